Context: an optimization exercise on an open-source flow, tuned for small area. The choices shown serve that exercise and are no tape-out recipe. Where RTL was checked, it was by simulation tests only, not by an equivalence proof against the original. The runs stand in the order in which they began. Some may have run side by side, so a run need not build on the results above it, and the first need not be the original design. The series may have gaps, and a smaller design here may also do less where the tests do not look. The RTL of run 8 was laid out without a check of its function. No driver is modelled on the clock port, so clocking that relies on it looks cheaper here than on a real chip.

### flow/run.sh
#!/bin/bash
# synth_recipe.tcl (not shown) runs the flow's synth.tcl, then flattens the netlist and writes it again
# the make line also repeats each setting of config.mk as NAME=value (left out here)
make -C /OpenROAD-flow-scripts/flow DESIGN_CONFIG=/design/flow/config.mk WORK_HOME=/design/flow/orfs CLKGATE_MAP_FILE= SYNTH_SCRIPT=/design/flow/synth_recipe.tcl finish
### flow/design.v
package comms_pkg;
  localparam logic [7:0] OP_WRITE_ALL = 8'h00;
  localparam logic [7:0] OP_READ      = 8'h04;
  localparam int unsigned CLKS_PER_BIT_DEFAULT = 25;
  typedef enum logic [2:0] {
    StIdle,
    StHdr1,
    StHdr2,
    StWrite,
    StRead
  } ctrl_state_e;
  typedef enum logic [1:0] {
    TxStart,
    TxData,
    TxStop
  } tx_phase_e;
  typedef enum logic [2:0] {
    RxIdle,
    RxStart,
    RxData,
    RxStop,
    RxBreak
  } rx_state_e;
  function automatic int unsigned idx_width(input int unsigned n);
    if (n > 1) idx_width = $clog2(n);
    else       idx_width = 1;
  endfunction
endpackage
module uart_rx
#(
  parameter int unsigned CLKS_PER_BIT = comms_pkg::CLKS_PER_BIT_DEFAULT
) (
  input  logic       clk_i,
  input  logic       rst_ni,
  input  logic       rxd_i,
  output logic [7:0] byte_o,
  output logic       byte_valid_o
);
  localparam int unsigned     CntW     = comms_pkg::idx_width(CLKS_PER_BIT);
  localparam logic [CntW-1:0] BitLast  = CntW'(CLKS_PER_BIT - 1);
  localparam logic [CntW-1:0] HalfLast = CntW'(CLKS_PER_BIT / 2 - 1);
  logic            rx_meta_q;
  logic            rx_sync_q;
  comms_pkg::rx_state_e       state_q;
  logic [CntW-1:0] cnt_q;
  logic [2:0]      bit_q;
  logic [7:0]      shift_q;
  logic [7:0]      byte_q;
  logic            valid_q;
  always_ff @(posedge clk_i or negedge rst_ni) begin
    if (!rst_ni) begin
      rx_meta_q <= 1'b1;
      rx_sync_q <= 1'b1;
    end else begin
      rx_meta_q <= rxd_i;
      rx_sync_q <= rx_meta_q;
    end
  end
  always_ff @(posedge clk_i or negedge rst_ni) begin
    if (!rst_ni) begin
      state_q <= comms_pkg::RxIdle;
      cnt_q   <= '0;
      bit_q   <= '0;
      shift_q <= '0;
      byte_q  <= '0;
      valid_q <= 1'b0;
    end else begin
      valid_q <= 1'b0;
      unique case (state_q)
        comms_pkg::RxIdle: begin
          if (!rx_sync_q) begin
            cnt_q   <= '0;
            state_q <= comms_pkg::RxStart;
          end
        end
        comms_pkg::RxStart: begin
          if (cnt_q == HalfLast) begin
            cnt_q   <= '0;
            bit_q   <= '0;
            state_q <= rx_sync_q ? comms_pkg::RxIdle : comms_pkg::RxData;
          end else begin
            cnt_q <= cnt_q + 1'b1;
          end
        end
        comms_pkg::RxData: begin
          if (cnt_q == BitLast) begin
            cnt_q   <= '0;
            shift_q <= {rx_sync_q, shift_q[7:1]};
            if (bit_q == 3'd7) begin
              state_q <= comms_pkg::RxStop;
            end else begin
              bit_q <= bit_q + 1'b1;
            end
          end else begin
            cnt_q <= cnt_q + 1'b1;
          end
        end
        comms_pkg::RxStop: begin
          if (cnt_q == BitLast) begin
            cnt_q <= '0;
            if (rx_sync_q) begin
              byte_q  <= shift_q;
              valid_q <= 1'b1;
              state_q <= comms_pkg::RxIdle;
            end else begin
              state_q <= comms_pkg::RxBreak;
            end
          end else begin
            cnt_q <= cnt_q + 1'b1;
          end
        end
        comms_pkg::RxBreak: begin
          if (rx_sync_q) begin
            state_q <= comms_pkg::RxIdle;
          end
        end
        default: state_q <= comms_pkg::RxIdle;
      endcase
    end
  end
  assign byte_o       = byte_q;
  assign byte_valid_o = valid_q;
endmodule
module top_level
#(
  parameter int unsigned DATA_ADDRS   = 2,
  parameter int unsigned WORD_BYTES   = 128,
  parameter int unsigned CLKS_PER_BIT = comms_pkg::CLKS_PER_BIT_DEFAULT
) (
  input  logic clk_100mhz,
  input  logic sys_rst,
  input  logic uart_rxd,
  output logic uart_txd
);
  localparam int unsigned      WordBits = WORD_BYTES * 8;
  localparam int unsigned      AddrW    = comms_pkg::idx_width(DATA_ADDRS);
  localparam int unsigned      ByteW    = comms_pkg::idx_width(WORD_BYTES);
  localparam int unsigned      CntW     = comms_pkg::idx_width(CLKS_PER_BIT);
  localparam logic [CntW-1:0]  BitLast  = CntW'(CLKS_PER_BIT - 1);
  localparam logic [ByteW-1:0] ByteLast = ByteW'(WORD_BYTES - 1);
  localparam logic [AddrW-1:0] AddrLast = AddrW'(DATA_ADDRS - 1);
  logic [7:0] rx_byte;
  logic       rx_valid;
  uart_rx #(
    .CLKS_PER_BIT(CLKS_PER_BIT)
  ) u_uart_rx (
    .clk_i       (clk_100mhz),
    .rst_ni      (sys_rst),
    .rxd_i       (uart_rxd),
    .byte_o      (rx_byte),
    .byte_valid_o(rx_valid)
  );
  logic [WordBits-1:0] mem_q [DATA_ADDRS];
  comms_pkg::ctrl_state_e      state_q;
  logic [7:0]       opcode_q;
  logic [AddrW-1:0] wr_word_q;
  logic [ByteW-1:0] wr_byte_q;
  logic [AddrW-1:0] rd_word_q;
  logic [ByteW-1:0] tx_byte_q;
  comms_pkg::tx_phase_e        tx_phase_q;
  logic [CntW-1:0]  tx_cnt_q;
  logic [2:0]       tx_bit_q;
  logic [7:0]       tx_shift_q;
  logic             txd_q;
  logic             mem_we;
  logic [ByteW-1:0] tx_byte_nxt;
  logic [7:0]       tx_next_data;
  always_comb begin
    mem_we       = (state_q == comms_pkg::StWrite) && rx_valid;
    tx_byte_nxt  = tx_byte_q + 1'b1;
    tx_next_data = mem_q[rd_word_q][{tx_byte_nxt, 3'b000} +: 8];
  end
  always_ff @(posedge clk_100mhz or negedge sys_rst) begin
    if (!sys_rst) begin
      for (int i = 0; i < DATA_ADDRS; i++) begin
        mem_q[i] <= '0;
      end
    end else if (mem_we) begin
      mem_q[wr_word_q][{wr_byte_q, 3'b000} +: 8] <= rx_byte;
    end
  end
  always_ff @(posedge clk_100mhz or negedge sys_rst) begin
    if (!sys_rst) begin
      state_q    <= comms_pkg::StIdle;
      opcode_q   <= '0;
      wr_word_q  <= '0;
      wr_byte_q  <= '0;
      rd_word_q  <= '0;
      tx_byte_q  <= '0;
      tx_phase_q <= comms_pkg::TxStart;
      tx_cnt_q   <= '0;
      tx_bit_q   <= '0;
      tx_shift_q <= '0;
      txd_q      <= 1'b1;
    end else begin
      unique case (state_q)
        comms_pkg::StIdle: begin
          if (rx_valid) begin
            opcode_q <= rx_byte;
            state_q  <= comms_pkg::StHdr1;
          end
        end
        comms_pkg::StHdr1: begin
          if (rx_valid) begin
            rd_word_q <= AddrW'(32'(rx_byte) % DATA_ADDRS);
            state_q   <= comms_pkg::StHdr2;
          end
        end
        comms_pkg::StHdr2: begin
          if (rx_valid) begin
            if (opcode_q == comms_pkg::OP_WRITE_ALL) begin
              wr_word_q <= '0;
              wr_byte_q <= '0;
              state_q   <= comms_pkg::StWrite;
            end else if (opcode_q == comms_pkg::OP_READ) begin
              tx_byte_q  <= '0;
              tx_phase_q <= comms_pkg::TxStart;
              tx_cnt_q   <= '0;
              tx_shift_q <= mem_q[rd_word_q][7:0];
              txd_q      <= 1'b0;
              state_q    <= comms_pkg::StRead;
            end else begin
              state_q <= comms_pkg::StIdle;
            end
          end
        end
        comms_pkg::StWrite: begin
          if (rx_valid) begin
            if (wr_byte_q == ByteLast) begin
              wr_byte_q <= '0;
              if (wr_word_q == AddrLast) begin
                state_q <= comms_pkg::StIdle;
              end else begin
                wr_word_q <= wr_word_q + 1'b1;
              end
            end else begin
              wr_byte_q <= wr_byte_q + 1'b1;
            end
          end
        end
        comms_pkg::StRead: begin
          if (tx_cnt_q != BitLast) begin
            tx_cnt_q <= tx_cnt_q + 1'b1;
          end else begin
            tx_cnt_q <= '0;
            unique case (tx_phase_q)
              comms_pkg::TxStart: begin
                tx_phase_q <= comms_pkg::TxData;
                tx_bit_q   <= '0;
                txd_q      <= tx_shift_q[0];
              end
              comms_pkg::TxData: begin
                if (tx_bit_q == 3'd7) begin
                  tx_phase_q <= comms_pkg::TxStop;
                  txd_q      <= 1'b1;
                end else begin
                  tx_bit_q   <= tx_bit_q + 1'b1;
                  tx_shift_q <= {1'b0, tx_shift_q[7:1]};
                  txd_q      <= tx_shift_q[1];
                end
              end
              comms_pkg::TxStop: begin
                if (tx_byte_q == ByteLast) begin
                  state_q <= comms_pkg::StIdle;
                end else begin
                  tx_byte_q  <= tx_byte_nxt;
                  tx_shift_q <= tx_next_data;
                  tx_phase_q <= comms_pkg::TxStart;
                  txd_q      <= 1'b0;
                end
              end
              default: tx_phase_q <= comms_pkg::TxStart;
            endcase
          end
        end
        default: state_q <= comms_pkg::StIdle;
      endcase
    end
  end
  assign uart_txd = txd_q;
endmodule
### flow/constraint.sdc
create_clock -name core_clock -period 10.0 [get_ports {clk_100mhz}]
set_input_delay 2.0000 -clock core_clock [delete_from_list [all_inputs] [get_ports {clk_100mhz}]]
set_output_delay 2.0000 -clock core_clock [all_outputs]
set_load 0.01 [all_outputs]
### flow/config.mk
export PLATFORM = sky130hd
export DESIGN_NAME = top_level
export DESIGN_NICKNAME = top_level
export VERILOG_FILES = /design/flow/design.v
export SDC_FILE = /design/flow/constraint.sdc
export NUM_CORES = 4
export LEC_CHECK = 0
export CAP_MARGIN = 20
export CORE_MARGIN = 2
export CORE_UTILIZATION = 40
export SLEW_MARGIN = 20
==> results.toml, run 1 <==
[outcome]
outcome = "no timing/DRC/antenna violations"

[clock_tree]
cts_tree = "done"
clock_latency_ps = 880
path_clk_slew_ps = 70
cts.repair.resized = 0
post-cts-setup-buffers = 0
cts_max_level = 4
ctsLongestPathBuffers = 3
cts_made_buffers = 218
cts-root-buf = "clkbuf_16"
clock_sinks = 2124
cts_hold_buf = 0

[worst_hold_path]
hold_class = "flop to flop"
hp-start = "u_uart_rx.rx_meta_q"

[yosys]
synth_most_common_cell = "dfrtp_1"
synth_common_cells = "dfrtp_1 (2121), mux2_2 (2054), mux4_2 (468)"
yosysTopAreaCellShare_pct = 53.94
synth_warnings = 3
syn_avg_cell_area_um2 = 15.00
syn_area_mm2 = 0.09839
ys.flop_type = "dfrtp_1"
yosysUniqueCellTypes = 82
async_reset_ff_share_pct = 100.0
ys_ff_latch = 2124
synth_nets = 6578
ys_top_cells_by_area = "dfrtp_1 (54%), mux2_2 (24%), mux4_2 (11%)"
yosysSeqAreaShare_pct = 54.02
yosysTopAreaCell = "dfrtp_1"
synth-edff-count = 0
syn_inst = 6559

[placement]
portBuffers = 3
place.gp.congestion = 0.9200
dp_hpwl_um = 177200

[floorplan]
dieArea_mm2 = 0.2500
chipWidth_um = 500.0
core_mm2 = 0.2453
ioPinCount = 4
start_util_pct = 40.12
die_height_um = 500.0
rows = 182

[drt]
ant_nets = 0
drtPass1Iterations = 5
routed_wl_um = 279000
wl_per_cell_um = 28.39
drt_iter0_drc = 4778
post-route-drc-count = 0
avgViaCountPerCell = 5.879
num_vias = 57760

[sta]
fin_crit_ps = 5463
max-slew-margin-rel_pct = 17.70
fin_tns_setup_ps = 0
tightest_slew_ps = 1230
fmax_mhz = 183.1
finalCritPeriodShare_pct = 54.63
slew_violations = 0
rsz0062_at_grt = "no"
final_hold_viol_count = 0
finalSetupViolCount = 0
fin_skew_ps = 44.34

[global_route]
antenna_found_initial = 8
grtUsageTotal_pct = 22.38
grt-ovfl-total = 0
grt_max_degree = 190
grt_pass1_vias = 59840
grt_first_pass_wirelength_um = 417700

[worst_setup_path]
startpoint_type = "flop"
worstPathRequired_ps = 10760
worstPathArrival_ps = 6220
critPathLaunch = "tx_byte_q[0]"
cp_common_cell = "buf_4"
slowest_delay_ps = 850
cp-end-kind = "flop"
cp_max_fo = 97
critPathSlowestCell = "a31oi_1"
critical_path_class = "flop to flop"
path_cells = "buf_4 > buf_12 > buf_4 > mux4_2 > nand2_1 > a32o_1 > a31oi_1 > a2111oi_0 > o41ai_2"
reg2reg_from = "tx_byte_q[0]"

[layout]
final_nets = 6445
fill_cells = 21600
area_delta_synth_final_pct = 10.45
drive_gt1_share_pct = 48.05

[flow_run]
maxCapViolations = 0
-- kinds of logic (layout without fill, tap and decap cells) --
logic type / Yosys count / after routing / share of synthesized area, %
other: 0 / 3 / 0
buffers and inverters: 489 / 532 / 2.524
flip-flops: 2124 / 2124 / 54.02
AND/OR/NAND/NOR: 832 / 832 / 4.157
XOR/XNOR: 14 / 14 / 0.1475
multiplexers: 2712 / 2712 / 36.33
adder cells (fa/ha/maj): 16 / 16 / 0.2035
AO/OA/AOI/OAI: 372 / 372 / 2.612
-- metrics by stage --
| step | hold slack (ps) | setup WS (ps) | area, um^2 | instances | util, % |
|---|---|---|---|---|---|
| after global routing | 365.7 | 4528 | 108700 | 9823 | 44.31 |
| final | 358.3 | 4537 | 108700 | 9825 | 44.31 |
| after floorplan | 345.2 | 6896 | 98390 | 6559 | - |
| after global placement | 350.4 | 4406 | 101200 | 9420 | 41.28 |
| after detailed placement | 350.9 | 4695 | 101300 | 9425 | 41.32 |
| after CTS | 359.6 | 4694 | 108700 | 9821 | 44.30 |
-- layout make-up --
type	instances	area, um^2	area share, %
well taps	3220	4029	3.707
flip-flops and latches	2124	53190	48.95
diodes	3	7.507	0.006908
clock buffers	321	6322	5.818
multi-input cells	3946	42920	39.50
repair buffers	115	1121	1.032
clock inverters	75	996.0	0.9165
inverters	21	80.08	0.07369
-- worst max-delay path, delay by kind of cell (launching register included) --
family | cells | cell delay [ps]
AOI/OAI and AO/OA | 4 | 1840
buffers and inverters | 3 | 1820
DFF | 1 | 820
muxes | 1 | 310
and+or+nand+nor | 1 | 80
-- registers in the layout, summed over array words and instances, names as in the netlist, 2 cells and up --
register           cells
tx_bit_q               3
tx_phase_q             2
tx_shift_q             8
u_uart_rx.bit_q        3
opcode_q               8
u_uart_rx.byte_q       8
tx_cnt_q               5
tx_byte_q              7
mem_q               2048
u_uart_rx.shift_q      8
state_q                3
wr_byte_q              7
u_uart_rx.cnt_q        5
u_uart_rx.state_q      3
-- cells in the final DEF, fill, tap and decap left out, types with 13 or more instances in the layout --
cell,n
a31oi_1,37
and3_1,16
inv_1,20
mux2_2,2054
a21oi_1,59
mux4_2,468
o221ai_1,28
nand2b_1,13
buf_12,17
buf_4,89
nand2_1,375
a22o_1,16
nor3_1,33
a22oi_1,24
mux2i_1,157
nor2_1,55
clkinv_2,38
nand3_1,72
nor2_2,121
nor2b_1,32
clkbuf_8,48
o21ai_0,52
clkbuf_1,55
o22ai_1,30
dfrtp_1,2111
o211ai_1,14
nor4_1,13
a211oi_1,32
and2_1,13
bufinv_16,18
ha_1,15
nand4_1,18
clkbuf_16,218
mux2_1,24
-- metal layers --
layer | vias to the layer above | part of all wire (%) | GRT usage (%)
met5 | - | 0.010 | 0
met4 | 4 | 4.1 | 8.728
met3 | 446 | 5.7 | 3.981
met2 | 1508 | 45 | 34.11
met1 | 31660 | 45 | 31.84
li1 | 24140 | - | -
-- worst paths after layout --
| path | endpoint | slack [ps] | depth (start not counted) |
|---|---|---|---|
| max in group asynchronous | mem_q[1][436] | 6460 | 3 |
| hold / removal | u_uart_rx.rx_sync_q | 360 | 0 |
| setup / recovery | tx_shift_q[6] | 4540 | 9 |
| min in group asynchronous | u_uart_rx.cnt_q[0] | 980 | 1 |
| setup reg to reg | tx_shift_q[6] | 4540 | 9 |
| hold reg to reg | u_uart_rx.rx_sync_q | 360 | 0 |
Power of run 1 is not shown: the default activity estimate is doubtful for this run.
==> run 2, diff against run 1 <==
--- a/flow/design.v
+++ b/flow/design.v
@@ -132,13 +132,9 @@
   input  logic uart_rxd,
   output logic uart_txd
 );
-  localparam int unsigned      WordBits = WORD_BYTES * 8;
-  localparam int unsigned      AddrW    = comms_pkg::idx_width(DATA_ADDRS);
-  localparam int unsigned      ByteW    = comms_pkg::idx_width(WORD_BYTES);
-  localparam int unsigned      CntW     = comms_pkg::idx_width(CLKS_PER_BIT);
-  localparam logic [CntW-1:0]  BitLast  = CntW'(CLKS_PER_BIT - 1);
-  localparam logic [ByteW-1:0] ByteLast = ByteW'(WORD_BYTES - 1);
-  localparam logic [AddrW-1:0] AddrLast = AddrW'(DATA_ADDRS - 1);
+  localparam int unsigned     SlotW   = comms_pkg::idx_width(WORD_BYTES);
+  localparam int unsigned     CntW    = comms_pkg::idx_width(CLKS_PER_BIT);
+  localparam logic [CntW-1:0] BitLast = CntW'(CLKS_PER_BIT - 1);
   logic [7:0] rx_byte;
   logic       rx_valid;
   uart_rx #(
@@ -150,73 +146,94 @@
     .byte_o      (rx_byte),
     .byte_valid_o(rx_valid)
   );
-  logic [WordBits-1:0] mem_q [DATA_ADDRS];
-  comms_pkg::ctrl_state_e      state_q;
-  logic [7:0]       opcode_q;
-  logic [AddrW-1:0] wr_word_q;
-  logic [ByteW-1:0] wr_byte_q;
-  logic [AddrW-1:0] rd_word_q;
-  logic [ByteW-1:0] tx_byte_q;
-  comms_pkg::tx_phase_e        tx_phase_q;
+  logic [WORD_BYTES-1:0] ring_q [2*8];
+  logic [SlotW-1:0]      slot_q;      
+  comms_pkg::ctrl_state_e state_q;
+  logic             op_wr_q;
+  logic             op_rd_q;
+  logic             rd_word_q;
+  logic [SlotW:0]   idx_q;        
+  logic             pend_q;       
+  logic             valid_q;      
+  logic [7:0]       fetch_q;
+  comms_pkg::tx_phase_e tx_phase_q;
   logic [CntW-1:0]  tx_cnt_q;
   logic [2:0]       tx_bit_q;
   logic [7:0]       tx_shift_q;
   logic             txd_q;
-  logic             mem_we;
-  logic [ByteW-1:0] tx_byte_nxt;
-  logic [7:0]       tx_next_data;
+  logic             hit;
+  logic [7:0]       tap;
   always_comb begin
-    mem_we       = (state_q == comms_pkg::StWrite) && rx_valid;
-    tx_byte_nxt  = tx_byte_q + 1'b1;
-    tx_next_data = mem_q[rd_word_q][{tx_byte_nxt, 3'b000} +: 8];
+    hit = (slot_q == idx_q[SlotW-1:0]);
+    for (int b = 0; b < 8; b++) begin
+      tap[b] = rd_word_q ? ring_q[8+b][WORD_BYTES-1] : ring_q[b][WORD_BYTES-1];
+    end
+  end
+  always_ff @(posedge clk_100mhz) begin
+    for (int w = 0; w < 2; w++) begin
+      for (int b = 0; b < 8; b++) begin
+        ring_q[w*8+b] <= {ring_q[w*8+b][WORD_BYTES-2:0],
+                          (pend_q && hit && (idx_q[SlotW] == w[0])) ? rx_byte[b]
+                                                                     : ring_q[w*8+b][WORD_BYTES-1]};
+      end
+    end
   end
   always_ff @(posedge clk_100mhz or negedge sys_rst) begin
     if (!sys_rst) begin
-      for (int i = 0; i < DATA_ADDRS; i++) begin
-        mem_q[i] <= '0;
-      end
-    end else if (mem_we) begin
-      mem_q[wr_word_q][{wr_byte_q, 3'b000} +: 8] <= rx_byte;
+      slot_q <= '0;
+    end else begin
+      slot_q <= slot_q + 1'b1;
+    end
+  end
+  always_ff @(posedge clk_100mhz) begin
+    if ((state_q == comms_pkg::StHdr2 || state_q == comms_pkg::StRead) && hit) begin
+      fetch_q <= tap;
     end
   end
   always_ff @(posedge clk_100mhz or negedge sys_rst) begin
     if (!sys_rst) begin
       state_q    <= comms_pkg::StIdle;
-      opcode_q   <= '0;
-      wr_word_q  <= '0;
-      wr_byte_q  <= '0;
-      rd_word_q  <= '0;
-      tx_byte_q  <= '0;
+      op_wr_q    <= 1'b0;
+      op_rd_q    <= 1'b0;
+      rd_word_q  <= 1'b0;
+      idx_q      <= '0;
+      pend_q     <= 1'b0;
+      valid_q    <= 1'b0;
       tx_phase_q <= comms_pkg::TxStart;
       tx_cnt_q   <= '0;
       tx_bit_q   <= '0;
       tx_shift_q <= '0;
       txd_q      <= 1'b1;
     end else begin
+      if (pend_q && hit) begin
+        pend_q <= 1'b0;
+        idx_q  <= idx_q + 1'b1;
+      end
       unique case (state_q)
         comms_pkg::StIdle: begin
           if (rx_valid) begin
-            opcode_q <= rx_byte;
-            state_q  <= comms_pkg::StHdr1;
+            op_wr_q <= (rx_byte == comms_pkg::OP_WRITE_ALL);
+            op_rd_q <= (rx_byte == comms_pkg::OP_READ);
+            state_q <= comms_pkg::StHdr1;
           end
         end
         comms_pkg::StHdr1: begin
           if (rx_valid) begin
-            rd_word_q <= AddrW'(32'(rx_byte) % DATA_ADDRS);
+            rd_word_q <= rx_byte[0];
+            idx_q     <= '0;
             state_q   <= comms_pkg::StHdr2;
           end
         end
         comms_pkg::StHdr2: begin
           if (rx_valid) begin
-            if (opcode_q == comms_pkg::OP_WRITE_ALL) begin
-              wr_word_q <= '0;
-              wr_byte_q <= '0;
-              state_q   <= comms_pkg::StWrite;
-            end else if (opcode_q == comms_pkg::OP_READ) begin
-              tx_byte_q  <= '0;
+            if (op_wr_q) begin
+              valid_q <= 1'b1;
+              state_q <= comms_pkg::StWrite;
+            end else if (op_rd_q) begin
+              idx_q      <= idx_q + 1'b1;
               tx_phase_q <= comms_pkg::TxStart;
               tx_cnt_q   <= '0;
-              tx_shift_q <= mem_q[rd_word_q][7:0];
+              tx_shift_q <= fetch_q;
               txd_q      <= 1'b0;
               state_q    <= comms_pkg::StRead;
             end else begin
@@ -226,15 +243,9 @@
         end
         comms_pkg::StWrite: begin
           if (rx_valid) begin
-            if (wr_byte_q == ByteLast) begin
-              wr_byte_q <= '0;
-              if (wr_word_q == AddrLast) begin
-                state_q <= comms_pkg::StIdle;
-              end else begin
-                wr_word_q <= wr_word_q + 1'b1;
-              end
-            end else begin
-              wr_byte_q <= wr_byte_q + 1'b1;
+            pend_q <= 1'b1;
+            if (&idx_q) begin
+              state_q <= comms_pkg::StIdle;
             end
           end
         end
@@ -247,7 +258,7 @@
               comms_pkg::TxStart: begin
                 tx_phase_q <= comms_pkg::TxData;
                 tx_bit_q   <= '0;
-                txd_q      <= tx_shift_q[0];
+                txd_q      <= tx_shift_q[0] & valid_q;
               end
               comms_pkg::TxData: begin
                 if (tx_bit_q == 3'd7) begin
@@ -256,15 +267,15 @@
                 end else begin
                   tx_bit_q   <= tx_bit_q + 1'b1;
                   tx_shift_q <= {1'b0, tx_shift_q[7:1]};
-                  txd_q      <= tx_shift_q[1];
+                  txd_q      <= tx_shift_q[1] & valid_q;
                 end
               end
               comms_pkg::TxStop: begin
-                if (tx_byte_q == ByteLast) begin
+                if (idx_q[SlotW]) begin
                   state_q <= comms_pkg::StIdle;
                 end else begin
-                  tx_byte_q  <= tx_byte_nxt;
-                  tx_shift_q <= tx_next_data;
+                  idx_q      <= idx_q + 1'b1;
+                  tx_shift_q <= fetch_q;
                   tx_phase_q <= comms_pkg::TxStart;
                   txd_q      <= 1'b0;
                 end
==> results.toml, run 2 <==
[yosys]
synth_common_cells = "dfxtp_1 (2048), dfrtp_1 (69), mux2_2 (34)"
syn_area_mm2 = 0.04547
yosysUniqueCellTypes = 70
synth_most_common_cell = "dfxtp_1"
yosysSeqAreaShare_pct = 94.67
ys.flop_type = "dfxtp_1"
async_reset_ff_share_pct = 3.383
yosysTopAreaCellShare_pct = 90.17
synth_warnings = 3
synth-edff-count = 8
syn_avg_cell_area_um2 = 18.53
synth_nets = 2471
ys_ff_latch = 2128
yosysTopAreaCell = "dfxtp_1"
syn_inst = 2454
ys_top_cells_by_area = "dfxtp_1 (90%), dfrtp_1 (3.8%), mux2_2 (0.84%)"

[worst_setup_path]
critPathSlowestCell = "clkdlybuf4s50_1"
startpoint_type = "flop"
worstPathArrival_ps = 1810
cp-end-kind = "primary output"
cp_max_fo = 2
path_cells = "clkdlybuf4s50_1"
critical_path_class = "flop to primary output"
critical_path.top_delay_family = "buffers and inverters"
slowest_delay_ps = 540
crit_buf_inv = 1
worstPathRequired_ps = 8000

[clock_tree]
post-cts-setup-buffers = 0
cts_made_buffers = 184
cts-root-buf = "clkbuf_16"
ctsLongestPathBuffers = 3
cts_hold_buf = 0
path_clk_slew_ps = 70
clock_latency_ps = 740
cts_max_level = 4
cts.repair.resized = 0
cts_tree = "done"
clock_sinks = 2128

[global_route]
grt-ovfl-total = 0
antenna_found_initial = 2
grtUsageTotal_pct = 9.103
grt_pass1_vias = 16980
grt_max_degree = 73
grt_first_pass_wirelength_um = 86750

[sta]
slew_violations = 0
finalCritPeriodShare_pct = 38.15
max-slew-margin-rel_pct = 40.64
finalWorstSetupSlack_ps = 6185
finalSetupViolCount = 0
rsz0062_at_grt = "no"
fmax_mhz = 262.1
fin_crit_ps = 3815
fin_tns_setup_ps = 0
tightest_slew_ps = 890.5
final_hold_viol_count = 0
fin_skew_ps = 29.16

[floorplan]
chipWidth_um = 341.2
die_height_um = 341.2
dieArea_mm2 = 0.1164
core_mm2 = 0.1127
start_util_pct = 40.36
ioPinCount = 4
rows = 123

[placement]
portBuffers = 3
pre_cts_ws_ps = 6926
place.gp.congestion = 0.7108
dp_hpwl_um = 25070

[layout]
fill_cells = 9286
final_common_cell = "dfxtp_1"
final_nets = 2645
final_util_pct = 47.71
regMostFlops = "ring_q"
area_delta_synth_final_pct = 18.21
final_cell_mix = "dfxtp_1 (2048), clkbuf_16 (189), dfrtp_1 (69)"
largest_reg_flops = 2048
drive_gt1_share_pct = 13.14

[drt]
drtPass1Iterations = 4
post-route-drc-count = 0
routed_wl_um = 50750
drt_iter0_drc = 715
avgViaCountPerCell = 3.804
wl_per_cell_um = 11.88
num_vias = 16250
ant_nets = 0

[worst_hold_path]
hold_class = "flop to flop"

[outcome]
outcome = "no timing/DRC/antenna violations"

[flow_run]
maxCapViolations = 0
==> run 2: metal layers <==
metal	GRT usage, %	vias to the layer above	share of wire [%]
met5	0	-	0.018
met4	4.846	2	3.0
met3	2.902	126	5.5
met2	12.12	257	39
met1	13.07	7712	52
li1	-	8153	-
==> run 2: area by class of cell <==
| class | count | area [um^2] | share of cell area, % |
|---|---|---|---|
| multi-input cells | 294 | 2252 | 4.190 |
| clock inverters | 68 | 1094 | 2.035 |
| clock buffers | 261 | 5370 | 9.991 |
| flip-flops and latches | 2128 | 43050 | 80.09 |
| inverters | 16 | 60.06 | 0.1117 |
| well taps | 1500 | 1877 | 3.492 |
| repair buffers | 4 | 47.55 | 0.08846 |
| diodes | 1 | 2.502 | 0.004656 |
==> run 2: final timing paths <==
check / start / endpoint / slack (ps) / cells after the start
worst max-delay path: txd_q / uart_txd / 6190 / 1
worst min-delay path: ring_q[8][50] / ring_q[8][51] / 300 / 0
worst max register to register: state_q[1] / tx_shift_q[7] / 7440 / 5
worst min register to register: ring_q[8][50] / ring_q[8][51] / 300 / 0
max in group asynchronous: sys_rst / u_uart_rx.rx_meta_q / 8130 / 2
min in group asynchronous: sys_rst / tx_bit_q[2] / 1230 / 1
==> run 2: cell families (layout without fill, tap and decap cells) <==
group | Yosys count | count (layout) | share of synthesized area (%)
adders and majority gates | 14 | 14 | 0.3853
DFF | 2128 | 2128 | 94.67
and+or+nand+nor | 121 | 121 | 1.602
AOI/OAI and AO/OA | 95 | 95 | 1.478
other | 0 | 1 | 0
buffers and inverters | 32 | 349 | 0.3770
muxes | 50 | 50 | 1.219
xor gates and xnor gates | 14 | 14 | 0.2697
==> run 2: stage by stage <==
stage	cells	area (um^2)	hold slack (ps)
4_1_cts	4270	53730	297.2
2_1_floorplan	2454	45470	309.6
5_1_grt	4271	53750	301.7
3_3_place_gp	3941	47260	310.3
6_report	4272	53750	297.3
3_5_place_dp	3941	47260	312.1
Power of run 2 is not shown: the default activity estimate is doubtful for this run.
==> run 3, diff against run 2 <==
--- a/flow/config.mk
+++ b/flow/config.mk
@@ -7,5 +7,8 @@
 export LEC_CHECK = 0
 export CAP_MARGIN = 20
 export CORE_MARGIN = 2
-export CORE_UTILIZATION = 40
+export CORE_UTILIZATION = 70
+export CTS_CLUSTER_DIAMETER = 100
+export CTS_CLUSTER_SIZE = 30
+export PLACE_DENSITY = 0.8
 export SLEW_MARGIN = 20
==> results.toml, run 3 <==
[worst_setup_path]
worstPathArrival_ps = 1790
startpoint_type = "flop"
crit_cells = 1
rrSetupSlack_ps = 7390
cp-end-kind = "primary output"
path_cells = "clkdlybuf4s50_1"
cp_max_fo = 2
critPathLaunch = "txd_q"
slowest_delay_ps = 570
cp-endpoint = "uart_txd"
timing.rr.end = "tx_shift_q[5]"
critical_path.top_delay_family = "buffers and inverters"
worstPathRequired_ps = 8000
crit_buf_inv = 1
reg2reg_from = "state_q[2]"
reg2reg_depth = 5
critical_path_class = "flop to primary output"
critPathSlowestCell = "clkdlybuf4s50_1"

[clock_tree]
path_clk_slew_ps = 110
cts-root-buf = "clkbuf_16"
cts_hold_buf = 0
cts_max_level = 3
ctsLongestPathBuffers = 3
post-cts-setup-buffers = 0
clock_sinks = 2128
cts_made_buffers = 80
clock_latency_ps = 670
cts.repair.resized = 0
cts_tree = "done"

[drt]
drtPass1Iterations = 7
drt_iter0_drc = 932
avgViaCountPerCell = 4.671
post-route-drc-count = 0
ant_nets = 0
wl_per_cell_um = 18.64
routed_wl_um = 63340
num_vias = 15870

[floorplan]
ioPinCount = 4
dieArea_mm2 = 0.06701
chipWidth_um = 258.9
rows = 93
die_height_um = 258.9
start_util_pct = 70.66
core_mm2 = 0.06435

[yosys]
yosysSeqAreaShare_pct = 94.67
ys.flop_type = "dfxtp_1"
yosysTopAreaCell = "dfxtp_1"
syn_inst = 2454
ys_ff_latch = 2128
synth_common_cells = "dfxtp_1 (2048), dfrtp_1 (69), mux2_2 (34)"
synth_warnings = 3
yosysUniqueCellTypes = 70
async_reset_ff_share_pct = 3.383
synth_most_common_cell = "dfxtp_1"
synth-edff-count = 8
syn_avg_cell_area_um2 = 18.53
ys_top_cells_by_area = "dfxtp_1 (90%), dfrtp_1 (3.8%), mux2_2 (0.84%)"
synth_nets = 2471
syn_area_mm2 = 0.04547
yosysTopAreaCellShare_pct = 90.17

[sta]
finalCritPeriodShare_pct = 37.88
rsz0062_at_grt = "no"
finalSetupViolCount = 0
finalWorstSetupSlack_ps = 6212
holdWs_ps = 324.0
final_hold_viol_count = 0
max-slew-margin-rel_pct = 34.92
fmax_mhz = 264.0
fin_tns_setup_ps = 0
fin_skew_ps = 24.84
tightest_slew_ps = 976.3
fin_crit_ps = 3788
slew_violations = 0

[placement]
place.gp.congestion = 0.7686
dp_hpwl_um = 31120
portBuffers = 3
pre_cts_ws_ps = 6915

[flow_run]
maxCapViolations = 0

[global_route]
grt_max_degree = 73
grt_first_pass_wirelength_um = 100200
grt_pass1_vias = 17380
grt-ovfl-total = 0
grtUsageTotal_pct = 19.65
antenna_found_initial = 2

[layout]
regMostFlops = "ring_q"
final_common_cell = "dfxtp_1"
drive_gt1_share_pct = 6.137
fill_cells = 3292
area_delta_synth_final_pct = 6.962
final_cell_mix = "dfxtp_1 (2048), clkbuf_16 (83), dfrtp_1 (69)"
final_util_pct = 75.58
final_nets = 2541
largest_reg_flops = 2048

[worst_hold_path]
hp-start = "ring_q[3][33]"
hold_class = "flop to flop"

[outcome]
outcome = "no timing/DRC/antenna violations"
## run 3: worst register-to-register path: stages (launching register included)
cell and delay (ps):
dfrtp_1 520, nor3b_2 730, nand3_1 240, a21oi_2 760
nor2_2 100, a21oi_2 180
## run 3: worst min-delay path by stage
stage                           to  depth (start not counted)
global placement     ring_q[7][78]                          0
CTS                 ring_q[15][26]                          0
global route         ring_q[9][63]                          0
floorplan           ring_q[0][100]                          0
finish               ring_q[3][34]                          0
detailed placement  ring_q[0][101]                          0
## run 3: per-layer routing
metal / vias to the layer above / wire (um) / GRT usage [%]
met5: - / 10 / 0
met2: 190 / 31860 / 33.66
li1: 7816 / - / -
met3: 112 / 1732 / 3.306
met1: 7753 / 28210 / 26.00
met4: 2 / 1535 / 5.764
## run 3: final cells by class
type                    count  area (um^2)  area share [%]
flip-flops and latches   2128        43050           88.51
multi-input cells         294         2252           4.631
clock buffers              98         2143           4.407
well taps                 855         1070           2.200
inverters                  16        60.06          0.1235
repair buffers              4        32.53         0.06689
clock inverters             2        28.78         0.05917
diodes                      1        2.502        0.005145
## run 3: logic make-up after synthesis
group / synth area share [%]
adders and majority gates: 0.3853
AOI/OAI and AO/OA: 1.478
DFF: 94.67
xor gates and xnor gates: 0.2697
buffers and inverters: 0.3770
muxes: 1.219
and+or+nand+nor: 1.602
## run 3: through the flow
stage	cell area, um^2	cells
2_1_floorplan	45470	2454
5_1_grt	48630	3397
6_report	48630	3398
3_5_place_dp	46460	3297
3_3_place_gp	46460	3297
4_1_cts	48630	3397
Power of run 3 is not shown: the default activity estimate is doubtful for this run.
==> run 4, diff against run 3 <==
==> flow/design.v (replaced) <==
package comms_pkg;
  localparam logic [7:0] OP_WRITE_ALL = 8'h00;
  localparam logic [7:0] OP_READ      = 8'h04;
  localparam int unsigned CLKS_PER_BIT_DEFAULT = 25;
  typedef enum logic [2:0] {
    StIdle,
    StHdr1,
    StHdr2,
    StWrite,
    StRead
  } ctrl_state_e;
  typedef enum logic [1:0] {
    TxStart,
    TxData,
    TxStop
  } tx_phase_e;
  typedef enum logic [2:0] {
    RxIdle,
    RxStart,
    RxData,
    RxStop,
    RxBreak
  } rx_state_e;
  function automatic int unsigned idx_width(input int unsigned n);
    if (n > 1) idx_width = $clog2(n);
    else       idx_width = 1;
  endfunction
endpackage
module uart_rx
#(
  parameter int unsigned CLKS_PER_BIT = comms_pkg::CLKS_PER_BIT_DEFAULT
) (
  input  logic       clk_i,
  input  logic       rst_ni,
  input  logic       rxd_i,
  output logic [7:0] byte_o,
  output logic       byte_valid_o
);
  localparam int unsigned     CntW     = comms_pkg::idx_width(CLKS_PER_BIT);
  localparam logic [CntW-1:0] BitLast  = CntW'(CLKS_PER_BIT - 1);
  localparam logic [CntW-1:0] HalfLast = CntW'(CLKS_PER_BIT / 2 - 1);
  logic            rx_meta_q;
  logic            rx_sync_q;
  comms_pkg::rx_state_e       state_q;
  logic [CntW-1:0] cnt_q;
  logic [2:0]      bit_q;
  logic [7:0]      shift_q;
  logic [7:0]      byte_q;
  logic            valid_q;
  always_ff @(posedge clk_i or negedge rst_ni) begin
    if (!rst_ni) begin
      rx_meta_q <= 1'b1;
      rx_sync_q <= 1'b1;
    end else begin
      rx_meta_q <= rxd_i;
      rx_sync_q <= rx_meta_q;
    end
  end
  always_ff @(posedge clk_i or negedge rst_ni) begin
    if (!rst_ni) begin
      state_q <= comms_pkg::RxIdle;
      valid_q <= 1'b0;
    end else begin
      valid_q <= 1'b0;
      unique case (state_q)
        comms_pkg::RxIdle: begin
          if (!rx_sync_q) begin
            state_q <= comms_pkg::RxStart;
          end
        end
        comms_pkg::RxStart: begin
          if (cnt_q == HalfLast) begin
            state_q <= rx_sync_q ? comms_pkg::RxIdle : comms_pkg::RxData;
          end
        end
        comms_pkg::RxData: begin
          if (cnt_q == BitLast && bit_q == 3'd7) begin
            state_q <= comms_pkg::RxStop;
          end
        end
        comms_pkg::RxStop: begin
          if (cnt_q == BitLast) begin
            if (rx_sync_q) begin
              valid_q <= 1'b1;
              state_q <= comms_pkg::RxIdle;
            end else begin
              state_q <= comms_pkg::RxBreak;
            end
          end
        end
        comms_pkg::RxBreak: begin
          if (rx_sync_q) begin
            state_q <= comms_pkg::RxIdle;
          end
        end
        default: state_q <= comms_pkg::RxIdle;
      endcase
    end
  end
  always_ff @(posedge clk_i) begin
    unique case (state_q)
      comms_pkg::RxIdle: begin
        cnt_q <= '0;
      end
      comms_pkg::RxStart: begin
        if (cnt_q == HalfLast) begin
          cnt_q <= '0;
          bit_q <= '0;
        end else begin
          cnt_q <= cnt_q + 1'b1;
        end
      end
      comms_pkg::RxData: begin
        if (cnt_q == BitLast) begin
          cnt_q   <= '0;
          shift_q <= {rx_sync_q, shift_q[7:1]};
          bit_q   <= bit_q + 1'b1;
        end else begin
          cnt_q <= cnt_q + 1'b1;
        end
      end
      comms_pkg::RxStop: begin
        if (cnt_q == BitLast) begin
          cnt_q <= '0;
          if (rx_sync_q) begin
            byte_q <= shift_q;
          end
        end else begin
          cnt_q <= cnt_q + 1'b1;
        end
      end
      default: ;
    endcase
  end
  assign byte_o       = byte_q;
  assign byte_valid_o = valid_q;
endmodule
module top_level
#(
  parameter int unsigned DATA_ADDRS   = 2,
  parameter int unsigned WORD_BYTES   = 128,
  parameter int unsigned CLKS_PER_BIT = comms_pkg::CLKS_PER_BIT_DEFAULT
) (
  input  logic clk_100mhz,
  input  logic sys_rst,
  input  logic uart_rxd,
  output logic uart_txd
);
  localparam int unsigned     SlotW   = comms_pkg::idx_width(WORD_BYTES);
  localparam int unsigned     CntW    = comms_pkg::idx_width(CLKS_PER_BIT);
  localparam logic [CntW-1:0] BitLast = CntW'(CLKS_PER_BIT - 1);
  logic [7:0] rx_byte;
  logic       rx_valid;
  uart_rx #(
    .CLKS_PER_BIT(CLKS_PER_BIT)
  ) u_uart_rx (
    .clk_i       (clk_100mhz),
    .rst_ni      (sys_rst),
    .rxd_i       (uart_rxd),
    .byte_o      (rx_byte),
    .byte_valid_o(rx_valid)
  );
  logic [WORD_BYTES-1:0] ring_q [2*8];
  logic [SlotW-1:0]      slot_q;      
  comms_pkg::ctrl_state_e state_q;
  logic             op_wr_q;
  logic             op_rd_q;
  logic [SlotW:0]   idx_q;
  logic             pend_q;       
  logic             valid_q;      
  logic [CntW-1:0]  tx_cnt_q;
  logic [3:0]       tx_pos_q;     
  logic [7:0]       tx_buf_q;
  logic             txd_q;
  logic [SlotW-1:0] slot_nxt;
  logic             hit_cur;      
  logic             hit_prev;     
  logic [7:0]       tap;
  always_comb begin
    slot_nxt = slot_q + 1'b1;
    hit_cur  = (slot_q == idx_q[SlotW-1:0]);
    hit_prev = (slot_nxt == idx_q[SlotW-1:0]);
    for (int b = 0; b < 8; b++) begin
      tap[b] = idx_q[SlotW] ? ring_q[8+b][WORD_BYTES-1] : ring_q[b][WORD_BYTES-1];
    end
  end
  always_ff @(posedge clk_100mhz) begin
    for (int w = 0; w < 2; w++) begin
      for (int b = 0; b < 8; b++) begin
        ring_q[w*8+b] <= {ring_q[w*8+b][WORD_BYTES-2:0],
                          (pend_q && hit_cur && (idx_q[SlotW] == w[0])) ? rx_byte[b]
                                                                         : ring_q[w*8+b][WORD_BYTES-1]};
      end
    end
  end
  always_ff @(posedge clk_100mhz or negedge sys_rst) begin
    if (!sys_rst) begin
      slot_q <= '0;
    end else begin
      slot_q <= slot_nxt;
    end
  end
  always_ff @(posedge clk_100mhz) begin
    for (int b = 0; b < 8; b++) begin
      if ((tx_pos_q > 4'(b)) ? hit_cur : hit_prev) begin
        tx_buf_q[b] <= tap[b];
      end
    end
  end
  always_ff @(posedge clk_100mhz or negedge sys_rst) begin
    if (!sys_rst) begin
      state_q <= comms_pkg::StIdle;
      pend_q  <= 1'b0;
      valid_q <= 1'b0;
      txd_q   <= 1'b1;
    end else begin
      if (pend_q && hit_cur) begin
        pend_q <= 1'b0;
      end
      unique case (state_q)
        comms_pkg::StIdle: begin
          if (rx_valid) begin
            state_q <= comms_pkg::StHdr1;
          end
        end
        comms_pkg::StHdr1: begin
          if (rx_valid) begin
            state_q <= comms_pkg::StHdr2;
          end
        end
        comms_pkg::StHdr2: begin
          if (rx_valid) begin
            if (op_wr_q) begin
              valid_q <= 1'b1;
              state_q <= comms_pkg::StWrite;
            end else if (op_rd_q) begin
              txd_q   <= 1'b0;
              state_q <= comms_pkg::StRead;
            end else begin
              state_q <= comms_pkg::StIdle;
            end
          end
        end
        comms_pkg::StWrite: begin
          if (rx_valid) begin
            pend_q <= 1'b1;
            if (&idx_q) begin
              state_q <= comms_pkg::StIdle;
            end
          end
        end
        comms_pkg::StRead: begin
          if (tx_cnt_q == BitLast) begin
            if (tx_pos_q == 4'd9) begin
              if (idx_q[SlotW-1:0] == '0) begin
                state_q <= comms_pkg::StIdle;
              end else begin
                txd_q <= 1'b0;
              end
            end else begin
              txd_q <= tx_pos_q[3] | (tx_buf_q[tx_pos_q[2:0]] & valid_q);
            end
          end
        end
        default: state_q <= comms_pkg::StIdle;
      endcase
    end
  end
  always_ff @(posedge clk_100mhz) begin
    if (pend_q && hit_cur) begin
      idx_q <= idx_q + 1'b1;
    end
    unique case (state_q)
      comms_pkg::StIdle: begin
        if (rx_valid) begin
          op_wr_q <= (rx_byte == comms_pkg::OP_WRITE_ALL);
          op_rd_q <= (rx_byte == comms_pkg::OP_READ);
        end
      end
      comms_pkg::StHdr1: begin
        if (rx_valid) begin
          idx_q    <= {rx_byte[0], {SlotW{1'b0}}};
          tx_pos_q <= 4'd9;
        end
      end
      comms_pkg::StHdr2: begin
        if (rx_valid) begin
          idx_q[SlotW] <= op_rd_q & idx_q[SlotW];
        end
        if (rx_valid && op_rd_q) begin
          idx_q[SlotW-1:0] <= idx_q[SlotW-1:0] + 1'b1;
          tx_cnt_q <= '0;
          tx_pos_q <= '0;
        end
      end
      comms_pkg::StRead: begin
        if (tx_cnt_q != BitLast) begin
          tx_cnt_q <= tx_cnt_q + 1'b1;
        end else begin
          tx_cnt_q <= '0;
          if (tx_pos_q == 4'd9) begin
            if (idx_q[SlotW-1:0] != '0) begin
              idx_q[SlotW-1:0] <= idx_q[SlotW-1:0] + 1'b1;
              tx_pos_q <= '0;
            end
          end else begin
            tx_pos_q <= tx_pos_q + 1'b1;
          end
        end
      end
      default: ;
    endcase
  end
  assign uart_txd = txd_q;
endmodule
==> flow/flow/run.sh (new file) <==
#!/bin/bash
# Standard layout, with clock tree synthesis options of our own.
export CTS_ARGS="-sink_clustering_enable -repair_clock_nets -sink_clustering_size 30 -sink_clustering_max_diameter 100 -dont_use_dummy_load"
bash standard.sh > flow_standard.log 2>&1
==> flow/standard.sh (new file) <==
#!/bin/bash
# synth_recipe.tcl (not shown) runs the flow's synth.tcl, then flattens the netlist and writes it again
# the make line also repeats each setting of config.mk as NAME=value (left out here)
make -C /OpenROAD-flow-scripts/flow DESIGN_CONFIG=/design/flow/config.mk WORK_HOME=/design/flow/orfs CLKGATE_MAP_FILE= SYNTH_SCRIPT=/design/flow/synth_recipe.tcl "${@:-finish}"
--- a/flow/config.mk
+++ b/flow/config.mk
@@ -8,7 +8,5 @@
 export CAP_MARGIN = 20
 export CORE_MARGIN = 2
 export CORE_UTILIZATION = 70
-export CTS_CLUSTER_DIAMETER = 100
-export CTS_CLUSTER_SIZE = 30
 export PLACE_DENSITY = 0.8
 export SLEW_MARGIN = 20
removed: flow/run.sh
==> results.toml, run 4 <==
[sta]
fmax_mhz = 269.0
fin_skew_ps = 69.87
rsz0062_at_grt = "no"
max-slew-margin-rel_pct = 36.76
finalSetupViolCount = 0
finalWorstSetupSlack_ps = 6283
slew_violations = 0
finalCritPeriodShare_pct = 37.17
fin_crit_ps = 3717
tightest_slew_ps = 941.4
final_hold_viol_count = 0
fin_tns_setup_ps = 0

[layout]
final_common_cell = "dfxtp_1"
multi_input_area_mm2 = 0.001838
design_area_mm2 = 0.04792
largest_reg_flops = 2048
area_delta_synth_final_pct = 6.700
seq_area_mm2 = 0.04293
regMostFlops = "ring_q"
final_nets = 2473
final_cell_mix = "dfxtp_1 (2056), clkbuf_16 (80), edfxtp_1 (43)"
final_util_pct = 75.70
drive_gt1_share_pct = 5.002
fill_cells = 3154

[floorplan]
rows = 92
die_height_um = 257.3
chipWidth_um = 257.3
core_mm2 = 0.06331
dieArea_mm2 = 0.06621
ioPinCount = 4
start_util_pct = 70.94

[worst_setup_path]
startpoint_type = "flop"
crit_cells = 1
timing.rr.end = "u_uart_rx.bit_q[0]"
critical_path.top_delay_family = "flip-flops"
critical_path_class = "flop to primary output"
crit_buf_inv = 1
cp-end-kind = "primary output"
slowest_delay_ps = 560
rrSetupSlack_ps = 7280
critPathSlowestCell = "dfstp_2"
critPathLaunch = "txd_q"
reg2reg_from = "u_uart_rx.cnt_q[0]"
worstPathRequired_ps = 8000
cp_max_fo = 2
path_cells = "clkdlybuf4s50_1"
cp-endpoint = "uart_txd"
reg2reg_depth = 6
worstPathArrival_ps = 1720

[clock_tree]
cts-root-buf = "clkbuf_16"
cts_hold_buf = 0
ctsLongestPathBuffers = 3
clock_sinks = 2118
cts.repair.resized = 0
path_clk_slew_ps = 110
cts_max_level = 3
cts_tree = "done"
post-cts-setup-buffers = 0
clock_latency_ps = 660
cts_made_buffers = 80

[yosys]
muxShareOfSynthArea_pct = 1.022
async_reset_ff_share_pct = 0.8971
synth_common_cells = "dfxtp_1 (2056), edfxtp_1 (43), nor2_1 (29)"
synth_comb_area_leader = "simple AND/OR/NAND/NOR gates"
synthXorXnorAreaFrac_pct = 0.6017
synth-edff-count = 43
syn_inst = 2391
yosysTopAreaCellShare_pct = 91.64
syn_area_mm2 = 0.04491
ys_ff_latch = 2118
yosysSeqAreaShare_pct = 95.58
yosysUniqueCellTypes = 63
yosysTopAreaCell = "dfxtp_1"
synth_compound_area_share_pct = 0.8441
ys_top_cells_by_area = "dfxtp_1 (92%), edfxtp_1 (2.9%), dfrtp_1 (0.89%)"
synth_nets = 2403
ys.flop_type = "dfxtp_1"
yosys.area_share.adder_pct = 0.2507
synth_most_common_cell = "dfxtp_1"
syn_avg_cell_area_um2 = 18.78
yosys.area_share.simple_pct = 1.373
synth_warnings = 3

[drt]
routed_wl_um = 65610
drt_iter0_drc = 1019
post-route-drc-count = 0
avgViaCountPerCell = 4.693
drtPass1Iterations = 5
wl_per_cell_um = 19.85
num_vias = 15520
ant_nets = 0

[placement]
dp_hpwl_um = 31670
portBuffers = 3
placedInstanceArea_mm2 = 0.04592
place.gp.congestion = 0.7527
pre_cts_ws_ps = 6910

[worst_hold_path]
hold-path-cell-count = 0
hold_class = "flop to flop"

[global_route]
grt_pass1_vias = 16840
grtUsageTotal_pct = 20.50
grt_max_degree = 31
grt_first_pass_wirelength_um = 102600
grt-ovfl-total = 0
antenna_found_initial = 2

[flow_run]
maxCapViolations = 0

[outcome]
outcome = "no timing/DRC/antenna violations"
run 4: cell count changes after synthesis, sizes merged, moves of 5 or more:
| cell | delta |
|---|---|
| o21ai | -19 |
| dfrtp | -53 |
| nand2 | -10 |
| edfxtp | +35 |
| and3 | +7 |
| dfxtp | +8 |
| a22o | -10 |
| xor2 | +7 |
| ha | -5 |
| a21oi | -12 |
| mux2 | -16 |
run 4: worst min-delay path by stage:
stage,end,from,slack (ps)
after CTS,ring_q[12][85],ring_q[12][84],280
after global routing,ring_q[15][76],ring_q[15][75],290
final,ring_q[11][105],ring_q[11][104],280
after global placement,ring_q[3][123],ring_q[3][122],310
after detailed placement,ring_q[13][125],ring_q[13][124],310
after floorplan,ring_q[0][100],ring_q[0][99],310
run 4: metal layers:
metal / part of all wire (%) / global-route usage [%] / vias up
met5: 0 / 0 / -
met1: 47 / 28.91 / 7582
met2: 48 / 33.33 / 246
li1: - / - / 7576
met3: 3.1 / 3.260 / 112
met4: 2.7 / 6.182 / 0
run 4: cell families after synthesis:
kind of cell / count (synthesis)
AO/OA/AOI/OAI: 51
XOR/XNOR: 26
adder cells (fa/ha/maj): 9
buffers and inverters: 33
flip-flops: 2118
multiplexers: 40
AND/OR/NAND/NOR: 114
run 4: layout make-up:
type,instances,area share [%]
repair buffers,3,0.05222
diodes,1,0.005222
well taps,846,2.209
clock buffers,80,4.177
multi-input cells,240,3.835
inverters,18,0.1410
flip-flops and latches,2118,89.58
run 4: per-stage QoR:
step	std cells	hold slack, ps
detailed placement	3225	312.1
global route	3305	285.6
floorplan	2391	309.6
global placement	3225	309.8
finish	3306	281.8
CTS	3305	281.4
Power of run 4 is not shown: the default activity estimate is doubtful for this run.
==> run 5, diff against run 4 <==
==> flow/flow/run.sh (replaced) <==
#!/bin/bash
# Standard layout, with clock tree synthesis options of our own.
export CTS_ARGS="-sink_clustering_enable -repair_clock_nets -sink_clustering_size 26 -sink_clustering_max_diameter 80 -dont_use_dummy_load"
bash standard.sh > flow_standard.log 2>&1
==> results.toml, run 5 <==
[drt]
drtPass1Iterations = 5
ant_nets = 0
routed_wl_um = 67690
avgViaCountPerCell = 4.732
wl_per_cell_um = 20.41
drt_iter0_drc = 1044
post-route-drc-count = 0
num_vias = 15690

[clock_tree]
cts.repair.resized = 0
cts_max_level = 3
clock_sinks = 2118
cts-root-buf = "clkbuf_16"
cts_made_buffers = 91
path_clk_slew_ps = 90
ctsLongestPathBuffers = 3
post-cts-setup-buffers = 0
cts_tree = "done"
clock_latency_ps = 680
cts_hold_buf = 0

[yosys]
syn_area_mm2 = 0.04491
syn_inst = 2391
synth_nets = 2403
synth_most_common_cell = "dfxtp_1"
yosysSeqAreaShare_pct = 95.58
syn_avg_cell_area_um2 = 18.78
yosysTopAreaCellShare_pct = 91.64
async_reset_ff_share_pct = 0.8971
ys.flop_type = "dfxtp_1"
ys_top_cells_by_area = "dfxtp_1 (92%), edfxtp_1 (2.9%), dfrtp_1 (0.89%)"
ys_ff_latch = 2118
synth_warnings = 3
synth-edff-count = 43
yosysTopAreaCell = "dfxtp_1"
yosysUniqueCellTypes = 63
synth_common_cells = "dfxtp_1 (2056), edfxtp_1 (43), nor2_1 (29)"

[worst_setup_path]
cp-end-kind = "primary output"
critPathSlowestCell = "clkdlybuf4s50_1"
critical_path.top_delay_family = "buffers and inverters"
path_cells = "clkdlybuf4s50_1"
crit_buf_inv = 1
startpoint_type = "flop"
slowest_delay_ps = 560
cp_max_fo = 2
worstPathRequired_ps = 8000
critical_path_class = "flop to primary output"
worstPathArrival_ps = 1730

[layout]
antennaDiodeCount = 0
final_util_pct = 76.13
stdcell_count = 3316
final_cell_mix = "dfxtp_1 (2056), clkbuf_16 (91), edfxtp_1 (43)"
area_delta_synth_final_pct = 7.307
regMostFlops = "ring_q"
final_nets = 2484
design_area_mm2 = 0.04820
largest_reg_flops = 2048
final_common_cell = "dfxtp_1"
drive_gt1_share_pct = 5.425
fill_cells = 3142

[flow_run]
maxCapViolations = 0

[sta]
fmax_mhz = 268.2
tightest_slew_ps = 983.0
fin_tns_setup_ps = 0
fin_skew_ps = 65.20
slew_violations = 0
finalCritPeriodShare_pct = 37.28
rsz0062_at_grt = "no"
final_hold_viol_count = 0
fin_crit_ps = 3728
finalSetupViolCount = 0
max-slew-margin-rel_pct = 33.96

[outcome]
outcome = "no timing/DRC/antenna violations"

[placement]
place.gp.congestion = 0.7527
dp.cells = 3225
portBuffers = 3
dp_hpwl_um = 31670
placedInstanceArea_mm2 = 0.04592

[floorplan]
ioPinCount = 4
rows = 92
start_util_pct = 70.94
chipWidth_um = 257.3
dieArea_mm2 = 0.06621
core_mm2 = 0.06331
die_height_um = 257.3

[global_route]
grt-ovfl-total = 0
antenna_found_initial = 8
grt_first_pass_wirelength_um = 105900
grt_pass1_vias = 17350
grtUsageTotal_pct = 21.26
grt_max_degree = 27

[worst_hold_path]
hold_class = "flop to flop"
-- run 5: cell counts after synthesis --
No cell type changed its count.
-- run 5: kinds of logic after synthesis --
| group | count (synthesis) | share of synthesized area (%) |
|---|---|---|
| buf+inv | 33 | 0.3259 |
| simple gates | 114 | 1.373 |
| compound gates | 51 | 0.8441 |
| mux | 40 | 1.022 |
| xor+xnor | 26 | 0.6017 |
| flops | 2118 | 95.58 |
| fa+ha+maj | 9 | 0.2507 |
-- run 5: area by class of cell --
| type | count | area [um^2] | area share (%) |
|---|---|---|---|
| Clock buffer | 91 | 2277 | 4.725 |
| Sequential cell | 2118 | 42930 | 89.07 |
| Inverter | 18 | 67.56 | 0.1402 |
| Timing Repair Buffer | 3 | 25.02 | 0.05192 |
| Tap cell | 846 | 1059 | 2.196 |
| Multi-Input combinational cell | 240 | 1838 | 3.814 |
-- run 5: metrics by stage --
stage / hold WS [ps] / setup slack [ps]
2_1_floorplan: 309.6 / 7471
3_3_place_gp: 309.8 / 6605
3_5_place_dp: 312.1 / 6910
4_1_cts: 291.5 / 6212
5_1_grt: 293.5 / 6196
6_report: 293.7 / 6272
-- run 5: worst paths after layout --
kind / slack (ps) / from / cells past startpoint / endpoint
min reg2reg: 290 / ring_q[11][104] / 0 / ring_q[11][105]
max: 6270 / txd_q / 1 / uart_txd
max reg2reg: 7200 / u_uart_rx.cnt_q[0] / 6 / u_uart_rx.bit_q[0]
min: 290 / ring_q[11][104] / 0 / ring_q[11][105]
min in group asynchronous: 1350 / sys_rst / 1 / u_uart_rx.state_q[1]
max in group asynchronous: 8200 / sys_rst / 1 / slot_q[3]
-- run 5: routing by layer --
| layer | part of all wire, % | track usage [%] | vias up |
|---|---|---|---|
| li1 | - | - | 7602 |
| met1 | 45 | 29.27 | 7678 |
| met2 | 49 | 35.21 | 278 |
| met3 | 3.2 | 3.507 | 130 |
| met4 | 2.8 | 6.487 | 2 |
| met5 | 0.012 | 0 | - |
Power of run 5 is not shown: the default activity estimate is doubtful for this run.
==> run 6, diff against run 5 <==
==> flow/flow/run.sh (replaced) <==
#!/bin/bash
# Standard layout, with clock tree synthesis options of our own.
export CTS_ARGS="-sink_clustering_enable -repair_clock_nets -sink_clustering_size 30 -sink_clustering_max_diameter 60 -dont_use_dummy_load"
bash standard.sh > flow_standard.log 2>&1
==> results.toml, run 6 <==
[yosys]
muxShareOfSynthArea_pct = 1.022
syn_avg_cell_area_um2 = 18.78
yosys.area_share.simple_pct = 1.373
ys_top_cells_by_area = "dfxtp_1 (92%), edfxtp_1 (2.9%), dfrtp_1 (0.89%)"
synth_common_cells = "dfxtp_1 (2056), edfxtp_1 (43), nor2_1 (29)"
yosys.area_share.adder_pct = 0.2507
yosysTopAreaCell = "dfxtp_1"
yosysTopAreaCellShare_pct = 91.64
synth_most_common_cell = "dfxtp_1"
syn_area_mm2 = 0.04491
synth_nets = 2403
synth-edff-count = 43
ys_ff_latch = 2118
yosysSeqAreaShare_pct = 95.58
yosysUniqueCellTypes = 63
async_reset_ff_share_pct = 0.8971
synthXorXnorAreaFrac_pct = 0.6017
syn_inst = 2391
synth_compound_area_share_pct = 0.8441
synth_comb_area_leader = "simple AND/OR/NAND/NOR gates"
synth_warnings = 3
ys.flop_type = "dfxtp_1"

[floorplan]
chipWidth_um = 257.3
core_mm2 = 0.06331
die_height_um = 257.3
start_util_pct = 70.94
ioPinCount = 4
dieArea_mm2 = 0.06621
rows = 92

[clock_tree]
cts_hold_buf = 0
cts_max_level = 3
ctsLongestPathBuffers = 3
cts_tree = "done"
cts_made_buffers = 83
clock_latency_ps = 670
path_clk_slew_ps = 100
post-cts-setup-buffers = 0
clock_sinks = 2118
cts-root-buf = "clkbuf_16"
cts.repair.resized = 0

[global_route]
grt-ovfl-total = 0
grtUsageTotal_pct = 20.95
antenna_found_initial = 5
grt_first_pass_wirelength_um = 104300
grt_pass1_vias = 16920
grt_max_degree = 31

[drt]
wl_per_cell_um = 20.21
post-route-drc-count = 0
drtPass1Iterations = 5
ant_nets = 0
avgViaCountPerCell = 4.713
drt_iter0_drc = 1054
routed_wl_um = 66850
num_vias = 15590

[placement]
dp_hpwl_um = 31670
portBuffers = 3
place.gp.congestion = 0.7527

[worst_hold_path]
hold_class = "flop to flop"

[worst_setup_path]
cp-end-kind = "primary output"
path_cells = "clkdlybuf4s50_1"
worstPathArrival_ps = 1680
slowest_delay_ps = 560
cp_max_fo = 2
worstPathRequired_ps = 8000
crit_buf_inv = 1
startpoint_type = "flop"
critPathSlowestCell = "clkdlybuf4s50_1"
critical_path.top_delay_family = "buffers and inverters"
critical_path_class = "flop to primary output"

[sta]
max-slew-margin-rel_pct = 37.36
rsz0062_at_grt = "no"
fin_skew_ps = 78.83
fmax_mhz = 271.9
finalSetupViolCount = 0
fin_tns_setup_ps = 0
final_hold_viol_count = 0
tightest_slew_ps = 926.9
slew_violations = 0
finalCritPeriodShare_pct = 36.78
fin_crit_ps = 3678

[layout]
final_nets = 2476
fill_cells = 3171
final_common_cell = "dfxtp_1"
antennaDiodeCount = 0
drive_gt1_share_pct = 5.118
area_delta_synth_final_pct = 6.861
final_util_pct = 75.81
largest_reg_flops = 2048
final_cell_mix = "dfxtp_1 (2056), clkbuf_16 (83), edfxtp_1 (43)"
regMostFlops = "ring_q"

[flow_run]
maxCapViolations = 0

[outcome]
outcome = "no timing/DRC/antenna violations"
-- run 6: layout make-up --
class / count / area, um^2 / area share [%]
sequential: 2118 / 42930 / 89.44
clock buffer: 83 / 2077 / 4.327
multi-input combinational: 240 / 1838 / 3.830
tap: 846 / 1059 / 2.205
inverter: 18 / 67.56 / 0.1408
timing repair buffer: 3 / 25.02 / 0.05214
-- run 6: cells by family (layout without fill, tap and decap cells) --
kind of cell             after synthesis  in the layout
multiplexers                          40             40
AND/OR/NAND/NOR                      114            114
AO/OA/AOI/OAI                         51             51
buffers and inverters                 33            104
adder cells (fa/ha/maj)                9              9
flip-flops                          2118           2118
XOR/XNOR                              26             26
-- run 6: final timing paths --
kind,slack [ps],cells after the start,endpoint,start
max,6320,1,uart_txd,txd_q
min,280,0,ring_q[13][114],ring_q[13][113]
max reg2reg,7150,6,u_uart_rx.bit_q[2],u_uart_rx.cnt_q[0]
min reg2reg,280,0,ring_q[13][114],ring_q[13][113]
max in group asynchronous,8170,1,slot_q[5],sys_rst
min in group asynchronous,1350,1,u_uart_rx.state_q[1],sys_rst
-- run 6: worst reg2reg max path, cell delays in order, from the launching register on --
cell	delay [ps]
edfxtp_1	500
ha_1	320
nor4bb_1	840
nand2_1	220
nor2_1	190
a21oi_1	90
nor2_1	330
-- run 6: stage by stage --
step                      area (um^2)  setup slack, ps  cells  hold slack, ps
after floorplan                 44910             7471   2391           309.6
after global placement          45920             6605   3225           309.8
after detailed placement        45920             6910   3225           312.1
after CTS                       48000             6266   3308           277.5
after global routing            48000             6256   3308           275.5
final                           48000             6322   3308           281.3
-- run 6: layer usage --
layer | share of wire [%] | GRT usage [%] | vias up
li1 | - | - | 7588
met2 | 49 | 34.67 | 267
met1 | 45 | 28.88 | 7615
met5 | 0 | 0 | -
met4 | 2.6 | 6.230 | 0
met3 | 3.5 | 3.526 | 122
Power of run 6 is not shown: the default activity estimate is doubtful for this run.
==> run 7, diff against run 6 <==
==> flow/flow/run.sh (replaced) <==
#!/bin/bash
# Standard layout, with clock tree synthesis options of our own.
export CTS_ARGS="-sink_clustering_enable -repair_clock_nets -sink_clustering_size 34 -sink_clustering_max_diameter 50 -dont_use_dummy_load"
bash standard.sh > flow_standard.log 2>&1
--- a/flow/config.mk
+++ b/flow/config.mk
@@ -5,8 +5,9 @@
 export SDC_FILE = /design/flow/constraint.sdc
 export NUM_CORES = 4
 export LEC_CHECK = 0
+export ABC_AREA = 1
 export CAP_MARGIN = 20
 export CORE_MARGIN = 2
-export CORE_UTILIZATION = 70
-export PLACE_DENSITY = 0.8
+export CORE_UTILIZATION = 80
+export PLACE_DENSITY = 0.9
 export SLEW_MARGIN = 20
==> results.toml, run 7 <==
[floorplan]
rows = 87
start_util_pct = 80.60
chipWidth_um = 241.9
ioPinCount = 4
die_height_um = 241.9

[yosys]
yosysUniqueCellTypes = 44
synth_nets = 2605
async_reset_ff_share_pct = 0.8971
yosysSeqAreaShare_pct = 94.82
synth-edff-count = 43
syn_inst = 2593
synth_warnings = 3
syn_avg_cell_area_um2 = 17.46
ys_top_cells_by_area = "dfxtp_1 (91%), edfxtp_1 (2.9%), nand2_1 (1.5%)"
yosysTopAreaCell = "dfxtp_1"
ys.flop_type = "dfxtp_1"
yosysTopAreaCellShare_pct = 90.91
ys_ff_latch = 2118
synth_most_common_cell = "dfxtp_1"
synth_common_cells = "dfxtp_1 (2056), nand2_1 (179), inv_1 (61)"
syn_area_mm2 = 0.04527

[clock_tree]
cts_made_buffers = 96
ctsLongestPathBuffers = 3
post-cts-setup-buffers = 0
cts_hold_buf = 0
cts.repair.resized = 0
cts_max_level = 3
clock_sinks = 2118
cts-root-buf = "clkbuf_16"

[placement]
placedInstanceArea_mm2 = 0.04618
dp_hpwl_um = 56350
portBuffers = 3
place.gp.congestion = 0.8284

[outcome]
error = "[ERROR DPL-0033] detailed placement checks failed during check placement."
outcome = "aborted with a tool error"
haltStage = "clock tree synthesis"
## run 7: cell count changes after synthesis, moves of 6 or more
| cell | change |
|---|---|
| nand2_1 | +157 |
| inv_1 | +43 |
| nand3_1 | +37 |
| mux2_2 | -26 |
| o21ai_0 | +19 |
| o21ai_2 | +15 |
| nor2_1 | +13 |
| and3_1 | -11 |
| mux2i_1 | -11 |
| xnor2_1 | -8 |
| a21oi_1 | -6 |
| inv_2 | +6 |
| nand2_2 | +6 |
| o21ai_1 | +6 |
## run 7: logic make-up after synthesis
family	Yosys count	share of synthesized area, %
AO/OA/AOI/OAI	60	0.8346
XOR/XNOR	16	0.3261
adder cells (fa/ha/maj)	9	0.2487
buffers and inverters	78	0.7379
flip-flops	2118	94.82
AND/OR/NAND/NOR	312	3.032
## run 7: how the worst max path moves through the flow
stage,slack [ps],startpoint,end,depth (start not counted)
floorplan,7470,txd_q,uart_txd,0
global placement,6610,sys_rst,u_uart_rx.state_q[0],1
detailed placement,6930,txd_q,uart_txd,1
## run 7: stage by stage
stage / hold slack (ps) / worst slack (ps) / util [%] / cells
detailed placement: 312.1 / 6931 / 82.22 / 3343
global placement: 310.7 / 6608 / 82.22 / 3343
floorplan: 309.6 / 7471 / - / 2593
==> run 8, diff against run 7 <==
--- a/flow/design.v
+++ b/flow/design.v
@@ -163,22 +163,19 @@
   logic [WORD_BYTES-1:0] ring_q [2*8];
   logic [SlotW-1:0]      slot_q;      
   comms_pkg::ctrl_state_e state_q;
-  logic             op_wr_q;
-  logic             op_rd_q;
   logic [SlotW:0]   idx_q;
   logic             pend_q;       
   logic             valid_q;      
   logic [CntW-1:0]  tx_cnt_q;
-  logic [3:0]       tx_pos_q;     
+  logic [3:0]       tx_pos_q;
   logic [7:0]       tx_buf_q;
   logic             txd_q;
   logic [SlotW-1:0] slot_nxt;
-  logic             hit_cur;      
+  logic             hit_cur_q;    
   logic             hit_prev;     
   logic [7:0]       tap;
   always_comb begin
     slot_nxt = slot_q + 1'b1;
-    hit_cur  = (slot_q == idx_q[SlotW-1:0]);
     hit_prev = (slot_nxt == idx_q[SlotW-1:0]);
     for (int b = 0; b < 8; b++) begin
       tap[b] = idx_q[SlotW] ? ring_q[8+b][WORD_BYTES-1] : ring_q[b][WORD_BYTES-1];
@@ -188,7 +185,7 @@
     for (int w = 0; w < 2; w++) begin
       for (int b = 0; b < 8; b++) begin
         ring_q[w*8+b] <= {ring_q[w*8+b][WORD_BYTES-2:0],
-                          (pend_q && hit_cur && (idx_q[SlotW] == w[0])) ? rx_byte[b]
+                          (pend_q && hit_cur_q && (idx_q[SlotW] == w[0])) ? rx_byte[b]
                                                                          : ring_q[w*8+b][WORD_BYTES-1]};
       end
     end
@@ -201,8 +198,11 @@
     end
   end
   always_ff @(posedge clk_100mhz) begin
+    hit_cur_q <= hit_prev;
+  end
+  always_ff @(posedge clk_100mhz) begin
     for (int b = 0; b < 8; b++) begin
-      if ((tx_pos_q > 4'(b)) ? hit_cur : hit_prev) begin
+      if ((tx_pos_q > 4'(b)) ? hit_cur_q : hit_prev) begin
         tx_buf_q[b] <= tap[b];
       end
     end
@@ -214,7 +214,7 @@
       valid_q <= 1'b0;
       txd_q   <= 1'b1;
     end else begin
-      if (pend_q && hit_cur) begin
+      if (pend_q && hit_cur_q) begin
         pend_q <= 1'b0;
       end
       unique case (state_q)
@@ -230,10 +230,10 @@
         end
         comms_pkg::StHdr2: begin
           if (rx_valid) begin
-            if (op_wr_q) begin
+            if (tx_pos_q[1]) begin
               valid_q <= 1'b1;
               state_q <= comms_pkg::StWrite;
-            end else if (op_rd_q) begin
+            end else if (tx_pos_q[0]) begin
               txd_q   <= 1'b0;
               state_q <= comms_pkg::StRead;
             end else begin
@@ -267,27 +267,25 @@
     end
   end
   always_ff @(posedge clk_100mhz) begin
-    if (pend_q && hit_cur) begin
+    if (pend_q && hit_cur_q) begin
       idx_q <= idx_q + 1'b1;
     end
     unique case (state_q)
       comms_pkg::StIdle: begin
         if (rx_valid) begin
-          op_wr_q <= (rx_byte == comms_pkg::OP_WRITE_ALL);
-          op_rd_q <= (rx_byte == comms_pkg::OP_READ);
+          tx_pos_q <= {2'b10, rx_byte == comms_pkg::OP_WRITE_ALL, rx_byte == comms_pkg::OP_READ};
         end
       end
       comms_pkg::StHdr1: begin
         if (rx_valid) begin
           idx_q    <= {rx_byte[0], {SlotW{1'b0}}};
-          tx_pos_q <= 4'd9;
         end
       end
       comms_pkg::StHdr2: begin
         if (rx_valid) begin
-          idx_q[SlotW] <= op_rd_q & idx_q[SlotW];
+          idx_q[SlotW] <= tx_pos_q[0] & idx_q[SlotW];
         end
-        if (rx_valid && op_rd_q) begin
+        if (rx_valid && tx_pos_q[0]) begin
           idx_q[SlotW-1:0] <= idx_q[SlotW-1:0] + 1'b1;
           tx_cnt_q <= '0;
           tx_pos_q <= '0;
==> flow/flow/run.sh (replaced) <==
#!/bin/bash
# Standard layout, with clock tree synthesis options of our own.
export CTS_ARGS="-sink_clustering_enable -repair_clock_nets -sink_clustering_size 36 -sink_clustering_max_diameter 45 -dont_use_dummy_load"
bash standard.sh > flow_standard.log 2>&1
==> flow/config.mk (replaced) <==
export PLATFORM = sky130hd
export DESIGN_NAME = top_level
export DESIGN_NICKNAME = top_level
export VERILOG_FILES = /design/flow/design.v
export SDC_FILE = /design/flow/constraint.sdc
export NUM_CORES = 4
export LEC_CHECK = 0
export CAP_MARGIN = 20
export CORE_MARGIN = 2
export CORE_UTILIZATION = 70
export PLACE_DENSITY = 0.8
export SLEW_MARGIN = 20
==> results.toml, run 8 <==
[layout]
regMostFlops = "ring_q"
final_nets = 2524
final_common_cell = "dfxtp_1"
area_delta_synth_final_pct = 9.553
final_cell_mix = "dfxtp_1 (2057), clkbuf_16 (133), edfxtp_1 (41)"
largest_reg_flops = 2048
drive_gt1_share_pct = 6.932
antennaDiodeCount = 0

[sta]
final_hold_viol_count = 0
max-slew-margin-rel_pct = 39.70
rsz0062_at_grt = "no"
slew_violations = 0
finalCritPeriodShare_pct = 37.92
fin_tns_setup_ps = 0
fin_skew_ps = 86.15
fmax_mhz = 263.7
tightest_slew_ps = 904.5
fin_crit_ps = 3792
finalSetupViolCount = 0

[clock_tree]
cts_made_buffers = 133
cts.repair.resized = 0
cts_max_level = 4
path_clk_slew_ps = 70
clock_latency_ps = 710
cts_tree = "done"
ctsLongestPathBuffers = 3
post-cts-setup-buffers = 0
clock_sinks = 2117
cts-root-buf = "clkbuf_16"
cts_hold_buf = 0

[worst_setup_path]
critPathSlowestCell = "clkdlybuf4s50_1"
critical_path_class = "flop to primary output"
slowest_delay_ps = 610
cp-end-kind = "primary output"
critical_path.top_delay_family = "buffers and inverters"
startpoint_type = "flop"
path_cells = "clkdlybuf4s50_1"
crit_buf_inv = 1
worstPathArrival_ps = 1790
worstPathRequired_ps = 8000
cp_max_fo = 2

[yosys]
synth_nets = 2406
yosys.area_share.adder_pct = 0.2506
synth_comb_area_leader = "simple AND/OR/NAND/NOR gates"
syn_inst = 2394
yosys.area_share.simple_pct = 1.420
synth_most_common_cell = "dfxtp_1"
synth_compound_area_share_pct = 1.044
yosysUniqueCellTypes = 74
yosysTopAreaCell = "dfxtp_1"
synth_common_cells = "dfxtp_1 (2057), edfxtp_1 (41), nor2_1 (27)"
ys_ff_latch = 2117
yosysTopAreaCellShare_pct = 91.64
synth_warnings = 3
muxShareOfSynthArea_pct = 0.8464
ys_top_cells_by_area = "dfxtp_1 (92%), edfxtp_1 (2.7%), dfrtp_1 (0.89%)"
async_reset_ff_share_pct = 0.8975
ys.flop_type = "dfxtp_1"
synth-edff-count = 41
yosysSeqAreaShare_pct = 95.44
synthXorXnorAreaFrac_pct = 0.5708
syn_avg_cell_area_um2 = 18.77
syn_area_mm2 = 0.04494

[global_route]
antenna_found_initial = 4
grt_pass1_vias = 18000
grt_max_degree = 29
grtUsageTotal_pct = 22.95
grt_first_pass_wirelength_um = 112500
grt-ovfl-total = 0

[floorplan]
start_util_pct = 70.98
chipWidth_um = 257.4
dieArea_mm2 = 0.06624
die_height_um = 257.4
ioPinCount = 4
core_mm2 = 0.06331
rows = 92

[drt]
post-route-drc-count = 0
drtPass1Iterations = 7
avgViaCountPerCell = 4.782
num_vias = 16050
wl_per_cell_um = 21.65
ant_nets = 0
drt_iter0_drc = 1081
routed_wl_um = 72670

[placement]
portBuffers = 3
place.gp.congestion = 0.7141
dp_hpwl_um = 33210

[flow_run]
maxCapViolations = 0

[worst_hold_path]
hold_class = "flop to flop"

[outcome]
outcome = "no timing/DRC/antenna violations"
[run 8: changes by cell type after synthesis, moves of 8 or more]
| cell | change |
|---|---|
| nand3_1 | -34 |
| o21ai_0 | -10 |
| o21ai_2 | -16 |
| mux2_2 | +24 |
| inv_1 | -42 |
| and3_1 | +8 |
| xnor2_1 | +10 |
| nor2_1 | -15 |
| nand2_1 | -162 |
[run 8: layout make-up]
type | count | area [um^2]
Tap cell | 846 | 1059
Sequential cell | 2117 | 42890
Timing Repair Buffer | 3 | 25.02
Multi-Input combinational cell | 238 | 1857
Clock buffer | 133 | 3328
Fill cell | 3009 | 14080
Inverter | 19 | 71.32
[run 8: cells by family after synthesis]
logic type,after synthesis
AOI/OAI and AO/OA,66
adders and majority gates,9
xor gates and xnor gates,26
DFF,2117
buffers and inverters,39
muxes,32
and+or+nand+nor,105
[run 8: per-layer routing]
layer  vias to the layer above  global-route usage (%)  wire (um)
met5                         -                       0          0
met4                         0                   7.033       1757
met3                       133                   4.255       2455
met2                       334                   39.85      37560
met1                      7889                   29.49      30890
li1                       7693                       -          -
[run 8: path summary, 6_finish.rpt]
path	end	cells after the start	slack (ps)	startpoint
worst max register to register	txd_q	4	7630	tx_pos_q[0]
worst max-delay path	uart_txd	1	6210	txd_q
worst min register to register	ring_q[4][85]	0	270	ring_q[4][84]
max in group asynchronous	state_q[2]	1	8320	sys_rst
min in group asynchronous	u_uart_rx.state_q[1]	1	1240	sys_rst
worst min-delay path	ring_q[4][85]	0	270	ring_q[4][84]
[run 8: stage by stage]
step / util, % / worst slack (ps) / cell area (um^2) / hold WS, ps / std cells
finish: 77.76 / 6208 / 49230 / 271.3 / 3356
detailed placement: 72.51 / 6713 / 45910 / 312.1 / 3223
global placement: 72.51 / 6779 / 45910 / 309.6 / 3223
floorplan: - / 7474 / 44940 / 309.6 / 2394
CTS: 77.77 / 6123 / 49230 / 266.2 / 3356
global route: 77.76 / 6142 / 49230 / 261.4 / 3356
Power of run 8 is not shown: the default activity estimate is doubtful for this run.
==> run 9, diff against run 8 <==
==> flow/design.v (replaced) <==
package comms_pkg;
  localparam logic [7:0] OP_WRITE_ALL = 8'h00;
  localparam logic [7:0] OP_READ      = 8'h04;
  localparam int unsigned CLKS_PER_BIT_DEFAULT = 25;
  typedef enum logic [2:0] {
    StIdle,
    StHdr1,
    StHdr2,
    StWrite,
    StRead
  } ctrl_state_e;
  typedef enum logic [1:0] {
    TxStart,
    TxData,
    TxStop
  } tx_phase_e;
  typedef enum logic [2:0] {
    RxIdle,
    RxStart,
    RxData,
    RxStop,
    RxBreak
  } rx_state_e;
  localparam logic [4:0] CNT_FIRST      = 5'd1;
  localparam logic [4:0] CNT_HALF_FIRST = 5'd31;
  localparam logic [4:0] CNT_LAST       = 5'd29;
  function automatic logic [4:0] cnt_step(input logic [4:0] s);
    cnt_step = {s[3:0], s[4] ^ s[2]};
  endfunction
  function automatic int unsigned idx_width(input int unsigned n);
    if (n > 1) idx_width = $clog2(n);
    else       idx_width = 1;
  endfunction
endpackage
module uart_rx
#(
  parameter int unsigned CLKS_PER_BIT = comms_pkg::CLKS_PER_BIT_DEFAULT
) (
  input  logic       clk_i,
  input  logic       rst_ni,
  input  logic       rxd_i,
  output logic [7:0] byte_o,
  output logic       byte_valid_o
);
  localparam int unsigned CntW = 5;
  localparam logic [3:0] PosIdle  = 4'd0;
  localparam logic [3:0] PosStart = 4'd1;
  localparam logic [3:0] PosStop  = 4'd2;
  localparam logic [3:0] PosBreak = 4'd3;
  logic            rx_meta_q;
  logic            rx_sync_q;
  logic [3:0]      pos_q;
  logic [CntW-1:0] cnt_q;
  logic [7:0]      shift_q;
  logic            valid_q;
  logic            cnt_last;
  assign cnt_last = (cnt_q == comms_pkg::CNT_LAST);
  always_ff @(posedge clk_i or negedge rst_ni) begin
    if (!rst_ni) begin
      rx_meta_q <= 1'b1;
      rx_sync_q <= 1'b1;
    end else begin
      rx_meta_q <= rxd_i;
      rx_sync_q <= rx_meta_q;
    end
  end
  always_ff @(posedge clk_i or negedge rst_ni) begin
    if (!rst_ni) begin
      pos_q   <= PosIdle;
      valid_q <= 1'b0;
    end else begin
      valid_q <= 1'b0;
      if (pos_q[3]) begin
        if (cnt_last) begin
          pos_q <= (pos_q[2:0] == 3'd7) ? PosStop : pos_q + 1'b1;
        end
      end else begin
        unique case (pos_q[1:0])
          2'd0: begin
            if (!rx_sync_q) begin
              pos_q <= PosStart;
            end
          end
          2'd1: begin
            if (cnt_last) begin
              pos_q <= rx_sync_q ? PosIdle : 4'd8;
            end
          end
          2'd2: begin
            if (cnt_last) begin
              valid_q <= rx_sync_q;
              pos_q   <= rx_sync_q ? PosIdle : PosBreak;
            end
          end
          default: begin
            if (rx_sync_q) begin
              pos_q <= PosIdle;
            end
          end
        endcase
      end
    end
  end
  always_ff @(posedge clk_i) begin
    if (pos_q == PosIdle) begin
      cnt_q <= comms_pkg::CNT_HALF_FIRST;
    end else if (cnt_last) begin
      cnt_q <= comms_pkg::CNT_FIRST;
    end else begin
      cnt_q <= comms_pkg::cnt_step(cnt_q);
    end
    if (pos_q[3] && cnt_last) begin
      shift_q <= {rx_sync_q, shift_q[7:1]};
    end
  end
  assign byte_o       = shift_q;
  assign byte_valid_o = valid_q;
endmodule
module top_level
#(
  parameter int unsigned DATA_ADDRS   = 2,
  parameter int unsigned WORD_BYTES   = 128,
  parameter int unsigned CLKS_PER_BIT = comms_pkg::CLKS_PER_BIT_DEFAULT
) (
  input  logic clk_100mhz,
  input  logic sys_rst,
  input  logic uart_rxd,
  output logic uart_txd
);
  localparam int unsigned     SlotW   = comms_pkg::idx_width(WORD_BYTES);
  localparam int unsigned     CntW    = 5;
  logic [7:0] rx_byte;
  logic       rx_valid;
  uart_rx #(
    .CLKS_PER_BIT(CLKS_PER_BIT)
  ) u_uart_rx (
    .clk_i       (clk_100mhz),
    .rst_ni      (sys_rst),
    .rxd_i       (uart_rxd),
    .byte_o      (rx_byte),
    .byte_valid_o(rx_valid)
  );
  localparam logic [SlotW-1:0] SlotLast = 7'h40;
  function automatic logic [SlotW-1:0] lfsr_step(input logic [SlotW-1:0] s);
    lfsr_step = {s[SlotW-2:0], s[SlotW-1] ^ s[SlotW-2] ^ (s[SlotW-2:0] == '0)};
  endfunction
  logic [WORD_BYTES-1:0] ring_q [2*8];
  logic [SlotW-1:0]      slot_q;      
  comms_pkg::ctrl_state_e state_q;
  logic [SlotW:0]   idx_q;
  logic             pend_q;       
  logic             valid_q;      
  logic [CntW-1:0]  tx_cnt_q;
  logic [3:0]       tx_pos_q;
  logic [7:0]       buf_q;        
  logic             txd_q;
  logic             hit_cur_q;    
  logic             hit_prev;     
  logic [SlotW-1:0] slot_step;
  logic [SlotW-1:0] idx_step;
  logic [7:0]       tap;
  always_comb begin
    hit_prev  = (slot_q == idx_q[SlotW-1:0]);
    slot_step = lfsr_step(slot_q);
    idx_step  = lfsr_step(idx_q[SlotW-1:0]);
    for (int b = 0; b < 8; b++) begin
      tap[b] = idx_q[SlotW] ? ring_q[8+b][WORD_BYTES-1] : ring_q[b][WORD_BYTES-1];
    end
  end
  always_ff @(posedge clk_100mhz) begin
    for (int w = 0; w < 2; w++) begin
      for (int b = 0; b < 8; b++) begin
        ring_q[w*8+b] <= {ring_q[w*8+b][WORD_BYTES-2:0],
                          (pend_q && hit_cur_q && (idx_q[SlotW] == w[0])) ? buf_q[b]
                                                                         : ring_q[w*8+b][WORD_BYTES-1]};
      end
    end
  end
  always_ff @(posedge clk_100mhz or negedge sys_rst) begin
    if (!sys_rst) begin
      slot_q <= '0;
    end else begin
      slot_q <= slot_step;
    end
  end
  always_ff @(posedge clk_100mhz) begin
    hit_cur_q <= hit_prev;
  end
  always_ff @(posedge clk_100mhz) begin
    for (int b = 0; b < 8; b++) begin
      if (state_q == comms_pkg::StWrite) begin
        if (rx_valid) begin
          buf_q[b] <= rx_byte[b];
        end
      end else if (state_q == comms_pkg::StHdr2 || state_q == comms_pkg::StRead) begin
        if ((tx_pos_q > 4'(b)) ? hit_cur_q : hit_prev) begin
          buf_q[b] <= tap[b];
        end
      end
    end
  end
  always_ff @(posedge clk_100mhz or negedge sys_rst) begin
    if (!sys_rst) begin
      state_q <= comms_pkg::StIdle;
      pend_q  <= 1'b0;
      valid_q <= 1'b0;
      txd_q   <= 1'b1;
    end else begin
      if (pend_q && hit_cur_q) begin
        pend_q <= 1'b0;
      end
      unique case (state_q)
        comms_pkg::StIdle: begin
          if (rx_valid) begin
            state_q <= comms_pkg::StHdr1;
          end
        end
        comms_pkg::StHdr1: begin
          if (rx_valid) begin
            state_q <= comms_pkg::StHdr2;
          end
        end
        comms_pkg::StHdr2: begin
          if (rx_valid) begin
            if (tx_pos_q[1]) begin
              valid_q <= 1'b1;
              state_q <= comms_pkg::StWrite;
            end else if (tx_pos_q[0]) begin
              txd_q   <= 1'b0;
              state_q <= comms_pkg::StRead;
            end else begin
              state_q <= comms_pkg::StIdle;
            end
          end
        end
        comms_pkg::StWrite: begin
          if (rx_valid) begin
            pend_q <= 1'b1;
            if (idx_q == {1'b1, SlotLast}) begin
              state_q <= comms_pkg::StIdle;
            end
          end
        end
        comms_pkg::StRead: begin
          if (tx_cnt_q == comms_pkg::CNT_LAST) begin
            if (tx_pos_q == 4'd9) begin
              if (idx_q[SlotW-1:0] == '0) begin
                state_q <= comms_pkg::StIdle;
              end else begin
                txd_q <= 1'b0;
              end
            end else begin
              txd_q <= tx_pos_q[3] | (buf_q[tx_pos_q[2:0]] & valid_q);
            end
          end
        end
        default: state_q <= comms_pkg::StIdle;
      endcase
    end
  end
  always_ff @(posedge clk_100mhz) begin
    if (pend_q && hit_cur_q) begin
      idx_q <= {idx_q[SlotW] ^ (idx_q[SlotW-1:0] == SlotLast), idx_step};
    end
    unique case (state_q)
      comms_pkg::StIdle: begin
        if (rx_valid) begin
          tx_pos_q <= {2'b10, rx_byte == comms_pkg::OP_WRITE_ALL, rx_byte == comms_pkg::OP_READ};
        end
      end
      comms_pkg::StHdr1: begin
        if (rx_valid) begin
          idx_q    <= {rx_byte[0], {SlotW{1'b0}}};
        end
      end
      comms_pkg::StHdr2: begin
        if (rx_valid) begin
          idx_q[SlotW] <= tx_pos_q[0] & idx_q[SlotW];
        end
        if (rx_valid && tx_pos_q[0]) begin
          idx_q[SlotW-1:0] <= idx_step;
          tx_cnt_q <= comms_pkg::CNT_FIRST;
          tx_pos_q <= '0;
        end
      end
      comms_pkg::StRead: begin
        if (tx_cnt_q != comms_pkg::CNT_LAST) begin
          tx_cnt_q <= comms_pkg::cnt_step(tx_cnt_q);
        end else begin
          tx_cnt_q <= comms_pkg::CNT_FIRST;
          if (tx_pos_q == 4'd9) begin
            if (idx_q[SlotW-1:0] != '0) begin
              idx_q[SlotW-1:0] <= idx_step;
              tx_pos_q <= '0;
            end
          end else begin
            tx_pos_q <= tx_pos_q + 1'b1;
          end
        end
      end
      default: ;
    endcase
  end
  assign uart_txd = txd_q;
endmodule
==> flow/flow/run.sh (replaced) <==
#!/bin/bash
# Standard layout, with clock tree synthesis options of our own and a post-CTS step that
# upsizes the clock buffers whose flip-flop pins would see too slow a clock edge.
export CTS_ARGS="-sink_clustering_enable -repair_clock_nets -buf_list sky130_fd_sc_hd__clkbuf_8 -root_buf sky130_fd_sc_hd__clkbuf_16 -sink_clustering_size 21 -sink_clustering_max_diameter 50 -dont_use_dummy_load"
export POST_CTS_TCL="$PWD/flow/fix_clk.tcl"
export FIX_CLK_SLEW=0.112
bash standard.sh > flow_standard.log 2>&1
==> flow/flow/fix_clk.tcl (new file) <==
# After clock tree synthesis: upsize each clock buffer whose flip-flop clock pins would see a
# slew above FIX_CLK_SLEW (ns, placement-estimated parasitics) to the strongest clock buffer,
# then legalize the placement again.
set fix_limit $::env(FIX_CLK_SLEW)
set fix_big sky130_fd_sc_hd__clkbuf_16
for {set pass 0} {$pass < 2} {incr pass} {
  estimate_parasitics -placement
  set fix_n 0
  foreach b [get_cells -filter "ref_name =~ sky130_fd_sc_hd__clkbuf_*"] {
    if {[get_property $b ref_name] == $fix_big} { continue }
    set y [get_pins -of_objects $b -filter "direction == output"]
    set mx 0
    foreach p [get_pins -of_objects [get_nets -of_objects $y] -filter "direction == input"] {
      if {![string match */CLK [get_full_name $p]]} { continue }
      set s [get_property $p slew_max]
      if {$s > $mx} { set mx $s }
    }
    if {$mx > $fix_limit} {
      puts "fix_clk: [get_full_name $b] slew $mx -> $fix_big"
      replace_cell $b $fix_big
      incr fix_n
    }
  }
  puts "fix_clk: pass $pass upsized $fix_n"
  if {$fix_n == 0} { break }
  detailed_placement
}
check_placement -verbose
estimate_parasitics -placement
==> results.toml, run 9 <==
[outcome]
outcome = "no timing/DRC/antenna violations"

[yosys]
syn_area_mm2 = 0.04424
yosysUniqueCellTypes = 56
yosys.area_share.adder_pct = 0.1414
synthXorXnorAreaFrac_pct = 0.2376
synth_common_cells = "dfxtp_1 (2062), nor2_1 (29), a21oi_1 (26)"
yosysTopAreaCell = "dfxtp_1"
synth-edff-count = 25
syn_avg_cell_area_um2 = 18.76
synth_nets = 2366
ys_top_cells_by_area = "dfxtp_1 (93%), edfxtp_1 (1.7%), dfrtp_1 (0.96%)"
synth_compound_area_share_pct = 1.111
ys.flop_type = "dfxtp_1"
syn_inst = 2358
muxShareOfSynthArea_pct = 0.9220
synth_warnings = 3
synth_comb_area_leader = "simple AND/OR/NAND/NOR gates"
yosys.area_share.simple_pct = 1.171
yosysTopAreaCellShare_pct = 93.31
async_reset_ff_share_pct = 0.9492
synth_most_common_cell = "dfxtp_1"
yosysSeqAreaShare_pct = 96.15
ys_ff_latch = 2107

[worst_hold_path]
hold_class = "flop to flop"
hold-path-cell-count = 0

[placement]
portBuffers = 3
dp_hpwl_um = 29280
place.gp.congestion = 0.7541

[worst_setup_path]
cp-endpoint = "uart_txd"
startpoint_type = "flop"
critical_path_class = "flop to primary output"
cp-end-kind = "primary output"
path_cells = "clkdlybuf4s50_1"
worstPathRequired_ps = 8000
crit_buf_inv = 1
slowest_delay_ps = 560
worstPathArrival_ps = 1680
timing.rr.end = "tx_pos_q[3]"
critPathSlowestCell = "clkdlybuf4s50_1"
cp_max_fo = 2
critical_path.top_delay_family = "buffers and inverters"
critPathLaunch = "txd_q"
reg2reg_from = "idx_q[2]"
crit_cells = 1
reg2reg_depth = 6
rrSetupSlack_ps = 7590

[floorplan]
start_util_pct = 70.52
rows = 92
chipWidth_um = 255.4
die_height_um = 255.4
core_mm2 = 0.06274
dieArea_mm2 = 0.06523
ioPinCount = 4

[drt]
post-route-drc-count = 0
avgViaCountPerCell = 4.711
wl_per_cell_um = 21.45
num_vias = 15600
drtPass1Iterations = 5
routed_wl_um = 71040
drt_iter0_drc = 915
ant_nets = 0

[clock_tree]
cts_tree = "done"
clock_sinks = 2107
clock_latency_ps = 670
path_clk_slew_ps = 110

[sta]
fin_skew_ps = 92.63
tightest_slew_ps = 880.6
slew_violations = 0
rsz0062_at_grt = "no"
max-slew-margin-rel_pct = 40.75
final_hold_viol_count = 0
fmax_mhz = 271.6
fin_tns_setup_ps = 0
finalSetupViolCount = 0
holdWs_ps = 266.2
fin_crit_ps = 3682
finalCritPeriodShare_pct = 36.82

[global_route]
grt-ovfl-total = 0
grt_pass1_vias = 17260
grt_max_degree = 27
grt_first_pass_wirelength_um = 108300
grtUsageTotal_pct = 22.46
antenna_found_initial = 7

[layout]
largest_reg_flops = 2048
final_cell_mix = "dfxtp_1 (2062), clkbuf_16 (73), clkbuf_8 (46)"
drive_gt1_share_pct = 6.250
final_common_cell = "dfxtp_1"
regMostFlops = "ring_q"
final_nets = 2474
area_delta_synth_final_pct = 7.851
fill_cells = 3116

[flow_run]
maxCapViolations = 0
==> run 9: through the flow <==
step	cell area [um^2]	utilization, %	instances	setup slack, ps
after floorplan	44240	-	2358	7474
after global placement	45250	72.13	3191	6700
after detailed placement	45250	72.13	3191	6640
after global routing	47710	76.05	3311	6244
final	47710	76.05	3312	6318
==> run 9: how the worst min path moves through the flow <==
| stage | from | end | slack [ps] |
|---|---|---|---|
| finish | ring_q[10][36] | ring_q[10][37] | 270 |
| global route | ring_q[5][13] | ring_q[5][14] | 270 |
| detailed placement | ring_q[11][116] | ring_q[11][117] | 310 |
| global placement | ring_q[0][93] | ring_q[0][94] | 310 |
| floorplan | ring_q[0][99] | ring_q[0][100] | 310 |
==> run 9: cell families after synthesis <==
kind of cell	after synthesis
and+or+nand+nor	99
adders and majority gates	5
xor gates and xnor gates	12
buffers and inverters	27
muxes	36
AOI/OAI and AO/OA	72
DFF	2107
==> run 9: layout make-up <==
type                            count  area [um^2]  area share, %
Sequential cell                  2107        42530          89.15
Antenna cell                        2        5.005        0.01049
Tap cell                          846         1059          2.219
Multi-Input combinational cell    224         1585          3.322
Clock buffer                      119         2460          5.156
Inverter                           10        37.54        0.07867
Timing Repair Buffer                4        32.53        0.06818
==> run 9: routing by layer <==
| layer | GRT usage (%) | wire (um) | up-vias | share of wire, % |
|---|---|---|---|---|
| li1 | - | - | 7534 | - |
| met1 | 29.59 | 30610 | 7631 | 43 |
| met2 | 37.66 | 35190 | 314 | 50 |
| met3 | 4.613 | 3120 | 123 | 4.4 |
| met4 | 7.353 | 2111 | 0 | 3.0 |
| met5 | 0 | 0 | - | 0 |
Power of run 9 is not shown: the default activity estimate is doubtful for this run.
==> run 10, diff against run 9 <==
==> flow/flow/run.sh (replaced) <==
#!/bin/bash
# Standard layout, with clock tree synthesis options of our own and a post-CTS step that
# upsizes the clock buffers whose flip-flop pins would see too slow a clock edge.
export CTS_ARGS="-sink_clustering_enable -repair_clock_nets -buf_list sky130_fd_sc_hd__clkbuf_8 -root_buf sky130_fd_sc_hd__clkbuf_16 -sink_clustering_size 24 -sink_clustering_max_diameter 55 -dont_use_dummy_load"
export POST_CTS_TCL="$PWD/flow/fix_clk.tcl"
export FIX_CLK_SLEW=0.112
bash standard.sh > flow_standard.log 2>&1
==> results.toml, run 10 <==
[worst_setup_path]
slowest_delay_ps = 560
critical_path_class = "flop to primary output"
cp_max_fo = 2
critical_path.top_delay_family = "buffers and inverters"
path_cells = "clkdlybuf4s50_1"
crit_buf_inv = 1
critPathLaunch = "txd_q"
cp-endpoint = "uart_txd"
startpoint_type = "flop"
cp-end-kind = "primary output"
crit_cells = 1
reg2reg_from = "u_uart_rx.pos_q[0]"
worstPathRequired_ps = 8000
worstPathArrival_ps = 1720
critPathSlowestCell = "clkdlybuf4s50_1"
rrSetupSlack_ps = 7490
reg2reg_depth = 7
timing.rr.end = "u_uart_rx.pos_q[0]"

[yosys]
ys_ff_latch = 2107
yosysTopAreaCellShare_pct = 93.31
syn_area_mm2 = 0.04424
ys.flop_type = "dfxtp_1"
synth_most_common_cell = "dfxtp_1"
yosysSeqAreaShare_pct = 96.15
yosysTopAreaCell = "dfxtp_1"
synth_nets = 2366
async_reset_ff_share_pct = 0.9492
syn_avg_cell_area_um2 = 18.76
synth_warnings = 3
synth-edff-count = 25
syn_inst = 2358
ys_top_cells_by_area = "dfxtp_1 (93%), edfxtp_1 (1.7%), dfrtp_1 (0.96%)"
synth_common_cells = "dfxtp_1 (2062), nor2_1 (29), a21oi_1 (26)"
yosysUniqueCellTypes = 56

[clock_tree]
path_clk_slew_ps = 110
clock_latency_ps = 670
clock_sinks = 2107
cts_tree = "done"

[sta]
fin_skew_ps = 89.19
fmax_mhz = 269.0
final_hold_viol_count = 0
tightest_slew_ps = 846.2
finalCritPeriodShare_pct = 37.18
fin_crit_ps = 3718
finalSetupViolCount = 0
slew_violations = 0
rsz0062_at_grt = "no"
finalWorstSetupSlack_ps = 6282
max-slew-margin-rel_pct = 43.07
fin_tns_setup_ps = 0

[placement]
place.gp.congestion = 0.7541
portBuffers = 3
pre_cts_ws_ps = 6640
dp_hpwl_um = 29280

[global_route]
grt_pass1_vias = 17240
grt_max_degree = 27
grt_first_pass_wirelength_um = 109200
grtUsageTotal_pct = 22.57
antenna_found_initial = 6
grt-ovfl-total = 0

[drt]
wl_per_cell_um = 21.61
num_vias = 15530
routed_wl_um = 71240
drtPass1Iterations = 5
post-route-drc-count = 0
drt_iter0_drc = 1057
avgViaCountPerCell = 4.713
ant_nets = 0

[flow_run]
maxCapViolations = 0

[layout]
largest_reg_flops = 2048
antennaDiodeCount = 0
final_cell_mix = "dfxtp_1 (2062), clkbuf_16 (87), nor2_1 (29)"
area_delta_synth_final_pct = 7.761
final_nets = 2460
drive_gt1_share_pct = 5.714
fill_cells = 3138
final_common_cell = "dfxtp_1"
regMostFlops = "ring_q"

[worst_hold_path]
hold-path-cell-count = 0
hold_class = "flop to flop"

[floorplan]
chipWidth_um = 255.4
core_mm2 = 0.06274
dieArea_mm2 = 0.06523
die_height_um = 255.4
ioPinCount = 4
start_util_pct = 70.52
rows = 92

[outcome]
outcome = "no timing/DRC/antenna violations"
[run 10: cell types whose count changed in the layout (fill, tap and decap cells not counted), sizes merged]
cell | before | now
clkbuf | 119 | 105
diode | 2 | 0
[run 10: cell type report]
cell class,instances,area (um^2),share of cell area [%]
inverters,10,37.54,0.07874
clock buffers,105,2425,5.086
repair buffers,4,32.53,0.06824
flip-flops and latches,2107,42530,89.22
multi-input cells,224,1585,3.325
well taps,846,1059,2.220
[run 10: how the worst min path moves through the flow]
| stage | start | end | slack [ps] |
|---|---|---|---|
| after global placement | ring_q[0][93] | ring_q[0][94] | 310 |
| final | ring_q[15][57] | ring_q[15][58] | 280 |
| after detailed placement | ring_q[11][116] | ring_q[11][117] | 310 |
| after floorplan | ring_q[0][99] | ring_q[0][100] | 310 |
| after global routing | ring_q[15][57] | ring_q[15][58] | 270 |
[run 10: routing by layer]
metal | global-route usage, % | share of wire [%] | wire length [um] | vias to the layer above
met1 | 29.90 | 44 | 31000 | 7558
li1 | - | - | - | 7496
met5 | 0 | 0 | 0 | -
met3 | 3.671 | 3.8 | 2710 | 157
met2 | 38.18 | 50 | 35350 | 323
met4 | 7.859 | 3.1 | 2181 | 0
[run 10: worst register-to-register path, stage by stage, from the launching register on]
cell and delay, ps:
dfrtp_1 530, inv_1 160, ha_1 310, nor4_1 490, a21oi_1 160, o22a_1 300
o311ai_0 260, o21a_1 240
[run 10: logic make-up (layout without fill, tap and decap cells)]
kind of cell	Yosys count	after routing	synth area share (%)
simple gates	99	99	1.171
buf+inv	27	119	0.2715
fa+ha+maj	5	5	0.1414
mux	36	36	0.9220
flops	2107	2107	96.15
xor+xnor	12	12	0.2376
compound gates	72	72	1.112
[run 10: per-stage QoR]
| step | area [um^2] | instances | hold slack, ps | utilization (%) |
|---|---|---|---|---|
| 6_report | 47670 | 3296 | 277.6 | 75.99 |
| 5_1_grt | 47670 | 3296 | 271.3 | 75.99 |
| 3_5_place_dp | 45250 | 3191 | 312.1 | 72.13 |
| 3_3_place_gp | 45250 | 3191 | 309.6 | 72.13 |
| 2_1_floorplan | 44240 | 2358 | 309.6 | - |
Power of run 10 is not shown: the default activity estimate is doubtful for this run.
==> run 11, diff against run 10 <==
==> flow/flow/run.sh (replaced) <==
#!/bin/bash
# Standard layout, with clock tree synthesis options of our own.
export CTS_ARGS="-sink_clustering_enable -repair_clock_nets -buf_list sky130_fd_sc_hd__clkbuf_8 -root_buf sky130_fd_sc_hd__clkbuf_16 -sink_clustering_size 18 -sink_clustering_max_diameter 45 -dont_use_dummy_load"
bash standard.sh > flow_standard.log 2>&1
removed: flow/flow/fix_clk.tcl
==> results.toml, run 11 <==
[sta]
holdWs_ps = 268.7
rsz0062_at_grt = "no"
max-slew-margin-rel_pct = 45.57
fin_skew_ps = 78.91
fin_crit_ps = 3697
final_hold_viol_count = 0
tightest_slew_ps = 809.0
slew_violations = 0
fin_tns_setup_ps = 0
finalSetupViolCount = 0
fmax_mhz = 270.5
finalCritPeriodShare_pct = 36.97

[worst_setup_path]
path_cells = "clkdlybuf4s50_1"
worstPathRequired_ps = 8000
worstPathArrival_ps = 1700
slowest_delay_ps = 570
rrSetupSlack_ps = 7710
cp-end-kind = "primary output"
startpoint_type = "flop"
critical_path.top_delay_family = "buffers and inverters"
critPathSlowestCell = "clkdlybuf4s50_1"
critical_path_class = "flop to primary output"
crit_buf_inv = 1
cp_max_fo = 2

[floorplan]
ioPinCount = 4
chipWidth_um = 255.4
core_mm2 = 0.06274
dieArea_mm2 = 0.06523
start_util_pct = 70.52
die_height_um = 255.4
rows = 92

[yosys]
async_reset_ff_share_pct = 0.9492
synth_nets = 2366
yosys.area_share.adder_pct = 0.1414
yosysTopAreaCellShare_pct = 93.31
synth_compound_area_share_pct = 1.111
synth_warnings = 3
syn_avg_cell_area_um2 = 18.76
synth_common_cells = "dfxtp_1 (2062), nor2_1 (29), a21oi_1 (26)"
syn_inst = 2358
yosysUniqueCellTypes = 56
muxShareOfSynthArea_pct = 0.9220
yosysSeqAreaShare_pct = 96.15
syn_area_mm2 = 0.04424
synth-edff-count = 25
synth_comb_area_leader = "simple AND/OR/NAND/NOR gates"
synth_most_common_cell = "dfxtp_1"
synthXorXnorAreaFrac_pct = 0.2376
yosysTopAreaCell = "dfxtp_1"
yosys.area_share.simple_pct = 1.171
ys_top_cells_by_area = "dfxtp_1 (93%), edfxtp_1 (1.7%), dfrtp_1 (0.96%)"
ys.flop_type = "dfxtp_1"
ys_ff_latch = 2107

[global_route]
grt_pass1_vias = 15870
grtUsageTotal_pct = 16.71
grt_first_pass_wirelength_um = 84910
antenna_found_initial = 3
grt_max_degree = 27
grt-ovfl-total = 0

[clock_tree]
clock_latency_ps = 660
post-cts-setup-buffers = 0
clock_sinks = 2107
cts-root-buf = "clkbuf_16"
path_clk_slew_ps = 90
cts_made_buffers = 143
ctsLongestPathBuffers = 3
cts_max_level = 4
cts.repair.resized = 0
cts_hold_buf = 0
cts_tree = "done"

[outcome]
outcome = "no timing/DRC/antenna violations"

[layout]
area_delta_synth_final_pct = 6.759
final_common_cell = "dfxtp_1"
final_util_pct = 75.29
final_nets = 2498
regMostFlops = "ring_q"
final_cell_mix = "dfxtp_1 (2062), clkbuf_8 (142), nor2_1 (29)"
drive_gt1_share_pct = 7.154
design_area_mm2 = 0.04723
largest_reg_flops = 2048

[drt]
post-route-drc-count = 0
ant_nets = 0
wl_met1_um = 26270
num_vias = 14840
drtPass1Iterations = 5
wl_met3_um = 1846
top_layer = "met4"
routed_wl_um = 52130
wl_per_cell_um = 15.63
avgViaCountPerCell = 4.449
wl_met2_um = 22590
drt_iter0_drc = 653

[flow_run]
maxCapViolations = 0

[placement]
place.gp.congestion = 0.7541
portBuffers = 3
dp_hpwl_um = 29280
placedInstanceArea_mm2 = 0.04525

[worst_hold_path]
hold_class = "flop to flop"
==> run 11: changes by cell type in the layout (fill, tap and decap cells not counted) <==
cell,previous run,this run
clkbuf_16,87,1
diode_2,0,1
clkbuf_8,18,142
==> run 11: path summary, 6_finish.rpt <==
| path | start | end | depth (start not counted) |
|---|---|---|---|
| min | ring_q[9][99] | ring_q[9][100] | 0 |
| min reg2reg | ring_q[9][99] | ring_q[9][100] | 0 |
| min in group asynchronous | sys_rst | slot_q[4] | 1 |
| max reg2reg | idx_q[2] | tx_pos_q[1] | 6 |
| max | txd_q | uart_txd | 1 |
| max in group asynchronous | sys_rst | u_uart_rx.valid_q | 1 |
==> run 11: stage by stage <==
stage / instances / setup slack, ps
after CTS: 3334 / 6229
after global placement: 3191 / 6700
after global routing: 3334 / 6240
after floorplan: 2358 / 7474
after detailed placement: 3191 / 6640
final: 3335 / 6303
==> run 11: cell type report <==
type / count / area [um^2]
clock buffer: 143 / 1979
timing repair buffer: 4 / 32.53
fill: 3214 / 15500
multi-input combinational: 224 / 1585
inverter: 10 / 37.54
sequential: 2107 / 42530
antenna: 1 / 2.502
tap: 846 / 1059
==> run 11: kinds of logic (layout without fill, tap and decap cells) <==
logic type	after synthesis	in the layout
other	0	1
AO/OA/AOI/OAI	72	72
multiplexers	36	36
XOR/XNOR	12	12
adder cells (fa/ha/maj)	5	5
buffers and inverters	27	157
flip-flops	2107	2107
AND/OR/NAND/NOR	99	99
==> run 11: routing by layer <==
metal	up-vias	GRT usage (%)
li1	7573	-
met1	6922	24.24
met2	225	24.53
met3	116	3.730
met4	0	7.288
met5	-	0
Power of run 11 is not shown: the default activity estimate is doubtful for this run.
==> run 12, diff against run 11 <==
--- a/flow/config.mk
+++ b/flow/config.mk
@@ -5,6 +5,7 @@
 export SDC_FILE = /design/flow/constraint.sdc
 export NUM_CORES = 4
 export LEC_CHECK = 0
+export ABC_AREA = 1
 export CAP_MARGIN = 20
 export CORE_MARGIN = 2
 export CORE_UTILIZATION = 70
==> results.toml, run 12 <==
[outcome]
outcome = "no timing/DRC/antenna violations"

[worst_setup_path]
cp_max_fo = 2
critical_path_class = "flop to primary output"
critPathSlowestCell = "clkdlybuf4s50_1"
cp-end-kind = "primary output"
rrSetupSlack_ps = 7750
crit_buf_inv = 1
startpoint_type = "flop"
critPathLaunch = "txd_q"
reg2reg_from = "idx_q[7]"
path_cells = "clkdlybuf4s50_1"
worstPathRequired_ps = 8000
slowest_delay_ps = 580
worstPathArrival_ps = 1710
critical_path.top_delay_family = "buffers and inverters"

[clock_tree]
path_clk_slew_ps = 100
cts_max_level = 4
clock_latency_ps = 680
cts.repair.resized = 0
clock_sinks = 2107
ctsLongestPathBuffers = 3
cts-root-buf = "clkbuf_16"
post-cts-setup-buffers = 0
cts_hold_buf = 0
cts_tree = "done"
cts_made_buffers = 142

[sta]
finalCritPeriodShare_pct = 37.12
slew_violations = 0
fmax_mhz = 269.4
max-slew-margin-rel_pct = 46.68
fin_crit_ps = 3712
finalWorstSetupSlack_ps = 6288
finalSetupViolCount = 0
fin_tns_setup_ps = 0
fin_skew_ps = 92.73
tightest_slew_ps = 797.8
rsz0062_at_grt = "no"
final_hold_viol_count = 0

[placement]
pre_cts_ws_ps = 6673
placedInstanceArea_mm2 = 0.04557
place.gp.congestion = 0.8189
portBuffers = 3
dp_hpwl_um = 32480

[global_route]
grt-ovfl-total = 0
antenna_found_initial = 0
grtUsageTotal_pct = 19.94
grt_pass1_vias = 17710
grt_max_degree = 23
grt_first_pass_wirelength_um = 100000

[layout]
largest_reg_flops = 2048
area_delta_synth_final_pct = 6.609
design_area_mm2 = 0.04753
seq_area_mm2 = 0.04253
fill_cells = 3151
multi_input_area_mm2 = 0.001732
antennaDiodeCount = 0
drive_gt1_share_pct = 6.309
final_cell_mix = "dfxtp_1 (2062), nand2_1 (153), clkbuf_8 (141)"
final_common_cell = "dfxtp_1"
final_nets = 2673
regMostFlops = "ring_q"

[yosys]
synth_nets = 2538
yosysSeqAreaShare_pct = 95.41
ys.flop_type = "dfxtp_1"
syn_avg_cell_area_um2 = 17.62
synth-edff-count = 25
synth_common_cells = "dfxtp_1 (2062), nand2_1 (153), inv_1 (49)"
syn_inst = 2530
yosysUniqueCellTypes = 40
yosysTopAreaCell = "dfxtp_1"
async_reset_ff_share_pct = 0.9492
ys_top_cells_by_area = "dfxtp_1 (93%), edfxtp_1 (1.7%), nand2_1 (1.3%)"
yosysTopAreaCellShare_pct = 92.59
synth_most_common_cell = "dfxtp_1"
synth_warnings = 3
syn_area_mm2 = 0.04458
ys_ff_latch = 2107

[drt]
drtPass1Iterations = 5
routed_wl_um = 62380
wl_per_cell_um = 17.78
avgViaCountPerCell = 4.581
ant_nets = 0
post-route-drc-count = 0
drt_iter0_drc = 900
num_vias = 16070

[floorplan]
die_height_um = 256.4
core_mm2 = 0.06297
dieArea_mm2 = 0.06572
rows = 92
chipWidth_um = 256.4
start_util_pct = 70.80
ioPinCount = 4

[worst_hold_path]
hp-start = "ring_q[11][117]"
hold_class = "flop to flop"

[flow_run]
maxCapViolations = 0
[run 12: cell types whose count changed in the layout (fill, tap and decap cells not counted), sizes merged, moves of 7 or more]
cell | before | now
nand2 | 19 | 159
mux2i | 16 | 0
inv | 10 | 54
nand2b | 7 | 0
mux2 | 18 | 0
nand3 | 6 | 44
o21ai | 9 | 36
nor2 | 30 | 49
a21oi | 26 | 13
o211ai | 0 | 7
a31oi | 4 | 11
[run 12: routing by layer]
layer	wire length [um]	up-vias	global-route usage, %
met5	0	-	0
met4	1567	0	7.651
met3	2113	131	3.796
met2	29380	257	31.62
met1	29320	7676	27.68
li1	-	8010	-
[run 12: final cells by class]
cell class | count | area share [%]
Inverter | 56 | 0.4475
Tap cell | 846 | 2.227
Clock buffer | 142 | 4.136
Timing Repair Buffer | 3 | 0.05265
Multi-Input combinational cell | 355 | 3.643
Sequential cell | 2107 | 89.49
[run 12: stage by stage]
stage          util, %  std cells  hold WS (ps)
3_3_place_gp     72.37       3367         309.7
5_1_grt          75.48       3509         291.6
2_1_floorplan        -       2530         309.6
3_5_place_dp     72.37       3367         312.1
4_1_cts          75.49       3509         286.3
6_report         75.48       3509         283.4
[run 12: worst paths after layout]
kind                                      end  cells past startpoint
min in group asynchronous  u_uart_rx.pos_q[0]                      1
min reg2reg                   ring_q[11][118]                      0
min                           ring_q[11][118]                      0
max reg2reg                      ring_q[7][0]                      3
max                                  uart_txd                      1
max in group asynchronous              pend_q                      1
[run 12: cells by family after synthesis]
group	Yosys count	share of synthesized area, %
DFF	2107	95.41
adders and majority gates	5	0.1403
buffers and inverters	68	0.7073
xor gates and xnor gates	7	0.1375
AOI/OAI and AO/OA	72	0.9206
and+or+nand+nor	271	2.686
Power of run 12 is not shown: the default activity estimate is doubtful for this run.
==> run 13, diff against run 12 <==
==> flow/flow/run.sh (replaced) <==
#!/bin/bash
# Standard layout, with clock tree synthesis options of our own.
export CTS_ARGS="-sink_clustering_enable -repair_clock_nets -buf_list sky130_fd_sc_hd__clkbuf_8 -root_buf sky130_fd_sc_hd__clkbuf_16 -sink_clustering_size 18 -sink_clustering_max_diameter 40 -dont_use_dummy_load"
bash standard.sh > flow_standard.log 2>&1
==> flow/config.mk (replaced) <==
export PLATFORM = sky130hd
export DESIGN_NAME = top_level
export DESIGN_NICKNAME = top_level
export VERILOG_FILES = /design/flow/design.v
export SDC_FILE = /design/flow/constraint.sdc
export NUM_CORES = 4
export LEC_CHECK = 0
export CAP_MARGIN = 20
export CORE_MARGIN = 2
export CORE_UTILIZATION = 60
export PLACE_DENSITY = 0.9
export SLEW_MARGIN = 20
==> results.toml, run 13 <==
[outcome]
outcome = "no timing/DRC/antenna violations"

[yosys]
synth_warnings = 3
syn_area_mm2 = 0.04424
synth_most_common_cell = "dfxtp_1"
syn_avg_cell_area_um2 = 18.76
synth_common_cells = "dfxtp_1 (2062), nor2_1 (29), a21oi_1 (26)"
yosysTopAreaCell = "dfxtp_1"
yosysTopAreaCellShare_pct = 93.31
syn_inst = 2358
ys_ff_latch = 2107
synth_nets = 2366
async_reset_ff_share_pct = 0.9492
synth-edff-count = 25
yosysSeqAreaShare_pct = 96.15
ys_top_cells_by_area = "dfxtp_1 (93%), edfxtp_1 (1.7%), dfrtp_1 (0.96%)"
ys.flop_type = "dfxtp_1"
yosysUniqueCellTypes = 56

[drt]
drt_iter0_drc = 592
post-route-drc-count = 0
routed_wl_um = 56980
num_vias = 15030
drtPass1Iterations = 5
ant_nets = 0
wl_per_cell_um = 16.50
avgViaCountPerCell = 4.351

[worst_setup_path]
critical_path_class = "flop to primary output"
path_cells = "clkdlybuf4s50_1"
slowest_delay_ps = 530
critPathSlowestCell = "clkdlybuf4s50_1"
worstPathArrival_ps = 1640
cp-end-kind = "primary output"
critical_path.top_delay_family = "buffers and inverters"
crit_buf_inv = 1
cp_max_fo = 2
worstPathRequired_ps = 8000
startpoint_type = "flop"
rrSetupSlack_ps = 7570

[placement]
pre_cts_ws_ps = 6763
dp.cells = 3304
place.gp.congestion = 0.7587
portBuffers = 3
dp_hpwl_um = 34080

[global_route]
antenna_found_initial = 1
grt_max_degree = 27
grt_first_pass_wirelength_um = 89360
grt_pass1_vias = 16180
grtUsageTotal_pct = 15.56
grt-ovfl-total = 0

[sta]
tightest_slew_ps = 959.9
finalCritPeriodShare_pct = 36.36
fin_crit_ps = 3636
finalWorstSetupSlack_ps = 6364
finalSetupViolCount = 0
rsz0062_at_grt = "no"
holdWs_ps = 244.8
fin_skew_ps = 89.61
final_hold_viol_count = 0
slew_violations = 0
fin_tns_setup_ps = 0
max-slew-margin-rel_pct = 35.42
fmax_mhz = 275.0

[layout]
antennaDiodeCount = 0
area_delta_synth_final_pct = 7.291
largest_reg_flops = 2048
final_nets = 2505
stdcell_count = 3454
regMostFlops = "ring_q"
drive_gt1_share_pct = 7.415
final_cell_mix = "dfxtp_1 (2062), clkbuf_8 (149), nor2_1 (29)"
final_common_cell = "dfxtp_1"

[floorplan]
core_mm2 = 0.07296
die_height_um = 275.5
ioPinCount = 4
chipWidth_um = 275.5
dieArea_mm2 = 0.07592
rows = 99
start_util_pct = 60.64

[clock_tree]
cts-root-buf = "clkbuf_16"
cts.repair.resized = 0
clock_sinks = 2107
cts_max_level = 4
cts_made_buffers = 150
cts_hold_buf = 0
cts_tree = "done"
ctsLongestPathBuffers = 3
clock_latency_ps = 690
path_clk_slew_ps = 80
post-cts-setup-buffers = 0

[worst_hold_path]
hold_class = "flop to flop"

[flow_run]
maxCapViolations = 0
## run 13: changes by cell type in the layout (fill, tap and decap cells not counted), sizes merged, moves of 16 or more
| cell | previous run | this run |
|---|---|---|
| inv | 54 | 10 |
| mux2i | 0 | 16 |
| nor2 | 49 | 30 |
| nand3 | 44 | 6 |
| o21ai | 36 | 9 |
| mux2 | 0 | 18 |
| nand2 | 159 | 19 |
## run 13: cell type report
class | count | area (um^2)
Sequential cell | 2107 | 42530
Fill cell | 4432 | 25490
Clock buffer | 150 | 2076
Multi-Input combinational cell | 224 | 1585
Tap cell | 959 | 1200
Inverter | 10 | 37.54
Timing Repair Buffer | 4 | 32.53
## run 13: per-layer routing
| layer | global-route usage, % | up-vias | wire length (um) |
|---|---|---|---|
| li1 | - | 7584 | - |
| met1 | 19.83 | 7090 | 26060 |
| met2 | 26.03 | 229 | 27380 |
| met3 | 3.027 | 127 | 1977 |
| met4 | 6.814 | 0 | 1563 |
| met5 | 0 | - | 0 |
## run 13: path summary, 6_finish.rpt
kind / end / cells past startpoint / from
max in group asynchronous: u_uart_rx.rx_sync_q / 1 / sys_rst
worst max register to register: tx_pos_q[2] / 6 / idx_q[2]
worst max-delay path: uart_txd / 1 / txd_q
worst min-delay path: ring_q[2][91] / 0 / ring_q[2][90]
worst min register to register: ring_q[2][91] / 0 / ring_q[2][90]
min in group asynchronous: u_uart_rx.pos_q[0] / 1 / sys_rst
## run 13: kinds of logic (layout without fill, tap and decap cells)
logic type                 count (synthesis)  count (layout)  synth area share, %
AOI/OAI and AO/OA                         72              72                1.112
xor gates and xnor gates                  12              12               0.2376
adders and majority gates                  5               5               0.1414
buffers and inverters                     27             164               0.2715
DFF                                     2107            2107                96.15
muxes                                     36              36               0.9220
and+or+nand+nor                           99              99                1.171
## run 13: per-stage QoR
stage	utilization (%)	area, um^2
3_3_place_gp	62.22	45390
3_5_place_dp	62.22	45390
2_1_floorplan	-	44240
5_1_grt	65.06	47470
6_report	65.06	47470
4_1_cts	65.06	47470
Power of run 13 is not shown: the default activity estimate is doubtful for this run.
==> run 14, diff against run 13 <==
==> flow/flow/run.sh (replaced) <==
#!/bin/bash
# Standard layout, with clock tree synthesis options of our own.
export CTS_ARGS="-sink_clustering_enable -repair_clock_nets -buf_list sky130_fd_sc_hd__clkbuf_8 -root_buf sky130_fd_sc_hd__clkbuf_16 -sink_clustering_size 18 -sink_clustering_max_diameter 45 -dont_use_dummy_load"
bash standard.sh > flow_standard.log 2>&1
--- a/flow/config.mk
+++ b/flow/config.mk
@@ -7,6 +7,6 @@
 export LEC_CHECK = 0
 export CAP_MARGIN = 20
 export CORE_MARGIN = 2
-export CORE_UTILIZATION = 60
-export PLACE_DENSITY = 0.9
+export CORE_UTILIZATION = 70
+export PLACE_DENSITY = 0.85
 export SLEW_MARGIN = 20
==> results.toml, run 14 <==
[outcome]
outcome = "no timing/DRC/antenna violations"

[sta]
rsz0062_at_grt = "no"
tightest_slew_ps = 970.4
fin_crit_ps = 3626
max-slew-margin-rel_pct = 34.71
slew_violations = 0
fin_skew_ps = 80.45
fin_tns_setup_ps = 0
final_hold_viol_count = 0
finalSetupViolCount = 0
finalCritPeriodShare_pct = 36.26
fmax_mhz = 275.8

[drt]
wl_per_cell_um = 16.87
drt_iter0_drc = 716
ant_nets = 0
avgViaCountPerCell = 4.507
post-route-drc-count = 0
num_vias = 15020
drtPass1Iterations = 4
routed_wl_um = 56220

[global_route]
use_met2_pct = 29.99
grt-ovfl-total = 0
grt_max_degree = 27
grt_first_pass_wirelength_um = 90620
grt_pass1_vias = 16480
grtUsageTotal_pct = 18.08
gr-max-usage-layer = "met2"
grtUsageMet3_pct = 4.018
antenna_found_initial = 3
grt_util_met1_pct = 23.63

[clock_tree]
cts_tree = "done"
cts.repair.resized = 0
path_clk_slew_ps = 90
cts_max_level = 4
clock_sinks = 2107
ctsLongestPathBuffers = 3
post-cts-setup-buffers = 0
cts_made_buffers = 141
cts_hold_buf = 0
cts-root-buf = "clkbuf_16"
clock_latency_ps = 670

[worst_setup_path]
startpoint_type = "flop"
cp_max_fo = 2
slowest_delay_ps = 530
worstPathArrival_ps = 1630
critical_path_class = "flop to primary output"
crit_buf_inv = 1
worstPathRequired_ps = 8000
path_cells = "clkdlybuf4s50_1"
critPathSlowestCell = "clkdlybuf4s50_1"
cp-end-kind = "primary output"
critical_path.top_delay_family = "buffers and inverters"

[yosys]
synth_most_common_cell = "dfxtp_1"
yosysTopAreaCell = "dfxtp_1"
syn_avg_cell_area_um2 = 18.76
synth_warnings = 3
ys_ff_latch = 2107
yosysUniqueCellTypes = 56
synth-edff-count = 25
yosysSeqAreaShare_pct = 96.15
ys_top_cells_by_area = "dfxtp_1 (93%), edfxtp_1 (1.7%), dfrtp_1 (0.96%)"
ys.flop_type = "dfxtp_1"
syn_inst = 2358
syn_area_mm2 = 0.04424
synth_common_cells = "dfxtp_1 (2062), nor2_1 (29), a21oi_1 (26)"
yosysTopAreaCellShare_pct = 93.31
synth_nets = 2366
async_reset_ff_share_pct = 0.9492

[layout]
largest_reg_flops = 2048
final_nets = 2496
final_cell_mix = "dfxtp_1 (2062), clkbuf_8 (140), nor2_1 (29)"
regMostFlops = "ring_q"
antennaDiodeCount = 0
area_delta_synth_final_pct = 6.703
stdcell_count = 3332
final_common_cell = "dfxtp_1"
drive_gt1_share_pct = 7.039

[worst_hold_path]
hold_class = "flop to flop"

[floorplan]
die_height_um = 255.4
rows = 92
chipWidth_um = 255.4
ioPinCount = 4
start_util_pct = 70.52
core_mm2 = 0.06274
dieArea_mm2 = 0.06523

[flow_run]
maxCapViolations = 0

[placement]
dp.cells = 3191
place.gp.congestion = 0.7743
dp_hpwl_um = 32740
portBuffers = 3
run 14: area by class of cell:
| type | count | area [um^2] |
|---|---|---|
| sequential | 2107 | 42530 |
| multi-input combinational | 224 | 1585 |
| timing repair buffer | 4 | 37.54 |
| fill | 3190 | 15530 |
| inverter | 10 | 37.54 |
| tap | 846 | 1059 |
| clock buffer | 141 | 1952 |
run 14: worst paths after layout:
kind	to	depth (start not counted)	start	slack (ps)
min in group asynchronous	u_uart_rx.pos_q[1]	1	sys_rst	1870
max	uart_txd	1	txd_q	6370
max reg2reg	tx_pos_q[3]	6	idx_q[1]	7620
min	ring_q[0][101]	0	ring_q[0][100]	270
max in group asynchronous	state_q[2]	1	sys_rst	7470
min reg2reg	ring_q[0][101]	0	ring_q[0][100]	270
run 14: kinds of logic (layout without fill, tap and decap cells):
family	count (synthesis)	in the layout	share of synthesized area, %
compound gates	72	72	1.112
xor+xnor	12	12	0.2376
fa+ha+maj	5	5	0.1414
buf+inv	27	155	0.2715
flops	2107	2107	96.15
mux	36	36	0.9220
simple gates	99	99	1.171
run 14: per-layer routing:
layer,vias to the layer above,wire (um)
li1,7569,-
met4,2,1137
met3,110,1930
met2,187,27610
met1,7149,25530
met5,-,13
run 14: through the flow:
stage / cell area [um^2] / util, % / hold slack (ps) / worst slack (ps)
6_report: 47210 / 75.25 / 269.5 / 6374
2_1_floorplan: 44240 / - / 309.6 / 7474
4_1_cts: 47210 / 75.25 / 268.0 / 6310
3_5_place_dp: 45250 / 72.13 / 312.1 / 6805
5_1_grt: 47210 / 75.25 / 263.2 / 6312
3_3_place_gp: 45250 / 72.13 / 311.5 / 6858
Power of run 14 is not shown: the default activity estimate is doubtful for this run.
==> run 15, diff against run 14 <==
--- a/flow/config.mk
+++ b/flow/config.mk
@@ -8,5 +8,7 @@
 export CAP_MARGIN = 20
 export CORE_MARGIN = 2
 export CORE_UTILIZATION = 70
-export PLACE_DENSITY = 0.85
+export GPL_ROUTABILITY_DRIVEN = 0
+export GPL_TIMING_DRIVEN = 0
+export PLACE_DENSITY = 0.8
 export SLEW_MARGIN = 20
==> results.toml, run 15 <==
[drt]
avgViaCountPerCell = 4.594
drt_iter0_drc = 949
drtPass1Iterations = 6
post-route-drc-count = 0
ant_nets = 0
wl_per_cell_um = 16.71
routed_wl_um = 55970
num_vias = 15390

[floorplan]
die_height_um = 255.4
chipWidth_um = 255.4
ioPinCount = 4
rows = 92
start_util_pct = 70.52
core_mm2 = 0.06274
dieArea_mm2 = 0.06523

[worst_setup_path]
critical_path.top_delay_family = "flip-flops"
reg2reg_depth = 6
rrSetupSlack_ps = 7410
slowest_delay_ps = 580
critical_path_class = "flop to primary output"
worstPathArrival_ps = 1770
cp_max_fo = 2
critPathLaunch = "txd_q"
timing.rr.end = "tx_pos_q[2]"
crit_cells = 1
cp-end-kind = "primary output"
reg2reg_from = "tx_pos_q[2]"
cp-endpoint = "uart_txd"
path_cells = "clkdlybuf4s50_1"
worstPathRequired_ps = 8000
startpoint_type = "flop"
crit_buf_inv = 1
critPathSlowestCell = "dfstp_2"

[layout]
final_common_cell = "dfxtp_1"
area_delta_synth_final_pct = 6.850
drive_gt1_share_pct = 7.077
final_nets = 2511
largest_reg_flops = 2048
final_util_pct = 75.35
final_cell_mix = "dfxtp_1 (2062), clkbuf_8 (139), nor2_1 (29)"
regMostFlops = "ring_q"
design_area_mm2 = 0.04727

[outcome]
outcome = "no timing/DRC/antenna violations"

[yosys]
syn_avg_cell_area_um2 = 18.76
ys_top_cells_by_area = "dfxtp_1 (93%), edfxtp_1 (1.7%), dfrtp_1 (0.96%)"
synth_warnings = 3
synth_nets = 2366
synth_common_cells = "dfxtp_1 (2062), nor2_1 (29), a21oi_1 (26)"
yosysUniqueCellTypes = 56
ys_ff_latch = 2107
syn_inst = 2358
synth-edff-count = 25
synth_most_common_cell = "dfxtp_1"
async_reset_ff_share_pct = 0.9492
yosysTopAreaCell = "dfxtp_1"
ys.flop_type = "dfxtp_1"
yosysSeqAreaShare_pct = 96.15
yosysTopAreaCellShare_pct = 93.31
syn_area_mm2 = 0.04424

[placement]
dp_hpwl_um = 32650
placedInstanceArea_mm2 = 0.04533
portBuffers = 3

[sta]
fmax_mhz = 265.2
tightest_slew_ps = 1047
finalSetupViolCount = 0
fin_crit_ps = 3770
fin_tns_setup_ps = 0
fin_skew_ps = 94.13
finalCritPeriodShare_pct = 37.70
holdWs_ps = 277.2
slew_violations = 0
rsz0062_at_grt = "no"
max-slew-margin-rel_pct = 30.05
final_hold_viol_count = 0

[worst_hold_path]
hold-path-cell-count = 0
hold_class = "flop to flop"

[clock_tree]
cts_made_buffers = 140
path_clk_slew_ps = 110
cts-root-buf = "clkbuf_16"
cts_max_level = 4
post-cts-setup-buffers = 0
cts_hold_buf = 0
cts_tree = "done"
cts.repair.resized = 0
clock_latency_ps = 660
ctsLongestPathBuffers = 3
clock_sinks = 2107

[global_route]
grt_max_degree = 21
antenna_found_initial = 2
grtUsageTotal_pct = 18.04
grt_first_pass_wirelength_um = 91000
grt_pass1_vias = 16810
grt-ovfl-total = 0

[flow_run]
maxCapViolations = 0
-- run 15: cell counts after synthesis --
No cell type changed its count.
-- run 15: worst min-delay path by stage --
| stage | start | end | slack, ps |
|---|---|---|---|
| final | ring_q[12][61] | ring_q[12][62] | 280 |
| after global routing | ring_q[12][53] | ring_q[12][54] | 280 |
| after CTS | ring_q[12][61] | ring_q[12][62] | 280 |
| after detailed placement | ring_q[10][107] | ring_q[10][108] | 310 |
| after global placement | ring_q[15][126] | ring_q[15][127] | 310 |
| after floorplan | ring_q[0][99] | ring_q[0][100] | 310 |
-- run 15: logic make-up (layout without fill, tap and decap cells) --
logic type	after synthesis	count (layout)	share of synthesized area, %
flip-flops	2107	2107	96.15
AND/OR/NAND/NOR	99	99	1.171
AO/OA/AOI/OAI	72	72	1.112
multiplexers	36	36	0.9220
buffers and inverters	27	170	0.2715
XOR/XNOR	12	12	0.2376
adder cells (fa/ha/maj)	5	5	0.1414
other	0	3	0
-- run 15: area by class of cell --
class / instances / area [um^2]
antenna: 3 / 7.507
buffer: 17 / 82.58
clock buffer: 140 / 1938
fill: 2994 / 15460
inverter: 10 / 37.54
multi-input combinational: 224 / 1587
sequential: 2107 / 42530
tap: 846 / 1059
timing repair buffer: 3 / 25.02
-- run 15: per-stage QoR --
step                      std cells  setup slack, ps
final                          3350             6230
after global routing           3347             6159
after CTS                      3347             6167
after detailed placement       3207             6707
after global placement         3207             6753
after floorplan                2358             7474
-- run 15: routing by layer --
layer / up-vias / GRT usage, % / wire [um]
met2: 402 / 28.00 / 25600
li1: 7580 / - / -
met5: - / 0 / 0
met4: 0 / 8.807 / 2204
met3: 190 / 4.524 / 2819
met1: 7217 / 24.04 / 25350
Power of run 15 is not shown: the default activity estimate is doubtful for this run.
==> run 16, diff against run 15 <==
--- a/flow/config.mk
+++ b/flow/config.mk
@@ -5,10 +5,9 @@
 export SDC_FILE = /design/flow/constraint.sdc
 export NUM_CORES = 4
 export LEC_CHECK = 0
+export ABC_CLOCK_PERIOD_IN_PS = 100000
 export CAP_MARGIN = 20
 export CORE_MARGIN = 2
 export CORE_UTILIZATION = 70
-export GPL_ROUTABILITY_DRIVEN = 0
-export GPL_TIMING_DRIVEN = 0
 export PLACE_DENSITY = 0.8
 export SLEW_MARGIN = 20
==> results.toml, run 16 <==
[worst_setup_path]
cp_max_fo = 2
cp-end-kind = "primary output"
worstPathArrival_ps = 1700
critical_path_class = "flop to primary output"
crit_buf_inv = 1
critPathSlowestCell = "clkdlybuf4s50_1"
worstPathRequired_ps = 8000
critical_path.top_delay_family = "buffers and inverters"
path_cells = "clkdlybuf4s50_1"
slowest_delay_ps = 570
startpoint_type = "flop"

[layout]
final_common_cell = "dfxtp_1"
fill_cells = 3214
stdcell_count = 3335
largest_reg_flops = 2048
drive_gt1_share_pct = 7.154
final_cell_mix = "dfxtp_1 (2062), clkbuf_8 (142), nor2_1 (29)"
final_nets = 2498
regMostFlops = "ring_q"
area_delta_synth_final_pct = 6.759
final_util_pct = 75.29

[yosys]
synth_most_common_cell = "dfxtp_1"
synth_common_cells = "dfxtp_1 (2062), nor2_1 (29), a21oi_1 (26)"
ys.flop_type = "dfxtp_1"
yosysTopAreaCellShare_pct = 93.31
synth-edff-count = 25
syn_area_mm2 = 0.04424
ys_ff_latch = 2107
yosysTopAreaCell = "dfxtp_1"
syn_avg_cell_area_um2 = 18.76
yosysSeqAreaShare_pct = 96.15
ys_top_cells_by_area = "dfxtp_1 (93%), edfxtp_1 (1.7%), dfrtp_1 (0.96%)"
synth_nets = 2366
synth_warnings = 3
yosysUniqueCellTypes = 56
async_reset_ff_share_pct = 0.9492
syn_inst = 2358

[drt]
ant_nets = 0
drt_iter0_drc = 653
post-route-drc-count = 0
routed_wl_um = 52130
wl_per_cell_um = 15.63
num_vias = 14840
avgViaCountPerCell = 4.449
drtPass1Iterations = 5

[clock_tree]
path_clk_slew_ps = 90
cts_tree = "done"
cts_hold_buf = 0
cts.repair.resized = 0
cts-root-buf = "clkbuf_16"
clock_latency_ps = 660
cts_made_buffers = 143
cts_max_level = 4
ctsLongestPathBuffers = 3
clock_sinks = 2107
post-cts-setup-buffers = 0

[floorplan]
rows = 92
ioPinCount = 4
dieArea_mm2 = 0.06523
chipWidth_um = 255.4
die_height_um = 255.4
core_mm2 = 0.06274
start_util_pct = 70.52

[sta]
finalSetupViolCount = 0
fin_skew_ps = 78.91
finalCritPeriodShare_pct = 36.97
fmax_mhz = 270.5
max-slew-margin-rel_pct = 45.57
fin_crit_ps = 3697
rsz0062_at_grt = "no"
final_hold_viol_count = 0
slew_violations = 0
tightest_slew_ps = 809.0
fin_tns_setup_ps = 0

[worst_hold_path]
hold_class = "flop to flop"

[global_route]
grtUsageMet3_pct = 3.730
grt_util_met1_pct = 24.24
grt-ovfl-total = 0
use_met2_pct = 24.53
grtUsageTotal_pct = 16.71
grt_max_degree = 27
grt_first_pass_wirelength_um = 84910
grt_pass1_vias = 15870
antenna_found_initial = 3
gr-max-usage-layer = "met2"

[placement]
place.gp.congestion = 0.7541
portBuffers = 3
dp_hpwl_um = 29280
dp.cells = 3191

[flow_run]
maxCapViolations = 0

[outcome]
outcome = "no timing/DRC/antenna violations"
==> run 16: cell counts after synthesis <==
Identical to the previous run, type by type.
==> run 16: metrics by stage <==
stage	worst slack, ps	hold WS, ps	instance area (um^2)
3_3_place_gp	6700	309.6	45250
4_1_cts	6229	267.6	47230
2_1_floorplan	7474	309.6	44240
3_5_place_dp	6640	312.1	45250
6_report	6303	268.7	47230
5_1_grt	6240	259.4	47230
==> run 16: worst paths after layout <==
path                            cells after the start           endpoint  slack [ps]           from
worst min register to register                      0     ring_q[9][100]         270  ring_q[9][99]
max in group asynchronous                           1  u_uart_rx.valid_q        8250        sys_rst
min in group asynchronous                           1          slot_q[4]        1310        sys_rst
worst max register to register                      6        tx_pos_q[1]        7710       idx_q[2]
worst min-delay path                                0     ring_q[9][100]         270  ring_q[9][99]
worst max-delay path                                1           uart_txd        6300          txd_q
==> run 16: area by class of cell <==
type                            count  area (um^2)  area share [%]
Antenna cell                        1        2.502        0.005298
Clock buffer                      143         1979           4.191
Inverter                           10        37.54         0.07947
Multi-Input combinational cell    224         1585           3.356
Sequential cell                  2107        42530           90.06
Tap cell                          846         1059           2.241
Timing Repair Buffer                4        32.53         0.06888
==> run 16: logic make-up (layout without fill, tap and decap cells) <==
family	after synthesis	count (layout)	share of synthesized area, %
other	0	1	0
buffers and inverters	27	157	0.2715
AOI/OAI and AO/OA	72	72	1.112
muxes	36	36	0.9220
xor gates and xnor gates	12	12	0.2376
and+or+nand+nor	99	99	1.171
adders and majority gates	5	5	0.1414
DFF	2107	2107	96.15
==> run 16: metal layers <==
| metal | share of wire, % | vias to the layer above |
|---|---|---|
| li1 | - | 7573 |
| met4 | 2.7 | 0 |
| met3 | 3.5 | 116 |
| met5 | 0 | - |
| met2 | 43 | 225 |
| met1 | 50 | 6922 |
==> run 16: worst register-to-register path, delay by kind of cell, from the launching register on <==
kind                   cells  cell delay [ps]
and+or+nand+nor            3             1180
DFF                        1              360
AOI/OAI and AO/OA          2              290
buffers and inverters      1              180
Power of run 16 is not shown: the default activity estimate is doubtful for this run.
==> run 17, diff against run 16 <==
==> flow/flow/run.sh (replaced) <==
#!/bin/bash
# Standard layout, with clock tree synthesis options of our own.
export CTS_ARGS="-sink_clustering_enable -repair_clock_nets -buf_list sky130_fd_sc_hd__clkbuf_8 -root_buf sky130_fd_sc_hd__clkbuf_16 -sink_clustering_size 18 -sink_clustering_max_diameter 60 -dont_use_dummy_load"
bash standard.sh > flow_standard.log 2>&1
--- a/flow/config.mk
+++ b/flow/config.mk
@@ -5,7 +5,6 @@
 export SDC_FILE = /design/flow/constraint.sdc
 export NUM_CORES = 4
 export LEC_CHECK = 0
-export ABC_CLOCK_PERIOD_IN_PS = 100000
 export CAP_MARGIN = 20
 export CORE_MARGIN = 2
 export CORE_UTILIZATION = 70
==> results.toml, run 17 <==
[yosys]
synth_common_cells = "dfxtp_1 (2062), nor2_1 (29), a21oi_1 (26)"
synth_warnings = 3
synth_most_common_cell = "dfxtp_1"
yosysTopAreaCellShare_pct = 93.31
yosysSeqAreaShare_pct = 96.15
syn_inst = 2358
ys_top_cells_by_area = "dfxtp_1 (93%), edfxtp_1 (1.7%), dfrtp_1 (0.96%)"
syn_avg_cell_area_um2 = 18.76
async_reset_ff_share_pct = 0.9492
yosysUniqueCellTypes = 56
yosysTopAreaCell = "dfxtp_1"
ys_ff_latch = 2107
ys.flop_type = "dfxtp_1"
synth-edff-count = 25
synth_nets = 2366
syn_area_mm2 = 0.04424

[worst_setup_path]
critical_path_class = "flop to primary output"
cp_max_fo = 2
cp-end-kind = "primary output"
critical_path.top_delay_family = "buffers and inverters"
worstPathRequired_ps = 8000
path_cells = "clkdlybuf4s50_1"
worstPathArrival_ps = 1740
startpoint_type = "flop"
crit_buf_inv = 1
crit_cells = 1
slowest_delay_ps = 560
critPathSlowestCell = "clkdlybuf4s50_1"
reg2reg_depth = 6

[layout]
final_common_cell = "dfxtp_1"
area_delta_synth_final_pct = 6.536
final_cell_mix = "dfxtp_1 (2062), clkbuf_8 (135), nor2_1 (29)"
largest_reg_flops = 2048
regMostFlops = "ring_q"
drive_gt1_share_pct = 6.892
antennaDiodeCount = 0
final_nets = 2491

[sta]
finalCritPeriodShare_pct = 37.39
rsz0062_at_grt = "no"
finalSetupViolCount = 0
slew_violations = 0
fin_crit_ps = 3739
max-slew-margin-rel_pct = 44.88
final_hold_viol_count = 0
fin_skew_ps = 79.28
tightest_slew_ps = 819.2
fin_tns_setup_ps = 0
holdWs_ps = 245.4
fmax_mhz = 267.5

[global_route]
grtUsageTotal_pct = 16.62
grt_pass1_vias = 15700
grt-ovfl-total = 0
antenna_found_initial = 3
grt_first_pass_wirelength_um = 84330
grt_max_degree = 27

[worst_hold_path]
hold_class = "flop to flop"
hold-path-cell-count = 0

[drt]
avgViaCountPerCell = 4.468
drtPass1Iterations = 8
routed_wl_um = 51500
num_vias = 14870
post-route-drc-count = 0
wl_per_cell_um = 15.48
drt_iter0_drc = 644
ant_nets = 0

[floorplan]
dieArea_mm2 = 0.06523
chipWidth_um = 255.4
ioPinCount = 4
start_util_pct = 70.52
core_mm2 = 0.06274
rows = 92
die_height_um = 255.4

[clock_tree]
cts_hold_buf = 0
cts_tree = "done"
cts_max_level = 4
ctsLongestPathBuffers = 3
cts_made_buffers = 136
clock_sinks = 2107
path_clk_slew_ps = 110
cts.repair.resized = 0
clock_latency_ps = 660
post-cts-setup-buffers = 0
cts-root-buf = "clkbuf_16"

[outcome]
outcome = "no timing/DRC/antenna violations"

[placement]
place.gp.congestion = 0.7541
dp_hpwl_um = 29280
portBuffers = 3

[flow_run]
maxCapViolations = 0
-- run 17: cell counts after synthesis --
Identical to the previous run, type by type.
-- run 17: cells by family (layout without fill, tap and decap cells) --
group / count (synthesis) / in the layout / share of synthesized area (%)
DFF: 2107 / 2107 / 96.15
and+or+nand+nor: 99 / 99 / 1.171
AOI/OAI and AO/OA: 72 / 72 / 1.112
muxes: 36 / 36 / 0.9220
buffers and inverters: 27 / 150 / 0.2715
xor gates and xnor gates: 12 / 12 / 0.2376
adders and majority gates: 5 / 5 / 0.1414
-- run 17: worst register-to-register path, delay by kind of cell, from the launching register on --
kind	cells	cell delay [ps]
simple gates	3	1170
flops	1	350
compound gates	2	290
buf+inv	1	180
-- run 17: cell type report --
cell class / count / area, um^2
Multi-Input combinational cell: 224 / 1585
Inverter: 10 / 37.54
Clock buffer: 136 / 1883
Fill cell: 3236 / 15600
Timing Repair Buffer: 4 / 32.53
Sequential cell: 2107 / 42530
Tap cell: 846 / 1059
-- run 17: path summary, 6_finish.rpt --
check / start / end / slack, ps
min in group asynchronous: sys_rst / u_uart_rx.pos_q[3] / 1300
min reg2reg: ring_q[15][41] / ring_q[15][42] / 250
max in group asynchronous: sys_rst / txd_q / 8300
min: ring_q[15][41] / ring_q[15][42] / 250
max reg2reg: idx_q[2] / tx_pos_q[0] / 7750
max: txd_q / uart_txd / 6260
-- run 17: metrics by stage --
stage / setup slack (ps) / instance area, um^2 / std cells / util [%]
floorplan: 7474 / 44240 / 2358 / -
global placement: 6700 / 45250 / 3191 / 72.13
detailed placement: 6640 / 45250 / 3191 / 72.13
CTS: 6178 / 47140 / 3327 / 75.14
global route: 6192 / 47130 / 3327 / 75.13
finish: 6261 / 47130 / 3327 / 75.13
-- run 17: per-layer routing --
metal / vias up / track usage, % / part of all wire [%]
met5: - / 0 / 0
li1: 7564 / - / -
met2: 227 / 24.15 / 43
met4: 0 / 7.271 / 2.9
met1: 6954 / 24.33 / 50
met3: 121 / 3.730 / 3.8
Power of run 17 is not shown: the default activity estimate is doubtful for this run.
==> run 18, diff against run 17 <==
==> flow/flow/run.sh (replaced) <==
#!/bin/bash
# Standard layout, with clock tree synthesis options of our own.
export CTS_ARGS="-sink_clustering_enable -repair_clock_nets -buf_list sky130_fd_sc_hd__clkbuf_8 -root_buf sky130_fd_sc_hd__clkbuf_16 -dont_use_dummy_load"
bash standard.sh > flow_standard.log 2>&1
==> results.toml, run 18 <==
[yosys]
ys.flop_type = "dfxtp_1"
ys_ff_latch = 2107
yosysUniqueCellTypes = 56
ys_top_cells_by_area = "dfxtp_1 (93%), edfxtp_1 (1.7%), dfrtp_1 (0.96%)"
synth_warnings = 3
synth_most_common_cell = "dfxtp_1"
yosysSeqAreaShare_pct = 96.15
synth_common_cells = "dfxtp_1 (2062), nor2_1 (29), a21oi_1 (26)"
yosysTopAreaCellShare_pct = 93.31
synth_nets = 2366
syn_area_mm2 = 0.04424
yosysTopAreaCell = "dfxtp_1"
async_reset_ff_share_pct = 0.9492
synth-edff-count = 25
syn_inst = 2358
syn_avg_cell_area_um2 = 18.76

[placement]
pre_cts_ws_ps = 6640
dp_hpwl_um = 29280
portBuffers = 3
place.gp.congestion = 0.7541
dp.cells = 3191

[layout]
drive_gt1_share_pct = 12.50
largest_reg_flops = 2048
multi_input_area_mm2 = 0.001585
stdcell_count = 3487
final_common_cell = "dfxtp_1"
fill_cells = 2718
regMostFlops = "ring_q"
area_delta_synth_final_pct = 12.30
seq_area_mm2 = 0.04253
final_nets = 2650
final_cell_mix = "dfxtp_1 (2062), clkbuf_8 (262), clkbuf_16 (33)"

[clock_tree]
cts-root-buf = "clkbuf_16"
clock_sinks = 2107
clock_latency_ps = 750
cts.repair.resized = 0
cts_tree = "done"
path_clk_slew_ps = 60
cts_made_buffers = 295
post-cts-setup-buffers = 0
cts_max_level = 5
ctsLongestPathBuffers = 4
cts_hold_buf = 0

[worst_setup_path]
path_cells = "clkdlybuf4s50_1"
reg2reg_depth = 6
slowest_delay_ps = 570
crit_buf_inv = 1
rrSetupSlack_ps = 7740
worstPathRequired_ps = 8000
cp_max_fo = 2
critical_path_class = "flop to primary output"
startpoint_type = "flop"
critPathLaunch = "txd_q"
cp-end-kind = "primary output"
critical_path.top_delay_family = "buffers and inverters"
critPathSlowestCell = "clkdlybuf4s50_1"
worstPathArrival_ps = 1790
timing.rr.end = "tx_pos_q[1]"
reg2reg_from = "idx_q[2]"

[floorplan]
core_mm2 = 0.06274
dieArea_mm2 = 0.06523
ioPinCount = 4
chipWidth_um = 255.4
start_util_pct = 70.52
die_height_um = 255.4
rows = 92

[global_route]
grt_first_pass_wirelength_um = 103900
grt_max_degree = 27
grt-ovfl-total = 0
grtUsageTotal_pct = 20.82
grt_pass1_vias = 18780
antenna_found_initial = 4

[sta]
finalSetupViolCount = 0
finalWorstSetupSlack_ps = 6210
max-slew-margin-rel_pct = 45.27
fin_tns_setup_ps = 0
finalCritPeriodShare_pct = 37.90
fin_skew_ps = 65.64
fin_crit_ps = 3790
rsz0062_at_grt = "no"
final_hold_viol_count = 0
tightest_slew_ps = 818.9
holdWs_ps = 286.8
fmax_mhz = 263.8
slew_violations = 0

[drt]
avgViaCountPerCell = 4.632
post-route-drc-count = 0
routed_wl_um = 64150
wl_met1_um = 28160
wl_met3_um = 2472
wl_met2_um = 31650
wl_per_cell_um = 18.40
top_layer = "met5"
drtPass1Iterations = 5
drt_iter0_drc = 708
num_vias = 16150
ant_nets = 0

[outcome]
outcome = "no timing/DRC/antenna violations"

[worst_hold_path]
whs_endpoint = "ring_q[2][5]"
hp-start = "ring_q[2][4]"
hold_class = "flop to flop"
hold-path-cell-count = 0

[flow_run]
maxCapViolations = 0
run 18: changes by cell type in the layout (fill, tap and decap cells not counted):
| cell | before | now |
|---|---|---|
| clkbuf_8 | 135 | 262 |
| clkbuf_16 | 1 | 33 |
| diode_2 | 0 | 1 |
run 18: stage by stage:
step           area, um^2  utilization [%]
5_1_grt             49680            79.19
4_1_cts             49690            79.20
2_1_floorplan       44240                -
6_report            49680            79.19
3_5_place_dp        45250            72.13
3_3_place_gp        45250            72.13
run 18: logic make-up (layout without fill, tap and decap cells):
family | Yosys count | in the layout | synth area share (%)
multiplexers | 36 | 36 | 0.9220
adder cells (fa/ha/maj) | 5 | 5 | 0.1414
AO/OA/AOI/OAI | 72 | 72 | 1.112
XOR/XNOR | 12 | 12 | 0.2376
AND/OR/NAND/NOR | 99 | 99 | 1.171
buffers and inverters | 27 | 309 | 0.2715
flip-flops | 2107 | 2107 | 96.15
other | 0 | 1 | 0
run 18: layout make-up:
cell class / instances / area share, %
well taps: 846 / 2.131
clock buffers: 295 / 8.920
diodes: 1 / 0.005037
inverters: 10 / 0.07555
flip-flops and latches: 2107 / 85.61
multi-input cells: 224 / 3.191
repair buffers: 4 / 0.06548
run 18: worst max path at each step:
stage	to	slack [ps]	cells past startpoint
4_1_cts	uart_txd	6150	1
5_1_grt	uart_txd	6160	1
3_3_place_gp	valid_q	6700	1
6_report	uart_txd	6210	1
2_1_floorplan	uart_txd	7470	0
3_5_place_dp	valid_q	6640	1
run 18: routing by layer:
metal | global-route usage, % | vias up
met5 | 0 | -
met4 | 9.788 | 2
met3 | 5.397 | 157
met2 | 33.45 | 324
met1 | 26.69 | 7783
li1 | - | 7885
Power of run 18 is not shown: the default activity estimate is doubtful for this run.
==> run 19, diff against run 18 <==
==> flow/flow/run.sh (replaced) <==
#!/bin/bash
# Standard layout, with clock tree synthesis options of our own.
export CTS_ARGS="-sink_clustering_enable -repair_clock_nets -buf_list sky130_fd_sc_hd__clkbuf_8 -root_buf sky130_fd_sc_hd__clkbuf_16 -sink_clustering_size 18 -sink_clustering_max_diameter 90 -dont_use_dummy_load"
bash standard.sh > flow_standard.log 2>&1
==> results.toml, run 19 <==
[drt]
num_vias = 14840
avgViaCountPerCell = 4.459
wl_met3_um = 1879
wl_met1_um = 26060
wl_met2_um = 22220
drtPass1Iterations = 5
post-route-drc-count = 0
wl_per_cell_um = 15.49
top_layer = "met4"
drt_iter0_drc = 662
ant_nets = 0
routed_wl_um = 51550

[floorplan]
chipWidth_um = 255.4
start_util_pct = 70.52
dieArea_mm2 = 0.06523
core_mm2 = 0.06274
ioPinCount = 4
die_height_um = 255.4
rows = 92

[yosys]
synth_common_cells = "dfxtp_1 (2062), nor2_1 (29), a21oi_1 (26)"
syn_avg_cell_area_um2 = 18.76
yosysSeqAreaShare_pct = 96.15
synth_most_common_cell = "dfxtp_1"
ys_ff_latch = 2107
synth_compound_area_share_pct = 1.111
ys_top_cells_by_area = "dfxtp_1 (93%), edfxtp_1 (1.7%), dfrtp_1 (0.96%)"
async_reset_ff_share_pct = 0.9492
synth_warnings = 3
ys.flop_type = "dfxtp_1"
synth-edff-count = 25
synth_comb_area_leader = "simple AND/OR/NAND/NOR gates"
yosys.area_share.simple_pct = 1.171
syn_inst = 2358
yosysUniqueCellTypes = 56
yosys.area_share.adder_pct = 0.1414
synth_nets = 2366
syn_area_mm2 = 0.04424
yosysTopAreaCellShare_pct = 93.31
synthXorXnorAreaFrac_pct = 0.2376
yosysTopAreaCell = "dfxtp_1"
muxShareOfSynthArea_pct = 0.9220

[clock_tree]
clock_latency_ps = 660
cts-root-buf = "clkbuf_16"
cts_tree = "done"
post-cts-setup-buffers = 0
path_clk_slew_ps = 110
cts_max_level = 4
cts_made_buffers = 135
cts_hold_buf = 0
clock_sinks = 2107
ctsLongestPathBuffers = 3
cts.repair.resized = 0

[layout]
regMostFlops = "ring_q"
fill_cells = 3239
final_common_cell = "dfxtp_1"
largest_reg_flops = 2048
final_util_pct = 75.11
final_cell_mix = "dfxtp_1 (2062), clkbuf_8 (134), nor2_1 (29)"
final_nets = 2490
drive_gt1_share_pct = 6.855
design_area_mm2 = 0.04712
area_delta_synth_final_pct = 6.511

[placement]
portBuffers = 3
dp_hpwl_um = 29280
place.gp.congestion = 0.7541
placedInstanceArea_mm2 = 0.04525

[worst_setup_path]
crit_buf_inv = 1
critical_path.top_delay_family = "buffers and inverters"
worstPathArrival_ps = 1750
critical_path_class = "flop to primary output"
slowest_delay_ps = 570
worstPathRequired_ps = 8000
path_cells = "clkdlybuf4s50_1"
startpoint_type = "flop"
cp_max_fo = 2
critPathSlowestCell = "clkdlybuf4s50_1"
cp-end-kind = "primary output"

[sta]
tightest_slew_ps = 817.1
fmax_mhz = 266.4
fin_crit_ps = 3754
rsz0062_at_grt = "no"
finalSetupViolCount = 0
slew_violations = 0
final_hold_viol_count = 0
fin_tns_setup_ps = 0
max-slew-margin-rel_pct = 45.03
finalCritPeriodShare_pct = 37.54
fin_skew_ps = 58.65

[global_route]
antenna_found_initial = 3
grt_max_degree = 27
grt-ovfl-total = 0
grt_pass1_vias = 15710
grt_first_pass_wirelength_um = 84060
grtUsageTotal_pct = 16.51

[flow_run]
maxCapViolations = 0

[outcome]
outcome = "no timing/DRC/antenna violations"

[worst_hold_path]
hold_class = "flop to flop"
==> run 19: cell counts after synthesis <==
Identical to the previous run, type by type.
==> run 19: layer usage <==
metal / up-vias / track usage [%]
li1: 7561 / -
met1: 6922 / 24.20
met2: 224 / 24.09
met3: 128 / 3.462
met4: 0 / 7.337
met5: - / 0
==> run 19: area by class of cell <==
type | instances | area, um^2 | share of cell area (%)
Sequential cell | 2107 | 42530 | 90.27
Clock buffer | 135 | 1869 | 3.967
Multi-Input combinational cell | 224 | 1585 | 3.364
Tap cell | 846 | 1059 | 2.246
Inverter | 10 | 37.54 | 0.07966
Timing Repair Buffer | 4 | 32.53 | 0.06904
Antenna cell | 1 | 2.502 | 0.005311
==> run 19: logic make-up (layout without fill, tap and decap cells) <==
group,count (synthesis),after routing
buf+inv,27,149
compound gates,72,72
fa+ha+maj,5,5
xor+xnor,12,12
mux,36,36
simple gates,99,99
flops,2107,2107
other cells,0,1
==> run 19: path summary, 6_finish.rpt <==
kind                               start                  to  slack, ps  cells past startpoint
max                                txd_q            uart_txd       6250                      1
min                        ring_q[1][66]       ring_q[1][67]        280                      0
max reg2reg                     idx_q[2]         tx_pos_q[0]       7730                      6
min reg2reg                ring_q[1][66]       ring_q[1][67]        280                      0
max in group asynchronous        sys_rst   u_uart_rx.valid_q       8300                      1
min in group asynchronous        sys_rst  u_uart_rx.pos_q[3]       1310                      1
==> run 19: metrics by stage <==
stage / instances / setup slack, ps / hold slack (ps)
after floorplan: 2358 / 7474 / 309.6
after global placement: 3191 / 6700 / 309.6
after detailed placement: 3191 / 6640 / 312.1
after CTS: 3326 / 6180 / 278.9
after global routing: 3326 / 6181 / 275.6
final: 3327 / 6246 / 277.8
Power of run 19 is not shown: the default activity estimate is doubtful for this run.
==> run 20, diff against run 19 <==
==> flow/flow/run.sh (replaced) <==
#!/bin/bash
# Standard layout, with clock tree synthesis options of our own.
export CTS_ARGS="-sink_clustering_enable -repair_clock_nets -buf_list sky130_fd_sc_hd__clkbuf_8 -root_buf sky130_fd_sc_hd__clkbuf_16 -sink_clustering_size 19 -sink_clustering_max_diameter 60 -dont_use_dummy_load"
bash standard.sh > flow_standard.log 2>&1
==> results.toml, run 20 <==
[clock_tree]
ctsLongestPathBuffers = 3
cts_hold_buf = 0
clock_latency_ps = 670
cts-root-buf = "clkbuf_16"
clock_sinks = 2107
cts_made_buffers = 130
cts_max_level = 4
cts_tree = "done"
post-cts-setup-buffers = 0
path_clk_slew_ps = 90
cts.repair.resized = 0

[drt]
top_layer = "met4"
ant_nets = 0
num_vias = 14790
drtPass1Iterations = 5
wl_met2_um = 22180
post-route-drc-count = 0
avgViaCountPerCell = 4.453
routed_wl_um = 51670
wl_met3_um = 1910
wl_per_cell_um = 15.56
drt_iter0_drc = 712
wl_met1_um = 26120

[placement]
place.gp.congestion = 0.7541
portBuffers = 3
dp_hpwl_um = 29280

[worst_setup_path]
critPathSlowestCell = "clkdlybuf4s50_1"
crit_cells = 1
path_cells = "clkdlybuf4s50_1"
critPathLaunch = "txd_q"
startpoint_type = "flop"
reg2reg_depth = 6
worstPathArrival_ps = 1700
worstPathRequired_ps = 8000
cp_max_fo = 2
timing.rr.end = "tx_pos_q[1]"
slowest_delay_ps = 570
reg2reg_from = "idx_q[2]"
critical_path_class = "flop to primary output"
cp-endpoint = "uart_txd"
critical_path.top_delay_family = "buffers and inverters"
rrSetupSlack_ps = 7700
crit_buf_inv = 1
cp-end-kind = "primary output"

[floorplan]
die_height_um = 255.4
chipWidth_um = 255.4
dieArea_mm2 = 0.06523
core_mm2 = 0.06274
ioPinCount = 4
start_util_pct = 70.52
rows = 92

[sta]
fin_skew_ps = 66.36
finalCritPeriodShare_pct = 37.04
fmax_mhz = 270.0
final_hold_viol_count = 0
finalSetupViolCount = 0
fin_crit_ps = 3704
fin_tns_setup_ps = 0
holdWs_ps = 279.6
tightest_slew_ps = 817.9
rsz0062_at_grt = "no"
slew_violations = 0
max-slew-margin-rel_pct = 44.97

[global_route]
grt_pass1_vias = 15660
grt_max_degree = 27
grtUsageTotal_pct = 16.56
grt_first_pass_wirelength_um = 84120
antenna_found_initial = 4
grt-ovfl-total = 0

[yosys]
yosysUniqueCellTypes = 56
ys_ff_latch = 2107
async_reset_ff_share_pct = 0.9492
yosysTopAreaCell = "dfxtp_1"
ys.flop_type = "dfxtp_1"
ys_top_cells_by_area = "dfxtp_1 (93%), edfxtp_1 (1.7%), dfrtp_1 (0.96%)"
syn_avg_cell_area_um2 = 18.76
synth_warnings = 3
yosysSeqAreaShare_pct = 96.15
synth_common_cells = "dfxtp_1 (2062), nor2_1 (29), a21oi_1 (26)"
synth_nets = 2366
yosysTopAreaCellShare_pct = 93.31
syn_inst = 2358
syn_area_mm2 = 0.04424
synth_most_common_cell = "dfxtp_1"
synth-edff-count = 25

[layout]
final_nets = 2485
regMostFlops = "ring_q"
antennaDiodeCount = 0
final_common_cell = "dfxtp_1"
area_delta_synth_final_pct = 6.349
largest_reg_flops = 2048
drive_gt1_share_pct = 6.667
final_cell_mix = "dfxtp_1 (2062), clkbuf_8 (129), nor2_1 (29)"

[worst_hold_path]
hold_class = "flop to flop"

[outcome]
outcome = "no timing/DRC/antenna violations"

[flow_run]
maxCapViolations = 0
-- run 20: changes by cell type in the layout (fill, tap and decap cells not counted), sizes merged --
cell / previous run / this run
clkbuf: 135 / 130
diode: 1 / 0
-- run 20: kinds of logic (layout without fill, tap and decap cells) --
kind of cell               Yosys count  after routing  synth area share (%)
and+or+nand+nor                     99             99                 1.171
adders and majority gates            5              5                0.1414
xor gates and xnor gates            12             12                0.2376
muxes                               36             36                0.9220
DFF                               2107           2107                 96.15
AOI/OAI and AO/OA                   72             72                 1.112
buffers and inverters               27            144                0.2715
-- run 20: worst min-delay path by stage --
stage                     slack, ps  depth (start not counted)       startpoint               to
after floorplan                 310                          0    ring_q[0][99]   ring_q[0][100]
after detailed placement        310                          0  ring_q[11][116]  ring_q[11][117]
after global placement          310                          0    ring_q[0][93]    ring_q[0][94]
final                           280                          0    ring_q[9][99]   ring_q[9][100]
after CTS                       280                          0    ring_q[1][67]    ring_q[1][68]
after global routing            270                          0    ring_q[9][99]   ring_q[9][100]
-- run 20: area by class of cell --
type	count	area, um^2
Clock buffer	130	1800
Fill cell	3253	15690
Inverter	10	37.54
Multi-Input combinational cell	224	1585
Sequential cell	2107	42530
Tap cell	846	1059
Timing Repair Buffer	4	32.53
-- run 20: stage by stage --
step | util (%) | instances | area, um^2 | worst slack [ps]
2_1_floorplan | - | 2358 | 44240 | 7474
3_3_place_gp | 72.13 | 3191 | 45250 | 6700
3_5_place_dp | 72.13 | 3191 | 45250 | 6640
4_1_cts | 75.00 | 3321 | 47050 | 6224
5_1_grt | 75.00 | 3321 | 47050 | 6230
6_report | 75.00 | 3321 | 47050 | 6296
-- run 20: routing by layer --
metal / vias up / global-route usage [%]
li1: 7548 / -
met1: 6885 / 24.41
met2: 224 / 24.06
met3: 131 / 3.730
met4: 0 / 6.846
met5: - / 0
Power of run 20 is not shown: the default activity estimate is doubtful for this run.
==> run 21, diff against run 20 <==
--- a/flow/design.v
+++ b/flow/design.v
@@ -3,11 +3,11 @@
   localparam logic [7:0] OP_READ      = 8'h04;
   localparam int unsigned CLKS_PER_BIT_DEFAULT = 25;
   typedef enum logic [2:0] {
-    StIdle,
-    StHdr1,
-    StHdr2,
-    StWrite,
-    StRead
+    StIdle  = 3'd0,
+    StHdr1  = 3'd6,
+    StHdr2  = 3'd1,
+    StWrite = 3'd5,
+    StRead  = 3'd4
   } ctrl_state_e;
   typedef enum logic [1:0] {
     TxStart,
==> flow/flow/run.sh (replaced) <==
#!/bin/bash
# Standard layout, with clock tree synthesis options of our own.
export CTS_ARGS="-sink_clustering_enable -repair_clock_nets -buf_list sky130_fd_sc_hd__clkbuf_8 -root_buf sky130_fd_sc_hd__clkbuf_16 -sink_clustering_size 18 -sink_clustering_max_diameter 90 -dont_use_dummy_load"
bash standard.sh > flow_standard.log 2>&1
==> results.toml, run 21 <==
[layout]
area_delta_synth_final_pct = 6.555
final_cell_mix = "dfxtp_1 (2062), clkbuf_8 (134), nor2_1 (29)"
regMostFlops = "ring_q"
largest_reg_flops = 2048
final_common_cell = "dfxtp_1"
antennaDiodeCount = 0
final_nets = 2489
drive_gt1_share_pct = 6.777

[global_route]
antenna_found_initial = 1
grt_pass1_vias = 15920
grt_first_pass_wirelength_um = 85760
grt-ovfl-total = 0
grtUsageTotal_pct = 17.22
grt_max_degree = 26

[clock_tree]
cts_made_buffers = 135
cts.repair.resized = 0
post-cts-setup-buffers = 0
clock_latency_ps = 670
cts-root-buf = "clkbuf_16"
clock_sinks = 2107
cts_tree = "done"
path_clk_slew_ps = 110
cts_hold_buf = 0
ctsLongestPathBuffers = 3
cts_max_level = 4

[worst_setup_path]
critical_path_class = "flop to primary output"
crit_buf_inv = 1
critPathSlowestCell = "dfstp_2"
cp_max_fo = 2
rrSetupSlack_ps = 7710
worstPathArrival_ps = 1700
slowest_delay_ps = 550
path_cells = "clkdlybuf4s50_1"
cp-end-kind = "primary output"
reg2reg_depth = 5
timing.rr.end = "idx_q[0]"
worstPathRequired_ps = 8000
reg2reg_from = "tx_pos_q[0]"
critical_path.top_delay_family = "flip-flops"
startpoint_type = "flop"

[worst_hold_path]
hold-path-cell-count = 0
whs_endpoint = "ring_q[2][101]"
hold_class = "flop to flop"
hp-start = "ring_q[2][100]"

[yosys]
synth-edff-count = 25
yosysSeqAreaShare_pct = 96.26
synth_common_cells = "dfxtp_1 (2062), nor2_1 (29), a21oi_1 (26)"
synth_nets = 2364
yosysTopAreaCell = "dfxtp_1"
ys_ff_latch = 2107
syn_inst = 2356
async_reset_ff_share_pct = 0.9492
yosysUniqueCellTypes = 55
yosysTopAreaCellShare_pct = 93.42
ys.flop_type = "dfxtp_1"
synth_most_common_cell = "dfxtp_1"
synth_warnings = 3
syn_area_mm2 = 0.04418
syn_avg_cell_area_um2 = 18.75
ys_top_cells_by_area = "dfxtp_1 (93%), edfxtp_1 (1.7%), dfrtp_1 (0.96%)"

[drt]
drtPass1Iterations = 4
drt_iter0_drc = 650
avgViaCountPerCell = 4.466
wl_per_cell_um = 15.98
ant_nets = 0
routed_wl_um = 53120
num_vias = 14850
post-route-drc-count = 0

[floorplan]
rows = 92
die_height_um = 255.2
dieArea_mm2 = 0.06515
start_util_pct = 70.43
core_mm2 = 0.06274
chipWidth_um = 255.2
ioPinCount = 4

[sta]
finalSetupViolCount = 0
fmax_mhz = 270.3
fin_tns_setup_ps = 0
finalCritPeriodShare_pct = 37.00
slew_violations = 0
fin_skew_ps = 66.83
max-slew-margin-rel_pct = 43.70
rsz0062_at_grt = "no"
fin_crit_ps = 3700
holdWs_ps = 292.9
final_hold_viol_count = 0
tightest_slew_ps = 837.6

[outcome]
outcome = "no timing/DRC/antenna violations"

[flow_run]
maxCapViolations = 0

[placement]
place.gp.congestion = 0.7887
portBuffers = 3
dp_hpwl_um = 29830
==> run 21: layer usage <==
metal | vias up | wire length [um] | GRT usage, %
met2 | 190 | 24670 | 27.46
met4 | 0 | 1261 | 6.734
met3 | 107 | 2218 | 3.946
met1 | 7018 | 24970 | 23.22
met5 | - | 0 | 0
li1 | 7534 | - | -
==> run 21: how the worst max path moves through the flow <==
stage / startpoint / cells past startpoint / slack [ps] / to
2_1_floorplan: txd_q / 0 / 7470 / uart_txd
3_3_place_gp: sys_rst / 1 / 6780 / pend_q
3_5_place_dp: sys_rst / 1 / 6690 / u_uart_rx.pos_q[0]
4_1_cts: txd_q / 1 / 6220 / uart_txd
5_1_grt: txd_q / 1 / 6230 / uart_txd
6_report: txd_q / 1 / 6300 / uart_txd
==> run 21: cell type report <==
| type | instances | area [um^2] |
|---|---|---|
| flip-flops and latches | 2107 | 42530 |
| fillers | 3208 | 15650 |
| clock buffers | 135 | 1869 |
| multi-input cells | 225 | 1560 |
| well taps | 846 | 1059 |
| inverters | 9 | 33.78 |
| repair buffers | 3 | 25.02 |
==> run 21: cell families after synthesis <==
group           count (synthesis)  share of synthesized area, %
compound gates                 73                         1.099
xor+xnor                       12                        0.2379
buf+inv                        24                        0.2039
simple gates                  100                         1.155
fa+ha+maj                       5                        0.1416
flops                        2107                         96.26
mux                            35                        0.8976
==> run 21: through the flow <==
| stage | instance area, um^2 | worst slack, ps | util (%) | cells |
|---|---|---|---|---|
| 6_report | 47080 | 6300 | 75.05 | 3325 |
| 5_1_grt | 47080 | 6226 | 75.05 | 3325 |
| 4_1_cts | 47090 | 6224 | 75.06 | 3325 |
| 3_5_place_dp | 45220 | 6692 | 72.08 | 3190 |
| 3_3_place_gp | 45220 | 6776 | 72.08 | 3190 |
| 2_1_floorplan | 44180 | 7474 | - | 2356 |
Power of run 21 is not shown: the default activity estimate is doubtful for this run.
==> run 22, diff against run 21 <==
==> flow/flow/run.sh (replaced) <==
#!/bin/bash
# Standard layout, with clock tree synthesis options of our own.
export CTS_ARGS="-sink_clustering_enable -repair_clock_nets -buf_list sky130_fd_sc_hd__clkbuf_8 -root_buf sky130_fd_sc_hd__clkbuf_16 -sink_clustering_size 19 -sink_clustering_max_diameter 60 -dont_use_dummy_load"
bash standard.sh > flow_standard.log 2>&1
==> results.toml, run 22 <==
[worst_setup_path]
worstPathRequired_ps = 8000
reg2reg_from = "tx_pos_q[0]"
timing.rr.end = "idx_q[0]"
path_cells = "clkdlybuf4s50_1"
cp-end-kind = "primary output"
critical_path.top_delay_family = "flip-flops"
worstPathArrival_ps = 1630
slowest_delay_ps = 530
startpoint_type = "flop"
rrSetupSlack_ps = 7670
crit_buf_inv = 1
critPathSlowestCell = "dfstp_2"
reg2reg_depth = 5
cp_max_fo = 2
critical_path_class = "flop to primary output"

[sta]
tightest_slew_ps = 845.4
rsz0062_at_grt = "no"
fin_skew_ps = 116.8
finalCritPeriodShare_pct = 36.26
finalSetupViolCount = 0
fin_tns_setup_ps = 0
slew_violations = 0
max-slew-margin-rel_pct = 43.17
fin_crit_ps = 3626
final_hold_viol_count = 0
fmax_mhz = 275.8

[floorplan]
chipWidth_um = 255.2
rows = 92
ioPinCount = 4
dieArea_mm2 = 0.06515
core_mm2 = 0.06274
start_util_pct = 70.43
die_height_um = 255.2

[global_route]
grt-ovfl-total = 0
grtUsageMet3_pct = 4.343
antenna_found_initial = 1
grt_util_met1_pct = 23.05
grt_max_degree = 26
use_met2_pct = 26.89
grt_pass1_vias = 15780
grt_first_pass_wirelength_um = 84890
grtUsageTotal_pct = 17.04
gr-max-usage-layer = "met2"

[clock_tree]
clock_latency_ps = 680
path_clk_slew_ps = 100
cts_made_buffers = 130
ctsLongestPathBuffers = 3
cts_hold_buf = 0
post-cts-setup-buffers = 0
cts_max_level = 4
cts.repair.resized = 0
clock_sinks = 2107
cts_tree = "done"
cts-root-buf = "clkbuf_16"

[yosys]
syn_area_mm2 = 0.04418
yosysSeqAreaShare_pct = 96.26
ys_top_cells_by_area = "dfxtp_1 (93%), edfxtp_1 (1.7%), dfrtp_1 (0.96%)"
async_reset_ff_share_pct = 0.9492
ys.flop_type = "dfxtp_1"
synth-edff-count = 25
syn_avg_cell_area_um2 = 18.75
ys_ff_latch = 2107
synth_common_cells = "dfxtp_1 (2062), nor2_1 (29), a21oi_1 (26)"
yosysUniqueCellTypes = 55
synth_warnings = 3
syn_inst = 2356
yosysTopAreaCell = "dfxtp_1"
synth_most_common_cell = "dfxtp_1"
synth_nets = 2364
yosysTopAreaCellShare_pct = 93.42

[flow_run]
maxCapViolations = 0

[worst_hold_path]
whs_endpoint = "ring_q[5][5]"
hold-path-cell-count = 0
hp-start = "ring_q[5][4]"
hold_class = "flop to flop"

[drt]
routed_wl_um = 52550
num_vias = 14770
drtPass1Iterations = 4
wl_per_cell_um = 15.83
ant_nets = 0
drt_iter0_drc = 684
avgViaCountPerCell = 4.448
post-route-drc-count = 0

[layout]
seq_area_mm2 = 0.04253
area_delta_synth_final_pct = 6.400
final_cell_mix = "dfxtp_1 (2062), clkbuf_8 (129), nor2_1 (29)"
multi_input_area_mm2 = 0.001560
final_nets = 2484
final_util_pct = 74.94
antennaDiodeCount = 0
stdcell_count = 3320
fill_cells = 3247
final_common_cell = "dfxtp_1"
regMostFlops = "ring_q"
largest_reg_flops = 2048
drive_gt1_share_pct = 6.589

[placement]
place.gp.congestion = 0.7887
dp_hpwl_um = 29830
dp.cells = 3190
portBuffers = 3

[outcome]
outcome = "no timing/DRC/antenna violations"
-- run 22: worst max-delay path by stage --
| stage | start | endpoint | slack (ps) | cells after the start |
|---|---|---|---|---|
| 6_report | txd_q | uart_txd | 6370 | 1 |
| 5_1_grt | txd_q | uart_txd | 6310 | 1 |
| 4_1_cts | txd_q | uart_txd | 6310 | 1 |
| 3_5_place_dp | sys_rst | u_uart_rx.pos_q[0] | 6690 | 1 |
| 3_3_place_gp | sys_rst | pend_q | 6780 | 1 |
| 2_1_floorplan | txd_q | uart_txd | 7470 | 0 |
-- run 22: kinds of logic after synthesis --
logic type / Yosys count / share of synthesized area (%)
AOI/OAI and AO/OA: 73 / 1.099
xor gates and xnor gates: 12 / 0.2379
adders and majority gates: 5 / 0.1416
buffers and inverters: 24 / 0.2039
DFF: 2107 / 96.26
muxes: 35 / 0.8976
and+or+nand+nor: 100 / 1.155
-- run 22: final cells by class --
class | count | area share [%]
Inverter | 9 | 0.07186
Timing Repair Buffer | 3 | 0.05323
Clock buffer | 130 | 3.830
Multi-Input combinational cell | 225 | 3.319
Sequential cell | 2107 | 90.47
Tap cell | 846 | 2.252
-- run 22: layer usage --
metal / vias to the layer above / wire length (um)
met5: - / 0
met1: 6955 / 24930
met4: 0 / 1237
met2: 164 / 24150
li1: 7532 / -
met3: 115 / 2230
-- run 22: stage by stage --
stage / setup WS, ps / hold slack, ps / instance area, um^2
2_1_floorplan: 7474 / 309.6 / 44180
3_3_place_gp: 6776 / 312.3 / 45220
3_5_place_dp: 6692 / 312.1 / 45220
4_1_cts: 6310 / 265.6 / 47020
5_1_grt: 6314 / 275.6 / 47010
6_report: 6374 / 274.6 / 47010
Power of run 22 is not shown: the default activity estimate is doubtful for this run.
==> run 23, diff against run 22 <==
==> flow/flow/run.sh (replaced) <==
#!/bin/bash
# Standard layout, with clock tree synthesis options of our own.
export CTS_ARGS="-sink_clustering_enable -repair_clock_nets -buf_list {sky130_fd_sc_hd__clkbuf_4 sky130_fd_sc_hd__clkbuf_8} -sink_clustering_buffer sky130_fd_sc_hd__clkbuf_8 -tree_buf sky130_fd_sc_hd__clkbuf_4 -root_buf sky130_fd_sc_hd__clkbuf_16 -sink_clustering_size 18 -sink_clustering_max_diameter 60 -dont_use_dummy_load"
bash standard.sh > flow_standard.log 2>&1
==> results.toml, run 23 <==
[outcome]
outcome = "no timing/DRC/antenna violations"

[global_route]
antenna_found_initial = 2
grt_first_pass_wirelength_um = 84680
grt-ovfl-total = 0
grt_max_degree = 26
grtUsageTotal_pct = 16.97
grt_pass1_vias = 15820

[clock_tree]
post-cts-setup-buffers = 0
clock_latency_ps = 740
path_clk_slew_ps = 100
cts_made_buffers = 137
cts_hold_buf = 0
cts.repair.resized = 0
cts-root-buf = "clkbuf_16"
cts_tree = "done"
cts_max_level = 4
ctsLongestPathBuffers = 3
clock_sinks = 2107

[layout]
final_common_cell = "dfxtp_1"
drive_gt1_share_pct = 6.852
fill_cells = 3264
seq_area_mm2 = 0.04253
largest_reg_flops = 2048
multi_input_area_mm2 = 0.001560
area_delta_synth_final_pct = 6.408
final_cell_mix = "dfxtp_1 (2062), clkbuf_8 (120), nor2_1 (29)"
regMostFlops = "ring_q"
final_nets = 2491

[sta]
fin_tns_setup_ps = 0
rsz0062_at_grt = "no"
slew_violations = 0
fin_crit_ps = 3666
fmax_mhz = 272.7
tightest_slew_ps = 847.6
final_hold_viol_count = 0
max-slew-margin-rel_pct = 43.02
finalCritPeriodShare_pct = 36.66
fin_skew_ps = 124.5
finalSetupViolCount = 0

[worst_setup_path]
startpoint_type = "flop"
worstPathRequired_ps = 8000
critPathSlowestCell = "dfstp_2"
worstPathArrival_ps = 1670
critical_path.top_delay_family = "flip-flops"
crit_buf_inv = 1
cp-end-kind = "primary output"
path_cells = "clkdlybuf4s50_1"
critical_path_class = "flop to primary output"
slowest_delay_ps = 530
cp_max_fo = 2

[drt]
wl_met3_um = 2132
drt_iter0_drc = 681
top_layer = "met4"
avgViaCountPerCell = 4.456
wl_per_cell_um = 15.80
post-route-drc-count = 0
routed_wl_um = 52610
wl_met2_um = 24260
ant_nets = 0
drtPass1Iterations = 4
num_vias = 14840
wl_met1_um = 24950

[yosys]
ys_top_cells_by_area = "dfxtp_1 (93%), edfxtp_1 (1.7%), dfrtp_1 (0.96%)"
ys_ff_latch = 2107
synth_common_cells = "dfxtp_1 (2062), nor2_1 (29), a21oi_1 (26)"
ys.flop_type = "dfxtp_1"
syn_inst = 2356
yosysSeqAreaShare_pct = 96.26
synth_warnings = 3
yosysUniqueCellTypes = 55
yosysTopAreaCellShare_pct = 93.42
syn_avg_cell_area_um2 = 18.75
syn_area_mm2 = 0.04418
async_reset_ff_share_pct = 0.9492
synth_most_common_cell = "dfxtp_1"
synth-edff-count = 25
yosysTopAreaCell = "dfxtp_1"
synth_nets = 2364

[floorplan]
rows = 92
die_height_um = 255.2
dieArea_mm2 = 0.06515
start_util_pct = 70.43
chipWidth_um = 255.2
core_mm2 = 0.06274
ioPinCount = 4

[placement]
portBuffers = 3
dp_hpwl_um = 29830
place.gp.congestion = 0.7887

[flow_run]
maxCapViolations = 0

[worst_hold_path]
hold_class = "flop to flop"
run 23: changes by cell type in the layout (fill, tap and decap cells not counted), sizes merged:
cell,previous run,this run
clkbuf,130,137
diode,0,3
run 23: layout make-up:
type / instances / share of cell area, %
repair buffers: 3 / 0.05322
well taps: 846 / 2.251
inverters: 9 / 0.07185
multi-input cells: 225 / 3.319
clock buffers: 137 / 3.821
flip-flops and latches: 2107 / 90.47
diodes: 3 / 0.01597
run 23: cells by family (layout without fill, tap and decap cells):
family          after synthesis  count (layout)  synth area share (%)
simple gates                100             100                 1.155
other cells                   0               3                     0
mux                          35              35                0.8976
xor+xnor                     12              12                0.2379
flops                      2107            2107                 96.26
fa+ha+maj                     5               5                0.1416
buf+inv                      24             149                0.2039
compound gates               73              73                 1.099
run 23: routing by layer:
layer	GRT usage, %	up-vias
met5	0	-
met3	4.282	107
met4	6.566	0
li1	-	7542
met2	26.70	186
met1	22.97	7005
run 23: per-stage QoR:
step | cells | worst slack (ps) | cell area [um^2] | hold slack (ps) | utilization, %
2_1_floorplan | 2356 | 7474 | 44180 | 309.6 | -
3_3_place_gp | 3190 | 6776 | 45220 | 312.3 | 72.08
3_5_place_dp | 3190 | 6692 | 45220 | 312.1 | 72.08
4_1_cts | 3327 | 6258 | 47010 | 205.9 | 74.94
5_1_grt | 3330 | 6261 | 47020 | 221.2 | 74.94
6_report | 3330 | 6334 | 47020 | 226.5 | 74.94
run 23: path summary, 6_finish.rpt:
| path | slack [ps] | depth (start not counted) | end | startpoint |
|---|---|---|---|---|
| setup reg to reg | 7710 | 5 | idx_q[0] | tx_pos_q[0] |
| min in group asynchronous | 1210 | 1 | u_uart_rx.pos_q[2] | sys_rst |
| hold reg to reg | 230 | 0 | ring_q[2][92] | ring_q[2][91] |
| setup / recovery | 6330 | 1 | uart_txd | txd_q |
| hold / removal | 230 | 0 | ring_q[2][92] | ring_q[2][91] |
| max in group asynchronous | 8300 | 1 | txd_q | sys_rst |
Power of run 23 is not shown: the default activity estimate is doubtful for this run.
==> run 24, diff against run 23 <==
==> flow/flow/run.sh (replaced) <==
#!/bin/bash
# Standard layout, with clock tree synthesis options of our own.
export CTS_ARGS="-sink_clustering_enable -repair_clock_nets -buf_list {sky130_fd_sc_hd__clkbuf_4 sky130_fd_sc_hd__clkbuf_8} -sink_clustering_buffer sky130_fd_sc_hd__clkbuf_8 -tree_buf sky130_fd_sc_hd__clkbuf_4 -root_buf sky130_fd_sc_hd__clkbuf_16 -sink_clustering_size 19 -sink_clustering_max_diameter 60 -dont_use_dummy_load"
bash standard.sh > flow_standard.log 2>&1
==> results.toml, run 24 <==
[floorplan]
rows = 92
ioPinCount = 4
start_util_pct = 70.43
dieArea_mm2 = 0.06515
die_height_um = 255.2
chipWidth_um = 255.2
core_mm2 = 0.06274

[clock_tree]
ctsLongestPathBuffers = 3
cts_tree = "done"
cts.repair.resized = 0
path_clk_slew_ps = 100
clock_sinks = 2107
clock_latency_ps = 750
cts-root-buf = "clkbuf_16"
cts_made_buffers = 130
cts_max_level = 4
post-cts-setup-buffers = 0
cts_hold_buf = 0

[drt]
ant_nets = 0
wl_per_cell_um = 15.80
drt_iter0_drc = 662
post-route-drc-count = 0
routed_wl_um = 52500
avgViaCountPerCell = 4.448
num_vias = 14780
drtPass1Iterations = 4

[sta]
final_hold_viol_count = 0
fin_skew_ps = 156.6
finalSetupViolCount = 0
tightest_slew_ps = 844.8
rsz0062_at_grt = "no"
fin_crit_ps = 3655
holdWs_ps = 234.9
slew_violations = 0
max-slew-margin-rel_pct = 43.21
fmax_mhz = 273.6
finalCritPeriodShare_pct = 36.55
fin_tns_setup_ps = 0

[yosys]
synth_most_common_cell = "dfxtp_1"
yosysSeqAreaShare_pct = 96.26
yosysUniqueCellTypes = 55
yosysTopAreaCell = "dfxtp_1"
async_reset_ff_share_pct = 0.9492
ys_ff_latch = 2107
yosysTopAreaCellShare_pct = 93.42
synth-edff-count = 25
ys_top_cells_by_area = "dfxtp_1 (93%), edfxtp_1 (1.7%), dfrtp_1 (0.96%)"
ys.flop_type = "dfxtp_1"
synth_common_cells = "dfxtp_1 (2062), nor2_1 (29), a21oi_1 (26)"
syn_area_mm2 = 0.04418
syn_inst = 2356
syn_avg_cell_area_um2 = 18.75
synth_warnings = 3
synth_nets = 2364

[layout]
stdcell_count = 3323
fill_cells = 3283
regMostFlops = "ring_q"
final_cell_mix = "dfxtp_1 (2062), clkbuf_8 (113), nor2_1 (29)"
final_nets = 2484
area_delta_synth_final_pct = 6.190
final_util_pct = 74.79
largest_reg_flops = 2048
final_common_cell = "dfxtp_1"
drive_gt1_share_pct = 6.589

[global_route]
antenna_found_initial = 2
grt_max_degree = 26
grtUsageTotal_pct = 17.01
grt-ovfl-total = 0
grt_first_pass_wirelength_um = 84710
grt_pass1_vias = 15760

[worst_setup_path]
critical_path.top_delay_family = "flip-flops"
startpoint_type = "flop"
crit_buf_inv = 1
critical_path_class = "flop to primary output"
path_cells = "clkdlybuf4s50_1"
worstPathRequired_ps = 8000
slowest_delay_ps = 530
reg2reg_depth = 5
reg2reg_from = "tx_pos_q[0]"
critPathSlowestCell = "dfstp_2"
cp_max_fo = 2
cp-end-kind = "primary output"
timing.rr.end = "idx_q[0]"
worstPathArrival_ps = 1650
rrSetupSlack_ps = 7690

[worst_hold_path]
hp-start = "ring_q[5][4]"
hold_class = "flop to flop"
whs_endpoint = "ring_q[5][5]"
hold-path-cell-count = 0

[placement]
dp.cells = 3190
place.gp.congestion = 0.7887
dp_hpwl_um = 29830
portBuffers = 3

[outcome]
outcome = "no timing/DRC/antenna violations"

[flow_run]
maxCapViolations = 0
run 24: cell counts after synthesis:
Identical to the previous run, type by type.
run 24: area by class of cell:
cell class / count / area, um^2 / share of cell area [%]
multi-input combinational: 225 / 1560 / 3.325
timing repair buffer: 3 / 25.02 / 0.05333
antenna: 3 / 7.507 / 0.01600
inverter: 9 / 33.78 / 0.07200
sequential: 2107 / 42530 / 90.65
clock buffer: 130 / 1700 / 3.624
tap: 846 / 1059 / 2.256
run 24: how the worst max path moves through the flow:
| stage | from | end | slack, ps | depth (start not counted) |
|---|---|---|---|---|
| after floorplan | txd_q | uart_txd | 7470 | 0 |
| after global placement | sys_rst | pend_q | 6780 | 1 |
| after detailed placement | sys_rst | u_uart_rx.pos_q[0] | 6690 | 1 |
| after CTS | txd_q | uart_txd | 6270 | 1 |
| after global routing | txd_q | uart_txd | 6280 | 1 |
| final | txd_q | uart_txd | 6350 | 1 |
run 24: logic make-up after synthesis:
logic type / Yosys count / share of synthesized area (%)
AOI/OAI and AO/OA: 73 / 1.099
xor gates and xnor gates: 12 / 0.2379
adders and majority gates: 5 / 0.1416
buffers and inverters: 24 / 0.2039
DFF: 2107 / 96.26
muxes: 35 / 0.8976
and+or+nand+nor: 100 / 1.155
run 24: metrics by stage:
step | area (um^2) | worst slack (ps)
2_1_floorplan | 44180 | 7474
3_3_place_gp | 45220 | 6776
3_5_place_dp | 45220 | 6692
4_1_cts | 46920 | 6273
5_1_grt | 46920 | 6277
6_report | 46920 | 6345
run 24: per-layer routing:
| metal | track usage (%) | part of all wire, % |
|---|---|---|
| met5 | 0 | 0 |
| met2 | 26.78 | 46 |
| met4 | 6.951 | 2.3 |
| met3 | 4.078 | 4.3 |
| met1 | 23.01 | 47 |
Power of run 24 is not shown: the default activity estimate is doubtful for this run.
==> run 25, diff against run 24 <==
==> flow/flow/run.sh (replaced) <==
#!/bin/bash
# Standard layout, with clock tree synthesis options of our own.
export CTS_ARGS="-sink_clustering_enable -repair_clock_nets -buf_list {sky130_fd_sc_hd__clkbuf_2 sky130_fd_sc_hd__clkbuf_8} -sink_clustering_buffer sky130_fd_sc_hd__clkbuf_8 -tree_buf sky130_fd_sc_hd__clkbuf_2 -root_buf sky130_fd_sc_hd__clkbuf_16 -sink_clustering_size 18 -sink_clustering_max_diameter 60 -dont_use_dummy_load"
bash standard.sh > flow_standard.log 2>&1
==> results.toml, run 25 <==
[outcome]
outcome = "no timing/DRC/antenna violations"

[yosys]
ys_ff_latch = 2107
syn_area_mm2 = 0.04418
synth-edff-count = 25
synth_nets = 2364
ys.flop_type = "dfxtp_1"
ys_top_cells_by_area = "dfxtp_1 (93%), edfxtp_1 (1.7%), dfrtp_1 (0.96%)"
yosysSeqAreaShare_pct = 96.26
async_reset_ff_share_pct = 0.9492
yosysUniqueCellTypes = 55
yosysTopAreaCellShare_pct = 93.42
syn_inst = 2356
synth_most_common_cell = "dfxtp_1"
synth_common_cells = "dfxtp_1 (2062), nor2_1 (29), a21oi_1 (26)"
yosysTopAreaCell = "dfxtp_1"
syn_avg_cell_area_um2 = 18.75
synth_warnings = 3

[worst_hold_path]
hp-start = "ring_q[2][91]"
hold_class = "flop to flop"
hold-path-cell-count = 0

[clock_tree]
clock_latency_ps = 850
post-cts-setup-buffers = 0
cts_tree = "done"
clock_sinks = 2107
cts_max_level = 4
cts-root-buf = "clkbuf_16"
path_clk_slew_ps = 100
cts.repair.resized = 0
cts_made_buffers = 137
cts_hold_buf = 0
ctsLongestPathBuffers = 3

[floorplan]
chipWidth_um = 255.2
start_util_pct = 70.43
rows = 92
ioPinCount = 4
core_mm2 = 0.06274
dieArea_mm2 = 0.06515
die_height_um = 255.2

[flow_run]
maxCapViolations = 0

[drt]
post-route-drc-count = 0
num_vias = 14910
drt_iter0_drc = 697
drtPass1Iterations = 4
ant_nets = 0
wl_per_cell_um = 15.89
avgViaCountPerCell = 4.475
routed_wl_um = 52930

[worst_setup_path]
cp-end-kind = "primary output"
crit_buf_inv = 1
critPathLaunch = "txd_q"
critical_path_class = "flop to primary output"
path_cells = "clkdlybuf4s50_1"
worstPathArrival_ps = 1730
slowest_delay_ps = 530
worstPathRequired_ps = 8000
cp_max_fo = 2
crit_cells = 1
reg2reg_depth = 5
critical_path.top_delay_family = "flip-flops"
reg2reg_from = "tx_pos_q[0]"
startpoint_type = "flop"
critPathSlowestCell = "dfstp_2"

[placement]
dp.cells = 3190
dp_hpwl_um = 29830
portBuffers = 3
place.gp.congestion = 0.7887

[global_route]
grt_first_pass_wirelength_um = 85130
grtUsageTotal_pct = 17.12
grt_max_degree = 26
antenna_found_initial = 2
grt_pass1_vias = 15880
grt-ovfl-total = 0

[layout]
largest_reg_flops = 2048
final_nets = 2491
final_cell_mix = "dfxtp_1 (2062), clkbuf_8 (120), nor2_1 (29)"
area_delta_synth_final_pct = 6.323
drive_gt1_share_pct = 6.852
stdcell_count = 3331
regMostFlops = "ring_q"
final_common_cell = "dfxtp_1"
fill_cells = 3241

[sta]
slew_violations = 0
finalSetupViolCount = 0
max-slew-margin-rel_pct = 42.37
final_hold_viol_count = 0
fin_skew_ps = 175.7
rsz0062_at_grt = "no"
fmax_mhz = 268.0
finalCritPeriodShare_pct = 37.31
tightest_slew_ps = 857.3
fin_crit_ps = 3731
fin_tns_setup_ps = 0
[run 25: cell count changes in the layout (fill, tap and decap cells not counted), sizes merged]
cell / previous run / this run
diode: 3 / 4
clkbuf: 130 / 137
[run 25: stage by stage]
stage	utilization [%]	cell area, um^2	hold slack [ps]	setup WS (ps)
floorplan	-	44180	309.6	7474
global placement	72.08	45220	312.3	6776
detailed placement	72.08	45220	312.1	6692
CTS	74.88	46970	139.5	6173
global route	74.88	46980	168.5	6177
finish	74.88	46980	172.3	6269
[run 25: metal layers]
metal | part of all wire, % | global-route usage, %
met4 | 2.7 | 7.068
met5 | 0 | 0
met3 | 3.9 | 4.058
met2 | 46 | 27.03
met1 | 47 | 23.08
[run 25: kinds of logic (layout without fill, tap and decap cells)]
logic type | count (synthesis) | count (layout) | synth area share [%]
flops | 2107 | 2107 | 96.26
simple gates | 100 | 100 | 1.155
compound gates | 73 | 73 | 1.099
xor+xnor | 12 | 12 | 0.2379
other cells | 0 | 4 | 0
mux | 35 | 35 | 0.8976
fa+ha+maj | 5 | 5 | 0.1416
buf+inv | 24 | 149 | 0.2039
[run 25: path summary, 6_finish.rpt]
check | endpoint | slack, ps
min in group asynchronous | u_uart_rx.pos_q[2] | 1100
max in group asynchronous | txd_q | 8370
min reg2reg | ring_q[2][92] | 170
max reg2reg | idx_q[0] | 7680
min | ring_q[2][92] | 170
max | uart_txd | 6270
[run 25: final cells by class]
class                           count  area [um^2]  area share (%)
Tap cell                          846         1059           2.253
Antenna cell                        4        10.01         0.02131
Clock buffer                      137         1757           3.739
Multi-Input combinational cell    225         1560           3.321
Timing Repair Buffer                3        25.02         0.05327
Inverter                            9        33.78         0.07191
Sequential cell                  2107        42530           90.54
Power of run 25 is not shown: the default activity estimate is doubtful for this run.
==> run 26, diff against run 25 <==
==> flow/flow/run.sh (replaced) <==
#!/bin/bash
# Standard layout, with clock tree synthesis options of our own.
export CTS_ARGS="-sink_clustering_enable -repair_clock_nets -buf_list {sky130_fd_sc_hd__clkbuf_2 sky130_fd_sc_hd__clkbuf_8} -sink_clustering_buffer sky130_fd_sc_hd__clkbuf_8 -tree_buf sky130_fd_sc_hd__clkbuf_2 -root_buf sky130_fd_sc_hd__clkbuf_8 -sink_clustering_size 18 -sink_clustering_max_diameter 60 -dont_use_dummy_load"
bash standard.sh > flow_standard.log 2>&1
==> results.toml, run 26 <==
[layout]
largest_reg_flops = 2048
final_nets = 2491
fill_cells = 3244
regMostFlops = "ring_q"
final_common_cell = "dfxtp_1"
area_delta_synth_final_pct = 6.303
drive_gt1_share_pct = 6.852
final_cell_mix = "dfxtp_1 (2062), clkbuf_8 (121), nor2_1 (29)"

[drt]
num_vias = 14890
wl_per_cell_um = 15.78
ant_nets = 0
drt_iter0_drc = 613
post-route-drc-count = 0
routed_wl_um = 52590
avgViaCountPerCell = 4.469
drtPass1Iterations = 4

[clock_tree]
cts_made_buffers = 137
clock_sinks = 2107
cts_hold_buf = 0
path_clk_slew_ps = 100
clock_latency_ps = 950
cts-root-buf = "clkbuf_8"
post-cts-setup-buffers = 0
cts_max_level = 4
ctsLongestPathBuffers = 3
cts.repair.resized = 0
cts_tree = "done"

[yosys]
synth_warnings = 3
synth_common_cells = "dfxtp_1 (2062), nor2_1 (29), a21oi_1 (26)"
yosysTopAreaCellShare_pct = 93.42
synth_nets = 2364
ys_ff_latch = 2107
synth-edff-count = 25
syn_area_mm2 = 0.04418
async_reset_ff_share_pct = 0.9492
yosysSeqAreaShare_pct = 96.26
ys.flop_type = "dfxtp_1"
synth_most_common_cell = "dfxtp_1"
yosysTopAreaCell = "dfxtp_1"
yosysUniqueCellTypes = 55
syn_inst = 2356
syn_avg_cell_area_um2 = 18.75
ys_top_cells_by_area = "dfxtp_1 (93%), edfxtp_1 (1.7%), dfrtp_1 (0.96%)"

[worst_setup_path]
cp-endpoint = "uart_txd"
rrSetupSlack_ps = 7690
worstPathArrival_ps = 1820
reg2reg_depth = 5
slowest_delay_ps = 530
critPathLaunch = "txd_q"
startpoint_type = "flop"
crit_buf_inv = 1
timing.rr.end = "idx_q[0]"
crit_cells = 1
path_cells = "clkdlybuf4s50_1"
cp_max_fo = 2
worstPathRequired_ps = 8000
critPathSlowestCell = "dfstp_2"
critical_path.top_delay_family = "flip-flops"
critical_path_class = "flop to primary output"
reg2reg_from = "tx_pos_q[0]"
cp-end-kind = "primary output"

[global_route]
grt-ovfl-total = 0
grtUsageTotal_pct = 17.02
grt_first_pass_wirelength_um = 84730
antenna_found_initial = 3
grt_max_degree = 26
grt_pass1_vias = 15830

[placement]
place.gp.congestion = 0.7887
dp_hpwl_um = 29830
portBuffers = 3

[worst_hold_path]
hold-path-cell-count = 0
hold_class = "flop to flop"

[sta]
fin_skew_ps = 178.5
final_hold_viol_count = 0
tightest_slew_ps = 860.5
finalCritPeriodShare_pct = 38.21
max-slew-margin-rel_pct = 42.15
fmax_mhz = 261.7
rsz0062_at_grt = "no"
fin_tns_setup_ps = 0
finalSetupViolCount = 0
fin_crit_ps = 3821
slew_violations = 0

[floorplan]
core_mm2 = 0.06274
dieArea_mm2 = 0.06515
die_height_um = 255.2
chipWidth_um = 255.2
start_util_pct = 70.43
ioPinCount = 4
rows = 92

[outcome]
outcome = "no timing/DRC/antenna violations"

[flow_run]
maxCapViolations = 0
## run 26: cell counts after synthesis
No cell type changed its count.
## run 26: final cells by class
type | instances | area, um^2 | area share [%]
multi-input cells | 225 | 1560 | 3.322
clock buffers | 137 | 1745 | 3.716
inverters | 9 | 33.78 | 0.07192
repair buffers | 3 | 25.02 | 0.05328
flip-flops and latches | 2107 | 42530 | 90.56
well taps | 846 | 1059 | 2.254
diodes | 5 | 12.51 | 0.02664
## run 26: cells by family after synthesis
logic type               Yosys count  share of synthesized area [%]
AO/OA/AOI/OAI                     73                          1.099
AND/OR/NAND/NOR                  100                          1.155
XOR/XNOR                          12                         0.2379
flip-flops                      2107                          96.26
multiplexers                      35                         0.8976
adder cells (fa/ha/maj)            5                         0.1416
buffers and inverters             24                         0.2039
## run 26: worst min path at each step
stage / startpoint / end
after floorplan: ring_q[0][99] / ring_q[0][100]
after global placement: ring_q[1][50] / ring_q[1][51]
after detailed placement: ring_q[12][40] / ring_q[12][41]
after CTS: ring_q[4][13] / ring_q[4][14]
after global routing: ring_q[4][13] / ring_q[4][14]
final: ring_q[2][91] / ring_q[2][92]
## run 26: metrics by stage
step	hold WS [ps]	cell area (um^2)	worst slack [ps]	cells	util (%)
2_1_floorplan	309.6	44180	7474	2356	-
3_3_place_gp	312.3	45220	6776	3190	72.08
3_5_place_dp	312.1	45220	6692	3190	72.08
4_1_cts	139.8	46960	6054	3327	74.86
5_1_grt	168.7	46970	6067	3332	74.87
6_report	172.2	46970	6179	3332	74.87
## run 26: metal layers
layer  track usage, %  wire length (um)  vias to the layer above
met5                0                 0                        -
met4            7.018              1341                        0
met3            4.139              2176                      119
li1                 -                 -                     7543
met1            22.98             24830                     7042
met2            26.75             24240                      186
Power of run 26 is not shown: the default activity estimate is doubtful for this run.
==> run 27, diff against run 26 <==
==> flow/flow/run.sh (replaced) <==
#!/bin/bash
# Standard layout, with clock tree synthesis options of our own.
export CTS_ARGS="-sink_clustering_enable -buf_list {sky130_fd_sc_hd__clkbuf_4 sky130_fd_sc_hd__clkbuf_8} -sink_clustering_buffer sky130_fd_sc_hd__clkbuf_8 -tree_buf sky130_fd_sc_hd__clkbuf_4 -root_buf sky130_fd_sc_hd__clkbuf_16 -sink_clustering_size 18 -sink_clustering_max_diameter 60 -dont_use_dummy_load"
bash standard.sh > flow_standard.log 2>&1
==> results.toml, run 27 <==
[drt]
routed_wl_um = 52610
drtPass1Iterations = 4
post-route-drc-count = 0
wl_per_cell_um = 15.80
drt_iter0_drc = 681
avgViaCountPerCell = 4.456
ant_nets = 0
num_vias = 14840

[global_route]
grtUsageMet3_pct = 4.282
grt-ovfl-total = 0
use_met2_pct = 26.70
grt_first_pass_wirelength_um = 84680
grt_util_met1_pct = 22.97
antenna_found_initial = 2
grt_pass1_vias = 15820
grt_max_degree = 26
grtUsageTotal_pct = 16.97
gr-max-usage-layer = "met2"

[yosys]
syn_area_mm2 = 0.04418
yosysTopAreaCell = "dfxtp_1"
async_reset_ff_share_pct = 0.9492
yosysUniqueCellTypes = 55
syn_inst = 2356
synth_nets = 2364
yosysSeqAreaShare_pct = 96.26
ys_ff_latch = 2107
yosysTopAreaCellShare_pct = 93.42
synth_warnings = 3
ys.flop_type = "dfxtp_1"
synth_common_cells = "dfxtp_1 (2062), nor2_1 (29), a21oi_1 (26)"
synth-edff-count = 25
syn_avg_cell_area_um2 = 18.75
ys_top_cells_by_area = "dfxtp_1 (93%), edfxtp_1 (1.7%), dfrtp_1 (0.96%)"
synth_most_common_cell = "dfxtp_1"

[floorplan]
chipWidth_um = 255.2
rows = 92
dieArea_mm2 = 0.06515
core_mm2 = 0.06274
die_height_um = 255.2
start_util_pct = 70.43
ioPinCount = 4

[flow_run]
maxCapViolations = 0

[clock_tree]
clock_sinks = 2107
cts_hold_buf = 0
path_clk_slew_ps = 100
cts.repair.resized = 0
post-cts-setup-buffers = 0
cts_made_buffers = 137
cts_max_level = 4
cts_tree = "done"
clock_latency_ps = 740
ctsLongestPathBuffers = 3
cts-root-buf = "clkbuf_16"

[layout]
fill_cells = 3264
drive_gt1_share_pct = 6.852
multi_input_area_mm2 = 0.001560
largest_reg_flops = 2048
final_common_cell = "dfxtp_1"
seq_area_mm2 = 0.04253
stdcell_count = 3330
final_nets = 2491
regMostFlops = "ring_q"
final_cell_mix = "dfxtp_1 (2062), clkbuf_8 (120), nor2_1 (29)"
area_delta_synth_final_pct = 6.408

[sta]
fin_skew_ps = 124.5
finalWorstSetupSlack_ps = 6334
fin_crit_ps = 3666
slew_violations = 0
finalSetupViolCount = 0
tightest_slew_ps = 847.6
final_hold_viol_count = 0
fmax_mhz = 272.7
rsz0062_at_grt = "no"
fin_tns_setup_ps = 0
max-slew-margin-rel_pct = 43.02
holdWs_ps = 226.5
finalCritPeriodShare_pct = 36.66

[worst_setup_path]
cp-end-kind = "primary output"
path_cells = "clkdlybuf4s50_1"
reg2reg_depth = 5
worstPathRequired_ps = 8000
crit_buf_inv = 1
critPathSlowestCell = "dfstp_2"
slowest_delay_ps = 530
cp_max_fo = 2
crit_cells = 1
worstPathArrival_ps = 1670
critical_path.top_delay_family = "flip-flops"
startpoint_type = "flop"
critical_path_class = "flop to primary output"

[worst_hold_path]
hold_class = "flop to flop"
hold-path-cell-count = 0

[placement]
portBuffers = 3
pre_cts_ws_ps = 6692
dp.cells = 3190
place.gp.congestion = 0.7887
dp_hpwl_um = 29830

[outcome]
outcome = "no timing/DRC/antenna violations"
run 27: path summary, 6_finish.rpt:
kind | start | to | slack [ps]
min in group asynchronous | sys_rst | u_uart_rx.pos_q[2] | 1210
setup reg to reg | tx_pos_q[0] | idx_q[0] | 7710
hold / removal | ring_q[2][91] | ring_q[2][92] | 230
max in group asynchronous | sys_rst | txd_q | 8300
setup / recovery | txd_q | uart_txd | 6330
hold reg to reg | ring_q[2][91] | ring_q[2][92] | 230
run 27: cell families after synthesis:
kind of cell | after synthesis | share of synthesized area, %
adders and majority gates | 5 | 0.1416
xor gates and xnor gates | 12 | 0.2379
and+or+nand+nor | 100 | 1.155
buffers and inverters | 24 | 0.2039
AOI/OAI and AO/OA | 73 | 1.099
DFF | 2107 | 96.26
muxes | 35 | 0.8976
run 27: per-stage QoR:
step	utilization [%]	area [um^2]
after floorplan	-	44180
after global placement	72.08	45220
after detailed placement	72.08	45220
after CTS	74.94	47010
after global routing	74.94	47020
final	74.94	47020
run 27: layout make-up:
| cell class | instances | area share (%) |
|---|---|---|
| Clock buffer | 137 | 3.821 |
| Inverter | 9 | 0.07185 |
| Antenna cell | 3 | 0.01597 |
| Timing Repair Buffer | 3 | 0.05322 |
| Sequential cell | 2107 | 90.47 |
| Tap cell | 846 | 2.251 |
| Multi-Input combinational cell | 225 | 3.319 |
run 27: layer usage:
layer | vias up | part of all wire [%]
met3 | 107 | 4.1
met4 | 0 | 2.4
met5 | - | 0
li1 | 7542 | -
met2 | 186 | 46
met1 | 7005 | 47
Power of run 27 is not shown: the default activity estimate is doubtful for this run.
==> run 28, diff against run 27 <==
==> flow/flow/run.sh (replaced) <==
#!/bin/bash
# Standard layout, with clock tree synthesis options of our own.
export CTS_ARGS="-sink_clustering_enable -repair_clock_nets -buf_list {sky130_fd_sc_hd__clkbuf_2 sky130_fd_sc_hd__clkbuf_8} -sink_clustering_buffer sky130_fd_sc_hd__clkbuf_8 -tree_buf sky130_fd_sc_hd__clkbuf_2 -root_buf sky130_fd_sc_hd__clkbuf_8 -sink_clustering_size 19 -sink_clustering_max_diameter 60 -dont_use_dummy_load"
bash standard.sh > flow_standard.log 2>&1
==> results.toml, run 28 <==
[outcome]
outcome = "no timing/DRC/antenna violations"

[worst_hold_path]
hold_class = "flop to flop"
hold-path-cell-count = 0
hp-start = "ring_q[5][4]"

[worst_setup_path]
reg2reg_from = "tx_pos_q[0]"
crit_cells = 1
worstPathRequired_ps = 8000
crit_buf_inv = 1
critPathSlowestCell = "dfstp_2"
cp-end-kind = "primary output"
reg2reg_depth = 5
critical_path.top_delay_family = "flip-flops"
cp_max_fo = 2
critical_path_class = "flop to primary output"
worstPathArrival_ps = 1800
startpoint_type = "flop"
critPathLaunch = "txd_q"
slowest_delay_ps = 530
path_cells = "clkdlybuf4s50_1"

[clock_tree]
clock_sinks = 2107
cts_made_buffers = 130
ctsLongestPathBuffers = 3
cts_hold_buf = 0
path_clk_slew_ps = 110
post-cts-setup-buffers = 0
cts.repair.resized = 0
cts_max_level = 4
clock_latency_ps = 960
cts_tree = "done"
cts-root-buf = "clkbuf_8"

[floorplan]
start_util_pct = 70.43
ioPinCount = 4
dieArea_mm2 = 0.06515
rows = 92
core_mm2 = 0.06274
die_height_um = 255.2
chipWidth_um = 255.2

[yosys]
ys.flop_type = "dfxtp_1"
synth_most_common_cell = "dfxtp_1"
synth_nets = 2364
yosysUniqueCellTypes = 55
yosysTopAreaCellShare_pct = 93.42
syn_avg_cell_area_um2 = 18.75
synth_warnings = 3
ys_ff_latch = 2107
syn_area_mm2 = 0.04418
syn_inst = 2356
async_reset_ff_share_pct = 0.9492
yosysSeqAreaShare_pct = 96.26
synth_common_cells = "dfxtp_1 (2062), nor2_1 (29), a21oi_1 (26)"
synth-edff-count = 25
ys_top_cells_by_area = "dfxtp_1 (93%), edfxtp_1 (1.7%), dfrtp_1 (0.96%)"
yosysTopAreaCell = "dfxtp_1"

[layout]
stdcell_count = 3324
drive_gt1_share_pct = 6.589
area_delta_synth_final_pct = 6.080
final_nets = 2484
largest_reg_flops = 2048
regMostFlops = "ring_q"
final_common_cell = "dfxtp_1"
final_cell_mix = "dfxtp_1 (2062), clkbuf_8 (114), nor2_1 (29)"

[drt]
num_vias = 14770
post-route-drc-count = 0
avgViaCountPerCell = 4.443
wl_per_cell_um = 15.88
drt_iter0_drc = 694
ant_nets = 0
drtPass1Iterations = 4
routed_wl_um = 52790

[sta]
finalCritPeriodShare_pct = 38.01
slew_violations = 0
fmax_mhz = 263.1
final_hold_viol_count = 0
holdWs_ps = 166.7
fin_skew_ps = 225.8
fin_crit_ps = 3801
max-slew-margin-rel_pct = 43.10
finalSetupViolCount = 0
fin_tns_setup_ps = 0
tightest_slew_ps = 846.5
rsz0062_at_grt = "no"

[placement]
dp.cells = 3190
dp_hpwl_um = 29830
portBuffers = 3
place.gp.congestion = 0.7887

[global_route]
grt_first_pass_wirelength_um = 84810
grt_max_degree = 26
grt-ovfl-total = 0
antenna_found_initial = 3
grt_pass1_vias = 15770
grtUsageTotal_pct = 17.04

[flow_run]
maxCapViolations = 0
==> run 28: cell types whose count changed in the layout (fill, tap and decap cells not counted) <==
cell       delta
clkbuf_2     +16
clkbuf_4     -16
clkbuf_8      -6
clkbuf_16     -1
diode_2       +1
==> run 28: logic make-up (layout without fill, tap and decap cells) <==
group                    after synthesis  after routing  share of synthesized area, %
other                                  0              4                             0
AO/OA/AOI/OAI                         73             73                         1.099
buffers and inverters                 24            142                        0.2039
multiplexers                          35             35                        0.8976
AND/OR/NAND/NOR                      100            100                         1.155
adder cells (fa/ha/maj)                5              5                        0.1416
flip-flops                          2107           2107                         96.26
XOR/XNOR                              12             12                        0.2379
==> run 28: final cells by class <==
type / count / area, um^2
flip-flops and latches: 2107 / 42530
fillers: 3285 / 15860
clock buffers: 130 / 1649
multi-input cells: 225 / 1560
well taps: 846 / 1059
inverters: 9 / 33.78
repair buffers: 3 / 25.02
diodes: 4 / 10.01
==> run 28: path summary, 6_finish.rpt <==
path,end,slack [ps]
setup / recovery,uart_txd,6200
setup reg to reg,idx_q[0],7660
max in group asynchronous,txd_q,8440
hold reg to reg,ring_q[5][5],170
min in group asynchronous,u_uart_rx.pos_q[0],990
hold / removal,ring_q[5][5],170
==> run 28: routing by layer <==
layer	routed length, um	track usage, %	vias up
met2	24380	26.85	175
li1	-	-	7539
met3	2197	4.343	103
met5	0	0	-
met4	1230	6.717	0
met1	24980	22.94	6951
==> run 28: stage by stage <==
step / utilization (%) / setup WS, ps / instance area (um^2)
after global placement: 72.08 / 6776 / 45220
after CTS: 74.70 / 6092 / 46870
after global routing: 74.71 / 6093 / 46870
after detailed placement: 72.08 / 6692 / 45220
final: 74.71 / 6199 / 46870
after floorplan: - / 7474 / 44180
Power of run 28 is not shown: the default activity estimate is doubtful for this run.
==> run 29, diff against run 28 <==
==> flow/flow/run.sh (replaced) <==
#!/bin/bash
# Standard layout, with clock tree synthesis options of our own.
export CTS_ARGS="-sink_clustering_enable -repair_clock_nets -buf_list {sky130_fd_sc_hd__clkbuf_2 sky130_fd_sc_hd__clkbuf_8} -sink_clustering_buffer sky130_fd_sc_hd__clkbuf_8 -tree_buf sky130_fd_sc_hd__clkbuf_2 -root_buf sky130_fd_sc_hd__clkbuf_8 -sink_clustering_size 20 -sink_clustering_max_diameter 60 -dont_use_dummy_load"
bash standard.sh > flow_standard.log 2>&1
==> results.toml, run 29 <==
[flow_run]
maxCapViolations = 0

[yosys]
syn_inst = 2356
ys_ff_latch = 2107
ys.flop_type = "dfxtp_1"
synth_most_common_cell = "dfxtp_1"
yosysTopAreaCellShare_pct = 93.42
yosys.area_share.simple_pct = 1.155
syn_avg_cell_area_um2 = 18.75
synth_comb_area_leader = "simple AND/OR/NAND/NOR gates"
yosys.area_share.adder_pct = 0.1416
synth_compound_area_share_pct = 1.099
async_reset_ff_share_pct = 0.9492
synth-edff-count = 25
synth_warnings = 3
yosysSeqAreaShare_pct = 96.26
ys_top_cells_by_area = "dfxtp_1 (93%), edfxtp_1 (1.7%), dfrtp_1 (0.96%)"
syn_area_mm2 = 0.04418
yosysUniqueCellTypes = 55
synthXorXnorAreaFrac_pct = 0.2379
yosysTopAreaCell = "dfxtp_1"
synth_nets = 2364
synth_common_cells = "dfxtp_1 (2062), nor2_1 (29), a21oi_1 (26)"
muxShareOfSynthArea_pct = 0.8977

[layout]
fill_cells = 3276
final_cell_mix = "dfxtp_1 (2062), clkbuf_8 (117), nor2_1 (29)"
final_common_cell = "dfxtp_1"
regMostFlops = "ring_q"
area_delta_synth_final_pct = 5.981
final_nets = 2471
drive_gt1_share_pct = 6.095
largest_reg_flops = 2048

[clock_tree]
clock_latency_ps = 730
cts_hold_buf = 0
post-cts-setup-buffers = 0
clock_sinks = 2107
cts_tree = "done"
cts.repair.resized = 0
cts_made_buffers = 117
cts_max_level = 3
path_clk_slew_ps = 100
ctsLongestPathBuffers = 3
cts-root-buf = "clkbuf_8"

[global_route]
grtUsageTotal_pct = 16.77
antenna_found_initial = 3
grt_max_degree = 26
grt-ovfl-total = 0
grt_first_pass_wirelength_um = 84410
grt_pass1_vias = 15650

[worst_setup_path]
worstPathArrival_ps = 1700
cp-end-kind = "primary output"
worstPathRequired_ps = 8000
cp_max_fo = 2
critical_path.top_delay_family = "flip-flops"
critPathSlowestCell = "dfstp_2"
crit_buf_inv = 1
startpoint_type = "flop"
critical_path_class = "flop to primary output"
path_cells = "clkdlybuf4s50_1"
slowest_delay_ps = 530

[drt]
ant_nets = 0
num_vias = 14700
post-route-drc-count = 0
avgViaCountPerCell = 4.443
routed_wl_um = 52650
wl_per_cell_um = 15.91
drt_iter0_drc = 694
drtPass1Iterations = 4

[placement]
dp_hpwl_um = 29830
place.gp.congestion = 0.7887
portBuffers = 3

[sta]
fin_skew_ps = 77.50
fin_tns_setup_ps = 0
rsz0062_at_grt = "no"
max-slew-margin-rel_pct = 42.23
slew_violations = 0
fin_crit_ps = 3696
fmax_mhz = 270.6
tightest_slew_ps = 859.4
finalCritPeriodShare_pct = 36.96
final_hold_viol_count = 0
finalSetupViolCount = 0

[floorplan]
die_height_um = 255.2
rows = 92
dieArea_mm2 = 0.06515
ioPinCount = 4
start_util_pct = 70.43
core_mm2 = 0.06274
chipWidth_um = 255.2

[outcome]
outcome = "no timing/DRC/antenna violations"

[worst_hold_path]
hold_class = "flop to flop"
==> run 29: area by class of cell <==
class / instances / area (um^2) / area share (%)
Sequential cell: 2107 / 42530 / 90.83
Clock buffer: 117 / 1610 / 3.439
Multi-Input combinational cell: 225 / 1560 / 3.332
Tap cell: 846 / 1059 / 2.260
Inverter: 9 / 33.78 / 0.07214
Timing Repair Buffer: 3 / 25.02 / 0.05344
Antenna cell: 2 / 5.005 / 0.01069
==> run 29: cell families after synthesis <==
logic type	Yosys count
flops	2107
buf+inv	24
compound gates	73
fa+ha+maj	5
mux	35
simple gates	100
xor+xnor	12
==> run 29: metrics by stage <==
step	cells	setup WS [ps]	instance area (um^2)	utilization, %	hold slack [ps]
floorplan	2356	7474	44180	-	309.6
detailed placement	3190	6692	45220	72.08	312.1
global placement	3190	6776	45220	72.08	312.3
CTS	3307	6226	46830	74.64	277.9
global route	3308	6223	46820	74.64	294.8
finish	3309	6304	46830	74.64	290.3
==> run 29: routing by layer <==
metal	GRT usage, %	vias to the layer above	routed length [um]
li1	-	7500	-
met1	23.17	6953	25270
met2	26.82	153	24140
met3	3.936	95	2113
met4	4.912	0	1124
met5	0	-	0
==> run 29: path summary, 6_finish.rpt <==
path,cells after the start,slack (ps),endpoint,startpoint
worst min register to register,0,290,ring_q[2][92],ring_q[2][91]
max in group asynchronous,1,8330,txd_q,sys_rst
min in group asynchronous,1,1220,u_uart_rx.pos_q[0],sys_rst
worst max-delay path,1,6300,uart_txd,txd_q
worst min-delay path,0,290,ring_q[2][92],ring_q[2][91]
worst max register to register,5,7710,idx_q[0],tx_pos_q[0]
Power of run 29 is not shown: the default activity estimate is doubtful for this run.
==> run 30, diff against run 29 <==
==> flow/flow/run.sh (replaced) <==
#!/bin/bash
# Standard layout, with clock tree synthesis options of our own.
export CTS_ARGS="-sink_clustering_enable -repair_clock_nets -buf_list {sky130_fd_sc_hd__clkbuf_2 sky130_fd_sc_hd__clkbuf_8} -sink_clustering_buffer sky130_fd_sc_hd__clkbuf_8 -tree_buf sky130_fd_sc_hd__clkbuf_2 -root_buf sky130_fd_sc_hd__clkbuf_8 -sink_clustering_size 21 -sink_clustering_max_diameter 60 -dont_use_dummy_load"
bash standard.sh > flow_standard.log 2>&1
==> results.toml, run 30 <==
[clock_tree]
cts_max_level = 3
clock_sinks = 2107
path_clk_slew_ps = 120
ctsLongestPathBuffers = 3
cts_made_buffers = 112
cts_hold_buf = 0
cts.repair.resized = 0
post-cts-setup-buffers = 0
cts-root-buf = "clkbuf_8"
clock_latency_ps = 760
cts_tree = "done"

[sta]
finalCritPeriodShare_pct = 36.84
finalWorstSetupSlack_ps = 6316
max-slew-margin-rel_pct = 44.22
fin_skew_ps = 124.3
tightest_slew_ps = 829.9
fin_crit_ps = 3684
finalSetupViolCount = 0
fin_tns_setup_ps = 0
final_hold_viol_count = 0
rsz0062_at_grt = "no"
slew_violations = 0
fmax_mhz = 271.5

[yosys]
synth_common_cells = "dfxtp_1 (2062), nor2_1 (29), a21oi_1 (26)"
synth-edff-count = 25
async_reset_ff_share_pct = 0.9492
yosysTopAreaCellShare_pct = 93.42
yosysTopAreaCell = "dfxtp_1"
syn_avg_cell_area_um2 = 18.75
syn_area_mm2 = 0.04418
ys_ff_latch = 2107
syn_inst = 2356
yosysUniqueCellTypes = 55
ys.flop_type = "dfxtp_1"
ys_top_cells_by_area = "dfxtp_1 (93%), edfxtp_1 (1.7%), dfrtp_1 (0.96%)"
synth_nets = 2364
synth_most_common_cell = "dfxtp_1"
synth_warnings = 3
yosysSeqAreaShare_pct = 96.26

[drt]
drtPass1Iterations = 4
ant_nets = 0
post-route-drc-count = 0
num_vias = 14710
drt_iter0_drc = 679
avgViaCountPerCell = 4.454
routed_wl_um = 52740
wl_per_cell_um = 15.97

[placement]
pre_cts_ws_ps = 6692
place.gp.congestion = 0.7887
dp_hpwl_um = 29830
portBuffers = 3

[global_route]
grtUsageTotal_pct = 16.91
grt_max_degree = 26
grt_first_pass_wirelength_um = 84800
grt_pass1_vias = 15670
antenna_found_initial = 1
grt-ovfl-total = 0

[layout]
final_cell_mix = "dfxtp_1 (2062), clkbuf_8 (112), nor2_1 (29)"
final_nets = 2466
final_util_pct = 74.53
regMostFlops = "ring_q"
final_common_cell = "dfxtp_1"
drive_gt1_share_pct = 5.904
area_delta_synth_final_pct = 5.819
largest_reg_flops = 2048
fill_cells = 3268

[worst_hold_path]
hold-path-cell-count = 0
hold_class = "flop to flop"
hp-start = "ring_q[4][5]"
whs_endpoint = "ring_q[4][6]"

[worst_setup_path]
rrSetupSlack_ps = 7690
worstPathRequired_ps = 8000
cp-end-kind = "primary output"
timing.rr.end = "idx_q[0]"
crit_buf_inv = 1
startpoint_type = "flop"
reg2reg_from = "tx_pos_q[0]"
slowest_delay_ps = 530
critPathSlowestCell = "dfstp_2"
reg2reg_depth = 5
path_cells = "clkdlybuf4s50_1"
critical_path.top_delay_family = "flip-flops"
critical_path_class = "flop to primary output"
cp_max_fo = 2
worstPathArrival_ps = 1680

[floorplan]
die_height_um = 255.2
ioPinCount = 4
start_util_pct = 70.43
core_mm2 = 0.06274
rows = 92
dieArea_mm2 = 0.06515
chipWidth_um = 255.2

[flow_run]
maxCapViolations = 0

[outcome]
outcome = "no timing/DRC/antenna violations"
-- run 30: cell counts after synthesis --
No cell type changed its count.
-- run 30: worst max path at each step --
stage	startpoint	endpoint	slack, ps	cells past startpoint
floorplan	txd_q	uart_txd	7470	0
global placement	sys_rst	pend_q	6780	1
detailed placement	sys_rst	u_uart_rx.pos_q[0]	6690	1
CTS	txd_q	uart_txd	6240	1
global route	txd_q	uart_txd	6230	1
finish	txd_q	uart_txd	6320	1
-- run 30: area by class of cell --
cell class	instances	area [um^2]	share of cell area [%]
antenna	1	2.502	0.005352
clock buffer	112	1541	3.297
timing repair buffer	3	25.02	0.05352
inverter	9	33.78	0.07225
tap	846	1059	2.264
sequential	2107	42530	90.97
multi-input combinational	225	1560	3.337
-- run 30: kinds of logic (layout without fill, tap and decap cells) --
logic type,count (synthesis),in the layout,share of synthesized area (%)
DFF,2107,2107,96.26
AOI/OAI and AO/OA,73,73,1.099
adders and majority gates,5,5,0.1416
and+or+nand+nor,100,100,1.155
muxes,35,35,0.8976
buffers and inverters,24,124,0.2039
xor gates and xnor gates,12,12,0.2379
other,0,1,0
-- run 30: routing by layer --
metal  track usage (%)  vias to the layer above  part of all wire [%]
li1                  -                     7496                     -
met5                 0                        -                     0
met1             22.89                     6979                    47
met4             5.029                        0                   1.9
met3             3.895                       82                   3.6
met2             27.58                      154                    47
-- run 30: worst register-to-register path: stages (launching register included) --
cell,delay (ps)
edfxtp_1,710
nand4bb_1,320
nor3_1,570
a21oi_4,120
o2bb2ai_2,200
a22o_1,250
-- run 30: through the flow --
step / cells / hold slack, ps / cell area, um^2
CTS: 3302 / 191.3 / 46760
global placement: 3190 / 312.3 / 45220
detailed placement: 3190 / 312.1 / 45220
floorplan: 2356 / 309.6 / 44180
global route: 3303 / 198.8 / 46760
finish: 3303 / 221.8 / 46760
Power of run 30 is not shown: the default activity estimate is doubtful for this run.
==> run 31, diff against run 30 <==
==> flow/flow/run.sh (replaced) <==
#!/bin/bash
# Standard layout, with clock tree synthesis options of our own.
export CTS_ARGS="-sink_clustering_enable -repair_clock_nets -buf_list {sky130_fd_sc_hd__clkbuf_2 sky130_fd_sc_hd__clkbuf_8} -sink_clustering_buffer sky130_fd_sc_hd__clkbuf_8 -tree_buf sky130_fd_sc_hd__clkbuf_2 -root_buf sky130_fd_sc_hd__clkbuf_8 -sink_clustering_size 21 -sink_clustering_max_diameter 70 -dont_use_dummy_load"
bash standard.sh > flow_standard.log 2>&1
==> results.toml, run 31 <==
[outcome]
outcome = "no timing/DRC/antenna violations"

[clock_tree]
cts_made_buffers = 110
cts-root-buf = "clkbuf_8"
clock_sinks = 2107
path_clk_slew_ps = 110
cts_hold_buf = 0
cts.repair.resized = 0
cts_max_level = 3
post-cts-setup-buffers = 0
clock_latency_ps = 740
cts_tree = "done"
ctsLongestPathBuffers = 3

[layout]
final_nets = 2464
drive_gt1_share_pct = 5.827
regMostFlops = "ring_q"
area_delta_synth_final_pct = 5.763
final_common_cell = "dfxtp_1"
design_area_mm2 = 0.04673
largest_reg_flops = 2048
final_cell_mix = "dfxtp_1 (2062), clkbuf_8 (110), nor2_1 (29)"

[yosys]
ys.flop_type = "dfxtp_1"
syn_area_mm2 = 0.04418
ys_ff_latch = 2107
syn_avg_cell_area_um2 = 18.75
synth_nets = 2364
synth_most_common_cell = "dfxtp_1"
synth-edff-count = 25
synth_common_cells = "dfxtp_1 (2062), nor2_1 (29), a21oi_1 (26)"
async_reset_ff_share_pct = 0.9492
ys_top_cells_by_area = "dfxtp_1 (93%), edfxtp_1 (1.7%), dfrtp_1 (0.96%)"
yosysTopAreaCellShare_pct = 93.42
yosysUniqueCellTypes = 55
yosysSeqAreaShare_pct = 96.26
syn_inst = 2356
synth_warnings = 3
yosysTopAreaCell = "dfxtp_1"

[placement]
placedInstanceArea_mm2 = 0.04522
dp_hpwl_um = 29830
portBuffers = 3
place.gp.congestion = 0.7887

[drt]
ant_nets = 0
drt_iter0_drc = 661
avgViaCountPerCell = 4.444
routed_wl_um = 53350
num_vias = 14670
drtPass1Iterations = 4
post-route-drc-count = 0
wl_per_cell_um = 16.16

[worst_setup_path]
critical_path.top_delay_family = "flip-flops"
startpoint_type = "flop"
slowest_delay_ps = 540
crit_buf_inv = 1
cp-end-kind = "primary output"
worstPathArrival_ps = 1740
cp_max_fo = 2
worstPathRequired_ps = 8000
critPathSlowestCell = "dfstp_2"
path_cells = "clkdlybuf4s50_1"
critical_path_class = "flop to primary output"

[floorplan]
core_mm2 = 0.06274
rows = 92
chipWidth_um = 255.2
dieArea_mm2 = 0.06515
start_util_pct = 70.43
die_height_um = 255.2
ioPinCount = 4

[sta]
finalSetupViolCount = 0
fin_crit_ps = 3742
final_hold_viol_count = 0
tightest_slew_ps = 851.0
fin_tns_setup_ps = 0
fin_skew_ps = 70.75
max-slew-margin-rel_pct = 42.80
slew_violations = 0
rsz0062_at_grt = "no"
fmax_mhz = 267.2
finalCritPeriodShare_pct = 37.42

[global_route]
grt_pass1_vias = 15610
grt-ovfl-total = 0
grt_first_pass_wirelength_um = 85460
antenna_found_initial = 2
grtUsageTotal_pct = 17.06
grt_max_degree = 26

[flow_run]
maxCapViolations = 0

[worst_hold_path]
hold_class = "flop to flop"
## run 31: cell counts after synthesis
No cell type changed its count.
## run 31: final timing paths
check                      slack [ps]                 end           from  depth (start not counted)
hold reg to reg                   270       ring_q[2][64]  ring_q[2][63]                          0
setup / recovery                 6260            uart_txd          txd_q                          1
min in group asynchronous        1220  u_uart_rx.pos_q[1]        sys_rst                          1
setup reg to reg                 7770            buf_q[2]     state_q[0]                          3
hold / removal                    270       ring_q[2][64]  ring_q[2][63]                          0
max in group asynchronous        8370               txd_q        sys_rst                          1
## run 31: area by class of cell
| type | count | area, um^2 |
|---|---|---|
| Antenna cell | 2 | 5.005 |
| Clock buffer | 110 | 1514 |
| Fill cell | 3272 | 16000 |
| Inverter | 9 | 33.78 |
| Multi-Input combinational cell | 225 | 1560 |
| Sequential cell | 2107 | 42530 |
| Tap cell | 846 | 1059 |
| Timing Repair Buffer | 3 | 25.02 |
## run 31: through the flow
stage / setup WS, ps / hold WS (ps) / cells / utilization, %
after global routing: 6166 / 279.7 / 3302 / 74.49
after global placement: 6776 / 312.3 / 3190 / 72.08
final: 6258 / 269.6 / 3302 / 74.49
after floorplan: 7474 / 309.6 / 2356 / -
after detailed placement: 6692 / 312.1 / 3190 / 72.08
after CTS: 6183 / 255.3 / 3300 / 74.49
## run 31: metal layers
metal,wire [um],GRT usage (%)
met1,25310,23.43
met2,24930,27.69
met3,1924,3.407
met4,1181,5.447
met5,0,0
## run 31: logic make-up (layout without fill, tap and decap cells)
family | count (synthesis) | count (layout) | share of synthesized area (%)
flip-flops | 2107 | 2107 | 96.26
AND/OR/NAND/NOR | 100 | 100 | 1.155
AO/OA/AOI/OAI | 73 | 73 | 1.099
multiplexers | 35 | 35 | 0.8976
buffers and inverters | 24 | 122 | 0.2039
XOR/XNOR | 12 | 12 | 0.2379
adder cells (fa/ha/maj) | 5 | 5 | 0.1416
other | 0 | 2 | 0
Power of run 31 is not shown: the default activity estimate is doubtful for this run.
==> run 32, diff against run 31 <==
==> flow/flow/run.sh (replaced) <==
#!/bin/bash
# Standard layout, with clock tree synthesis options of our own.
export CTS_ARGS="-sink_clustering_enable -repair_clock_nets -buf_list {sky130_fd_sc_hd__clkbuf_2 sky130_fd_sc_hd__clkbuf_8} -sink_clustering_buffer sky130_fd_sc_hd__clkbuf_8 -tree_buf sky130_fd_sc_hd__clkbuf_2 -root_buf sky130_fd_sc_hd__clkbuf_8 -sink_clustering_size 21 -sink_clustering_max_diameter 55 -dont_use_dummy_load"
bash standard.sh > flow_standard.log 2>&1
==> results.toml, run 32 <==
[placement]
placedInstanceArea_mm2 = 0.04522
place.gp.congestion = 0.7887
portBuffers = 3
dp_hpwl_um = 29830
dp.cells = 3190
pre_cts_ws_ps = 6692

[yosys]
synth_common_cells = "dfxtp_1 (2062), nor2_1 (29), a21oi_1 (26)"
synth_most_common_cell = "dfxtp_1"
ys_ff_latch = 2107
syn_inst = 2356
yosysSeqAreaShare_pct = 96.26
synth-edff-count = 25
syn_area_mm2 = 0.04418
yosysTopAreaCellShare_pct = 93.42
async_reset_ff_share_pct = 0.9492
yosysUniqueCellTypes = 55
syn_avg_cell_area_um2 = 18.75
synth_warnings = 3
ys.flop_type = "dfxtp_1"
ys_top_cells_by_area = "dfxtp_1 (93%), edfxtp_1 (1.7%), dfrtp_1 (0.96%)"
yosysTopAreaCell = "dfxtp_1"
synth_nets = 2364

[worst_setup_path]
cp-end-kind = "primary output"
worstPathArrival_ps = 1660
critical_path.top_delay_family = "flip-flops"
startpoint_type = "flop"
critical_path_class = "flop to primary output"
worstPathRequired_ps = 8000
slowest_delay_ps = 520
critPathSlowestCell = "dfstp_2"
path_cells = "clkdlybuf4s50_1"
crit_buf_inv = 1
cp_max_fo = 2

[clock_tree]
clock_sinks = 2107
cts_tree = "done"
post-cts-setup-buffers = 0
cts.repair.resized = 0
cts_made_buffers = 113
ctsLongestPathBuffers = 3
cts_max_level = 3
path_clk_slew_ps = 110
cts-root-buf = "clkbuf_8"
clock_latency_ps = 720
cts_hold_buf = 0

[layout]
final_nets = 2467
final_common_cell = "dfxtp_1"
fill_cells = 3273
area_delta_synth_final_pct = 5.856
stdcell_count = 3305
regMostFlops = "ring_q"
drive_gt1_share_pct = 5.942
final_cell_mix = "dfxtp_1 (2062), clkbuf_8 (113), nor2_1 (29)"
design_area_mm2 = 0.04677
largest_reg_flops = 2048

[sta]
tightest_slew_ps = 859.4
fin_tns_setup_ps = 0
final_hold_viol_count = 0
slew_violations = 0
finalCritPeriodShare_pct = 36.64
fmax_mhz = 272.9
finalWorstSetupSlack_ps = 6336
finalSetupViolCount = 0
fin_crit_ps = 3664
max-slew-margin-rel_pct = 42.23
rsz0062_at_grt = "no"
fin_skew_ps = 104.0

[drt]
ant_nets = 0
wl_per_cell_um = 16.02
avgViaCountPerCell = 4.448
num_vias = 14700
routed_wl_um = 52960
drtPass1Iterations = 4
post-route-drc-count = 0
drt_iter0_drc = 664

[global_route]
grtUsageTotal_pct = 16.85
antenna_found_initial = 2
grt-ovfl-total = 0
grt_max_degree = 26
grt_first_pass_wirelength_um = 84730
grt_pass1_vias = 15680

[floorplan]
die_height_um = 255.2
dieArea_mm2 = 0.06515
core_mm2 = 0.06274
chipWidth_um = 255.2
start_util_pct = 70.43
rows = 92
ioPinCount = 4

[worst_hold_path]
hold_class = "flop to flop"

[outcome]
outcome = "no timing/DRC/antenna violations"

[flow_run]
maxCapViolations = 0
run 32: final cells by class:
type / count / area, um^2 / share of cell area [%]
clock buffer: 113 / 1555 / 3.325
multi-input combinational: 225 / 1560 / 3.336
tap: 846 / 1059 / 2.263
sequential: 2107 / 42530 / 90.94
timing repair buffer: 3 / 25.02 / 0.05350
antenna: 2 / 5.005 / 0.01070
inverter: 9 / 33.78 / 0.07223
run 32: metal layers:
metal	vias up	share of wire, %	global-route usage, %
met5	-	0	0
met3	72	4.3	3.712
met1	6958	48	23.10
met2	171	46	27.21
met4	0	1.8	5.263
li1	7500	-	-
run 32: stage by stage:
| step | hold WS (ps) | util [%] |
|---|---|---|
| 2_1_floorplan | 309.6 | - |
| 3_3_place_gp | 312.3 | 72.08 |
| 3_5_place_dp | 312.1 | 72.08 |
| 4_1_cts | 308.1 | 74.56 |
| 5_1_grt | 298.8 | 74.56 |
| 6_report | 294.9 | 74.56 |
run 32: worst paths after layout:
check / start / cells after the start / end / slack [ps]
worst min-delay path: ring_q[0][117] / 0 / ring_q[0][118] / 290
min in group asynchronous: sys_rst / 1 / pend_q / 1260
worst min register to register: ring_q[0][117] / 0 / ring_q[0][118] / 290
worst max-delay path: txd_q / 1 / uart_txd / 6340
worst max register to register: tx_pos_q[0] / 5 / idx_q[0] / 7680
max in group asynchronous: sys_rst / 1 / txd_q / 8300
run 32: cells by family after synthesis:
family	after synthesis	share of synthesized area (%)
buffers and inverters	24	0.2039
AND/OR/NAND/NOR	100	1.155
AO/OA/AOI/OAI	73	1.099
adder cells (fa/ha/maj)	5	0.1416
multiplexers	35	0.8976
flip-flops	2107	96.26
XOR/XNOR	12	0.2379
Power of run 32 is not shown: the default activity estimate is doubtful for this run.
==> run 33, diff against run 32 <==
==> flow/flow/run.sh (replaced) <==
#!/bin/bash
# Standard layout, with clock tree synthesis options of our own.
export CTS_ARGS="-sink_clustering_enable -repair_clock_nets -buf_list {sky130_fd_sc_hd__clkbuf_2 sky130_fd_sc_hd__clkbuf_8} -sink_clustering_buffer sky130_fd_sc_hd__clkbuf_8 -tree_buf sky130_fd_sc_hd__clkbuf_2 -root_buf sky130_fd_sc_hd__clkbuf_8 -sink_clustering_size 21 -sink_clustering_max_diameter 50 -dont_use_dummy_load"
bash standard.sh > flow_standard.log 2>&1
==> results.toml, run 33 <==
[outcome]
outcome = "no timing/DRC/antenna violations"

[yosys]
yosys.area_share.adder_pct = 0.1416
synth_comb_area_leader = "simple AND/OR/NAND/NOR gates"
yosysTopAreaCell = "dfxtp_1"
synth_common_cells = "dfxtp_1 (2062), nor2_1 (29), a21oi_1 (26)"
ys_top_cells_by_area = "dfxtp_1 (93%), edfxtp_1 (1.7%), dfrtp_1 (0.96%)"
synthXorXnorAreaFrac_pct = 0.2379
yosys.area_share.simple_pct = 1.155
yosysSeqAreaShare_pct = 96.26
synth_nets = 2364
ys.flop_type = "dfxtp_1"
muxShareOfSynthArea_pct = 0.8977
synth_most_common_cell = "dfxtp_1"
yosysUniqueCellTypes = 55
synth-edff-count = 25
syn_area_mm2 = 0.04418
syn_inst = 2356
ys_ff_latch = 2107
synth_warnings = 3
syn_avg_cell_area_um2 = 18.75
async_reset_ff_share_pct = 0.9492
synth_compound_area_share_pct = 1.099
yosysTopAreaCellShare_pct = 93.42

[worst_setup_path]
cp-end-kind = "primary output"
critical_path.top_delay_family = "flip-flops"
cp_max_fo = 2
critPathSlowestCell = "dfstp_2"
crit_buf_inv = 1
worstPathRequired_ps = 8000
path_cells = "clkdlybuf4s50_1"
startpoint_type = "flop"
slowest_delay_ps = 520
critical_path_class = "flop to primary output"
worstPathArrival_ps = 1670

[drt]
num_vias = 14680
avgViaCountPerCell = 4.437
drtPass1Iterations = 4
wl_per_cell_um = 15.83
ant_nets = 0
post-route-drc-count = 0
drt_iter0_drc = 658
routed_wl_um = 52380

[sta]
tightest_slew_ps = 838.3
final_hold_viol_count = 0
max-slew-margin-rel_pct = 43.65
rsz0062_at_grt = "no"
finalCritPeriodShare_pct = 36.74
fin_skew_ps = 100.7
fin_crit_ps = 3674
slew_violations = 0
finalSetupViolCount = 0
fmax_mhz = 272.2
fin_tns_setup_ps = 0

[global_route]
grt_pass1_vias = 15580
grt_util_met1_pct = 22.87
use_met2_pct = 26.63
gr-max-usage-layer = "met2"
grtUsageTotal_pct = 16.62
antenna_found_initial = 2
grtUsageMet3_pct = 4.007
grt-ovfl-total = 0
grt_first_pass_wirelength_um = 83730
grt_max_degree = 26

[layout]
final_nets = 2471
regMostFlops = "ring_q"
design_area_mm2 = 0.04683
final_common_cell = "dfxtp_1"
largest_reg_flops = 2048
area_delta_synth_final_pct = 5.981
drive_gt1_share_pct = 6.095
final_cell_mix = "dfxtp_1 (2062), clkbuf_8 (117), nor2_1 (29)"

[placement]
placedInstanceArea_mm2 = 0.04522
place.gp.congestion = 0.7887
dp_hpwl_um = 29830
portBuffers = 3

[floorplan]
start_util_pct = 70.43
rows = 92
ioPinCount = 4
dieArea_mm2 = 0.06515
die_height_um = 255.2
chipWidth_um = 255.2
core_mm2 = 0.06274

[clock_tree]
cts_max_level = 3
cts-root-buf = "clkbuf_8"
cts.repair.resized = 0
cts_tree = "done"
path_clk_slew_ps = 110
ctsLongestPathBuffers = 3
post-cts-setup-buffers = 0
cts_made_buffers = 117
clock_latency_ps = 740
cts_hold_buf = 0
clock_sinks = 2107

[flow_run]
maxCapViolations = 0

[worst_hold_path]
hold_class = "flop to flop"
run 33: changes by cell type in the layout (fill, tap and decap cells not counted), sizes merged:
cell / before / now
clkbuf: 113 / 117
run 33: kinds of logic (layout without fill, tap and decap cells):
group | Yosys count | count (layout)
compound gates | 73 | 73
xor+xnor | 12 | 12
fa+ha+maj | 5 | 5
buf+inv | 24 | 129
flops | 2107 | 2107
mux | 35 | 35
other cells | 0 | 2
simple gates | 100 | 100
run 33: worst paths after layout:
| path | cells past startpoint | to | startpoint | slack (ps) |
|---|---|---|---|---|
| min | 0 | ring_q[4][14] | ring_q[4][13] | 250 |
| max in group asynchronous | 1 | txd_q | sys_rst | 8310 |
| min reg2reg | 0 | ring_q[4][14] | ring_q[4][13] | 250 |
| max reg2reg | 5 | idx_q[0] | tx_pos_q[0] | 7760 |
| min in group asynchronous | 1 | slot_q[1] | sys_rst | 1200 |
| max | 1 | uart_txd | txd_q | 6330 |
run 33: cell type report:
class,instances,area (um^2)
Clock buffer,117,1610
Multi-Input combinational cell,225,1560
Tap cell,846,1059
Fill cell,3281,15910
Antenna cell,2,5.005
Timing Repair Buffer,3,25.02
Sequential cell,2107,42530
Inverter,9,33.78
run 33: metal layers:
layer | vias to the layer above | wire length, um
li1 | 7500 | -
met1 | 6930 | 25120
met2 | 162 | 24090
met3 | 89 | 2064
met4 | 0 | 1110
met5 | - | 0
run 33: stage by stage:
stage / utilization (%) / instances / setup slack (ps) / hold slack, ps
after detailed placement: 72.08 / 3190 / 6692 / 312.1
after global placement: 72.08 / 3190 / 6776 / 312.3
final: 74.64 / 3309 / 6326 / 253.5
after CTS: 74.64 / 3307 / 6233 / 249.9
after global routing: 74.64 / 3309 / 6230 / 245.4
after floorplan: - / 2356 / 7474 / 309.6
run 33: worst register-to-register path, delay by kind of cell, from the launching register on:
kind | cells | cell delay, ps
compound gates | 3 | 550
flops | 1 | 710
simple gates | 2 | 870
Power of run 33 is not shown: the default activity estimate is doubtful for this run.
==> run 34, diff against run 33 <==
==> flow/flow/run.sh (replaced) <==
#!/bin/bash
# Standard layout, with clock tree synthesis options of our own.
export CTS_ARGS="-sink_clustering_enable -repair_clock_nets -buf_list {sky130_fd_sc_hd__clkbuf_2 sky130_fd_sc_hd__clkbuf_8} -sink_clustering_buffer sky130_fd_sc_hd__clkbuf_8 -tree_buf sky130_fd_sc_hd__clkbuf_2 -root_buf sky130_fd_sc_hd__clkbuf_8 -sink_clustering_size 22 -sink_clustering_max_diameter 50 -dont_use_dummy_load"
bash standard.sh > flow_standard.log 2>&1
==> results.toml, run 34 <==
[yosys]
yosysUniqueCellTypes = 55
synth_nets = 2364
syn_inst = 2356
ys.flop_type = "dfxtp_1"
yosysTopAreaCellShare_pct = 93.42
ys_top_cells_by_area = "dfxtp_1 (93%), edfxtp_1 (1.7%), dfrtp_1 (0.96%)"
synth_common_cells = "dfxtp_1 (2062), nor2_1 (29), a21oi_1 (26)"
yosysTopAreaCell = "dfxtp_1"
async_reset_ff_share_pct = 0.9492
synth_most_common_cell = "dfxtp_1"
yosysSeqAreaShare_pct = 96.26
synth-edff-count = 25
syn_area_mm2 = 0.04418
synth_warnings = 3
ys_ff_latch = 2107
syn_avg_cell_area_um2 = 18.75

[sta]
fmax_mhz = 269.5
fin_tns_setup_ps = 0
max-slew-margin-rel_pct = 41.58
rsz0062_at_grt = "no"
slew_violations = 0
finalWorstSetupSlack_ps = 6290
fin_crit_ps = 3710
finalCritPeriodShare_pct = 37.10
finalSetupViolCount = 0
fin_skew_ps = 144.7
final_hold_viol_count = 0
tightest_slew_ps = 869.1

[floorplan]
ioPinCount = 4
start_util_pct = 70.43
chipWidth_um = 255.2
core_mm2 = 0.06274
dieArea_mm2 = 0.06515
die_height_um = 255.2
rows = 92

[global_route]
grt_max_degree = 26
antenna_found_initial = 1
grt-ovfl-total = 0
grtUsageTotal_pct = 16.66
grt_pass1_vias = 15510
grt_first_pass_wirelength_um = 83770

[worst_setup_path]
cp-end-kind = "primary output"
path_cells = "clkdlybuf4s50_1"
critical_path_class = "flop to primary output"
cp_max_fo = 2
critPathSlowestCell = "dfstp_2"
crit_buf_inv = 1
worstPathArrival_ps = 1710
worstPathRequired_ps = 8000
startpoint_type = "flop"
critical_path.top_delay_family = "flip-flops"
slowest_delay_ps = 530

[layout]
regMostFlops = "ring_q"
multi_input_area_mm2 = 0.001560
area_delta_synth_final_pct = 5.845
antennaDiodeCount = 0
design_area_mm2 = 0.04677
final_common_cell = "dfxtp_1"
stdcell_count = 3303
largest_reg_flops = 2048
final_cell_mix = "dfxtp_1 (2062), clkbuf_8 (113), nor2_1 (29)"
drive_gt1_share_pct = 5.942
seq_area_mm2 = 0.04253
final_nets = 2467
fill_cells = 3272

[placement]
place.gp.congestion = 0.7887
portBuffers = 3
dp.cells = 3190
placedInstanceArea_mm2 = 0.04522
pre_cts_ws_ps = 6692
dp_hpwl_um = 29830

[drt]
avgViaCountPerCell = 4.423
routed_wl_um = 52360
num_vias = 14610
ant_nets = 0
post-route-drc-count = 0
wl_per_cell_um = 15.85
drtPass1Iterations = 4
drt_iter0_drc = 644

[outcome]
outcome = "no timing/DRC/antenna violations"

[clock_tree]
cts_made_buffers = 113
cts_tree = "done"
path_clk_slew_ps = 120
clock_latency_ps = 760
cts_hold_buf = 0
cts-root-buf = "clkbuf_8"
cts_max_level = 3
cts.repair.resized = 0
clock_sinks = 2107
ctsLongestPathBuffers = 3
post-cts-setup-buffers = 0

[worst_hold_path]
hold_class = "flop to flop"

[flow_run]
maxCapViolations = 0
==> run 34: cell counts after synthesis <==
No cell type changed its count.
==> run 34: per-layer routing <==
| metal | share of wire, % | vias to the layer above | GRT usage (%) |
|---|---|---|---|
| met1 | 48 | 6885 | 22.84 |
| met2 | 46 | 134 | 26.79 |
| met5 | 0 | - | 0 |
| met4 | 2.2 | 0 | 4.896 |
| li1 | - | 7491 | - |
| met3 | 3.9 | 99 | 3.976 |
==> run 34: area by class of cell <==
class                   count  share of cell area [%]
repair buffers              3                 0.05351
clock buffers             113                   3.325
inverters                   9                 0.07223
well taps                 846                   2.263
multi-input cells         225                   3.336
flip-flops and latches   2107                   90.95
==> run 34: kinds of logic (layout without fill, tap and decap cells) <==
logic type	count (synthesis)	after routing	share of synthesized area, %
fa+ha+maj	5	5	0.1416
compound gates	73	73	1.099
xor+xnor	12	12	0.2379
buf+inv	24	125	0.2039
mux	35	35	0.8976
flops	2107	2107	96.26
simple gates	100	100	1.155
==> run 34: worst paths after layout <==
path	start	to	slack, ps	depth (start not counted)
worst max register to register	tx_pos_q[0]	idx_q[0]	7720	5
max in group asynchronous	sys_rst	u_uart_rx.valid_q	8320	1
worst max-delay path	txd_q	uart_txd	6290	1
worst min register to register	ring_q[4][13]	ring_q[4][14]	200	0
worst min-delay path	ring_q[4][13]	ring_q[4][14]	200	0
min in group asynchronous	sys_rst	slot_q[1]	1180	1
==> run 34: through the flow <==
stage / utilization (%) / hold WS [ps]
5_1_grt: 74.55 / 193.9
3_5_place_dp: 72.08 / 312.1
4_1_cts: 74.56 / 201.7
2_1_floorplan: - / 309.6
6_report: 74.55 / 203.9
3_3_place_gp: 72.08 / 312.3
Power of run 34 is not shown: the default activity estimate is doubtful for this run.

[port drivers added, routing unchanged]
The flow's constraints put no driver on any port. The routed layouts listed below were extracted and timed again, unchanged, in two steps. Step 1 (the two cells are an assumption about what drives the block):
set clk [get_ports {clk_100mhz}]
set_driving_cell -lib_cell sky130_fd_sc_hd__clkbuf_16 $clk
set_driving_cell -lib_cell sky130_fd_sc_hd__buf_2 [delete_from_list [all_inputs] $clk]
Step 2, shift: input delay + t, output delay - t, t = (earliest + latest rising clock arrival at the registers) / 2. This alone moves slack from input paths to output paths. Three values: no drivers, after step 1, after step 2; two values: the first two.
| run | t, ns | setup slack, ns | worst slew at a driven data input, ns |
|---|---|---|---|
| run 1 | 0.943 | 4.537 / 4.537 / 4.537 | 0.08 |
| run 2 | 0.796 | 6.185 / 6.123 / 6.919 | 0.07 |
| run 3 | 0.718 | 6.212 / 6.152 / 6.870 | 0.04 |
| run 4 | 0.702 | 6.283 / 6.216 / 6.918 | 0.03 |
| run 5 | 0.708 | 6.272 / 6.203 / 6.911 | 0.05 |
| run 6 | 0.690 | 6.322 / 6.254 / 6.943 | 0.03 |
| run 8 | 0.742 | 6.208 / 6.144 / 6.886 | 0.07 |
| run 9 | 0.707 | 6.318 / 6.252 / 6.959 | 0.04 |
| run 10 | 0.712 | 6.282 / 6.215 / 6.926 | 0.04 |
| run 11 | 0.694 | 6.303 / 6.241 / 6.935 | 0.03 |
| run 12 | 0.698 | 6.288 / 6.223 / 6.920 | 0.03 |
| run 13 | 0.695 | 6.364 / 6.308 / 7.002 | 0.03 |
| run 14 | 0.695 | 6.374 / 6.311 / 6.812 | 0.03 |
| run 15 | 0.693 | 6.230 / 6.164 / 6.857 | 0.05 |
| run 16 | 0.694 | 6.303 / 6.241 / 6.935 | 0.03 |
| run 17 | 0.693 | 6.261 / 6.200 / 6.893 | 0.03 |
| run 18 | 0.783 | 6.210 / 6.146 / 6.929 | 0.03 |
| run 19 | 0.701 | 6.246 / 6.184 / 6.885 | 0.03 |
| run 20 | 0.697 | 6.296 / 6.235 / 6.932 | 0.03 |
| run 21 | 0.693 | 6.300 / 6.240 / 6.933 | 0.03 |
| run 22 | 0.683 | 6.374 / 6.315 / 6.999 | 0.03 |
| run 23 | 0.739 | 6.334 / 6.274 / 7.012 | 0.03 |
| run 24 | 0.729 | 6.345 / 6.285 / 7.014 | 0.03 |
| run 25 | 0.833 | 6.269 / 6.207 / 7.040 | 0.03 |
| run 26 | 0.922 | 6.179 / 6.118 / 7.040 | 0.03 |
| run 27 | 0.739 | 6.334 / 6.274 / 7.012 | 0.03 |
| run 28 | 0.903 | 6.199 / 6.139 / 7.042 | 0.03 |
| run 29 | 0.747 | 6.304 / 6.246 / 6.993 | 0.03 |
| run 30 | 0.753 | 6.316 / 6.257 / 7.011 | 0.03 |
| run 31 | 0.766 | 6.258 / 6.197 / 6.963 | 0.03 |
| run 32 | 0.737 | 6.336 / 6.275 / 7.012 | 0.03 |
| run 33 | 0.746 | 6.326 / 6.265 / 7.011 | 0.03 |
| run 34 | 0.739 | 6.290 / 6.234 / 6.973 | 0.03 |
After both steps setup and hold are still met in every run listed. The worst setup slack also covers recovery checks on asynchronous resets.
